What follows belongs to an exercise in optimizing a design on an open flow for small area; a production flow would make more cautious choices.
Only simulation tests tie the RTL to the original design; equivalence was not proved.
Runs are listed by start time; runs that overlapped did not see each other's results, and the first one shown may already differ from the original design.
Not every run is shown, and edits may drop behaviour that the tests do not exercise.
Power figures rest on the tool's default switching activity, not on a simulated workload. The flow treats the clock pin as an ideal source, which a real chip does not have.

`flow/config.mk`:
```
export PLATFORM = sky130hd
export DESIGN_NAME = laser_log_top
export DESIGN_NICKNAME = laser_log_top
export VERILOG_FILES = /design/flow/design.v
export SDC_FILE = /design/flow/constraint.sdc
export NUM_CORES = 4
export LEC_CHECK = 0
export CAP_MARGIN = 20
export CORE_MARGIN = 2
export CORE_UTILIZATION = 40
export SLEW_MARGIN = 20
```
`flow/constraint.sdc`:
```
create_clock -name core_clock -period 8.0 [get_ports {clk1}]
set_input_delay 1.6000 -clock core_clock [delete_from_list [all_inputs] [get_ports {clk1}]]
set_output_delay 1.6000 -clock core_clock [all_outputs]
set_load 0.01 [all_outputs]
```
`flow/design.v`:
```
package laser_log_pkg;
	typedef struct packed {
		logic signed [16-1:0] adc0;
		logic signed [16-1:0] adc1;
	} adc_sample_t;
	typedef struct packed {
		logic                   wr;    
		logic [16-1:0] data;  
	} fifo_wr_t;
	typedef struct packed {
		logic [16-3-1:0] dropped;  
		logic [3-1:0]             din;
	} status_t;
	typedef struct packed {
		logic [16-1:0]  diff;    
		logic [16-1:0]  adc1;    
		logic [16-1:0]  adc0;    
		status_t                status;  
		logic [16-1:0] seq_hi;  
		logic [16-1:0] seq_lo;  
	} frame_fields_t;
	typedef union packed {
		logic [6-1:0][16-1:0] words;
		frame_fields_t                                 fields;
	} log_frame_u;
endpackage
`timescale 1ns/1ps
module ext_clk_conditioner (
	input  logic clk1,
	input  logic arst_n,
	input  logic ext_clk_pin,  
	output logic ext_tick      
);
	localparam int SYNC = 4;
	logic [SYNC-1:0] sync_q;  
	logic            fall_q;  
	always_ff @(posedge clk1 or negedge arst_n) begin
		if (!arst_n) begin
			sync_q   <= '0;
			fall_q   <= 1'b0;
			ext_tick <= 1'b0;
		end else begin
			sync_q   <= {sync_q[SYNC-2:0], ext_clk_pin};  
			fall_q   <= sync_q[SYNC-1] & ~sync_q[SYNC-2];  
			ext_tick <= fall_q;
		end
	end
endmodule
`timescale 1ns/1ps
module frame_logger #(
	parameter int DEPTH = 64  
) (
	input  logic                          clk1,
	input  logic                          arst_n,
	input  logic                          ext_tick,
	input  logic [3-1:0]         din,
	input  laser_log_pkg::adc_sample_t    adc,
	input  logic [$clog2(DEPTH):0]        level,    
	output laser_log_pkg::fifo_wr_t       fifo_wr
);
	localparam int CNT_W  = $clog2(DEPTH) + 1;
	localparam int NWORDS = 6;
	localparam int IDX_W  = $clog2(NWORDS);
	localparam int DROP_W = 16 - 3;
	logic [3-1:0]     din_q;    
	logic [2*16-1:0]  seq;      
	logic [DROP_W-1:0]         dropped;  
	logic                      busy;     
	logic [IDX_W-1:0]          idx;      
	logic                      room;     
	logic                      start;
	logic                      skip;
	laser_log_pkg::log_frame_u frame_d;
	laser_log_pkg::log_frame_u frame_q;
	assign room  = (level <= CNT_W'(DEPTH - NWORDS));
	assign start = ext_tick & ~busy & room;
	assign skip  = ext_tick & ~start;  
	always_comb begin
		frame_d.fields.seq_lo         = seq[16-1:0];
		frame_d.fields.seq_hi         = seq[2*16-1:16];
		frame_d.fields.status.dropped = dropped;
		frame_d.fields.status.din     = din_q;
		frame_d.fields.adc0           = adc.adc0;
		frame_d.fields.adc1           = adc.adc1;
		frame_d.fields.diff           = adc.adc0 - adc.adc1;  
	end
	always_ff @(posedge clk1) begin
		din_q <= din;
		if (start)
			frame_q <= frame_d;
	end
	always_ff @(posedge clk1 or negedge arst_n) begin
		if (!arst_n) begin
			seq     <= '0;
			dropped <= '0;
			busy    <= 1'b0;
			idx     <= '0;
		end else begin
			if (skip && dropped != '1)
				dropped <= dropped + 1'b1;  
			if (start) begin
				seq  <= seq + 1'b1;
				busy <= 1'b1;
				idx  <= '0;
			end else if (busy) begin
				if (idx == IDX_W'(NWORDS - 1))
					busy <= 1'b0;  
				else
					idx <= idx + 1'b1;
			end
		end
	end
	always_comb begin
		fifo_wr.wr   = busy;
		fifo_wr.data = frame_q.words[idx];
	end
endmodule
`timescale 1ns/1ps
module word_fifo #(
	parameter int DEPTH = 64  
) (
	input  logic                    clk1,
	input  logic                    arst_n,
	input  laser_log_pkg::fifo_wr_t fifo_wr,
	input  logic                    pop,    
	output logic [16-1:0]  head,   
	output logic                    empty,
	output logic [$clog2(DEPTH):0]  level   
);
	localparam int AW    = $clog2(DEPTH);
	localparam int CNT_W = AW + 1;
	logic [16-1:0] mem [DEPTH];
	logic [AW-1:0]          wr_ptr;
	logic [AW-1:0]          rd_ptr;
	logic [CNT_W-1:0]       count;
	logic                   full;
	logic                   push;
	logic                   pull;
	assign full  = (count == CNT_W'(DEPTH));
	assign empty = (count == '0);
	assign push  = fifo_wr.wr & ~full;
	assign pull  = pop & ~empty;
	assign level = count;
	assign head  = mem[rd_ptr];  
	always_ff @(posedge clk1) begin
		if (push)
			mem[wr_ptr] <= fifo_wr.data;
	end
	always_ff @(posedge clk1 or negedge arst_n) begin
		if (!arst_n) begin
			wr_ptr <= '0;
			rd_ptr <= '0;
			count  <= '0;
		end else begin
			if (push)
				wr_ptr <= wr_ptr + 1'b1;  
			if (pull)
				rd_ptr <= rd_ptr + 1'b1;
			case ({push, pull})
				2'b10:   count <= count + 1'b1;
				2'b01:   count <= count - 1'b1;
				default: count <= count;  
			endcase
		end
	end
endmodule
`timescale 1ns/1ps
module host_pipe_port (
	input  logic                   clk1,
	input  logic                   arst_n,
	input  logic                   pipe_read,      
	input  logic [16-1:0] head,           
	input  logic                   empty,
	output logic                   pop,
	output logic [16-1:0] pipe_data,
	output logic                   pipe_valid,     
	output logic                   pipe_empty,
	output logic                   pipe_underrun   
);
	assign pop        = pipe_read & ~empty;  
	assign pipe_empty = empty;
	always_ff @(posedge clk1) begin
		if (pop)
			pipe_data <= head;
	end
	always_ff @(posedge clk1 or negedge arst_n) begin
		if (!arst_n) begin
			pipe_valid    <= 1'b0;
			pipe_underrun <= 1'b0;
		end else begin
			pipe_valid <= pop;  
			if (pipe_read && empty)
				pipe_underrun <= 1'b1;
		end
	end
endmodule
`timescale 1ns/1ps
module laser_log_top #(
	parameter int DEPTH = 64
) (
	input  logic                       clk1,
	input  logic                       arst_n,
	input  logic                       ext_clk_pin,
	input  logic [3-1:0]      din,
	input  logic [2*16-1:0]    adc,            
	input  logic                       pipe_read,
	output logic [16-1:0]     pipe_data,
	output logic                       pipe_valid,
	output logic                       pipe_empty,
	output logic                       pipe_underrun
);
	logic                    ext_tick;
	laser_log_pkg::fifo_wr_t fifo_wr;
	logic [$clog2(DEPTH):0]  level;
	logic [16-1:0]  head;
	logic                    empty;
	logic                    pop;
	laser_log_pkg::adc_sample_t adc_s;
	assign adc_s = adc;
	ext_clk_conditioner u_ext_clk (
		.clk1        (clk1),
		.arst_n      (arst_n),
		.ext_clk_pin (ext_clk_pin),
		.ext_tick    (ext_tick)
	);
	frame_logger #(.DEPTH(DEPTH)) u_logger (
		.clk1     (clk1),
		.arst_n   (arst_n),
		.ext_tick (ext_tick),
		.din      (din),
		.adc      (adc_s),
		.level    (level),
		.fifo_wr  (fifo_wr)
	);
	word_fifo #(.DEPTH(DEPTH)) u_fifo (
		.clk1    (clk1),
		.arst_n  (arst_n),
		.fifo_wr (fifo_wr),
		.pop     (pop),
		.head    (head),
		.empty   (empty),
		.level   (level)
	);
	host_pipe_port u_pipe (
		.clk1          (clk1),
		.arst_n        (arst_n),
		.pipe_read     (pipe_read),
		.head          (head),
		.empty         (empty),
		.pop           (pop),
		.pipe_data     (pipe_data),
		.pipe_valid    (pipe_valid),
		.pipe_empty    (pipe_empty),
		.pipe_underrun (pipe_underrun)
	);
endmodule
```
`flow/run.sh`:
```
#!/bin/bash
# synth_recipe.tcl (not shown) runs the flow's synth.tcl, then flattens the netlist and writes it again
# the make line also repeats each setting of config.mk as NAME=value (left out here)
make -C /OpenROAD-flow-scripts/flow DESIGN_CONFIG=/design/flow/config.mk WORK_HOME=/design/flow/orfs CLKGATE_MAP_FILE= SYNTH_SCRIPT=/design/flow/synth_recipe.tcl finish
```
==> results.ini, run 1 <==
[sta]
hold_viol = 0
max_freq_mhz = 229.8
setup_viol = 0
drv_slew = 0
timing.final.crit_share_pct = 54.39
finClkSkew_ns = 0.02162
worstMarginPinSlew_ns = 1.143
layout_min_cycle_time_ns = 4.351
slew_headroom_pct = 23.35
final.setup.tns_ns = 0
rsz0062_at_grt = no

[yosys]
synth_nets = 2489
ys_types = 61
yosysWarnings = 4
synth_cells = 2425
synth.cell_area_sq_mm = 0.04759
synth_ff_type = edfxtp_1
ys_seq_area_share_pct = 75.80
synth-seq-cells = 1215
synth_edf_count = 1136
async_reset_ff_share_pct = 6.255
avgSynthCellArea_sq_um = 19.63

[detailed_routing]
vias_per_cell = 5.573
drc = 0
wl_per_cell_um = 26.57
first_pass_iters = 5
ant_nets = 0
vias = 23470
finalWirelength_um = 111900
drtIter0Drc = 2661

[finish]
mostFrequentLayoutCells = 1,136 x edfxtp_1, 209 x mux4_2, 189 x mux2i_1
multiInputGateArea_sq_mm = 0.01100
drive_gt1_share_pct = 19.79
final_nets = 2636
area_growth_pct = 14.20
fin_util_pct = 46.03
finalInstanceArea_sq_mm = 0.05435
fillers = 9756
seq_area_sq_mm = 0.03609
final_common_cell = edfxtp_1

[clock_network]
postCtsSetupBuffers = 0
cts-resized-gates = 0
cts_buffers = 118
htree_num_levels = 3
hold_buffers = 0
clock_sinks = 1215
clkTransAtPathRegs_ns = 0.06
clockBufferDepth = 3
cts_tree = done
worstSkewPairLatency_ns = 0.69
root_buffer = clkbuf_16

[placed_design]
place_hpwl_um = 65280
port_buffers = 57
place_congestion = 0.8296
place_area_sq_mm = 0.05051

[power]
leakagePower_nw = 17.96
power.density_mw_per_mm2 = 385.8
peakVddDrop_v = 0.0003725

[floorplanning]
die_w_um = 348.9
die-area_sq_mm = 0.1218
boundaryPins = 58
rows = 126
coreArea_sq_mm = 0.1181
start_util_pct = 40.31
dieHeight_um = 348.9

[worst_setup_path]
r2r_start = u_fifo.rd_ptr[1]
worst_ep_required_time_ns = 8.40
r2r_cells = 6
reg2reg_slack_ns = 3.65
criticalPathCategory = register to register
cp.arrival_ns = 4.75
start_kind = register
r2r-end = u_pipe.pipe_data[11]
critPathCaptureType = register
cp_max_fo = 136

[hold_path]
hold-path-endpoint = u_ext_clk.sync_q[1]
min_path_cells = 0
min_from = u_ext_clk.sync_q[0]
hold_class = register to register

[grt]
grt_max_degree = 137
grt.overflow.total = 0
grt_pass1_wl_um = 163200
grt_pass1_vias = 23770
grt.total_usage_pct = 18.35
antenna_found_initial = 2

[job]
drv_cap = 0

[status]
status = no timing/DRC/antenna violations

==> layer usage <==
| metal | vias to the layer above | wire length, um | part of all wire (%) | GRT usage (%) |
|---|---|---|---|---|
| li1 | 10190 | - | - | - |
| met1 | 12350 | 46730 | 42 | 25.11 |
| met2 | 763 | 55120 | 49 | 30.37 |
| met3 | 163 | 7076 | 6.3 | 3.140 |
| met4 | 2 | 2973 | 2.7 | 5.084 |
| met5 | - | 15 | 0.013 | 0 |
==> worst max-delay path, stage by stage (launching register included) <==
cell	delay, ns
dfrtp_4	0.95
buf_12	0.65
mux4_2	0.48
a211oi_1	0.77
a21oi_1	0.21
o21ai_0	0.60
a21oi_1	0.09
==> cells by family (layout without fill, tap and decap cells) <==
family	after synthesis	count (layout)	synth area share, %
fa+ha+maj	25	25	0.6730
simple gates	255	255	2.587
compound gates	279	279	3.886
xor+xnor	76	76	1.399
mux	403	403	13.98
buf+inv	172	420	1.675
other cells	0	3	0
flops	1215	1215	75.80
==> worst max-delay path by stage <==
stage                            to             start  cells after the start  slack, ns
2_1_floorplan      u_logger.seq[11]   u_fifo.count[1]                      7       3.53
3_3_place_gp        u_fifo.count[6]         pipe_read                     12       3.05
3_5_place_dp        u_fifo.count[6]         pipe_read                     12       3.18
4_1_cts        u_pipe.pipe_data[13]  u_fifo.rd_ptr[0]                      7       3.65
5_1_grt        u_pipe.pipe_data[15]  u_fifo.rd_ptr[0]                      7       3.31
6_report       u_pipe.pipe_data[11]  u_fifo.rd_ptr[1]                      6       3.65
==> cells in the mapped netlist (10+ instances only) <==
master    number  area, sq um
edfxtp_1    1136        34110
mux4_2       209         4707
mux2i_1      189         1892
nor2_1        99        371.6
o22ai_1       78        488.0
dfrtp_1       76         1902
a211oi_1      64        480.5
buf_2         49        245.2
xnor2_1       49        429.2
a21oi_1       48        240.2
clkbuf_1      48        180.2
inv_1         46        172.7
nand2_1       44        165.2
a22oi_1       33        247.7
xor2_1        27        236.5
ha_1          24        300.3
nand3_1       23        115.1
o21ai_0       22        110.1
buf_4         20        150.1
nor3_1        19        95.09
nand4_1       17        106.4
nor2b_1       10        62.56
==> registers in the layout, summed over array words and instances (netlist names), 3 cells and up <==
name              flops
u_logger.seq         32
u_pipe.pipe_data     16
u_logger.dropped     13
u_fifo.wr_ptr         6
u_fifo.count          7
u_logger.din_q        3
u_fifo.mem         1024
u_logger.idx          3
u_fifo.rd_ptr         6
u_logger.frame_q     96
u_ext_clk.sync_q      4
==> where the power goes <==
| group | internal (mW) | switching, mW |
|---|---|---|
| logic | 2.14 | 4.20 |
| clock network | 3.14 | 2.33 |
| registers | 8.68 | 0.474 |
==> area by class of cell <==
class / count / share of cell area [%]
sequential: 1215 / 66.40
multi-input combinational: 1038 / 20.24
clock buffer: 149 / 5.879
tap: 1536 / 3.536
timing repair buffer: 153 / 2.459
clock inverter: 72 / 1.153
inverter: 46 / 0.3177
antenna: 3 / 0.01381
==> metrics by stage <==
step | cells | hold WS [ns] | setup slack [ns] | power [mW]
2_1_floorplan | 2425 | 0.3312 | 3.527 | 12.98
3_3_place_gp | 3987 | 0.3343 | 3.054 | 15.50
3_5_place_dp | 3988 | 0.3379 | 3.185 | 15.72
4_1_cts | 4209 | 0.3532 | 3.647 | 21.17
5_1_grt | 4209 | 0.3542 | 3.308 | 21.78
6_report | 4212 | 0.3507 | 3.649 | 20.97
==> run 2, diff against run 1 <==
--- a/flow/design.v
+++ b/flow/design.v
@@ -58,3 +58,5 @@
 	input  logic [$clog2(DEPTH):0]        level,    
-	output laser_log_pkg::fifo_wr_t       fifo_wr
+	output logic                          start,    
+	output logic [3*16-1:0]      rec,      
+	output logic                          wr        
 );
@@ -62,102 +64,98 @@
 	localparam int NWORDS = 6;
-	localparam int IDX_W  = $clog2(NWORDS);
 	localparam int DROP_W = 16 - 3;
-	logic [3-1:0]     din_q;    
-	logic [2*16-1:0]  seq;      
-	logic [DROP_W-1:0]         dropped;  
-	logic                      busy;     
-	logic [IDX_W-1:0]          idx;      
-	logic                      room;     
-	logic                      start;
-	logic                      skip;
-	laser_log_pkg::log_frame_u frame_d;
-	laser_log_pkg::log_frame_u frame_q;
+	logic [3-1:0] din_q;    
+	logic [DROP_W-1:0]     dropped;  
+	logic [2:0]            wcnt;     
+	logic                  busy;
+	logic                  room;
+	logic                  skip;
+	assign busy  = (wcnt != 3'd0);
 	assign room  = (level <= CNT_W'(DEPTH - NWORDS));
 	assign start = ext_tick & ~busy & room;
-	assign skip  = ext_tick & ~start;  
+	assign skip  = ext_tick & ~start;
+	assign wr    = busy;
+	assign rec   = {dropped, din_q, adc.adc0, adc.adc1};
+	always_ff @(posedge clk1)
+		din_q <= din;
+	always_ff @(posedge clk1 or negedge arst_n) begin
+		if (!arst_n) begin
+			dropped <= '0;
+			wcnt    <= '0;
+		end else begin
+			if (skip && dropped != '1)
+				dropped <= dropped + 1'b1;
+			if (start)
+				wcnt <= 3'(NWORDS);
+			else if (busy)
+				wcnt <= wcnt - 1'b1;
+		end
+	end
+endmodule
+`timescale 1ns/1ps
+module word_fifo #(
+	parameter int DEPTH = 64
+) (
+	input  logic                       clk1,
+	input  logic                       arst_n,
+	input  logic                       start,   
+	input  logic [3*16-1:0]   rec,
+	input  logic                       wr,      
+	input  logic                       pop,     
+	output logic [16-1:0]     head,    
+	output logic                       empty,
+	output logic [$clog2(DEPTH):0]     level    
+);
+	localparam int CNT_W  = $clog2(DEPTH) + 1;
+	localparam int NSLOT  = 11;
+	localparam int SW     = 4;
+	localparam int W      = 16;
+	logic [3*W-1:0]   mem [NSLOT];
+	logic [SW-1:0]    wr_slot;
+	logic [SW-1:0]    rd_slot;
+	logic [2:0]       rd_idx;    
+	logic [2*W-1:0]   rd_seq;    
+	logic [CNT_W-1:0] count;
+	logic [3*W-1:0]   hrec;
+	logic             pull;
+	assign empty = (count == '0);
+	assign level = count;
+	assign pull  = pop & ~empty;
+	assign hrec  = mem[rd_slot];
 	always_comb begin
-		frame_d.fields.seq_lo         = seq[16-1:0];
-		frame_d.fields.seq_hi         = seq[2*16-1:16];
-		frame_d.fields.status.dropped = dropped;
-		frame_d.fields.status.din     = din_q;
-		frame_d.fields.adc0           = adc.adc0;
-		frame_d.fields.adc1           = adc.adc1;
-		frame_d.fields.diff           = adc.adc0 - adc.adc1;  
+		case (rd_idx)
+			3'd0:    head = rd_seq[W-1:0];
+			3'd1:    head = rd_seq[2*W-1:W];
+			3'd2:    head = hrec[3*W-1:2*W];
+			3'd3:    head = hrec[2*W-1:W];
+			3'd4:    head = hrec[W-1:0];
+			default: head = hrec[2*W-1:W] - hrec[W-1:0];
+		endcase
 	end
 	always_ff @(posedge clk1) begin
-		din_q <= din;
 		if (start)
-			frame_q <= frame_d;
-	end
-	always_ff @(posedge clk1 or negedge arst_n) begin
-		if (!arst_n) begin
-			seq     <= '0;
-			dropped <= '0;
-			busy    <= 1'b0;
-			idx     <= '0;
-		end else begin
-			if (skip && dropped != '1)
-				dropped <= dropped + 1'b1;  
-			if (start) begin
-				seq  <= seq + 1'b1;
-				busy <= 1'b1;
-				idx  <= '0;
-			end else if (busy) begin
-				if (idx == IDX_W'(NWORDS - 1))
-					busy <= 1'b0;  
-				else
-					idx <= idx + 1'b1;
+			mem[wr_slot] <= rec;
+	end
+	always_ff @(posedge clk1 or negedge arst_n) begin
+		if (!arst_n) begin
+			wr_slot <= '0;
+			rd_slot <= '0;
+			rd_idx  <= '0;
+			rd_seq  <= '0;
+			count   <= '0;
+		end else begin
+			if (start)
+				wr_slot <= (wr_slot == SW'(NSLOT - 1)) ? '0 : wr_slot + 1'b1;
+			if (pull) begin
+				if (rd_idx == 3'd5) begin
+					rd_idx  <= '0;
+					rd_seq  <= rd_seq + 1'b1;
+					rd_slot <= (rd_slot == SW'(NSLOT - 1)) ? '0 : rd_slot + 1'b1;
+				end else begin
+					rd_idx <= rd_idx + 1'b1;
+				end
 			end
-		end
-	end
-	always_comb begin
-		fifo_wr.wr   = busy;
-		fifo_wr.data = frame_q.words[idx];
-	end
-endmodule
-`timescale 1ns/1ps
-module word_fifo #(
-	parameter int DEPTH = 64  
-) (
-	input  logic                    clk1,
-	input  logic                    arst_n,
-	input  laser_log_pkg::fifo_wr_t fifo_wr,
-	input  logic                    pop,    
-	output logic [16-1:0]  head,   
-	output logic                    empty,
-	output logic [$clog2(DEPTH):0]  level   
-);
-	localparam int AW    = $clog2(DEPTH);
-	localparam int CNT_W = AW + 1;
-	logic [16-1:0] mem [DEPTH];
-	logic [AW-1:0]          wr_ptr;
-	logic [AW-1:0]          rd_ptr;
-	logic [CNT_W-1:0]       count;
-	logic                   full;
-	logic                   push;
-	logic                   pull;
-	assign full  = (count == CNT_W'(DEPTH));
-	assign empty = (count == '0);
-	assign push  = fifo_wr.wr & ~full;
-	assign pull  = pop & ~empty;
-	assign level = count;
-	assign head  = mem[rd_ptr];  
-	always_ff @(posedge clk1) begin
-		if (push)
-			mem[wr_ptr] <= fifo_wr.data;
-	end
-	always_ff @(posedge clk1 or negedge arst_n) begin
-		if (!arst_n) begin
-			wr_ptr <= '0;
-			rd_ptr <= '0;
-			count  <= '0;
-		end else begin
-			if (push)
-				wr_ptr <= wr_ptr + 1'b1;  
-			if (pull)
-				rd_ptr <= rd_ptr + 1'b1;
-			case ({push, pull})
+			case ({wr, pull})
 				2'b10:   count <= count + 1'b1;
 				2'b01:   count <= count - 1'b1;
-				default: count <= count;  
+				default: count <= count;
 			endcase
@@ -181,6 +179,4 @@
 	assign pipe_empty = empty;
-	always_ff @(posedge clk1) begin
-		if (pop)
-			pipe_data <= head;
-	end
+	always_ff @(posedge clk1)
+		pipe_data <= head;  
 	always_ff @(posedge clk1 or negedge arst_n) begin
@@ -211,8 +207,10 @@
 );
-	logic                    ext_tick;
-	laser_log_pkg::fifo_wr_t fifo_wr;
-	logic [$clog2(DEPTH):0]  level;
-	logic [16-1:0]  head;
-	logic                    empty;
-	logic                    pop;
+	logic                       ext_tick;
+	logic                       start;
+	logic [3*16-1:0]   rec;
+	logic                       wr;
+	logic [$clog2(DEPTH):0]     level;
+	logic [16-1:0]     head;
+	logic                       empty;
+	logic                       pop;
 	laser_log_pkg::adc_sample_t adc_s;
@@ -232,12 +230,16 @@
 		.level    (level),
-		.fifo_wr  (fifo_wr)
+		.start    (start),
+		.rec      (rec),
+		.wr       (wr)
 	);
 	word_fifo #(.DEPTH(DEPTH)) u_fifo (
-		.clk1    (clk1),
-		.arst_n  (arst_n),
-		.fifo_wr (fifo_wr),
-		.pop     (pop),
-		.head    (head),
-		.empty   (empty),
-		.level   (level)
+		.clk1   (clk1),
+		.arst_n (arst_n),
+		.start  (start),
+		.rec    (rec),
+		.wr     (wr),
+		.pop    (pop),
+		.head   (head),
+		.empty  (empty),
+		.level  (level)
 	);
==> results.ini, run 2 <==
[sta]
worst_hold_slack_ns = 0.3450  ; -0.005790 ns
drv_slew = 0  ; unchanged
rsz0062_at_grt = no
setup_viol = 0  ; unchanged
finClkSkew_ns = 0.02498  ; +0.003364 ns
worstMarginPinSlew_ns = 1.199  ; +0.05590 ns
max_freq_mhz = 206.3  ; -10%
layout_min_cycle_time_ns = 4.848  ; +0.4973 ns
timing.final.crit_share_pct = 60.60  ; +6.2 points
setup_ws_ns = 3.152  ; -0.4973 ns
hold_viol = 0  ; unchanged
slew_headroom_pct = 19.47  ; -3.9 points
final.setup.tns_ns = 0  ; unchanged

[yosys]
yosysMostFrequentCell = edfxtp_1
synth_cells = 1492  ; -38%
yosys-top-cells-count = 528 x edfxtp_1, 123 x nand2_1, 106 x mux2i_1
avgSynthCellArea_sq_um = 16.95  ; -14%
synth_nets = 1559  ; -37%
ys_seq_area_share_pct = 71.51  ; -4.3 points
synth_area_leader_cell = edfxtp_1
ys_types = 61  ; unchanged
synth_top_area_share_pct = 62.69  ; -9.0 points
synthTopCellsByArea = edfxtp_1 63%, mux4_2 8.5%, dfrtp_1 7.3%, mux2i_1 4.2%, o21ai_0 2.1%
yosysWarnings = 4  ; unchanged
synth_edf_count = 528  ; -54%
async_reset_ff_share_pct = 11.92  ; +5.7 points
synth_ff_type = edfxtp_1
synth-seq-cells = 621  ; -49%
synth.cell_area_sq_mm = 0.02529  ; -47%

[floorplanning]
rows = 92  ; -27%
die_w_um = 255.5  ; -27%
start_util_pct = 40.24  ; -0.062 points
dieHeight_um = 255.5  ; -27%
coreArea_sq_mm = 0.06285  ; -47%
die-area_sq_mm = 0.06526  ; -46%
boundaryPins = 58  ; unchanged

[finish]
reg_top3 = u_fifo.mem (528), u_fifo.rd_seq (32), u_pipe.pipe_data (16)
layoutNonFillerInstCount = 2473  ; -41%
largest_reg_flops = 528  ; -48%
drive_gt1_share_pct = 15.81  ; -4.0 points
finalInstanceArea_sq_mm = 0.02900  ; -47%
mostFrequentLayoutCells = 528 x edfxtp_1, 123 x nand2_1, 106 x mux2i_1
final_common_cell = edfxtp_1
area_growth_pct = 14.64
fin_util_pct = 46.14  ; +0.11 points
top_register = u_fifo.mem
fillers = 5432  ; -44%
final_nets = 1638  ; -38%

[detailed_routing]
vias = 13430  ; -43%
finalWirelength_um = 59020  ; -47%
drtIter0Drc = 1126  ; -58%
first_pass_iters = 5  ; unchanged
drc = 0  ; unchanged
vias_per_cell = 5.429  ; -2.6%
ant_nets = 0  ; unchanged
wl_per_cell_um = 23.87  ; -10%

[grt]
grt_pass1_wl_um = 87410  ; -46%
grt.total_usage_pct = 18.06  ; -0.29 points
grt.overflow.total = 0  ; unchanged
grt_pass1_vias = 13510  ; -43%
grt_max_degree = 140  ; +2.2%
antenna_found_initial = 1  ; -1

[placed_design]
port_buffers = 57  ; unchanged
place_congestion = 0.8667  ; +4.5%
placed_cells = 2347  ; -41%
place_worst_setup_slack_ns = 3.166  ; -0.01854 ns
place_hpwl_um = 34790  ; -47%
place_area_sq_mm = 0.02685  ; -47%

[worst_setup_path]
slowest_delay_ns = 0.99  ; +0.04 ns
worst_ep_required_time_ns = 8.47  ; +0.07 ns
critPathCaptureType = register
path_delay_family = compound AO/OA/AOI/OAI gates
criticalPathCategory = register to register
cp.arrival_ns = 5.32  ; +0.57 ns
cp-endpoint = u_pipe.pipe_data[11]
slowest_stage = dfrtp_4
cp.depth = 13  ; +7
r2r-end = u_pipe.pipe_data[11]
path_cells = buf_4, mux4_2, mux2i_1, nor2_1, a21oi_1, ha_1, o21ai_0, nand2b_1, o211a_1, a311oi_1, xor2_1, o22ai_1, a221o_1
path_buf_inv = 1  ; unchanged
crit_start = u_fifo.rd_slot[0]
cp_max_fo = 42  ; -69%
start_kind = register
reg2reg_slack_ns = 3.15  ; -0.50 ns
r2r_start = u_fifo.rd_slot[0]
r2r_cells = 13  ; +7

[clock_network]
clock_sinks = 621  ; -49%
worstSkewPairLatency_ns = 0.60  ; -0.09 ns
htree_num_levels = 3  ; unchanged
root_buffer = clkbuf_16
hold_buffers = 0  ; unchanged
postCtsSetupBuffers = 0  ; unchanged
cts_tree = done
cts-resized-gates = 0  ; unchanged
cts_buffers = 68  ; -42%
clockBufferDepth = 3  ; unchanged
clkTransAtPathRegs_ns = 0.06  ; about the same

[power]
peakVddDrop_v = 0.0002423  ; -35%
power.density_mw_per_mm2 = 351.4  ; -8.9%
leakagePower_nw = 9.672  ; -46%
power.total_mw = 10.19  ; -51%

[hold_path]
hold_class = register to register

[job]
drv_cap = 0  ; unchanged

[status]
status = no timing/DRC/antenna violations

run 2: changes by cell type in the layout (fill, tap and decap cells not counted), sizes merged, moves of 62 or more:
cell	previous run	this run
clkbuf	149	87
o22ai	78	10
mux2i	189	106
mux4	209	96
o21ai	22	104
nand2	44	123
buf	97	26
edfxtp	1136	528
run 2: cell families (layout without fill, tap and decap cells):
| group | count (synthesis) | in the layout | synth area share [%] |
|---|---|---|---|
| AOI/OAI and AO/OA | 223 | 223 | 5.382 |
| other | 0 | 1 | 0 |
| and+or+nand+nor | 254 | 254 | 4.640 |
| xor gates and xnor gates | 65 | 65 | 2.251 |
| buffers and inverters | 93 | 227 | 1.761 |
| adders and majority gates | 28 | 28 | 1.444 |
| DFF | 621 | 621 | 71.51 |
| muxes | 208 | 208 | 13.01 |
run 2: worst min-delay path by stage:
| stage | to | depth (start not counted) | from |
|---|---|---|---|
| after global routing | u_ext_clk.sync_q[2] | 0 | u_ext_clk.sync_q[1] |
| after CTS | u_ext_clk.sync_q[2] | 0 | u_ext_clk.sync_q[1] |
| final | u_ext_clk.sync_q[2] | 0 | u_ext_clk.sync_q[1] |
| after detailed placement | u_ext_clk.sync_q[2] | 0 | u_ext_clk.sync_q[1] |
| after global placement | u_ext_clk.sync_q[2] | 0 | u_ext_clk.sync_q[1] |
| after floorplan | u_ext_clk.ext_tick | 0 | u_ext_clk.fall_q |
run 2: metal layers:
layer	vias to the layer above	share of wire [%]	global-route usage, %
li1	5997	-	-
met1	6968	44	25.25
met2	376	48	29.02
met3	85	5.4	2.946
met4	0	2.3	5.848
met5	-	0	0
run 2: where the power goes:
| part | switching, mW | total (mW) | internal, mW |
|---|---|---|---|
| logic | 1.78 | 3.15 | 1.37 |
| clock network | 1.26 | 3.01 | 1.75 |
| registers | 0.332 | 4.03 | 3.70 |
run 2: final cells by class:
cell class                      instances  area (sq um)  share of cell area, %
Sequential cell                       621         18100                  62.43
Multi-Input combinational cell        778          6835                  23.57
Clock buffer                           87          1824                  6.291
Tap cell                              846          1059                  3.650
Timing Repair Buffer                   82         780.7                  2.693
Clock inverter                         38         317.8                  1.096
Inverter                               20         75.07                 0.2589
Antenna cell                            1         2.502               0.008630
==> run 3, diff against run 2 <==
--- a/flow/design.v
+++ b/flow/design.v
@@ -107,9 +107,14 @@
 );
-	localparam int CNT_W  = $clog2(DEPTH) + 1;
-	localparam int NSLOT  = 11;
-	localparam int SW     = 4;
-	localparam int W      = 16;
-	logic [3*W-1:0]   mem [NSLOT];
-	logic [SW-1:0]    wr_slot;
-	logic [SW-1:0]    rd_slot;
+	localparam int CNT_W = $clog2(DEPTH) + 1;
+	localparam int W     = 16;
+	localparam int RW    = 3 * W;
+	logic [RW-1:0]    ring [3][3];
+	logic [RW-1:0]    stage_q;   
+	logic             stage_v;
+	logic [RW-1:0]    head_q;    
+	logic             head_v;
+	logic [1:0]       phase;     
+	logic [1:0]       w_cls, w_slot;  
+	logic [1:0]       r_cls, r_slot;  
+	logic [3:0]       ring_n;    
 	logic [2:0]       rd_idx;    
@@ -117,4 +122,9 @@
 	logic [CNT_W-1:0] count;
-	logic [3*W-1:0]   hrec;
 	logic             pull;
+	logic             last;      
+	logic             want;      
+	logic             take_st;   
+	logic             take_rg;   
+	logic             ins;       
+	logic [RW-1:0]    tap;
 	assign empty = (count == '0);
@@ -122,3 +132,14 @@
 	assign pull  = pop & ~empty;
-	assign hrec  = mem[rd_slot];
+	assign last  = pull & (rd_idx == 3'd5);
+	assign want    = ~head_v | last;
+	assign take_rg = want & (ring_n != 4'd0) & (phase == r_slot);
+	assign take_st = want & (ring_n == 4'd0) & stage_v;
+	assign ins     = stage_v & ~take_st & ((ring_n != 4'd9) | take_rg) & (phase == w_slot);
+	always_comb begin
+		case (r_cls)
+			2'd0:    tap = ring[0][0];
+			2'd1:    tap = ring[1][0];
+			default: tap = ring[2][0];
+		endcase
+	end
 	always_comb begin
@@ -127,6 +148,6 @@
 			3'd1:    head = rd_seq[2*W-1:W];
-			3'd2:    head = hrec[3*W-1:2*W];
-			3'd3:    head = hrec[2*W-1:W];
-			3'd4:    head = hrec[W-1:0];
-			default: head = hrec[2*W-1:W] - hrec[W-1:0];
+			3'd2:    head = head_q[3*W-1:2*W];
+			3'd3:    head = head_q[2*W-1:W];
+			3'd4:    head = head_q[W-1:0];
+			default: head = head_q[2*W-1:W] - head_q[W-1:0];
 		endcase
@@ -134,4 +155,13 @@
 	always_ff @(posedge clk1) begin
+		for (int r = 0; r < 3; r++) begin
+			ring[r][0] <= ring[r][1];
+			ring[r][1] <= ring[r][2];
+			ring[r][2] <= (ins && w_cls == 2'(r)) ? stage_q : ring[r][0];
+		end
 		if (start)
-			mem[wr_slot] <= rec;
+			stage_q <= rec;
+		if (take_st)
+			head_q <= stage_q;
+		else if (take_rg)
+			head_q <= tap;
 	end
@@ -139,4 +169,10 @@
 		if (!arst_n) begin
-			wr_slot <= '0;
-			rd_slot <= '0;
+			phase   <= '0;
+			stage_v <= 1'b0;
+			head_v  <= 1'b0;
+			w_cls   <= '0;
+			w_slot  <= '0;
+			r_cls   <= '0;
+			r_slot  <= '0;
+			ring_n  <= '0;
 			rd_idx  <= '0;
@@ -145,9 +181,29 @@
 		end else begin
+			phase <= ((phase == 2'd2) ? 2'd0 : phase + 2'd1);
 			if (start)
-				wr_slot <= (wr_slot == SW'(NSLOT - 1)) ? '0 : wr_slot + 1'b1;
+				stage_v <= 1'b1;
+			else if (ins || take_st)
+				stage_v <= 1'b0;
+			if (ins || take_st) begin
+				w_cls <= ((w_cls == 2'd2) ? 2'd0 : w_cls + 2'd1);
+				if (w_cls == 2'd2)
+					w_slot <= ((w_slot == 2'd2) ? 2'd0 : w_slot + 2'd1);
+			end
+			if (take_rg || take_st) begin
+				r_cls <= ((r_cls == 2'd2) ? 2'd0 : r_cls + 2'd1);
+				if (r_cls == 2'd2)
+					r_slot <= ((r_slot == 2'd2) ? 2'd0 : r_slot + 2'd1);
+			end
+			if (take_rg || take_st)
+				head_v <= 1'b1;
+			else if (last)
+				head_v <= 1'b0;
+			if (ins && !take_rg)
+				ring_n <= ring_n + 1'b1;
+			else if (take_rg && !ins)
+				ring_n <= ring_n - 1'b1;
 			if (pull) begin
-				if (rd_idx == 3'd5) begin
-					rd_idx  <= '0;
-					rd_seq  <= rd_seq + 1'b1;
-					rd_slot <= (rd_slot == SW'(NSLOT - 1)) ? '0 : rd_slot + 1'b1;
+				if (last) begin
+					rd_idx <= '0;
+					rd_seq <= rd_seq + 1'b1;
 				end else begin
==> results.ini, run 3 <==
[sta]
setup_viol = 0  ; unchanged
worstMarginPinSlew_ns = 1.016  ; -0.1830 ns
timing.final.crit_share_pct = 50.57  ; -10 points
max_freq_mhz = 247.2  ; +20%
finClkSkew_ns = 0.02931  ; +0.004330 ns
slew_headroom_pct = 32.28  ; +13 points
drv_slew = 0  ; unchanged
final.setup.tns_ns = 0  ; unchanged
rsz0062_at_grt = no
layout_min_cycle_time_ns = 4.046  ; -0.8024 ns
hold_viol = 0  ; unchanged
setup_ws_ns = 3.954  ; +0.8024 ns

[detailed_routing]
drtIter0Drc = 691  ; -39%
vias = 11250  ; -16%
wl_per_cell_um = 16.92  ; -29%
ant_nets = 0  ; unchanged
vias_per_cell = 4.826  ; -11%
finalWirelength_um = 39430  ; -33%
first_pass_iters = 6  ; +1
drc = 0  ; unchanged

[status]
status = no timing/DRC/antenna violations

[power]
power.density_mw_per_mm2 = 349.8  ; -0.47%
power.total_mw = 8.302  ; -19%
leakagePower_nw = 9.659  ; -0.13%
peakVddDrop_v = 0.0001882  ; -22%

[placed_design]
place_worst_setup_slack_ns = 3.559  ; +0.3925 ns
place_congestion = 0.8633  ; -0.39%
placed_cells = 2221  ; -5.4%
place_hpwl_um = 24390  ; -30%
port_buffers = 57  ; unchanged

[worst_setup_path]
criticalPathCategory = register to output pin
slowest_delay_ns = 0.60  ; -0.39 ns
start_kind = register
cp_max_fo = 4  ; -90%
path_cells = or4_4, nor4_4, clkdlybuf4s50_1
reg2reg_slack_ns = 4.06  ; +0.91 ns
slowest_stage = or4_4
path_buf_inv = 1  ; unchanged
cp.arrival_ns = 2.45  ; -2.87 ns
path_delay_family = simple AND/OR/NAND/NOR gates
worst_ep_required_time_ns = 6.40  ; -2.07 ns
critPathCaptureType = output pin

[clock_network]
cts-resized-gates = 0  ; unchanged
htree_num_levels = 2  ; -1
cts_tree = done
worstSkewPairLatency_ns = 0.62  ; +0.02 ns
clock_sinks = 629  ; +1.3%
clockBufferDepth = 3  ; unchanged
clkTransAtPathRegs_ns = 0.07  ; about the same
cts_buffers = 58  ; -15%
root_buffer = clkbuf_16
postCtsSetupBuffers = 0  ; unchanged
hold_buffers = 0  ; unchanged

[yosys]
synthTopCellsByArea = dfxtp_1 44%, edfxtp_1 14%, dfrtp_1 10%, mux2_2 6.3%, mux2_4 2.9%
yosys-top-cells-count = 451 x dfxtp_1, 115 x mux2_2, 96 x edfxtp_1
avgSynthCellArea_sq_um = 13.42  ; -21%
synth_ff_type = dfxtp_1
synth-seq-cells = 629  ; +1.3%
yosysWarnings = 5  ; +1
synth_area_leader_cell = dfxtp_1
synth_cells = 1532  ; +2.7%
ys_seq_area_share_pct = 67.91  ; -3.6 points
synth.cell_area_sq_mm = 0.02056  ; -19%
synth_nets = 1607  ; +3.1%
synth_top_area_share_pct = 43.91  ; -19 points
async_reset_ff_share_pct = 13.04  ; +1.1 points
yosysMostFrequentCell = dfxtp_1
synth_edf_count = 96  ; -82%
ys_types = 60  ; -1.6%

[grt]
grt_pass1_wl_um = 63050  ; -28%
antenna_found_initial = 2  ; +1
grt.total_usage_pct = 15.05  ; -3.0 points
grt_max_degree = 77  ; -45%
grt_pass1_vias = 11280  ; -17%
grt.overflow.total = 0  ; unchanged

[floorplanning]
die_w_um = 230.7  ; -9.7%
rows = 83  ; -9.8%
die-area_sq_mm = 0.05323  ; -18%
dieHeight_um = 230.7  ; -9.7%
coreArea_sq_mm = 0.05109  ; -19%
start_util_pct = 40.24  ; about the same
boundaryPins = 58  ; unchanged

[finish]
drive_gt1_share_pct = 16.67  ; +0.86 points
layoutNonFillerInstCount = 2330  ; -5.8%
reg_top3 = u_fifo.ring (432), u_fifo.head_q (48), u_fifo.stage_q (48)
fin_util_pct = 46.45  ; +0.32 points
top_register = u_fifo.ring
final_nets = 1676  ; +2.3%
largest_reg_flops = 432  ; -18%
antenna_cells = 0  ; -1
mostFrequentLayoutCells = 451 x dfxtp_1, 115 x mux2_2, 96 x edfxtp_1
final_common_cell = dfxtp_1
area_growth_pct = 15.43

[job]
drv_cap = 0  ; unchanged

[hold_path]
hold_class = register to register

[run 3: cell types whose count changed after synthesis, sizes merged, moves of 40 or more]
cell	delta
mux4	-96
mux2i	-56
edfxtp	-432
dfxtp	+432
mux2	+149
a21oi	+40
[run 3: worst paths after layout]
check | start | endpoint | depth (start not counted)
hold reg to reg | u_fifo.ring[5][35] | u_fifo.ring[4][35] | 0
hold / removal | u_fifo.ring[5][35] | u_fifo.ring[4][35] | 0
setup reg to reg | u_fifo.count[2] | u_fifo.count[6] | 11
min in group asynchronous | arst_n | u_ext_clk.sync_q[2] | 1
setup / recovery | u_fifo.count[2] | pipe_empty | 3
max in group asynchronous | arst_n | u_fifo.r_cls[1] | 2
[run 3: cell type report]
class | instances | area (sq um)
fillers | 4559 | 27360
clock buffers | 82 | 1693
repair buffers | 67 | 643.1
multi-input cells | 810 | 6138
flip-flops and latches | 629 | 13970
inverters | 35 | 131.4
clock inverters | 27 | 309.0
well taps | 680 | 850.8
[run 3: metal layers]
metal / share of wire [%] / GRT usage, % / vias to the layer above / wire, um
met5: 0.033 / 0 / - / 13
met1: 48 / 21.04 / 5459 / 19020
li1: - / - / 5490 / -
met3: 5.3 / 3.409 / 62 / 2087
met2: 45 / 23.58 / 232 / 17580
met4: 1.8 / 3.972 / 2 / 727
[run 3: stage by stage]
step	area, sq um	hold slack, ns
after floorplan	20560	0.3096
after global placement	21730	0.3099
after detailed placement	21730	0.3121
after CTS	23730	0.3148
after global routing	23730	0.3165
final	23730	0.3188
[run 3: cell families (layout without fill, tap and decap cells)]
logic type	after synthesis	count (layout)	synth area share, %
buffers and inverters	93	211	2.355
flip-flops	629	629	67.91
AO/OA/AOI/OAI	227	227	6.536
XOR/XNOR	68	68	2.897
multiplexers	205	205	11.65
AND/OR/NAND/NOR	274	274	6.347
adder cells (fa/ha/maj)	36	36	2.300
[run 3: report_power, final]
part	total [mW]	internal [mW]	leakage, nW	switching [mW]
combinational	1.39	0.583	3.07	0.812
sequential	4.10	3.76	5.60	0.342
clock	2.81	1.64	0.984	1.17
==> run 4, diff against run 3 <==
--- a/flow/config.mk
+++ b/flow/config.mk
@@ -7,2 +7,3 @@
 export LEC_CHECK = 0
+export ABC_AREA = 1
 export CAP_MARGIN = 20
@@ -10,2 +11,4 @@
 export CORE_UTILIZATION = 40
+export CTS_BUF_LIST = sky130_fd_sc_hd__clkbuf_4
+export CTS_CLUSTER_SIZE = 30
 export SLEW_MARGIN = 20
==> results.ini, run 4 <==
[status]
status = no timing/DRC/antenna violations

[grt]
grt_max_degree = 78  ; +1.3%
grt_pass1_vias = 14470  ; +28%
grt.total_usage_pct = 18.87  ; +3.8 points
antenna_found_initial = 3  ; +1
grt_pass1_wl_um = 78490  ; +24%
grt.overflow.total = 0  ; unchanged

[finish]
largest_reg_flops = 432  ; unchanged
area_growth_pct = 15.51  ; about the same
mostFrequentLayoutCells = 606 x nand2_1, 451 x dfxtp_1, 231 x clkbuf_4
final_common_cell = nand2_1
reg_top3 = u_fifo.ring (432), u_fifo.head_q (48), u_fifo.stage_q (48)
top_register = u_fifo.ring
final_nets = 2265  ; +35%
drive_gt1_share_pct = 12.28  ; -4.4 points
finalInstanceArea_sq_mm = 0.02408  ; +1.5%

[yosys]
synth_nets = 2121  ; +32%
synth-seq-cells = 629  ; unchanged
async_reset_ff_share_pct = 13.04  ; unchanged
synth.cell_area_sq_mm = 0.02085  ; +1.4%
synth_area_leader_cell = dfxtp_1
synth_top_area_share_pct = 43.30  ; -0.61 points
yosysWarnings = 5  ; unchanged
ys_seq_area_share_pct = 66.97  ; -0.94 points
avgSynthCellArea_sq_um = 10.19  ; -24%
synth_edf_count = 96  ; unchanged
yosys-top-cells-count = 610 x nand2_1, 451 x dfxtp_1, 190 x nand3_1
ys_types = 43  ; -28%
synth_cells = 2046  ; +34%
synthTopCellsByArea = dfxtp_1 43%, edfxtp_1 14%, nand2_1 11%, dfrtp_1 9.8%, nand3_1 4.6%
yosysMostFrequentCell = nand2_1
synth_ff_type = dfxtp_1

[detailed_routing]
first_pass_iters = 5  ; -1
vias_per_cell = 4.861  ; +0.72%
ant_nets = 0  ; unchanged
drc = 0  ; unchanged
finalWirelength_um = 49360  ; +25%
drtIter0Drc = 1275  ; +85%
wl_per_cell_um = 16.52  ; -2.4%
vias = 14520  ; +29%

[power]
leakagePower_nw = 10.41  ; +7.7%
pwr-share-clk_pct = 28.8  ; -5.0 points
power.density_mw_per_mm2 = 390.0  ; +12%
p_sw_share_pct = 33.29  ; +5.3 points
seq_power_share_pct = 47.3  ; -2.1 points
pwr-share-comb_pct = 23.8  ; +7.0 points
power.switching_mw = 3.127  ; +35%
peakVddDrop_v = 0.0001379  ; -27%
p_int_mw = 6.267  ; +4.8%

[sta]
layout_min_cycle_time_ns = 3.947  ; -0.09868 ns
final.setup.tns_ns = 0  ; unchanged
worstMarginPinSlew_ns = 0.9033  ; -0.1124 ns
finClkSkew_ns = 0.06039  ; +0.03107 ns
slew_headroom_pct = 39.78  ; +7.5 points
timing.final.crit_share_pct = 49.34  ; -1.2 points
rsz0062_at_grt = no
hold_viol = 0  ; unchanged
worst_hold_slack_ns = 0.3057  ; -0.01311 ns
max_freq_mhz = 253.4  ; +2.5%
setup_ws_ns = 4.053  ; +0.09868 ns
drv_slew = 0  ; unchanged
setup_viol = 0  ; unchanged

[worst_setup_path]
cp_max_fo = 3  ; -1
critPathCaptureType = output pin
start_kind = register
slowest_delay_ns = 0.53  ; -0.07 ns
path_buf_inv = 3  ; +2
criticalPathCategory = register to output pin
cp.arrival_ns = 2.35  ; -0.10 ns
r2r_start = u_fifo.rd_idx[1]
path_delay_family = buffers and inverters
r2r-end = u_fifo.ring_n[3]
reg2reg_slack_ns = 4.46  ; +0.40 ns
path_cells = inv_1, nand2_1, nor2_1, nand2_2, inv_1, clkdlybuf4s50_1
cp_common_cell = inv_1
r2r_cells = 18  ; +7
slowest_stage = clkdlybuf4s50_1
worst_ep_required_time_ns = 6.40  ; about the same

[clock_network]
root_buffer = clkbuf_4
clkTransAtPathRegs_ns = 0.07  ; about the same
cts-resized-gates = 0  ; unchanged
cts_buffers = 154  ; +170%
clockBufferDepth = 3  ; unchanged
worstSkewPairLatency_ns = 0.95  ; +0.33 ns
clock_sinks = 629  ; unchanged
postCtsSetupBuffers = 0  ; unchanged
htree_num_levels = 4  ; +2
cts_tree = done
hold_buffers = 0  ; unchanged

[placed_design]
place_hpwl_um = 30360  ; +24%
port_buffers = 57  ; unchanged
place_congestion = 0.9172  ; +6.2%
place_area_sq_mm = 0.02204  ; +1.4%
place_worst_setup_slack_ns = 3.127  ; -0.4319 ns

[hold_path]
hold-path-endpoint = u_fifo.ring[0][41]
min_path_cells = 0  ; unchanged
hold_class = register to register
min_from = u_fifo.ring[1][41]

[floorplanning]
dieHeight_um = 232.3  ; +0.69%
coreArea_sq_mm = 0.05141  ; +0.61%
boundaryPins = 58  ; unchanged
die_w_um = 232.3  ; +0.69%
rows = 83  ; unchanged
start_util_pct = 40.56  ; +0.32 points
die-area_sq_mm = 0.05397  ; +1.4%

[job]
drv_cap = 0  ; unchanged

[run 4: cells by family (layout without fill, tap and decap cells)]
logic type,after synthesis,in the layout,synth area share [%]
adders and majority gates,36,36,2.268
other,0,2,0
xor gates and xnor gates,54,54,2.268
and+or+nand+nor,964,964,19.13
buffers and inverters,198,457,3.985
DFF,629,629,66.97
AOI/OAI and AO/OA,165,165,5.383
[run 4: worst max-delay path by stage]
stage	slack, ns	depth (start not counted)	to	startpoint
2_1_floorplan	4.23	8	u_fifo.r_slot[0]	pipe_read
3_3_place_gp	3.20	16	u_fifo.ring_n[3]	pipe_read
3_5_place_dp	3.13	15	u_fifo.ring_n[3]	pipe_read
4_1_cts	3.87	6	pipe_empty	u_fifo.count[4]
5_1_grt	3.81	6	pipe_empty	u_fifo.count[4]
6_report	4.05	6	pipe_empty	u_fifo.count[4]
[run 4: through the flow]
stage / total power, mW / utilization [%] / instances
finish: 9.393 / 46.85 / 2987
global route: 9.975 / 46.85 / 2987
CTS: 9.476 / 46.83 / 2985
detailed placement: 6.727 / 42.87 / 2714
global placement: 6.680 / 42.87 / 2714
floorplan: 5.828 / - / 2046
[run 4: power by group through the flow]
stage          logic [mW]  registers, mW  clock network, mW
6_report             2.24           4.45               2.71
5_1_grt              2.48           4.52               2.97
4_1_cts              2.23           4.45               2.80
3_5_place_dp         2.22           4.51                  0
3_3_place_gp         2.19           4.49                  0
2_1_floorplan        1.44           4.39                  0
[run 4: cell type report]
class	count	area, sq um
fill	4816	27320
sequential	629	13960
multi-input combinational	1219	6116
clock buffer	231	1734
tap	680	850.8
timing repair buffer	71	676.9
inverter	115	434.2
clock inverter	40	301.5
antenna	2	5.005
[run 4: layer usage]
| metal | wire length [um] | vias to the layer above | GRT usage [%] |
|---|---|---|---|
| met5 | 0 | - | 0 |
| met4 | 939 | 0 | 7.853 |
| met3 | 2727 | 65 | 5.145 |
| met2 | 22170 | 429 | 28.00 |
| met1 | 23520 | 6918 | 25.91 |
| li1 | - | 7108 | - |
==> run 5, diff against run 4 <==
--- a/flow/config.mk
+++ b/flow/config.mk
@@ -7,7 +7,6 @@
 export LEC_CHECK = 0
-export ABC_AREA = 1
 export CAP_MARGIN = 20
 export CORE_MARGIN = 2
-export CORE_UTILIZATION = 40
-export CTS_BUF_LIST = sky130_fd_sc_hd__clkbuf_4
+export CORE_UTILIZATION = 65
+export CTS_CLUSTER_DIAMETER = 100
 export CTS_CLUSTER_SIZE = 30
==> results.ini, run 5 <==
[sta]
finClkSkew_ns = 0.01536  ; -0.04503 ns
slew_headroom_pct = 26.98  ; -13 points
hold_viol = 0  ; unchanged
final.setup.tns_ns = 0  ; unchanged
layout_min_cycle_time_ns = 4.028  ; +0.08049 ns
drv_slew = 0  ; unchanged
worst_hold_slack_ns = 0.3283  ; +0.02260 ns
max_freq_mhz = 248.3  ; -2.0%
worstMarginPinSlew_ns = 1.093  ; +0.1897 ns
setup_ws_ns = 3.972  ; -0.08049 ns
rsz0062_at_grt = no
setup_viol = 0  ; unchanged
timing.final.crit_share_pct = 50.34  ; +1.0 points

[grt]
antenna_found_initial = 0  ; -3
grt.total_usage_pct = 22.51  ; +3.6 points
grt.overflow.total = 0  ; unchanged
grt_pass1_vias = 10780  ; -26%
grt_pass1_wl_um = 59030  ; -25%
grt_max_degree = 97  ; +24%

[yosys]
synthAdderAreaFrac_pct = 2.300  ; +0.032 points
synthTopCellsByArea = dfxtp_1 44%, edfxtp_1 14%, dfrtp_1 10%, mux2_2 6.3%, mux2_4 2.9%
synth_edf_count = 96  ; unchanged
synth_cells = 1532  ; -25%
synth.cell_area_sq_mm = 0.02056  ; -1.4%
yosys-top-cells-count = 451 x dfxtp_1, 115 x mux2_2, 96 x edfxtp_1
avgSynthCellArea_sq_um = 13.42  ; +32%
synth-xor-area-share_pct = 2.897  ; +0.63 points
ys_seq_area_share_pct = 67.91  ; +0.94 points
yosysMostFrequentCell = dfxtp_1
synth_mux_area_share_pct = 11.65  ; +12 points
synth_area_leader_cell = dfxtp_1
synth-simple-area-share_pct = 6.347  ; -13 points
synth_nets = 1607  ; -24%
synth_compound_area_share_pct = 6.536  ; +1.2 points
ys_types = 60  ; +40%
synth_top_area_share_pct = 43.91  ; +0.61 points
synth_ff_type = dfxtp_1
synth_comb_area_leader = multiplexers
async_reset_ff_share_pct = 13.04  ; unchanged
synth-seq-cells = 629  ; unchanged
yosysWarnings = 5  ; unchanged

[clock_network]
htree_num_levels = 1  ; -3
postCtsSetupBuffers = 0  ; unchanged
clock_sinks = 629  ; unchanged
clockBufferDepth = 3  ; unchanged
root_buffer = clkbuf_16
clkTransAtPathRegs_ns = 0.12  ; +0.05 ns
cts-resized-gates = 0  ; unchanged
hold_buffers = 0  ; unchanged
cts_tree = done
cts_buffers = 24  ; -84%
worstSkewPairLatency_ns = 0.57  ; -0.38 ns

[detailed_routing]
finalWirelength_um = 36250  ; -27%
drtIter0Drc = 825  ; -35%
first_pass_iters = 5  ; unchanged
vias_per_cell = 5.535  ; +14%
ant_nets = 0  ; unchanged
vias = 10980  ; -24%
drc = 0  ; unchanged
wl_per_cell_um = 18.28  ; +11%

[placed_design]
place_congestion = 0.9007  ; -1.8%
port_buffers = 57  ; unchanged
place_hpwl_um = 22420  ; -26%
place_area_sq_mm = 0.02135  ; -3.1%
place_worst_setup_slack_ns = 3.631  ; +0.5040 ns
placed_cells = 1939  ; -29%

[finish]
fillers = 2226  ; -54%
final_nets = 1638  ; -28%
drive_gt1_share_pct = 12.97  ; +0.69 points
multiInputGateArea_sq_mm = 0.006138  ; +0.37%
largest_reg_flops = 432  ; unchanged
top_register = u_fifo.ring
reg_top3 = u_fifo.ring (432), u_fifo.head_q (48), u_fifo.stage_q (48)
seq_area_sq_mm = 0.01397  ; about the same
mostFrequentLayoutCells = 451 x dfxtp_1, 115 x mux2_2, 96 x edfxtp_1
antenna_cells = 0  ; -2
fin_util_pct = 70.43  ; +24 points
area_growth_pct = 7.247
layoutNonFillerInstCount = 1983  ; -34%
finalInstanceArea_sq_mm = 0.02205  ; -8.4%
final_common_cell = dfxtp_1

[worst_setup_path]
crit_start = u_fifo.count[2]
criticalPathCategory = register to output pin
cp.arrival_ns = 2.43  ; +0.08 ns
reg2reg_slack_ns = 4.05  ; -0.41 ns
cp_max_fo = 4  ; +1
critPathCaptureType = output pin
start_kind = register
worst_ep_required_time_ns = 6.40  ; about the same
r2r-end = u_fifo.count[6]
r2r_start = u_fifo.count[2]
cp-endpoint = pipe_empty
r2r_cells = 11  ; -7

[power]
power.total_mw = 6.939  ; -26%
power.density_mw_per_mm2 = 314.7  ; -19%
leakagePower_nw = 8.987  ; -14%
peakVddDrop_v = 0.0002341  ; +70%

[floorplanning]
start_util_pct = 65.67  ; +25 points
coreArea_sq_mm = 0.03131  ; -39%
die-area_sq_mm = 0.03307  ; -39%
dieHeight_um = 181.9  ; -22%
die_w_um = 181.9  ; -22%
rows = 65  ; -22%
boundaryPins = 58  ; unchanged

[hold_path]
min_from = u_fifo.ring[7][19]
hold_class = register to register

[status]
status = no timing/DRC/antenna violations

[job]
drv_cap = 0  ; unchanged

[run 5: cell count changes after synthesis, moves of 50 or more]
cell,delta
nand3_1,-168
mux2i_1,+50
mux2_2,+115
a21oi_1,+56
inv_1,-77
nand2_1,-517
[run 5: layout make-up]
cell class / count / share of cell area, %
clock buffer: 44 / 3.160
inverter: 35 / 0.5958
multi-input combinational: 810 / 27.84
sequential: 629 / 63.35
tap: 402 / 2.281
timing repair buffer: 63 / 2.780
[run 5: critical path, stage by stage (launching register included)]
cell             delay [ns]
dfrtp_1                0.45
or4_4                  0.60
nor4_4                 0.22
clkdlybuf4s50_1        0.59
[run 5: per-layer routing]
metal,wire [um],vias up,GRT usage [%]
li1,-,5380,-
met4,624,0,4.516
met3,1759,31,3.490
met1,17600,5353,33.24
met5,0,-,0
met2,16260,211,35.82
[run 5: worst min path at each step]
| stage | to | cells past startpoint | slack [ns] |
|---|---|---|---|
| 2_1_floorplan | u_fifo.ring[0][0] | 0 | 0.31 |
| 3_3_place_gp | u_fifo.ring[1][30] | 0 | 0.31 |
| 3_5_place_dp | u_fifo.ring[0][28] | 0 | 0.31 |
| 4_1_cts | u_fifo.ring[1][43] | 0 | 0.33 |
| 5_1_grt | u_fifo.ring[1][43] | 0 | 0.32 |
| 6_report | u_fifo.ring[6][19] | 0 | 0.33 |
[run 5: where the power goes]
group          internal (mW)  switching, mW
clock network          0.599          0.889
logic                  0.579          0.757
registers               3.75          0.367
[run 5: logic make-up after synthesis]
kind of cell	after synthesis
flip-flops	629
AND/OR/NAND/NOR	274
AO/OA/AOI/OAI	227
multiplexers	205
buffers and inverters	93
XOR/XNOR	68
adder cells (fa/ha/maj)	36
==> run 6, diff against run 5 <==
--- a/flow/config.mk
+++ b/flow/config.mk
@@ -9,3 +9,3 @@
 export CORE_MARGIN = 2
-export CORE_UTILIZATION = 65
+export CORE_UTILIZATION = 40
 export CTS_CLUSTER_DIAMETER = 100
==> results.ini, run 6 <==
[status]
status = no timing/DRC/antenna violations

[yosys]
yosysWarnings = 5  ; unchanged
synthTopCellsByArea = dfxtp_1 44%, edfxtp_1 14%, dfrtp_1 10%, mux2_2 6.3%, mux2_4 2.9%
yosys-top-cells-count = 451 x dfxtp_1, 115 x mux2_2, 96 x edfxtp_1
synth_nets = 1607  ; unchanged
ys_seq_area_share_pct = 67.91  ; unchanged
synth_ff_type = dfxtp_1
synth-seq-cells = 629  ; unchanged
avgSynthCellArea_sq_um = 13.42  ; unchanged
ys_types = 60  ; unchanged
yosysMostFrequentCell = dfxtp_1
synth_area_leader_cell = dfxtp_1
synth_top_area_share_pct = 43.91  ; unchanged
synth.cell_area_sq_mm = 0.02056  ; unchanged
synth_cells = 1532  ; unchanged
async_reset_ff_share_pct = 13.04  ; unchanged
synth_edf_count = 96  ; unchanged

[sta]
slew_headroom_pct = 32.21  ; +5.2 points
setup_viol = 0  ; unchanged
final.setup.tns_ns = 0  ; unchanged
hold_viol = 0  ; unchanged
layout_min_cycle_time_ns = 4.063  ; +0.03497 ns
finClkSkew_ns = 0.02331  ; +0.007959 ns
drv_slew = 0  ; unchanged
timing.final.crit_share_pct = 50.78  ; +0.44 points
worstMarginPinSlew_ns = 1.017  ; -0.07613 ns
rsz0062_at_grt = no
max_freq_mhz = 246.2  ; -0.86%
setup_ws_ns = 3.937  ; -0.03497 ns

[worst_setup_path]
r2r_cells = 11  ; unchanged
path_cells = or4_4, nor4_4, clkdlybuf4s50_1
cp.arrival_ns = 2.46  ; +0.03 ns
start_kind = register
reg2reg_slack_ns = 4.04  ; about the same
cp_max_fo = 4  ; unchanged
path_buf_inv = 1  ; unchanged
worst_ep_required_time_ns = 6.40  ; about the same
criticalPathCategory = register to output pin
r2r-end = u_fifo.count[6]
r2r_start = u_fifo.count[2]
critPathCaptureType = output pin
path_delay_family = simple AND/OR/NAND/NOR gates
slowest_stage = or4_4
slowest_delay_ns = 0.60  ; about the same

[finish]
reg_top3 = u_fifo.ring (432), u_fifo.head_q (48), u_fifo.stage_q (48)
drive_gt1_share_pct = 13.42  ; +0.46 points
final_nets = 1643  ; +0.31%
antenna_cells = 0  ; unchanged
top_register = u_fifo.ring
area_growth_pct = 9.365
largest_reg_flops = 432  ; unchanged
final_common_cell = dfxtp_1
mostFrequentLayoutCells = 451 x dfxtp_1, 115 x mux2_2, 96 x edfxtp_1

[detailed_routing]
ant_nets = 0  ; unchanged
drc = 0  ; unchanged
vias = 10980  ; +0.046%
wl_per_cell_um = 16.95  ; -7.3%
first_pass_iters = 8  ; +3
drtIter0Drc = 720  ; -13%
vias_per_cell = 4.843  ; -12%
finalWirelength_um = 38420  ; +6.0%

[job]
drv_cap = 0  ; unchanged

[power]
leakagePower_nw = 9.036  ; +0.55%
peakVddDrop_v = 0.0001700  ; -27%
power.density_mw_per_mm2 = 313.5  ; -0.37%

[floorplanning]
rows = 83  ; +28%
die_w_um = 230.7  ; +27%
start_util_pct = 40.24  ; -25 points
dieHeight_um = 230.7  ; +27%
die-area_sq_mm = 0.05323  ; +61%
coreArea_sq_mm = 0.05109  ; +63%
boundaryPins = 58  ; unchanged

[clock_network]
clkTransAtPathRegs_ns = 0.11  ; about the same
cts-resized-gates = 0  ; unchanged
postCtsSetupBuffers = 0  ; unchanged
cts_tree = done
worstSkewPairLatency_ns = 0.60  ; +0.03 ns
clock_sinks = 629  ; unchanged
clockBufferDepth = 3  ; unchanged
cts_buffers = 25  ; +4.2%
root_buffer = clkbuf_16
hold_buffers = 0  ; unchanged
htree_num_levels = 1  ; unchanged

[hold_path]
min_path_cells = 0  ; unchanged
hold_class = register to register
hold-path-endpoint = u_fifo.ring[6][5]
min_from = u_fifo.ring[7][5]

[placed_design]
place_worst_setup_slack_ns = 3.559  ; -0.07213 ns
place_hpwl_um = 24390  ; +8.8%
place_congestion = 0.8633  ; -4.2%
port_buffers = 57  ; unchanged

[grt]
grt.total_usage_pct = 14.48  ; -8.0 points
grt_max_degree = 77  ; -21%
grt_pass1_vias = 10770  ; -0.083%
antenna_found_initial = 2  ; +2
grt_pass1_wl_um = 61330  ; +3.9%
grt.overflow.total = 0  ; unchanged

==> run 6: how the worst max path moves through the flow <==
stage	from	to	depth (start not counted)
final	u_fifo.count[2]	pipe_empty	3
after global routing	u_fifo.count[2]	u_fifo.count[6]	11
after CTS	u_fifo.count[2]	pipe_empty	3
after detailed placement	pipe_read	u_fifo.count[6]	11
after global placement	pipe_read	u_fifo.count[6]	11
after floorplan	pipe_read	u_fifo.r_slot[0]	5
==> run 6: cell type report <==
| class | instances | area (sq um) |
|---|---|---|
| fillers | 4681 | 28610 |
| flip-flops and latches | 629 | 13970 |
| multi-input cells | 810 | 6138 |
| well taps | 680 | 850.8 |
| clock buffers | 43 | 703.2 |
| repair buffers | 67 | 643.1 |
| inverters | 35 | 131.4 |
| clock inverters | 3 | 51.30 |
==> run 6: where the power goes <==
part           switching [mW]  total (mW)  leakage, nW  internal [mW]
Combinational           0.813        1.40         3.07          0.583
Clock                   0.940        1.56        0.361          0.624
Sequential              0.341        4.09         5.60           3.75
==> run 6: cell families after synthesis <==
family,after synthesis,share of synthesized area [%]
buf+inv,93,2.355
xor+xnor,68,2.897
compound gates,227,6.536
flops,629,67.91
simple gates,274,6.347
fa+ha+maj,36,2.300
mux,205,11.65
==> run 6: metal layers <==
layer | GRT usage (%) | vias up | share of wire, %
li1 | - | 5388 | -
met1 | 21.04 | 5355 | 49
met2 | 22.82 | 186 | 44
met3 | 2.384 | 49 | 4.4
met4 | 2.964 | 2 | 1.9
met5 | 0 | - | 0.034
==> run 6: worst register-to-register path, delay by kind of cell (launching register included) <==
kind	cells	cell delay, ns
fa+ha+maj	2	0.73
flops	1	0.44
xor+xnor	1	0.11
compound gates	3	1.20
simple gates	4	1.16
buf+inv	1	0.24
==> run 6: through the flow <==
step	utilization [%]	std cells	area, sq um	total power [mW]	hold WS, ns
3_3_place_gp	42.53	2221	21730	5.527	0.3099
5_1_grt	44.01	2267	22490	7.429	0.3083
6_report	44.01	2267	22490	7.050	0.3155
3_5_place_dp	42.53	2221	21730	5.560	0.3121
4_1_cts	44.01	2267	22490	7.125	0.3129
2_1_floorplan	-	1532	20560	4.971	0.3096
==> run 7, diff against run 6 <==
--- a/flow/design.v
+++ b/flow/design.v
@@ -103,3 +103,3 @@
 	input  logic                       pop,     
-	output logic [16-1:0]     head,    
+	output logic [16-1:0]     shown,   
 	output logic                       empty,
@@ -118,3 +118,4 @@
 	logic [1:0]       r_cls, r_slot;  
-	logic [3:0]       ring_n;    
+	logic             ring_full;  
+	logic             ring_any;   
 	logic [2:0]       rd_idx;    
@@ -133,6 +134,7 @@
 	assign last  = pull & (rd_idx == 3'd5);
-	assign want    = ~head_v | last;
-	assign take_rg = want & (ring_n != 4'd0) & (phase == r_slot);
-	assign take_st = want & (ring_n == 4'd0) & stage_v;
-	assign ins     = stage_v & ~take_st & ((ring_n != 4'd9) | take_rg) & (phase == w_slot);
+	assign ring_any = ring_full | (w_cls != r_cls) | (w_slot != r_slot);
+	assign want     = ~head_v;
+	assign take_rg  = want & ring_any & (phase == r_slot);
+	assign take_st  = want & ~ring_any & stage_v;
+	assign ins      = stage_v & ~take_st & (~ring_full | take_rg) & (phase == w_slot);
 	always_comb begin
@@ -146,8 +148,8 @@
 		case (rd_idx)
-			3'd0:    head = rd_seq[W-1:0];
-			3'd1:    head = rd_seq[2*W-1:W];
-			3'd2:    head = head_q[3*W-1:2*W];
-			3'd3:    head = head_q[2*W-1:W];
-			3'd4:    head = head_q[W-1:0];
-			default: head = head_q[2*W-1:W] - head_q[W-1:0];
+			3'd1:    shown = rd_seq[W-1:0];
+			3'd2:    shown = rd_seq[2*W-1:W];
+			3'd3:    shown = head_q[3*W-1:2*W];
+			3'd4:    shown = head_q[2*W-1:W];
+			3'd5:    shown = head_q[W-1:0];
+			default: shown = head_q[2*W-1:W] - head_q[W-1:0];
 		endcase
@@ -176,3 +178,3 @@
 			r_slot  <= '0;
-			ring_n  <= '0;
+			ring_full <= 1'b0;
 			rd_idx  <= '0;
@@ -200,6 +202,7 @@
 				head_v <= 1'b0;
-			if (ins && !take_rg)
-				ring_n <= ring_n + 1'b1;
-			else if (take_rg && !ins)
-				ring_n <= ring_n - 1'b1;
+			if (take_rg && !ins)
+				ring_full <= 1'b0;
+			else if (ins && !take_rg)
+				ring_full <= ({((w_cls == 2'd2) ? ((w_slot == 2'd2) ? 2'd0 : w_slot + 2'd1) : w_slot),
+				               ((w_cls == 2'd2) ? 2'd0 : w_cls + 2'd1)} == {r_slot, r_cls});
 			if (pull) begin
@@ -225,3 +228,3 @@
 	input  logic                   pipe_read,      
-	input  logic [16-1:0] head,           
+	input  logic [16-1:0] shown,          
 	input  logic                   empty,
@@ -235,4 +238,3 @@
 	assign pipe_empty = empty;
-	always_ff @(posedge clk1)
-		pipe_data <= head;  
+	assign pipe_data  = shown;  
 	always_ff @(posedge clk1 or negedge arst_n) begin
@@ -268,3 +270,3 @@
 	logic [$clog2(DEPTH):0]     level;
-	logic [16-1:0]     head;
+	logic [16-1:0]     shown;
 	logic                       empty;
@@ -297,3 +299,3 @@
 		.pop    (pop),
-		.head   (head),
+		.shown  (shown),
 		.empty  (empty),
@@ -305,3 +307,3 @@
 		.pipe_read     (pipe_read),
-		.head          (head),
+		.shown         (shown),
 		.empty         (empty),
==> results.ini, run 7 <==
[sta]
worst_hold_slack_ns = 0.3129  ; -0.002567 ns
finClkSkew_ns = 0.03542  ; +0.01210 ns
setup_viol = 0  ; unchanged
final.setup.tns_ns = 0  ; unchanged
layout_min_cycle_time_ns = 5.547  ; +1.484 ns
hold_viol = 0  ; unchanged
max_freq_mhz = 180.3  ; -27%
slew_headroom_pct = 31.43  ; -0.78 points
rsz0062_at_grt = no
timing.final.crit_share_pct = 69.33  ; +19 points
drv_slew = 0  ; unchanged
worstMarginPinSlew_ns = 1.029  ; +0.01175 ns

[status]
status = no timing/DRC/antenna violations

[clock_network]
cts_buffers = 24  ; -4.0%
clock_sinks = 610  ; -3.0%
postCtsSetupBuffers = 0  ; unchanged
clockBufferDepth = 3  ; unchanged
cts-resized-gates = 0  ; unchanged
worstSkewPairLatency_ns = 0.59  ; about the same
clkTransAtPathRegs_ns = 0.11  ; about the same
cts_tree = done
root_buffer = clkbuf_16
hold_buffers = 0  ; unchanged
htree_num_levels = 1  ; unchanged

[finish]
drive_gt1_share_pct = 12.27  ; -1.2 points
final_nets = 1623  ; -1.2%
reg_top3 = u_fifo.ring (432), u_fifo.head_q (48), u_fifo.stage_q (48)
layoutNonFillerInstCount = 2245  ; -0.97%
antenna_cells = 0  ; unchanged
finalInstanceArea_sq_mm = 0.02197  ; -2.3%
largest_reg_flops = 432  ; unchanged
top_register = u_fifo.ring
mostFrequentLayoutCells = 435 x dfxtp_1, 132 x mux2_2, 96 x edfxtp_1
final_common_cell = dfxtp_1
area_growth_pct = 9.365  ; about the same

[yosys]
synth_area_leader_cell = dfxtp_1
synth_ff_type = dfxtp_1
ys_types = 65  ; +8.3%
ys_seq_area_share_pct = 67.53  ; -0.39 points
yosysWarnings = 5  ; unchanged
synth-xor-area-share_pct = 3.095  ; +0.20 points
synth-simple-area-share_pct = 6.918  ; +0.57 points
synth_edf_count = 96  ; unchanged
synthAdderAreaFrac_pct = 1.781  ; -0.52 points
synth_mux_area_share_pct = 11.12  ; -0.53 points
synth_cells = 1532  ; unchanged
synth_comb_area_leader = multiplexers
avgSynthCellArea_sq_um = 13.12  ; -2.3%
yosysMostFrequentCell = dfxtp_1
synthTopCellsByArea = dfxtp_1 43%, edfxtp_1 14%, dfrtp_1 9.8%, mux2_2 7.4%, mux2i_1 2.5%
synth-seq-cells = 610  ; -3.0%
yosys-top-cells-count = 435 x dfxtp_1, 132 x mux2_2, 96 x edfxtp_1
synth_top_area_share_pct = 43.34  ; -0.57 points
async_reset_ff_share_pct = 12.95  ; -0.086 points
synth_compound_area_share_pct = 7.404  ; +0.87 points
synth_nets = 1599  ; -0.50%
synth.cell_area_sq_mm = 0.02009  ; -2.3%

[detailed_routing]
ant_nets = 0  ; unchanged
wl_per_cell_um = 17.77  ; +4.9%
vias = 10930  ; -0.46%
first_pass_iters = 6  ; -2
drc = 0  ; unchanged
drtIter0Drc = 742  ; +3.1%
finalWirelength_um = 39900  ; +3.9%
vias_per_cell = 4.868  ; +0.51%

[power]
power.density_mw_per_mm2 = 348.4  ; +11%
peakVddDrop_v = 0.0002244  ; +32%
leakagePower_nw = 8.707  ; -3.6%

[grt]
grt.overflow.total = 0  ; unchanged
grt_pass1_wl_um = 62510  ; +1.9%
antenna_found_initial = 2  ; unchanged
grt.total_usage_pct = 15.14  ; +0.66 points
grt_max_degree = 80  ; +3.9%
grt_pass1_vias = 10710  ; -0.59%

[worst_setup_path]
path_delay_family = compound AO/OA/AOI/OAI gates
path_cells = inv_1, ha_1, nor3_1, a21oi_1, nor4_1, a311oi_1, o311a_1, clkdlybuf4s50_1
criticalPathCategory = register to output pin
path_buf_inv = 2  ; +1
r2r_start = u_fifo.count[3]
cp.arrival_ns = 3.95  ; +1.49 ns
worst_ep_required_time_ns = 6.40  ; about the same
cp_max_fo = 30  ; +26
slowest_stage = ha_1
crit_start = u_fifo.rd_idx[1]
slowest_delay_ns = 0.87  ; +0.27 ns
critPathCaptureType = output pin
start_kind = register

[placed_design]
place_hpwl_um = 25990  ; +6.5%
place_congestion = 0.9050  ; +4.8%
port_buffers = 57  ; unchanged
place_area_sq_mm = 0.02126  ; -2.2%
placed_cells = 2202  ; -0.86%

[hold_path]
min_from = u_fifo.ring[4][15]
hold_class = register to register

[floorplanning]
die_w_um = 228.1  ; -1.1%
coreArea_sq_mm = 0.04986  ; -2.4%
dieHeight_um = 228.1  ; -1.1%
rows = 82  ; -1.2%
start_util_pct = 40.30  ; +0.055 points
boundaryPins = 58  ; unchanged
die-area_sq_mm = 0.05204  ; -2.2%

[job]
drv_cap = 0  ; unchanged

-- run 7: cell count changes in the layout (fill, tap and decap cells not counted), moves of 6 or more --
cell / before / now
dfxtp_1: 451 / 435
xor2_1: 18 / 25
ha_1: 33 / 27
mux2_2: 115 / 132
inv_1: 34 / 26
nand3_1: 21 / 13
o21ai_1: 17 / 2
a221o_1: 0 / 7
a221oi_1: 1 / 12
mux2_1: 0 / 22
mux2_4: 40 / 0
and2_1: 4 / 10
-- run 7: power by group --
group / internal [mW] / switching (mW) / total, mW
logic: 0.883 / 1.06 / 1.94
clock network: 0.606 / 0.900 / 1.51
registers: 3.78 / 0.423 / 4.21
-- run 7: worst paths after layout --
path,slack [ns],to,cells past startpoint
max,2.45,pipe_data[8],8
min,0.31,u_fifo.ring[3][15],0
max reg2reg,4.23,u_fifo.count[6],12
min reg2reg,0.31,u_fifo.ring[3][15],0
max in group asynchronous,6.38,u_fifo.r_cls[0],1
min in group asynchronous,1.03,u_fifo.count[2],1
-- run 7: per-stage QoR --
| step | power, mW | utilization [%] | worst slack [ns] |
|---|---|---|---|
| after global placement | 6.169 | 42.63 | 3.340 |
| final | 7.656 | 44.07 | 2.453 |
| after global routing | 8.066 | 44.07 | 2.269 |
| after CTS | 7.717 | 44.06 | 2.527 |
| after detailed placement | 6.206 | 42.63 | 3.218 |
| after floorplan | 5.421 | - | 4.217 |
-- run 7: per-layer routing --
| layer | vias up | part of all wire (%) | wire [um] | track usage (%) |
|---|---|---|---|---|
| met5 | - | 0 | 0 | 0 |
| met4 | 0 | 1.8 | 720 | 3.125 |
| met3 | 41 | 3.6 | 1437 | 1.888 |
| met2 | 201 | 44 | 17530 | 23.55 |
| met1 | 5321 | 51 | 20220 | 22.65 |
| li1 | 5366 | - | - | - |
-- run 7: area by class of cell --
class | count | area [sq um]
Tap cell | 672 | 840.8
Fill cell | 4624 | 27890
Clock inverter | 3 | 22.52
Multi-Input combinational cell | 827 | 6103
Sequential cell | 610 | 13580
Timing Repair Buffer | 66 | 639.4
Inverter | 27 | 101.3
Clock buffer | 40 | 691.9
-- run 7: cell families after synthesis --
family / after synthesis
AO/OA/AOI/OAI: 239
adder cells (fa/ha/maj): 28
buffers and inverters: 95
AND/OR/NAND/NOR: 285
multiplexers: 204
flip-flops: 610
XOR/XNOR: 71
==> run 8, diff against run 7 <==
--- a/flow/config.mk
+++ b/flow/config.mk
@@ -9,5 +9,5 @@
 export CORE_MARGIN = 2
-export CORE_UTILIZATION = 40
+export CORE_UTILIZATION = 65
 export CTS_CLUSTER_DIAMETER = 100
-export CTS_CLUSTER_SIZE = 30
+export CTS_CLUSTER_SIZE = 25
 export SLEW_MARGIN = 20
==> results.ini, run 8 <==
[placed_design]
port_buffers = 57  ; unchanged
place_hpwl_um = 24270  ; -6.6%
place_congestion = 0.9091  ; +0.45%
placed_cells = 1928  ; -12%

[power]
pwr-share-clk_pct = 20.5  ; +0.8 points
p_int_mw = 5.337  ; +1.3%
peakVddDrop_v = 0.0002453  ; +9.3%
pwr-share-comb_pct = 25.3  ; about the same
p_sw_share_pct = 31.08  ; -0.076 points
leakagePower_nw = 8.759  ; +0.59%
seq_power_share_pct = 54.3  ; -0.6 points
power.switching_mw = 2.406  ; +0.90%
power.density_mw_per_mm2 = 356.0  ; +2.2%

[worst_setup_path]
slowest_delay_ns = 0.88  ; about the same
path_buf_inv = 2  ; unchanged
path_delay_family = compound AO/OA/AOI/OAI gates
cp.depth = 8  ; unchanged
cp.arrival_ns = 4.10  ; +0.15 ns
path_cells = inv_1, ha_1, nor3_1, a21oi_1, nor4_1, a311oi_1, o311a_1, clkdlybuf4s50_1
r2r_cells = 8  ; -4
worst_ep_required_time_ns = 6.40  ; about the same
criticalPathCategory = register to output pin
cp_max_fo = 30  ; unchanged
slowest_stage = ha_1
start_kind = register
critPathCaptureType = output pin

[finish]
drive_gt1_share_pct = 12.44  ; +0.17 points
reg_top3 = u_fifo.ring (432), u_fifo.head_q (48), u_fifo.stage_q (48)
area_growth_pct = 8.269
fillers = 2110  ; -54%
layoutNonFillerInstCount = 1980  ; -12%
mostFrequentLayoutCells = 435 x dfxtp_1, 132 x mux2_2, 96 x edfxtp_1
largest_reg_flops = 432  ; unchanged
final_nets = 1629  ; +0.37%
antenna_cells = 0  ; unchanged
final_common_cell = dfxtp_1
top_register = u_fifo.ring

[sta]
drv_slew = 0  ; unchanged
setup_viol = 0  ; unchanged
slew_headroom_pct = 30.00  ; -1.4 points
worstMarginPinSlew_ns = 1.050  ; +0.02147 ns
worst_hold_slack_ns = 0.3253  ; +0.01234 ns
final.setup.tns_ns = 0  ; unchanged
layout_min_cycle_time_ns = 5.696  ; +0.1489 ns
rsz0062_at_grt = no
hold_viol = 0  ; unchanged
max_freq_mhz = 175.6  ; -2.6%
finClkSkew_ns = 0.01178  ; -0.02363 ns
timing.final.crit_share_pct = 71.19  ; +1.9 points

[clock_network]
cts-resized-gates = 0  ; unchanged
cts_buffers = 28  ; +17%
htree_num_levels = 1  ; unchanged
root_buffer = clkbuf_16
clkTransAtPathRegs_ns = 0.10  ; about the same
hold_buffers = 0  ; unchanged
cts_tree = done
clockBufferDepth = 3  ; unchanged
worstSkewPairLatency_ns = 0.60  ; about the same
clock_sinks = 610  ; unchanged
postCtsSetupBuffers = 0  ; unchanged

[floorplanning]
rows = 64  ; -22%
coreArea_sq_mm = 0.03051  ; -39%
die_w_um = 179.8  ; -21%
boundaryPins = 58  ; unchanged
dieHeight_um = 179.8  ; -21%
die-area_sq_mm = 0.03234  ; -38%
start_util_pct = 65.86  ; +26 points

[grt]
grt_pass1_wl_um = 60870  ; -2.6%
grt.total_usage_pct = 23.47  ; +8.3 points
grt.overflow.total = 0  ; unchanged
grt_pass1_vias = 10930  ; +2.1%
antenna_found_initial = 0  ; -2
grt_max_degree = 71  ; -11%

[detailed_routing]
ant_nets = 0  ; unchanged
first_pass_iters = 5  ; -1
drc = 0  ; unchanged
wl_per_cell_um = 19.04  ; +7.1%
finalWirelength_um = 37690  ; -5.5%
drtIter0Drc = 857  ; +15%
vias = 11070  ; +1.3%
vias_per_cell = 5.592  ; +15%

[job]
drv_cap = 0  ; unchanged

[yosys]
synth_ff_type = dfxtp_1
synth.cell_area_sq_mm = 0.02009  ; unchanged
yosysWarnings = 5  ; unchanged
yosys-top-cells-count = 435 x dfxtp_1, 132 x mux2_2, 96 x edfxtp_1
avgSynthCellArea_sq_um = 13.12  ; unchanged
synth_top_area_share_pct = 43.34  ; unchanged
synth_nets = 1599  ; unchanged
synth_cells = 1532  ; unchanged
async_reset_ff_share_pct = 12.95  ; unchanged
yosysMostFrequentCell = dfxtp_1
synth_edf_count = 96  ; unchanged
synthTopCellsByArea = dfxtp_1 43%, edfxtp_1 14%, dfrtp_1 9.8%, mux2_2 7.4%, mux2i_1 2.5%
synth-seq-cells = 610  ; unchanged
ys_seq_area_share_pct = 67.53  ; unchanged
synth_area_leader_cell = dfxtp_1
ys_types = 65  ; unchanged

[status]
status = no timing/DRC/antenna violations

[hold_path]
hold_class = register to register
min_path_cells = 0  ; unchanged

run 8: kinds of logic after synthesis:
family,count (synthesis),synth area share (%)
mux,204,11.12
flops,610,67.53
simple gates,285,6.918
compound gates,239,7.404
xor+xnor,71,3.095
fa+ha+maj,28,1.781
buf+inv,95,2.155
run 8: metrics by stage:
step | power, mW | cell area [sq um] | worst slack (ns) | util, %
final | 7.744 | 21750 | 2.304 | 71.30
after global routing | 8.141 | 21750 | 2.039 | 71.30
after CTS | 7.772 | 21750 | 2.386 | 71.30
after detailed placement | 6.199 | 20930 | 3.059 | 68.59
after global placement | 6.147 | 20930 | 3.163 | 68.59
after floorplan | 5.421 | 20090 | 4.217 | -
run 8: layer usage:
layer	vias to the layer above	global-route usage (%)	wire, um
met4	0	5.951	979
met1	5424	34.99	18100
met2	215	36.57	16950
met5	-	0	0
met3	48	3.302	1666
li1	5386	-	-
run 8: final timing paths:
path,from,slack (ns),endpoint
worst min register to register,u_fifo.ring[7][39],0.33,u_fifo.ring[6][39]
max in group asynchronous,arst_n,6.06,u_fifo.rd_seq[27]
worst min-delay path,u_fifo.ring[7][39],0.33,u_fifo.ring[6][39]
worst max-delay path,u_fifo.rd_idx[1],2.30,pipe_data[8]
min in group asynchronous,arst_n,0.91,u_ext_clk.sync_q[0]
worst max register to register,u_fifo.rd_idx[1],4.37,u_fifo.rd_seq[27]
run 8: layout make-up:
type | count | area, sq um | share of cell area, %
Multi-Input combinational cell | 827 | 6103 | 28.06
Clock inverter | 3 | 48.80 | 0.2243
Clock buffer | 49 | 779.5 | 3.583
Timing Repair Buffer | 68 | 650.6 | 2.991
Inverter | 27 | 101.3 | 0.4659
Tap cell | 396 | 495.5 | 2.278
Sequential cell | 610 | 13580 | 62.40
run 8: power groups by stage:
stage	registers, mW	logic, mW	clock network, mW
6_report	4.20	1.96	1.58
5_1_grt	4.27	2.14	1.73
4_1_cts	4.20	1.94	1.62
3_5_place_dp	4.27	1.93	0
3_3_place_gp	4.24	1.91	0
2_1_floorplan	4.03	1.40	0
==> run 9, diff against run 8 <==
==> flow/flow/run.sh (new file) <==
#!/bin/bash
# Standard layout (standard.sh, unchanged synthesis) with two changes:
# clock tree synthesis without dummy loads and with sink clusters of up to
# 25 flops, and plain buf_1 cells as the port buffers.
set -euo pipefail
bash standard.sh finish \
	"CTS_ARGS=-sink_clustering_enable -repair_clock_nets -dont_use_dummy_load -sink_clustering_size 25 -sink_clustering_max_diameter 100" \
	"BUFFER_PORTS_ARGS=-inputs -outputs -buffer_cell sky130_fd_sc_hd__buf_1" \
	> make.log 2>&1
==> flow/standard.sh (new file) <==
#!/bin/bash
# synth_recipe.tcl (not shown) runs the flow's synth.tcl, then flattens the netlist and writes it again
# the make line also repeats each setting of config.mk as NAME=value (left out here)
make -C /OpenROAD-flow-scripts/flow DESIGN_CONFIG=/design/flow/config.mk WORK_HOME=/design/flow/orfs CLKGATE_MAP_FILE= SYNTH_SCRIPT=/design/flow/synth_recipe.tcl "${@:-finish}"
--- a/flow/config.mk
+++ b/flow/config.mk
@@ -10,4 +10,2 @@
 export CORE_UTILIZATION = 65
-export CTS_CLUSTER_DIAMETER = 100
-export CTS_CLUSTER_SIZE = 25
 export SLEW_MARGIN = 20
removed: flow/run.sh
==> results.ini, run 9 <==
[status]
status = no timing/DRC/antenna violations

[finish]
largest_reg_flops = 432  ; unchanged
final_common_cell = dfxtp_1
mostFrequentLayoutCells = 435 x dfxtp_1, 132 x mux2_2, 96 x edfxtp_1
fillers = 2216  ; +5.0%
reg_top3 = u_fifo.ring (432), u_fifo.head_q (48), u_fifo.stage_q (48)
antenna_cells = 0  ; unchanged
drive_gt1_share_pct = 12.44  ; about the same
top_register = u_fifo.ring
final_nets = 1629  ; unchanged
layoutNonFillerInstCount = 1956  ; -1.2%
area_growth_pct = 5.891

[worst_setup_path]
path_delay_family = compound AO/OA/AOI/OAI gates
criticalPathCategory = register to output pin
start_kind = register
slowest_delay_ns = 0.84  ; -0.04 ns
cp-endpoint = pipe_data[8]
r2r-end = u_fifo.count[6]
path_buf_inv = 2  ; unchanged
r2r_start = u_fifo.count[3]
crit_start = u_fifo.rd_idx[1]
critPathCaptureType = output pin
reg2reg_slack_ns = 4.33  ; -0.04 ns
cp.arrival_ns = 3.52  ; -0.58 ns
slowest_stage = ha_1
r2r_cells = 12  ; +4
cp_max_fo = 30  ; unchanged
path_cells = inv_1, ha_1, nor3_1, a21oi_1, nor4_1, a311oi_1, o311a_1, buf_1
worst_ep_required_time_ns = 6.40  ; about the same
cp.depth = 8  ; unchanged

[floorplanning]
start_util_pct = 65.86  ; unchanged
die-area_sq_mm = 0.03234  ; unchanged
dieHeight_um = 179.8  ; unchanged
coreArea_sq_mm = 0.03051  ; unchanged
rows = 64  ; unchanged
die_w_um = 179.8  ; unchanged
boundaryPins = 58  ; unchanged

[detailed_routing]
ant_nets = 0  ; unchanged
wl_per_cell_um = 19.10  ; +0.34%
first_pass_iters = 5  ; unchanged
vias_per_cell = 5.597  ; about the same
drc = 0  ; unchanged
finalWirelength_um = 37360  ; -0.88%
drtIter0Drc = 846  ; -1.3%
vias = 10950  ; -1.1%

[yosys]
synth_nets = 1599  ; unchanged
ys_seq_area_share_pct = 67.53  ; unchanged
synthTopCellsByArea = dfxtp_1 43%, edfxtp_1 14%, dfrtp_1 9.8%, mux2_2 7.4%, mux2i_1 2.5%
synth.cell_area_sq_mm = 0.02009  ; unchanged
avgSynthCellArea_sq_um = 13.12  ; unchanged
synth_ff_type = dfxtp_1
yosysWarnings = 5  ; unchanged
synth-seq-cells = 610  ; unchanged
synth_cells = 1532  ; unchanged
yosysMostFrequentCell = dfxtp_1
synth_area_leader_cell = dfxtp_1
synth_top_area_share_pct = 43.34  ; unchanged
async_reset_ff_share_pct = 12.95  ; unchanged
synth_edf_count = 96  ; unchanged
yosys-top-cells-count = 435 x dfxtp_1, 132 x mux2_2, 96 x edfxtp_1
ys_types = 65  ; unchanged

[hold_path]
hold_class = register to register

[power]
p_int_mw = 5.137  ; -3.7%
seq_power_share_pct = 56.0  ; +1.7 points
power.density_mw_per_mm2 = 352.5  ; -0.98%
peakVddDrop_v = 0.0002562  ; +4.4%
leakagePower_nw = 8.565  ; -2.2%
pwr-share-comb_pct = 24.3  ; -1.0 points
pwr-share-clk_pct = 19.6  ; -0.9 points
p_sw_share_pct = 31.50  ; +0.42 points
power.switching_mw = 2.362  ; -1.8%

[sta]
timing.final.crit_share_pct = 63.98  ; -7.2 points
layout_min_cycle_time_ns = 5.118  ; -0.5771 ns
drv_slew = 0  ; unchanged
rsz0062_at_grt = no
max_freq_mhz = 195.4  ; +11%
hold_viol = 0  ; unchanged
finClkSkew_ns = 0.06901  ; +0.05723 ns
slew_headroom_pct = 33.87  ; +3.9 points
worstMarginPinSlew_ns = 0.9919  ; -0.05814 ns
final.setup.tns_ns = 0  ; unchanged
setup_viol = 0  ; unchanged

[grt]
grt.overflow.total = 0  ; unchanged
grt_max_degree = 73  ; +2.8%
grt.total_usage_pct = 23.18  ; -0.30 points
grt_pass1_wl_um = 59670  ; -2.0%
grt_pass1_vias = 10690  ; -2.3%
antenna_found_initial = 0  ; unchanged

[clock_network]
clockBufferDepth = 3  ; unchanged
htree_num_levels = 1  ; unchanged
clkTransAtPathRegs_ns = 0.09  ; about the same
worstSkewPairLatency_ns = 0.60  ; about the same
clock_sinks = 610  ; unchanged
postCtsSetupBuffers = 0  ; unchanged
cts-resized-gates = 0  ; unchanged
cts_tree = done
hold_buffers = 0  ; unchanged
cts_buffers = 28  ; unchanged
root_buffer = clkbuf_16

[placed_design]
place_hpwl_um = 23850  ; -1.7%
place_congestion = 0.9245  ; +1.7%
placed_cells = 1928  ; unchanged
port_buffers = 57  ; unchanged

[job]
drv_cap = 0  ; unchanged

run 9: worst min path at each step:
stage	from	endpoint	slack, ns	depth (start not counted)
after floorplan	u_fifo.ring[1][0]	u_fifo.ring[0][0]	0.31	0
after global placement	u_fifo.ring[1][35]	u_fifo.ring[0][35]	0.31	0
after detailed placement	u_fifo.ring[1][13]	u_fifo.ring[0][13]	0.31	0
after CTS	u_fifo.ring[7][18]	u_fifo.ring[6][18]	0.33	0
after global routing	u_fifo.ring[5][14]	u_fifo.ring[4][14]	0.34	0
final	u_fifo.ring[7][18]	u_fifo.ring[6][18]	0.32	0
run 9: layer usage:
layer | vias up | GRT usage, % | part of all wire [%]
met2 | 204 | 36.55 | 45
met5 | - | 0 | 0
met3 | 44 | 2.836 | 3.9
met1 | 5329 | 34.95 | 49
met4 | 0 | 4.650 | 2.1
li1 | 5370 | - | -
run 9: logic make-up after synthesis:
kind of cell | count (synthesis) | synth area share (%)
compound gates | 239 | 7.404
xor+xnor | 71 | 3.095
flops | 610 | 67.53
buf+inv | 95 | 2.155
fa+ha+maj | 28 | 1.781
mux | 204 | 11.12
simple gates | 285 | 6.918
run 9: final cells by class:
type                       count  area, sq um  share of cell area [%]
inverter                      27        101.3                  0.4763
multi-input combinational    827         6103                   28.69
sequential                   610        13580                   63.80
clock buffer                  28        700.7                   3.293
tap                          396        495.5                   2.329
timing repair buffer          68        300.3                   1.411
run 9: per-stage QoR:
stage	power [mW]	hold slack [ns]	cell area, sq um	utilization [%]	setup WS, ns
after floorplan	5.421	0.3096	20090	-	4.217
after global placement	6.016	0.3096	20580	67.44	3.577
after detailed placement	6.066	0.3121	20580	67.44	3.481
after CTS	7.529	0.3285	21280	69.74	2.860
after global routing	7.893	0.3366	21280	69.74	2.552
final	7.499	0.3233	21280	69.74	2.882
run 9: power by group through the flow:
stage,Clock [mW],Sequential [mW],Combinational (mW)
after floorplan,0,4.03,1.40
after global placement,0,4.25,1.77
after detailed placement,0,4.27,1.79
after CTS,1.51,4.21,1.81
after global routing,1.62,4.27,2.01
final,1.47,4.20,1.82
run 9: worst register-to-register path, stage by stage, from the launching register on:
cell and delay (ns):
dfrtp_1 0.48, or4_4 0.57, o41ai_4 0.47, inv_1 0.28, ha_1 0.43, xor2_1 0.21
ha_1 0.23, and3b_1 0.18, o21a_1 0.19, a21oi_1 0.11, nand3_1 0.08, a21oi_1 0.22
xor2_1 0.16
==> run 10, diff against run 9 <==
--- a/flow/flow/run.sh
+++ b/flow/flow/run.sh
@@ -6,3 +6,3 @@
 bash standard.sh finish \
-	"CTS_ARGS=-sink_clustering_enable -repair_clock_nets -dont_use_dummy_load -sink_clustering_size 25 -sink_clustering_max_diameter 100" \
+	"CTS_ARGS=-sink_clustering_enable -repair_clock_nets -dont_use_dummy_load -sink_clustering_size 20 -sink_clustering_max_diameter 60 -buf_list sky130_fd_sc_hd__clkbuf_8" \
 	"BUFFER_PORTS_ARGS=-inputs -outputs -buffer_cell sky130_fd_sc_hd__buf_1" \
==> results.ini, run 10 <==
[finish]
multiInputGateArea_sq_mm = 0.006103  ; unchanged
reg_top3 = u_fifo.ring (432), u_fifo.head_q (48), u_fifo.stage_q (48)
drive_gt1_share_pct = 13.05  ; +0.61 points
fillers = 2251  ; +1.6%
final_common_cell = dfxtp_1
seq_area_sq_mm = 0.01358  ; unchanged
mostFrequentLayoutCells = 435 x dfxtp_1, 132 x mux2_2, 96 x edfxtp_1
layoutNonFillerInstCount = 1967  ; +0.56%
largest_reg_flops = 432  ; unchanged
top_register = u_fifo.ring
antenna_cells = 0  ; unchanged
final_nets = 1640  ; +0.68%
area_growth_pct = 5.075

[floorplanning]
dieHeight_um = 179.8  ; unchanged
die_w_um = 179.8  ; unchanged
die-area_sq_mm = 0.03234  ; unchanged
coreArea_sq_mm = 0.03051  ; unchanged
boundaryPins = 58  ; unchanged
rows = 64  ; unchanged
start_util_pct = 65.86  ; unchanged

[detailed_routing]
vias = 10980  ; +0.28%
wl_per_cell_um = 18.96  ; -0.73%
vias_per_cell = 5.581  ; -0.28%
drc = 0  ; unchanged
ant_nets = 0  ; unchanged
first_pass_iters = 5  ; unchanged
drtIter0Drc = 895  ; +5.8%
finalWirelength_um = 37300  ; -0.17%

[worst_setup_path]
worst_ep_required_time_ns = 6.40  ; about the same
path_cells = inv_1, ha_1, nor3_1, a21oi_1, nor4_1, a311oi_1, o311a_1, buf_1
r2r-end = u_fifo.count[6]
slowest_stage = ha_1
r2r_cells = 12  ; unchanged
critPathCaptureType = output pin
criticalPathCategory = register to output pin
cp.arrival_ns = 3.53  ; about the same
start_kind = register
cp_max_fo = 30  ; unchanged
crit_start = u_fifo.rd_idx[1]
slowest_delay_ns = 0.84  ; about the same
r2r_start = u_fifo.count[3]
reg2reg_slack_ns = 4.33  ; about the same
cp-endpoint = pipe_data[8]

[sta]
timing.final.crit_share_pct = 64.18  ; +0.20 points
max_freq_mhz = 194.8  ; -0.31%
hold_viol = 0  ; unchanged
setup_ws_ns = 2.866  ; -0.01578 ns
worst_hold_slack_ns = 0.3135  ; -0.009801 ns
rsz0062_at_grt = no
drv_slew = 0  ; unchanged
slew_headroom_pct = 34.05  ; +0.18 points
setup_viol = 0  ; unchanged
layout_min_cycle_time_ns = 5.134  ; +0.01578 ns
worstMarginPinSlew_ns = 0.9892  ; -0.002714 ns
final.setup.tns_ns = 0  ; unchanged
finClkSkew_ns = 0.08253  ; +0.01352 ns

[yosys]
yosys-top-cells-count = 435 x dfxtp_1, 132 x mux2_2, 96 x edfxtp_1
yosysWarnings = 5  ; unchanged
synth_edf_count = 96  ; unchanged
ys_seq_area_share_pct = 67.53  ; unchanged
synth-seq-cells = 610  ; unchanged
ys_types = 65  ; unchanged
yosysMostFrequentCell = dfxtp_1
synth_top_area_share_pct = 43.34  ; unchanged
async_reset_ff_share_pct = 12.95  ; unchanged
synth.cell_area_sq_mm = 0.02009  ; unchanged
synth_ff_type = dfxtp_1
avgSynthCellArea_sq_um = 13.12  ; unchanged
synthTopCellsByArea = dfxtp_1 43%, edfxtp_1 14%, dfrtp_1 9.8%, mux2_2 7.4%, mux2i_1 2.5%
synth_nets = 1599  ; unchanged
synth_area_leader_cell = dfxtp_1
synth_cells = 1532  ; unchanged

[grt]
antenna_found_initial = 0  ; unchanged
grt_pass1_vias = 10800  ; +1.1%
busiest_layer = met2
grt_max_degree = 73  ; unchanged
grt_pass1_wl_um = 59680  ; about the same
gr-usage-met1_pct = 34.77  ; -0.18 points
grt.overflow.total = 0  ; unchanged
grt.total_usage_pct = 23.23  ; +0.055 points
met2_usage_pct = 36.17  ; -0.38 points
use_met3_pct = 3.485  ; +0.65 points

[power]
p_int_mw = 4.954  ; -3.6%
power.total_mw = 7.295  ; -2.7%
power.switching_mw = 2.340  ; -0.92%
seq_power_share_pct = 57.6  ; +1.6 points
peakVddDrop_v = 0.0002274  ; -11%
pwr-share-clk_pct = 17.5  ; -2.1 points
pwr-share-comb_pct = 24.9  ; +0.6 points
leakagePower_nw = 8.501  ; -0.75%
power.density_mw_per_mm2 = 345.5  ; -2.0%
p_sw_share_pct = 32.08  ; +0.59 points

[clock_network]
cts-resized-gates = 0  ; unchanged
root_buffer = clkbuf_8
clock_sinks = 610  ; unchanged
cts_tree = done
htree_num_levels = 2  ; +1
cts_buffers = 39  ; +39%
postCtsSetupBuffers = 0  ; unchanged
clkTransAtPathRegs_ns = 0.12  ; +0.03 ns
worstSkewPairLatency_ns = 0.59  ; about the same
hold_buffers = 0  ; unchanged
clockBufferDepth = 3  ; unchanged

[placed_design]
placed_cells = 1928  ; unchanged
port_buffers = 57  ; unchanged
place_hpwl_um = 23850  ; unchanged
place_worst_setup_slack_ns = 3.481  ; unchanged
place_congestion = 0.9245  ; unchanged

[job]
drv_cap = 0  ; unchanged

[hold_path]
hold_class = register to register

[status]
status = no timing/DRC/antenna violations

-- run 10: worst max-delay path, delay by kind of cell (launching register included) --
kind                       cells  cell delay (ns)
AOI/OAI and AO/OA              3             0.99
adders and majority gates      1             0.84
buffers and inverters          2             0.37
DFF                            1             0.54
and+or+nand+nor                2             0.23
-- run 10: power groups by stage --
stage | registers, mW | logic (mW) | clock network, mW
CTS | 4.21 | 1.81 | 1.32
floorplan | 4.03 | 1.40 | 0
global route | 4.27 | 2.01 | 1.42
detailed placement | 4.27 | 1.79 | 0
global placement | 4.25 | 1.77 | 0
finish | 4.20 | 1.82 | 1.28
-- run 10: cell families after synthesis --
family	synth area share (%)
flip-flops	67.53
AND/OR/NAND/NOR	6.918
AO/OA/AOI/OAI	7.404
multiplexers	11.12
buffers and inverters	2.155
XOR/XNOR	3.095
adder cells (fa/ha/maj)	1.781
-- run 10: worst min path at each step --
stage | slack [ns] | from | cells after the start | to
4_1_cts | 0.31 | u_fifo.ring[4][44] | 0 | u_fifo.ring[3][44]
3_5_place_dp | 0.31 | u_fifo.ring[1][13] | 0 | u_fifo.ring[0][13]
5_1_grt | 0.33 | u_fifo.ring[4][44] | 0 | u_fifo.ring[3][44]
6_report | 0.31 | u_fifo.ring[4][44] | 0 | u_fifo.ring[3][44]
2_1_floorplan | 0.31 | u_fifo.ring[1][0] | 0 | u_fifo.ring[0][0]
3_3_place_gp | 0.31 | u_fifo.ring[1][35] | 0 | u_fifo.ring[0][35]
-- run 10: final cells by class --
type,count,share of cell area [%]
Tap cell,396,2.347
Inverter,27,0.4800
Clock buffer,39,2.542
Multi-Input combinational cell,827,28.91
Timing Repair Buffer,68,1.422
Sequential cell,610,64.30
-- run 10: metal layers --
metal  wire length (um)  share of wire (%)
met3               1720                4.6
met5                  0                  0
met1              18150                 49
met4                669                1.8
met2              16760                 45
-- run 10: metrics by stage --
step | area [sq um] | utilization [%]
after floorplan | 20090 | -
after global placement | 20580 | 67.44
after detailed placement | 20580 | 67.44
after CTS | 21110 | 69.20
after global routing | 21110 | 69.20
final | 21110 | 69.20
==> run 11, diff against run 10 <==
--- a/flow/flow/run.sh
+++ b/flow/flow/run.sh
@@ -6,3 +6,3 @@
 bash standard.sh finish \
-	"CTS_ARGS=-sink_clustering_enable -repair_clock_nets -dont_use_dummy_load -sink_clustering_size 20 -sink_clustering_max_diameter 60 -buf_list sky130_fd_sc_hd__clkbuf_8" \
+	"CTS_ARGS=-sink_clustering_enable -repair_clock_nets -dont_use_dummy_load -sink_clustering_size 30 -sink_clustering_max_diameter 100" \
 	"BUFFER_PORTS_ARGS=-inputs -outputs -buffer_cell sky130_fd_sc_hd__buf_1" \
==> results.ini, run 11 <==
[yosys]
synth_ff_type = dfxtp_1
synth-xor-area-share_pct = 3.095  ; unchanged
async_reset_ff_share_pct = 12.95  ; unchanged
synth_cells = 1532  ; unchanged
synth_comb_area_leader = multiplexers
yosysMostFrequentCell = dfxtp_1
synth_nets = 1599  ; unchanged
synth_top_area_share_pct = 43.34  ; unchanged
ys_seq_area_share_pct = 67.53  ; unchanged
synth-simple-area-share_pct = 6.918  ; unchanged
synth.cell_area_sq_mm = 0.02009  ; unchanged
ys_types = 65  ; unchanged
synth_area_leader_cell = dfxtp_1
synthTopCellsByArea = dfxtp_1 43%, edfxtp_1 14%, dfrtp_1 9.8%, mux2_2 7.4%, mux2i_1 2.5%
yosys-top-cells-count = 435 x dfxtp_1, 132 x mux2_2, 96 x edfxtp_1
synth-seq-cells = 610  ; unchanged
synth_compound_area_share_pct = 7.404  ; unchanged
synth_edf_count = 96  ; unchanged
synth_mux_area_share_pct = 11.12  ; unchanged
yosysWarnings = 5  ; unchanged
avgSynthCellArea_sq_um = 13.12  ; unchanged
synthAdderAreaFrac_pct = 1.781  ; unchanged

[detailed_routing]
wl_per_cell_um = 19.18  ; +1.2%
vias_per_cell = 5.619  ; +0.69%
first_pass_iters = 5  ; unchanged
drc = 0  ; unchanged
ant_nets = 0  ; unchanged
finalWirelength_um = 37440  ; +0.39%
drtIter0Drc = 884  ; -1.2%
vias = 10970  ; -0.082%

[placed_design]
port_buffers = 57  ; unchanged
place_congestion = 0.9245  ; unchanged
placed_cells = 1928  ; unchanged
place_area_sq_mm = 0.02058  ; unchanged
place_hpwl_um = 23850  ; unchanged

[floorplanning]
dieHeight_um = 179.8  ; unchanged
boundaryPins = 58  ; unchanged
die_w_um = 179.8  ; unchanged
start_util_pct = 65.86  ; unchanged
rows = 64  ; unchanged
die-area_sq_mm = 0.03234  ; unchanged
coreArea_sq_mm = 0.03051  ; unchanged

[sta]
worstMarginPinSlew_ns = 1.002  ; +0.01254 ns
layout_min_cycle_time_ns = 5.126  ; -0.008130 ns
drv_slew = 0  ; unchanged
finClkSkew_ns = 0.06076  ; -0.02177 ns
hold_viol = 0  ; unchanged
max_freq_mhz = 195.1  ; +0.16%
rsz0062_at_grt = no
final.setup.tns_ns = 0  ; unchanged
worst_hold_slack_ns = 0.2868  ; -0.02670 ns
setup_viol = 0  ; unchanged
timing.final.crit_share_pct = 64.08  ; -0.10 points
slew_headroom_pct = 33.22  ; -0.84 points

[worst_setup_path]
r2r_cells = 12  ; unchanged
path_cells = inv_1, ha_1, nor3_1, a21o_1, a311oi_1, o311a_1, buf_1
crit_start = u_fifo.rd_idx[1]
cp-endpoint = pipe_data[8]
slowest_delay_ns = 0.84  ; about the same
cp_max_fo = 30  ; unchanged
start_kind = register
cp.arrival_ns = 3.53  ; about the same
path_buf_inv = 2  ; unchanged
criticalPathCategory = register to output pin
r2r_start = u_fifo.count[3]
worst_ep_required_time_ns = 6.40  ; about the same
r2r-end = u_fifo.count[6]
path_delay_family = compound AO/OA/AOI/OAI gates
reg2reg_slack_ns = 4.29  ; -0.04 ns
slowest_stage = ha_1
critPathCaptureType = output pin
cp.depth = 7  ; -1

[hold_path]
min_from = u_fifo.ring[4][24]
hold_class = register to register

[power]
p_int_mw = 5.054  ; +2.0%
pwr-share-clk_pct = 18.6  ; +1.1 points
peakVddDrop_v = 0.0002405  ; +5.8%
power.total_mw = 7.406  ; +1.5%
p_sw_share_pct = 31.76  ; -0.33 points
power.density_mw_per_mm2 = 349.7  ; +1.2%
power.switching_mw = 2.352  ; +0.49%
leakagePower_nw = 8.516  ; +0.18%
pwr-share-comb_pct = 24.6  ; -0.3 points
seq_power_share_pct = 56.8  ; -0.8 points

[finish]
fillers = 2218  ; -1.5%
drive_gt1_share_pct = 12.21  ; -0.84 points
finalInstanceArea_sq_mm = 0.02118  ; +0.30%
largest_reg_flops = 432  ; unchanged
antenna_cells = 0  ; unchanged
mostFrequentLayoutCells = 435 x dfxtp_1, 132 x mux2_2, 96 x edfxtp_1
final_nets = 1625  ; -0.91%
layoutNonFillerInstCount = 1952  ; -0.76%
reg_top3 = u_fifo.ring (432), u_fifo.head_q (48), u_fifo.stage_q (48)
top_register = u_fifo.ring
area_growth_pct = 5.393
final_common_cell = dfxtp_1

[clock_network]
cts_buffers = 24  ; -38%
hold_buffers = 0  ; unchanged
clkTransAtPathRegs_ns = 0.11  ; about the same
cts_tree = done
htree_num_levels = 1  ; -1
clock_sinks = 610  ; unchanged
root_buffer = clkbuf_16
clockBufferDepth = 3  ; unchanged
postCtsSetupBuffers = 0  ; unchanged
cts-resized-gates = 0  ; unchanged
worstSkewPairLatency_ns = 0.59  ; about the same

[grt]
grt_pass1_vias = 10690  ; -1.1%
grt.overflow.total = 0  ; unchanged
grt.total_usage_pct = 23.16  ; -0.076 points
grt_max_degree = 73  ; unchanged
grt_pass1_wl_um = 59720  ; about the same
antenna_found_initial = 0  ; unchanged

[status]
status = no timing/DRC/antenna violations

[job]
drv_cap = 0  ; unchanged

run 11: cell counts after synthesis:
Identical to the previous run, type by type.
run 11: logic make-up (layout without fill, tap and decap cells):
family,Yosys count,in the layout
AO/OA/AOI/OAI,239,239
XOR/XNOR,71,71
adder cells (fa/ha/maj),28,28
buffers and inverters,95,119
flip-flops,610,610
multiplexers,204,204
AND/OR/NAND/NOR,285,285
run 11: power groups by stage:
stage               clock network (mW)  logic (mW)  registers (mW)
finish                            1.38        1.82            4.21
global placement                     0        1.77            4.25
global route                      1.51        2.01            4.27
detailed placement                   0        1.79            4.27
CTS                               1.42        1.81            4.21
floorplan                            0        1.40            4.03
run 11: metal layers:
metal | vias to the layer above | track usage [%] | routed length (um) | part of all wire (%)
li1 | 5356 | - | - | -
met1 | 5351 | 34.84 | 18350 | 49
met2 | 207 | 36.03 | 16620 | 44
met3 | 55 | 2.816 | 1411 | 3.8
met4 | 0 | 5.886 | 1068 | 2.9
met5 | - | 0 | 0 | 0
run 11: per-stage QoR:
| step | setup slack (ns) | utilization [%] |
|---|---|---|
| floorplan | 4.217 | - |
| global placement | 3.577 | 67.44 |
| detailed placement | 3.481 | 67.44 |
| CTS | 2.856 | 69.41 |
| global route | 2.555 | 69.41 |
| finish | 2.874 | 69.41 |
run 11: worst min path at each step:
stage | to | slack, ns | cells after the start
after CTS | u_fifo.ring[4][0] | 0.28 | 0
after detailed placement | u_fifo.ring[0][13] | 0.31 | 0
after global placement | u_fifo.ring[0][35] | 0.31 | 0
after global routing | u_fifo.ring[4][0] | 0.28 | 0
after floorplan | u_fifo.ring[0][0] | 0.31 | 0
final | u_fifo.ring[3][24] | 0.29 | 0
run 11: layout make-up:
cell class | count | area, sq um | share of cell area, %
sequential | 610 | 13580 | 64.11
multi-input combinational | 827 | 6103 | 28.82
clock buffer | 24 | 600.6 | 2.836
tap | 396 | 495.5 | 2.340
timing repair buffer | 68 | 300.3 | 1.418
inverter | 27 | 101.3 | 0.4786
==> run 12, diff against run 11 <==
==> flow/flow/run.sh (replaced) <==
#!/bin/bash
# The standard layout (standard.sh) with three changes:
#  - synthesis maps logic with an area-oriented ABC script (flow/synth.tcl);
#  - clock tree synthesis inserts no dummy loads and clusters up to 30 flops;
#  - the port buffers are plain buf_1 cells.
# make's full output goes to make.log, each step's log to orfs/logs/.
set -euo pipefail
export FLOW_SYNTH_TCL="$PWD/synth_recipe.tcl"
export AREA_ABC_SCRIPT="$PWD/flow/area.abc"
bash standard.sh finish \
	"SYNTH_SCRIPT=$PWD/flow/synth.tcl" \
	"CTS_ARGS=-sink_clustering_enable -repair_clock_nets -dont_use_dummy_load -sink_clustering_size 30 -sink_clustering_max_diameter 100" \
	"BUFFER_PORTS_ARGS=-inputs -outputs -buffer_cell sky130_fd_sc_hd__buf_1" \
	> make.log 2>&1
==> flow/flow/area.abc (new file) <==
strash
dc2
dc2
dch -f
amap
topo
==> flow/flow/synth.tcl (new file) <==
# The standard synthesis script, with ABC's technology mapping run on an
# area script (flow/area.abc) in place of ORFS's speed script. Registers are
# mapped before ABC runs, so they keep the standard synthesis's names and cells.
proc abc {args} {
	set i [lsearch -exact $args -script]
	if {$i >= 0} {
		set args [lreplace $args [expr {$i + 1}] [expr {$i + 1}] $::env(AREA_ABC_SCRIPT)]
	}
	yosys abc {*}$args
}
source $::env(FLOW_SYNTH_TCL)
==> results.ini, run 12 <==
[yosys]
synth_edf_count = 96  ; unchanged
synth_top_area_share_pct = 46.83  ; +3.5 points
ys_seq_area_share_pct = 72.96  ; +5.4 points
synth-seq-cells = 610  ; unchanged
synth-simple-area-share_pct = 6.217  ; -0.70 points
synth_area_leader_cell = dfxtp_1
synth_ff_type = dfxtp_1
synth_mux_area_share_pct = 0  ; -11 points
ys_types = 43  ; -34%
async_reset_ff_share_pct = 12.95  ; unchanged
synth-xor-area-share_pct = 0.09419  ; -3.0 points
synth_cells = 1481  ; -3.3%
yosys-top-cells-count = 435 x dfxtp_1, 186 x nor2_1, 143 x clkinv_1
synthAdderAreaFrac_pct = 1.924  ; +0.14 points
avgSynthCellArea_sq_um = 12.56  ; -4.3%
synth_comb_area_leader = compound AO/OA/AOI/OAI gates
synthTopCellsByArea = dfxtp_1 47%, edfxtp_1 16%, dfrtp_1 11%, a21oi_1 3.8%, nor2_1 3.8%
synth.cell_area_sq_mm = 0.01860  ; -7.4%
synth_compound_area_share_pct = 15.90  ; +8.5 points
synth_nets = 1548  ; -3.2%
yosysWarnings = 5  ; unchanged
yosysMostFrequentCell = dfxtp_1

[sta]
slew_headroom_pct = 33.07  ; -0.15 points
final.setup.tns_ns = 0  ; unchanged
hold_viol = 0  ; unchanged
rsz0062_at_grt = no
max_freq_mhz = 164.7  ; -16%
layout_min_cycle_time_ns = 6.072  ; +0.9454 ns
setup_ws_ns = 1.928  ; -0.9454 ns
drv_slew = 0  ; unchanged
timing.final.crit_share_pct = 75.89  ; +12 points
worst_hold_slack_ns = 0.2717  ; -0.01514 ns
finClkSkew_ns = 0.06868  ; +0.007923 ns
worstMarginPinSlew_ns = 1.003  ; +0.0007920 ns
setup_viol = 0  ; unchanged

[detailed_routing]
first_pass_iters = 6  ; +1
vias_per_cell = 5.913  ; +5.2%
vias = 11570  ; +5.4%
drc = 0  ; unchanged
ant_nets = 0  ; unchanged
finalWirelength_um = 38180  ; +2.0%
wl_per_cell_um = 19.52  ; +1.8%
drtIter0Drc = 1255  ; +42%

[clock_network]
cts-resized-gates = 0  ; unchanged
hold_buffers = 0  ; unchanged
worstSkewPairLatency_ns = 0.59  ; about the same
root_buffer = clkbuf_16
clkTransAtPathRegs_ns = 0.11  ; about the same
htree_num_levels = 1  ; unchanged
clock_sinks = 610  ; unchanged
cts_tree = done
postCtsSetupBuffers = 0  ; unchanged
clockBufferDepth = 3  ; unchanged
cts_buffers = 24  ; unchanged

[floorplanning]
die-area_sq_mm = 0.02998  ; -7.3%
rows = 61  ; -4.7%
boundaryPins = 58  ; unchanged
start_util_pct = 66.39  ; +0.53 points
coreArea_sq_mm = 0.02801  ; -8.2%
die_w_um = 173.1  ; -3.7%
dieHeight_um = 173.1  ; -3.7%

[finish]
mostFrequentLayoutCells = 435 x dfxtp_1, 184 x nor2_1, 142 x a21oi_1
area_growth_pct = 7.778
largest_reg_flops = 432  ; unchanged
antenna_cells = 0  ; unchanged
layoutNonFillerInstCount = 1956  ; +0.20%
final_nets = 1647  ; +1.4%
reg_top3 = u_fifo.ring (432), u_fifo.head_q (48), u_fifo.stage_q (48)
final_common_cell = dfxtp_1
top_register = u_fifo.ring
finalInstanceArea_sq_mm = 0.02004  ; -5.4%
drive_gt1_share_pct = 3.232  ; -9.0 points

[worst_setup_path]
worst_ep_required_time_ns = 6.40  ; about the same
crit_start = u_fifo.rd_idx[1]
r2r_start = u_fifo.rd_idx[1]
start_kind = register
cp_max_fo = 17  ; -43%
r2r-end = u_fifo.rd_seq[30]
critPathCaptureType = output pin
criticalPathCategory = register to output pin
cp.arrival_ns = 4.47  ; +0.94 ns
r2r_cells = 30  ; +18
reg2reg_slack_ns = 2.36  ; -1.93 ns

[placed_design]
place_congestion = 0.9510  ; +2.9%
place_area_sq_mm = 0.01944  ; -5.5%
placed_cells = 1932  ; +0.21%
port_buffers = 57  ; unchanged
place_hpwl_um = 24110  ; +1.1%
place_worst_setup_slack_ns = 1.754  ; -1.727 ns

[grt]
antenna_found_initial = 0  ; unchanged
grt_pass1_wl_um = 60320  ; +1.0%
grt_max_degree = 75  ; +2.7%
grt.overflow.total = 0  ; unchanged
grt.total_usage_pct = 25.26  ; +2.1 points
grt_pass1_vias = 11170  ; +4.5%

[power]
leakagePower_nw = 7.547  ; -11%
peakVddDrop_v = 0.0002899  ; +21%
power.density_mw_per_mm2 = 393.5  ; +13%

[hold_path]
hold-path-endpoint = u_fifo.ring[0][14]
min_from = u_fifo.ring[1][14]
min_path_cells = 0  ; unchanged
hold_class = register to register

[status]
status = no timing/DRC/antenna violations

[job]
drv_cap = 0  ; unchanged

[run 12: changes by cell type after synthesis, sizes merged, moves of 27 or more]
cell,previous run,this run
buf,32,1
o22a,0,71
mux2i,50,0
o21ai,71,21
clkbuf,36,0
nor2,87,186
a21oi,87,142
a222oi,8,62
xnor2,46,1
mux2,154,0
o22ai,0,45
clkinv,0,143
nand2,94,41
inv,27,0
[run 12: report_power, final]
part           switching [mW]  leakage, nW  internal [mW]
clock network           0.835        0.296          0.541
logic                    1.21         1.86          0.794
registers               0.451         5.39           4.06
total                    2.50         7.55           5.39
[run 12: how the worst max path moves through the flow]
stage | endpoint | slack [ns] | cells after the start
floorplan | u_logger.dropped[11] | 0.29 | 15
global placement | u_fifo.rd_seq[30] | 1.90 | 29
detailed placement | u_fifo.rd_seq[30] | 1.75 | 29
CTS | pipe_data[14] | 2.01 | 24
global route | u_fifo.rd_seq[30] | 1.45 | 29
finish | pipe_data[9] | 1.93 | 11
[run 12: cell families after synthesis]
family / count (synthesis)
buffers and inverters: 144
XOR/XNOR: 2
AO/OA/AOI/OAI: 417
flip-flops: 610
AND/OR/NAND/NOR: 280
adder cells (fa/ha/maj): 28
[run 12: final cells by class]
class                           instances  area, sq um
Timing Repair Buffer                   74        349.1
Multi-Input combinational cell        727         4512
Clock buffer                           24        600.6
Inverter                              143        539.3
Tap cell                              378        473.0
Fill cell                            1967         7968
Sequential cell                       610        13570
[run 12: critical path: stages, from the launching register on]
cell and delay [ns]:
dfrtp_1 0.43, clkinv_1 0.10, ha_1 0.15, clkinv_1 0.07, nor2_1 0.71, clkinv_1 0.50, o221ai_1 0.18, buf_4 0.26
clkinv_1 0.50, a221oi_1 0.57, a21oi_1 0.23, buf_1 0.17
[run 12: through the flow]
stage | utilization, % | power [mW]
finish | 71.55 | 7.886
detailed placement | 69.40 | 6.542
CTS | 71.54 | 7.916
global placement | 69.40 | 6.480
global route | 71.55 | 8.328
floorplan | - | 5.778
[run 12: per-layer routing]
layer  up-vias  global-route usage (%)  share of wire, %  wire [um]
met1      5607                   37.12                47      17810
met2       349                   40.07                45      17090
met5         -                       0                 0          0
li1       5542                       -                 -          -
met3        67                   2.990               5.6       2127
met4         0                   7.274               3.0       1146
==> run 13, diff against run 12 <==
==> flow/flow/run.sh (replaced) <==
#!/bin/bash
# The standard layout (standard.sh) with three changes:
#  - synthesis maps logic with an area-oriented ABC script (flow/synth.tcl);
#  - clock tree synthesis inserts no dummy loads and clusters up to 25 flops;
#  - the port buffers are plain buf_1 cells.
# make's full output goes to make.log, each step's log to orfs/logs/.
set -euo pipefail
export FLOW_SYNTH_TCL="$PWD/synth_recipe.tcl"
export AREA_ABC_SCRIPT="$PWD/flow/area.abc"
bash standard.sh finish \
	"SYNTH_SCRIPT=$PWD/flow/synth.tcl" \
	"CTS_ARGS=-sink_clustering_enable -repair_clock_nets -dont_use_dummy_load -sink_clustering_size 25 -sink_clustering_max_diameter 100" \
	"BUFFER_PORTS_ARGS=-inputs -outputs -buffer_cell sky130_fd_sc_hd__buf_1" \
	> make.log 2>&1
==> results.ini, run 13 <==
[status]
status = no timing/DRC/antenna violations

[sta]
max_freq_mhz = 165.8  ; +0.64%
timing.final.crit_share_pct = 75.41  ; -0.49 points
rsz0062_at_grt = no
hold_viol = 0  ; unchanged
worstMarginPinSlew_ns = 1.012  ; +0.009679 ns
slew_headroom_pct = 32.52  ; -0.55 points
finClkSkew_ns = 0.04922  ; -0.01946 ns
final.setup.tns_ns = 0  ; unchanged
drv_slew = 0  ; unchanged
layout_min_cycle_time_ns = 6.033  ; -0.03884 ns
setup_viol = 0  ; unchanged

[power]
p_int_mw = 5.476  ; +1.6%
pwr-share-comb_pct = 25.1  ; -0.3 points
leakagePower_nw = 7.596  ; +0.65%
power.density_mw_per_mm2 = 396.7  ; +0.81%
p_sw_share_pct = 31.47  ; -0.18 points
power.total_mw = 7.990  ; +1.3%
peakVddDrop_v = 0.0002297  ; -21%
seq_power_share_pct = 56.4  ; -0.8 points
pwr-share-clk_pct = 18.5  ; +1.1 points
power.switching_mw = 2.515  ; +0.75%

[job]
drv_cap = 0  ; unchanged

[finish]
largest_reg_flops = 432  ; unchanged
mostFrequentLayoutCells = 435 x dfxtp_1, 184 x nor2_1, 142 x a21oi_1
final_nets = 1651  ; +0.24%
area_growth_pct = 8.316
antenna_cells = 0  ; unchanged
fin_util_pct = 71.91  ; +0.36 points
final_common_cell = dfxtp_1
drive_gt1_share_pct = 3.477  ; +0.24 points
reg_top3 = u_fifo.ring (432), u_fifo.head_q (48), u_fifo.stage_q (48)
top_register = u_fifo.ring

[yosys]
yosysMostFrequentCell = dfxtp_1
synth_area_leader_cell = dfxtp_1
synth_cells = 1481  ; unchanged
synth.cell_area_sq_mm = 0.01860  ; unchanged
synth-seq-cells = 610  ; unchanged
yosys-top-cells-count = 435 x dfxtp_1, 186 x nor2_1, 143 x clkinv_1
ys_seq_area_share_pct = 72.96  ; unchanged
synth_ff_type = dfxtp_1
synth_nets = 1548  ; unchanged
synth_edf_count = 96  ; unchanged
synthTopCellsByArea = dfxtp_1 47%, edfxtp_1 16%, dfrtp_1 11%, a21oi_1 3.8%, nor2_1 3.8%
avgSynthCellArea_sq_um = 12.56  ; unchanged
yosysWarnings = 5  ; unchanged
async_reset_ff_share_pct = 12.95  ; unchanged
synth_top_area_share_pct = 46.83  ; unchanged
ys_types = 43  ; unchanged

[floorplanning]
die-area_sq_mm = 0.02998  ; unchanged
die_w_um = 173.1  ; unchanged
rows = 61  ; unchanged
boundaryPins = 58  ; unchanged
coreArea_sq_mm = 0.02801  ; unchanged
start_util_pct = 66.39  ; unchanged
dieHeight_um = 173.1  ; unchanged

[clock_network]
worstSkewPairLatency_ns = 0.59  ; about the same
postCtsSetupBuffers = 0  ; unchanged
htree_num_levels = 1  ; unchanged
clockBufferDepth = 3  ; unchanged
cts_buffers = 28  ; +17%
clkTransAtPathRegs_ns = 0.09  ; -0.02 ns
hold_buffers = 0  ; unchanged
clock_sinks = 610  ; unchanged
cts_tree = done
cts-resized-gates = 0  ; unchanged
root_buffer = clkbuf_16

[grt]
grt_max_degree = 75  ; unchanged
grt.total_usage_pct = 25.46  ; +0.21 points
grt.overflow.total = 0  ; unchanged
grt_pass1_vias = 11280  ; +0.96%
met2_usage_pct = 40.50  ; +0.43 points
busiest_layer = met2
antenna_found_initial = 0  ; unchanged
grt_pass1_wl_um = 60730  ; +0.69%
gr-usage-met1_pct = 37.06  ; -0.063 points
use_met3_pct = 3.342  ; +0.35 points

[worst_setup_path]
r2r_start = u_fifo.rd_idx[1]
cp_max_fo = 17  ; unchanged
criticalPathCategory = register to output pin
start_kind = register
critPathCaptureType = output pin
cp.arrival_ns = 4.43  ; -0.04 ns
crit_start = u_fifo.rd_idx[1]
worst_ep_required_time_ns = 6.40  ; about the same

[detailed_routing]
wl_per_cell_um = 19.57  ; +0.27%
ant_nets = 0  ; unchanged
vias_per_cell = 5.927  ; +0.24%
finalWirelength_um = 38360  ; +0.47%
vias = 11620  ; +0.44%
first_pass_iters = 7  ; +1
drc = 0  ; unchanged
drtIter0Drc = 1301  ; +3.7%

[hold_path]
hold_class = register to register
min_from = u_fifo.ring[8][45]

[placed_design]
port_buffers = 57  ; unchanged
place_hpwl_um = 24110  ; unchanged
place_congestion = 0.9510  ; unchanged

## run 13: metrics by stage
step	cells	instance area, sq um	worst slack, ns	hold slack [ns]
3_5_place_dp	1932	19440	1.754	0.3121
5_1_grt	1960	20140	1.463	0.3100
2_1_floorplan	1481	18600	0.2915	0.3096
6_report	1960	20140	1.967	0.2955
4_1_cts	1960	20140	2.027	0.2931
3_3_place_gp	1932	19440	1.900	0.3096
## run 13: layout make-up
type,count,area [sq um]
Timing Repair Buffer,74,349.1
Inverter,143,539.3
Multi-Input combinational cell,727,4512
Fill cell,1952,7868
Sequential cell,610,13570
Clock buffer,28,700.7
Tap cell,378,473.0
## run 13: critical path, stage by stage, from the launching register on
cell	delay, ns
dfrtp_1	0.43
clkinv_1	0.10
ha_1	0.15
clkinv_1	0.07
nor2_1	0.71
clkinv_1	0.51
o221ai_1	0.18
buf_4	0.26
clkinv_1	0.49
a221oi_1	0.58
a21oi_1	0.23
buf_1	0.17
## run 13: kinds of logic after synthesis
kind of cell    after synthesis  share of synthesized area (%)
simple gates                280                          6.217
buf+inv                     144                          2.907
compound gates              417                          15.90
fa+ha+maj                    28                          1.924
flops                       610                          72.96
xor+xnor                      2                        0.09421
## run 13: per-layer routing
metal	wire, um	up-vias
met5	0	-
met4	1140	0
met3	2313	71
met2	17280	394
met1	17620	5610
li1	-	5541
## run 13: power by group through the flow
| stage | Clock [mW] | Sequential (mW) | Combinational [mW] |
|---|---|---|---|
| 2_1_floorplan | 0 | 4.40 | 1.38 |
| 3_3_place_gp | 0 | 4.53 | 1.95 |
| 3_5_place_dp | 0 | 4.56 | 1.99 |
| 4_1_cts | 1.51 | 4.50 | 2.01 |
| 5_1_grt | 1.62 | 4.60 | 2.22 |
| 6_report | 1.48 | 4.51 | 2.00 |
## run 13: final timing paths
check                                      to  slack, ns  depth (start not counted)
min reg2reg                u_fifo.ring[7][45]       0.30                          0
min                        u_fifo.ring[7][45]       0.30                          0
max in group asynchronous     u_fifo.r_cls[1]       6.20                          2
min in group asynchronous     u_fifo.count[1]       0.86                          1
max reg2reg                 u_fifo.rd_seq[30]       2.40                         30
max                              pipe_data[9]       1.97                         11
==> run 14, diff against run 13 <==
==> flow/flow/run.sh (replaced) <==
#!/bin/bash
# The standard layout (standard.sh) with three changes:
#  - synthesis maps logic with an area-oriented ABC script (flow/synth.tcl);
#  - clock tree synthesis inserts no dummy loads and clusters up to 30 flops;
#  - the port buffers are plain buf_1 cells.
# make's full output goes to make.log, each step's log to orfs/logs/.
set -euo pipefail
export FLOW_SYNTH_TCL="$PWD/synth_recipe.tcl"
export AREA_ABC_SCRIPT="$PWD/flow/area.abc"
bash standard.sh finish \
	"SYNTH_SCRIPT=$PWD/flow/synth.tcl" \
	"CTS_ARGS=-sink_clustering_enable -repair_clock_nets -dont_use_dummy_load -sink_clustering_size 30 -sink_clustering_max_diameter 100" \
	"BUFFER_PORTS_ARGS=-inputs -outputs -buffer_cell sky130_fd_sc_hd__buf_1" \
	> make.log 2>&1
--- a/flow/config.mk
+++ b/flow/config.mk
@@ -9,3 +9,3 @@
 export CORE_MARGIN = 2
-export CORE_UTILIZATION = 65
+export CORE_UTILIZATION = 80
 export SLEW_MARGIN = 20
==> results.ini, run 14 <==
[clock_network]
hold_buffers = 0  ; unchanged
clock_sinks = 610  ; unchanged
cts_buffers = 24  ; -14%
clockBufferDepth = 3  ; unchanged
clkTransAtPathRegs_ns = 0.11  ; +0.02 ns
worstSkewPairLatency_ns = 0.59  ; about the same
root_buffer = clkbuf_16
cts-resized-gates = 0  ; unchanged
postCtsSetupBuffers = 0  ; unchanged
cts_tree = done
htree_num_levels = 1  ; unchanged

[grt]
grt_pass1_vias = 12680  ; +12%
grt_pass1_wl_um = 69600  ; +15%
antenna_found_initial = 0  ; unchanged
grt_max_degree = 63  ; -16%
grt.overflow.total = 0  ; unchanged
grt.total_usage_pct = 37.42  ; +12 points

[worst_setup_path]
r2r_cells = 31  ; +3.3%
cp.arrival_ns = 6.89  ; +2.46 ns
cp_max_fo = 7  ; -10
worst_ep_required_time_ns = 8.41  ; +2.01 ns
r2r-end = u_fifo.rd_seq[30]
path_buf_inv = 8  ; +2
crit_start = pipe_read
path_delay_family = simple AND/OR/NAND/NOR gates
reg2reg_slack_ns = 1.84  ; -0.56 ns
criticalPathCategory = input pin to register
r2r_start = u_fifo.count[2]
slowest_delay_ns = 0.43  ; -0.28 ns
slowest_stage = nor2_1
critPathCaptureType = register
cp_common_cell = clkinv_1
start_kind = input pin

[floorplanning]
dieHeight_um = 156.5  ; -9.6%
die-area_sq_mm = 0.02448  ; -18%
coreArea_sq_mm = 0.02271  ; -19%
rows = 55  ; -9.8%
boundaryPins = 58  ; unchanged
die_w_um = 156.5  ; -9.6%
start_util_pct = 81.89  ; +15 points

[sta]
hold_viol = 0  ; unchanged
drv_slew = 0  ; unchanged
layout_min_cycle_time_ns = 6.478  ; +0.4454 ns
slew_headroom_pct = 26.33  ; -6.2 points
setup_viol = 0  ; unchanged
rsz0062_at_grt = no
timing.final.crit_share_pct = 80.98  ; +5.6 points
final.setup.tns_ns = 0  ; unchanged
finClkSkew_ns = 0.07142  ; +0.02220 ns
worstMarginPinSlew_ns = 1.105  ; +0.09282 ns
max_freq_mhz = 154.4  ; -6.9%

[hold_path]
hold_class = register to register
min_path_cells = 0  ; unchanged
hold-path-endpoint = u_fifo.ring[0][19]
min_from = u_fifo.ring[1][19]

[detailed_routing]
drtIter0Drc = 1574  ; +21%
drc = 0  ; unchanged
finalWirelength_um = 44900  ; +17%
first_pass_iters = 6  ; -1
ant_nets = 0  ; unchanged
wl_per_cell_um = 24.10  ; +23%
vias_per_cell = 6.635  ; +12%
vias = 12360  ; +6.4%

[power]
peakVddDrop_v = 0.0003220  ; +40%
leakagePower_nw = 7.542  ; -0.71%
power.density_mw_per_mm2 = 405.1  ; +2.1%
power.total_mw = 8.068  ; +0.97%

[finish]
top_register = u_fifo.ring
drive_gt1_share_pct = 3.171  ; -0.31 points
final_common_cell = dfxtp_1
mostFrequentLayoutCells = 435 x dfxtp_1, 184 x nor2_1, 142 x a21oi_1
reg_top3 = u_fifo.ring (432), u_fifo.head_q (48), u_fifo.stage_q (48)
largest_reg_flops = 432  ; unchanged
area_growth_pct = 7.092
final_nets = 1646  ; -0.30%

[yosys]
synth_edf_count = 96  ; unchanged
yosys-top-cells-count = 435 x dfxtp_1, 186 x nor2_1, 143 x clkinv_1
synth_ff_type = dfxtp_1
synth-seq-cells = 610  ; unchanged
avgSynthCellArea_sq_um = 12.56  ; unchanged
yosysMostFrequentCell = dfxtp_1
ys_types = 43  ; unchanged
synthTopCellsByArea = dfxtp_1 47%, edfxtp_1 16%, dfrtp_1 11%, a21oi_1 3.8%, nor2_1 3.8%
ys_seq_area_share_pct = 72.96  ; unchanged
synth_nets = 1548  ; unchanged
synth_area_leader_cell = dfxtp_1
synth_cells = 1481  ; unchanged
yosysWarnings = 5  ; unchanged
synth_top_area_share_pct = 46.83  ; unchanged
async_reset_ff_share_pct = 12.95  ; unchanged
synth.cell_area_sq_mm = 0.01860  ; unchanged

[placed_design]
port_buffers = 57  ; unchanged
place_hpwl_um = 26850  ; +11%
place_congestion = 0.9546  ; +0.38%

[status]
status = no timing/DRC/antenna violations

[job]
drv_cap = 0  ; unchanged

-- run 14: power breakdown --
part	internal (mW)	switching (mW)
registers	4.06	0.512
logic	0.799	1.30
clock network	0.542	0.853
-- run 14: worst max-delay path by stage --
stage                                      end  slack [ns]  depth (start not counted)
final                        u_fifo.rd_seq[30]        1.52                         28
after global routing         u_fifo.rd_seq[30]        1.13                         28
after CTS                    u_fifo.rd_seq[30]        1.72                         28
after detailed placement     u_fifo.rd_seq[30]        1.33                         28
after global placement       u_fifo.rd_seq[30]        1.73                         28
after floorplan           u_logger.dropped[11]        0.29                         15
-- run 14: stage by stage --
step	hold slack, ns	utilization, %	worst slack, ns	instances	cell area (sq um)
after floorplan	0.3096	-	0.2915	1481	18600
after global placement	0.3095	85.04	1.731	1838	19310
after detailed placement	0.3121	85.04	1.333	1838	19310
after CTS	0.2810	87.69	1.722	1862	19910
after global routing	0.2757	87.69	1.131	1862	19910
final	0.2922	87.70	1.522	1863	19920
-- run 14: area by class of cell --
type | count | area, sq um
Sequential cell | 610 | 13570
Multi-Input combinational cell | 727 | 4512
Fill cell | 1018 | 2794
Clock buffer | 24 | 600.6
Inverter | 143 | 536.8
Tap cell | 285 | 356.6
Timing Repair Buffer | 73 | 337.8
Antenna cell | 1 | 2.502
-- run 14: kinds of logic after synthesis --
family          synth area share, %
compound gates                15.90
xor+xnor                    0.09421
flops                         72.96
simple gates                  6.217
buf+inv                       2.907
fa+ha+maj                     1.924
-- run 14: metal layers --
| metal | routed length, um | track usage [%] |
|---|---|---|
| met4 | 2177 | 17.69 |
| met1 | 17190 | 48.10 |
| met2 | 21890 | 62.68 |
| met3 | 3652 | 6.425 |
| met5 | 0 | 0 |
-- run 14: worst register-to-register path, delay by kind of cell, from the launching register on --
family	cells	cell delay (ns)
buffers and inverters	8	1.15
AO/OA/AOI/OAI	1	0.08
AND/OR/NAND/NOR	22	4.41
flip-flops	1	0.40
==> run 15, diff against run 14 <==
==> flow/flow/run.sh (replaced) <==
#!/bin/bash
# The standard layout (standard.sh) with three changes:
#  - synthesis maps logic with an area-oriented ABC script (flow/synth.tcl);
#  - clock tree synthesis inserts no dummy loads and clusters up to 28 flops;
#  - the port buffers are plain buf_1 cells.
# make's full output goes to make.log, each step's log to orfs/logs/.
set -euo pipefail
export FLOW_SYNTH_TCL="$PWD/synth_recipe.tcl"
export AREA_ABC_SCRIPT="$PWD/flow/area.abc"
bash standard.sh finish \
	"SYNTH_SCRIPT=$PWD/flow/synth.tcl" \
	"CTS_ARGS=-sink_clustering_enable -repair_clock_nets -dont_use_dummy_load -sink_clustering_size 28 -sink_clustering_max_diameter 100" \
	"BUFFER_PORTS_ARGS=-inputs -outputs -buffer_cell sky130_fd_sc_hd__buf_1" \
	> make.log 2>&1
==> flow/flow/area.abc (replaced) <==
strash
dc2
dc2
dch -f
amap -A 20 -F 4
topo
--- a/flow/config.mk
+++ b/flow/config.mk
@@ -9,3 +9,3 @@
 export CORE_MARGIN = 2
-export CORE_UTILIZATION = 80
+export CORE_UTILIZATION = 65
 export SLEW_MARGIN = 20
==> results.ini, run 15 <==
[power]
peakVddDrop_v = 0.0002249  ; -30%
power.total_mw = 7.352  ; -8.9%
leakagePower_nw = 7.545  ; about the same
power.density_mw_per_mm2 = 367.2  ; -9.4%

[floorplanning]
boundaryPins = 58  ; unchanged
die-area_sq_mm = 0.02989  ; +22%
coreArea_sq_mm = 0.02793  ; +23%
die_w_um = 172.9  ; +10%
start_util_pct = 66.36  ; -16 points
dieHeight_um = 172.9  ; +10%
rows = 61  ; +11%

[worst_setup_path]
worst_ep_required_time_ns = 6.40  ; -2.01 ns
reg2reg_slack_ns = 2.58  ; +0.74 ns
slowest_delay_ns = 0.39  ; -0.04 ns
path_buf_inv = 2  ; -6
cp.arrival_ns = 4.29  ; -2.60 ns
path_delay_family = simple AND/OR/NAND/NOR gates
cp_max_fo = 2  ; -5
slowest_stage = edfxtp_1
start_kind = register
criticalPathCategory = register to output pin
cp_common_cell = nor2_1
critPathCaptureType = output pin

[yosys]
async_reset_ff_share_pct = 12.95  ; unchanged
synth_area_leader_cell = dfxtp_1
synth.cell_area_sq_mm = 0.01854  ; -0.32%
synth-seq-cells = 610  ; unchanged
avgSynthCellArea_sq_um = 12.55  ; about the same
synthTopCellsByArea = dfxtp_1 47%, edfxtp_1 16%, dfrtp_1 11%, a21oi_1 4.2%, nor2_1 4.1%
synth_cells = 1477  ; -0.27%
ys_seq_area_share_pct = 73.19  ; +0.23 points
ys_types = 38  ; -12%
yosysMostFrequentCell = dfxtp_1
yosys-top-cells-count = 435 x dfxtp_1, 204 x nor2_1, 157 x a21oi_1
synth_top_area_share_pct = 46.98  ; +0.15 points
synth_edf_count = 96  ; unchanged
synth_ff_type = dfxtp_1
synth_nets = 1544  ; -0.26%
yosysWarnings = 5  ; unchanged

[sta]
worstMarginPinSlew_ns = 1.034  ; -0.07119 ns
layout_min_cycle_time_ns = 5.891  ; -0.5867 ns
setup_viol = 0  ; unchanged
max_freq_mhz = 169.7  ; +10%
drv_slew = 0  ; unchanged
timing.final.crit_share_pct = 73.64  ; -7.3 points
hold_viol = 0  ; unchanged
final.setup.tns_ns = 0  ; unchanged
setup_ws_ns = 2.109  ; +0.5867 ns
slew_headroom_pct = 30.65  ; +4.3 points
finClkSkew_ns = 0.05196  ; -0.01946 ns
rsz0062_at_grt = no

[grt]
antenna_found_initial = 0  ; unchanged
grt.total_usage_pct = 25.92  ; -11 points
grt_pass1_vias = 11260  ; -11%
grt.overflow.total = 0  ; unchanged
grt_max_degree = 80  ; +27%
grt_pass1_wl_um = 61640  ; -11%

[job]
drv_cap = 0  ; unchanged

[detailed_routing]
finalWirelength_um = 38490  ; -14%
wl_per_cell_um = 19.73  ; -18%
drtIter0Drc = 1102  ; -30%
ant_nets = 0  ; unchanged
first_pass_iters = 8  ; +2
vias = 11510  ; -6.9%
vias_per_cell = 5.898  ; -11%
drc = 0  ; unchanged

[clock_network]
root_buffer = clkbuf_16
worstSkewPairLatency_ns = 0.59  ; about the same
postCtsSetupBuffers = 0  ; unchanged
hold_buffers = 0  ; unchanged
clock_sinks = 610  ; unchanged
clkTransAtPathRegs_ns = 0.11  ; about the same
cts-resized-gates = 0  ; unchanged
cts_buffers = 25  ; +4.2%
cts_tree = done
clockBufferDepth = 3  ; unchanged
htree_num_levels = 1  ; unchanged

[status]
status = no timing/DRC/antenna violations

[finish]
drive_gt1_share_pct = 3.306  ; +0.14 points
area_growth_pct = 7.998
reg_top3 = u_fifo.ring (432), u_fifo.head_q (48), u_fifo.stage_q (48)
antenna_cells = 0  ; -1
mostFrequentLayoutCells = 435 x dfxtp_1, 200 x nor2_1, 157 x a21oi_1
final_common_cell = dfxtp_1
largest_reg_flops = 432  ; unchanged
finalInstanceArea_sq_mm = 0.02002  ; +0.53%
top_register = u_fifo.ring
fin_util_pct = 71.67  ; -16 points
final_nets = 1642  ; -0.24%

[placed_design]
place_worst_setup_slack_ns = 1.998  ; +0.6655 ns
port_buffers = 57  ; unchanged
place_congestion = 0.8963  ; -6.1%
place_area_sq_mm = 0.01939  ; +0.39%
place_hpwl_um = 23310  ; -13%

[hold_path]
hold_class = register to register

-- run 15: per-stage QoR --
step           hold WS, ns  instances
2_1_floorplan       0.3096       1477
3_3_place_gp        0.3095       1926
3_5_place_dp        0.3121       1926
4_1_cts             0.2901       1951
5_1_grt             0.3018       1951
6_report            0.2929       1951
-- run 15: layout make-up --
class / count / area (sq um)
well taps: 378 / 473.0
fillers: 2023 / 7914
multi-input cells: 730 / 4507
flip-flops and latches: 610 / 13570
inverters: 136 / 511.7
clock buffers: 25 / 625.6
repair buffers: 72 / 334.1
-- run 15: kinds of logic (layout without fill, tap and decap cells) --
kind of cell | after synthesis | count (layout) | synth area share [%]
compound gates | 417 | 417 | 15.71
flops | 610 | 610 | 73.19
buf+inv | 137 | 233 | 2.774
xor+xnor | 4 | 4 | 0.1890
fa+ha+maj | 28 | 28 | 1.930
simple gates | 281 | 281 | 6.203
-- run 15: report_power, final --
part           internal [mW]  total (mW)  switching, mW
registers               3.84        4.22          0.378
clock network          0.562        1.42          0.856
logic                  0.609        1.71           1.10
total                   5.01        7.35           2.34
-- run 15: worst paths after layout --
| kind | start | endpoint | cells after the start |
|---|---|---|---|
| max | u_fifo.head_q[16] | pipe_data[14] | 28 |
| min | u_fifo.ring[7][16] | u_fifo.ring[6][16] | 0 |
| max reg2reg | u_fifo.rd_idx[1] | u_fifo.rd_seq[30] | 28 |
| min reg2reg | u_fifo.ring[7][16] | u_fifo.ring[6][16] | 0 |
| max in group asynchronous | arst_n | u_fifo.r_cls[1] | 2 |
| min in group asynchronous | arst_n | u_fifo.count[1] | 2 |
-- run 15: per-layer routing --
metal / GRT usage, % / routed length [um] / part of all wire [%]
met1: 38.41 / 17680 / 46
met2: 41.50 / 17970 / 47
met3: 2.748 / 1991 / 5.2
met4: 6.674 / 848 / 2.2
met5: 0 / 0 / 0
==> run 16, diff against run 15 <==
--- a/flow/config.mk
+++ b/flow/config.mk
@@ -7,5 +7,5 @@
 export LEC_CHECK = 0
-export CAP_MARGIN = 20
+export CAP_MARGIN = 10
 export CORE_MARGIN = 2
 export CORE_UTILIZATION = 65
-export SLEW_MARGIN = 20
+export SLEW_MARGIN = 10
==> results.ini, run 16 <==
[status]
status = no timing/DRC/antenna violations

[finish]
antenna_cells = 0  ; unchanged
mostFrequentLayoutCells = 435 x dfxtp_1, 201 x nor2_1, 157 x a21oi_1
finalInstanceArea_sq_mm = 0.02001  ; about the same
largest_reg_flops = 432  ; unchanged
fillers = 2024  ; +0.049%
final_common_cell = dfxtp_1
reg_top3 = u_fifo.ring (432), u_fifo.head_q (48), u_fifo.stage_q (48)
final_nets = 1642  ; unchanged
area_growth_pct = 7.957  ; about the same
top_register = u_fifo.ring
drive_gt1_share_pct = 3.242  ; -0.064 points

[worst_setup_path]
r2r_start = u_fifo.rd_idx[1]
r2r_cells = 28  ; unchanged
start_kind = register
worst_ep_required_time_ns = 6.40  ; about the same
cp_common_cell = nor2_1
cp.arrival_ns = 4.29  ; about the same
cp.depth = 28  ; unchanged
critPathCaptureType = output pin
slowest_stage = edfxtp_1
slowest_delay_ns = 0.40  ; about the same
cp_max_fo = 2  ; unchanged
path_delay_family = simple AND/OR/NAND/NOR gates
r2r-end = u_fifo.rd_seq[30]
crit_start = u_fifo.head_q[16]
path_buf_inv = 2  ; unchanged
reg2reg_slack_ns = 2.64  ; +0.06 ns
cp-endpoint = pipe_data[14]
criticalPathCategory = register to output pin

[detailed_routing]
first_pass_iters = 6  ; -2
wl_per_cell_um = 19.70  ; -0.14%
ant_nets = 0  ; unchanged
drc = 0  ; unchanged
vias = 11470  ; -0.30%
finalWirelength_um = 38440  ; -0.14%
vias_per_cell = 5.881  ; -0.30%
drtIter0Drc = 1113  ; +1.0%

[clock_network]
clock_sinks = 610  ; unchanged
postCtsSetupBuffers = 0  ; unchanged
worstSkewPairLatency_ns = 0.58  ; about the same
cts_tree = done
cts-resized-gates = 0  ; unchanged
clockBufferDepth = 3  ; unchanged
clkTransAtPathRegs_ns = 0.11  ; about the same
root_buffer = clkbuf_16
htree_num_levels = 1  ; unchanged
hold_buffers = 0  ; unchanged
cts_buffers = 25  ; unchanged

[sta]
setup_viol = 0  ; unchanged
timing.final.crit_share_pct = 73.66  ; about the same
worstMarginPinSlew_ns = 1.257  ; +0.2231 ns
rsz0062_at_grt = no
hold_viol = 0  ; unchanged
layout_min_cycle_time_ns = 5.893  ; +0.001550 ns
finClkSkew_ns = 0.04915  ; -0.002813 ns
max_freq_mhz = 169.7  ; about the same
final.setup.tns_ns = 0  ; unchanged
drv_slew = 0  ; unchanged
slew_headroom_pct = 15.89  ; -15 points

[placed_design]
place_hpwl_um = 23310  ; unchanged
place_congestion = 0.8963  ; unchanged
port_buffers = 57  ; unchanged
place_area_sq_mm = 0.01939  ; unchanged

[power]
p_sw_share_pct = 31.76  ; about the same
peakVddDrop_v = 0.0002250  ; about the same
pwr-share-clk_pct = 19.3  ; about the same
leakagePower_nw = 7.544  ; about the same
p_int_mw = 5.014  ; about the same
power.switching_mw = 2.334  ; -0.14%
seq_power_share_pct = 57.5  ; about the same
pwr-share-comb_pct = 23.3  ; about the same
power.density_mw_per_mm2 = 367.2  ; about the same

[job]
drv_cap = 0  ; unchanged

[yosys]
avgSynthCellArea_sq_um = 12.55  ; unchanged
yosysWarnings = 5  ; unchanged
synth_edf_count = 96  ; unchanged
synth_nets = 1544  ; unchanged
async_reset_ff_share_pct = 12.95  ; unchanged
synth_cells = 1477  ; unchanged
synth.cell_area_sq_mm = 0.01854  ; unchanged
synth_area_leader_cell = dfxtp_1
ys_seq_area_share_pct = 73.19  ; unchanged
yosysMostFrequentCell = dfxtp_1
synth_top_area_share_pct = 46.98  ; unchanged
yosys-top-cells-count = 435 x dfxtp_1, 204 x nor2_1, 157 x a21oi_1
ys_types = 38  ; unchanged
synthTopCellsByArea = dfxtp_1 47%, edfxtp_1 16%, dfrtp_1 11%, a21oi_1 4.2%, nor2_1 4.1%
synth-seq-cells = 610  ; unchanged
synth_ff_type = dfxtp_1

[floorplanning]
start_util_pct = 66.36  ; unchanged
dieHeight_um = 172.9  ; unchanged
coreArea_sq_mm = 0.02793  ; unchanged
die_w_um = 172.9  ; unchanged
die-area_sq_mm = 0.02989  ; unchanged
boundaryPins = 58  ; unchanged
rows = 61  ; unchanged

[grt]
grt.total_usage_pct = 25.92  ; unchanged
grt_max_degree = 80  ; unchanged
grt.overflow.total = 0  ; unchanged
antenna_found_initial = 0  ; unchanged
grt_pass1_wl_um = 61640  ; unchanged
grt_pass1_vias = 11260  ; unchanged

[hold_path]
hold_class = register to register

[run 16: cell counts after synthesis]
Identical to the previous run, type by type.
[run 16: power groups by stage]
| stage | logic, mW | clock network (mW) | registers (mW) |
|---|---|---|---|
| floorplan | 1.14 | 0 | 4.14 |
| global placement | 1.67 | 0 | 4.26 |
| detailed placement | 1.69 | 0 | 4.28 |
| CTS | 1.71 | 1.45 | 4.22 |
| global route | 1.90 | 1.55 | 4.29 |
| finish | 1.71 | 1.42 | 4.22 |
[run 16: worst min-delay path by stage]
stage	start	to	slack, ns	cells past startpoint
after global placement	u_fifo.ring[7][14]	u_fifo.ring[6][14]	0.31	0
after detailed placement	u_fifo.ring[1][43]	u_fifo.ring[0][43]	0.31	0
final	u_fifo.ring[7][16]	u_fifo.ring[6][16]	0.29	0
after global routing	u_fifo.ring[7][16]	u_fifo.ring[6][16]	0.30	0
after CTS	u_fifo.ring[7][16]	u_fifo.ring[6][16]	0.29	0
after floorplan	u_fifo.ring[1][0]	u_fifo.ring[0][0]	0.31	0
[run 16: logic make-up after synthesis]
family	count (synthesis)	synth area share, %
AO/OA/AOI/OAI	417	15.71
flip-flops	610	73.19
XOR/XNOR	4	0.1890
buffers and inverters	137	2.774
AND/OR/NAND/NOR	281	6.203
adder cells (fa/ha/maj)	28	1.930
[run 16: layer usage]
metal / up-vias / GRT usage (%) / wire length, um
met5: - / 0 / 0
met4: 0 / 6.674 / 871
met3: 55 / 2.748 / 2225
met2: 360 / 41.50 / 17960
met1: 5528 / 38.41 / 17380
li1: 5530 / - / -
[run 16: through the flow]
| step | utilization, % | instances | power [mW] | setup slack, ns | hold WS (ns) |
|---|---|---|---|---|---|
| after floorplan | - | 1477 | 5.281 | 0.3166 | 0.3096 |
| after global placement | 69.40 | 1926 | 5.926 | 2.140 | 0.3095 |
| after detailed placement | 69.40 | 1926 | 5.973 | 1.998 | 0.3121 |
| after CTS | 71.64 | 1951 | 7.373 | 2.124 | 0.2901 |
| after global routing | 71.64 | 1951 | 7.750 | 1.633 | 0.3018 |
| final | 71.64 | 1951 | 7.348 | 2.107 | 0.2932 |
[run 16: cell type report]
type	instances	area (sq um)	area share, %
Sequential cell	610	13570	67.80
Multi-Input combinational cell	730	4504	22.51
Clock buffer	25	625.6	3.126
Inverter	136	510.5	2.551
Tap cell	378	473.0	2.363
Timing Repair Buffer	72	330.3	1.651
==> run 17, diff against run 16 <==
==> flow/flow/run.sh (replaced) <==
#!/bin/bash
# The standard layout (standard.sh) with three changes:
#  - synthesis maps logic with an area-oriented ABC script (flow/synth.tcl);
#  - clock tree synthesis inserts no dummy loads and clusters up to 25 flops;
#  - the port buffers are plain buf_1 cells.
# make's full output goes to make.log, each step's log to orfs/logs/.
set -euo pipefail
export FLOW_SYNTH_TCL="$PWD/synth_recipe.tcl"
export AREA_ABC_SCRIPT="$PWD/flow/area.abc"
bash standard.sh finish \
	"SYNTH_SCRIPT=$PWD/flow/synth.tcl" \
	"CTS_ARGS=-sink_clustering_enable -repair_clock_nets -dont_use_dummy_load -sink_clustering_size 25 -sink_clustering_max_diameter 100" \
	"BUFFER_PORTS_ARGS=-inputs -outputs -buffer_cell sky130_fd_sc_hd__buf_1" \
	> make.log 2>&1
--- a/flow/config.mk
+++ b/flow/config.mk
@@ -7,5 +7,5 @@
 export LEC_CHECK = 0
-export CAP_MARGIN = 10
+export CAP_MARGIN = 20
 export CORE_MARGIN = 2
 export CORE_UTILIZATION = 65
-export SLEW_MARGIN = 10
+export SLEW_MARGIN = 20
==> results.ini, run 17 <==
[job]
drv_cap = 0  ; unchanged

[finish]
drive_gt1_share_pct = 3.490  ; +0.25 points
reg_top3 = u_fifo.ring (432), u_fifo.head_q (48), u_fifo.stage_q (48)
mostFrequentLayoutCells = 435 x dfxtp_1, 200 x nor2_1, 157 x a21oi_1
final_nets = 1645  ; +0.18%
top_register = u_fifo.ring
largest_reg_flops = 432  ; unchanged
area_growth_pct = 8.403
final_common_cell = dfxtp_1
seq_area_sq_mm = 0.01357  ; unchanged
antenna_cells = 0  ; unchanged
fillers = 2021  ; -0.15%
multiInputGateArea_sq_mm = 0.004507  ; about the same

[detailed_routing]
wl_per_cell_um = 19.65  ; -0.28%
first_pass_iters = 9  ; +3
vias = 11470  ; -0.0087%
ant_nets = 0  ; unchanged
vias_per_cell = 5.871  ; -0.16%
drtIter0Drc = 1181  ; +6.1%
finalWirelength_um = 38390  ; -0.12%
drc = 0  ; unchanged

[worst_setup_path]
start_kind = register
reg2reg_slack_ns = 2.58  ; -0.06 ns
cp.arrival_ns = 4.25  ; -0.04 ns
critPathCaptureType = output pin
cp_max_fo = 2  ; unchanged
criticalPathCategory = register to output pin
worst_ep_required_time_ns = 6.40  ; about the same

[sta]
layout_min_cycle_time_ns = 5.852  ; -0.04081 ns
worstMarginPinSlew_ns = 1.012  ; -0.2451 ns
worst_hold_slack_ns = 0.2863  ; -0.006894 ns
rsz0062_at_grt = no
final.setup.tns_ns = 0  ; unchanged
timing.final.crit_share_pct = 73.15  ; -0.51 points
setup_ws_ns = 2.148  ; +0.04081 ns
setup_viol = 0  ; unchanged
max_freq_mhz = 170.9  ; +0.70%
finClkSkew_ns = 0.04452  ; -0.004631 ns
drv_slew = 0  ; unchanged
slew_headroom_pct = 32.12  ; +16 points
hold_viol = 0  ; unchanged

[floorplanning]
rows = 61  ; unchanged
boundaryPins = 58  ; unchanged
dieHeight_um = 172.9  ; unchanged
die-area_sq_mm = 0.02989  ; unchanged
start_util_pct = 66.36  ; unchanged
coreArea_sq_mm = 0.02793  ; unchanged
die_w_um = 172.9  ; unchanged

[power]
leakagePower_nw = 7.582  ; +0.50%
power.density_mw_per_mm2 = 369.5  ; +0.64%
peakVddDrop_v = 0.0002621  ; +17%

[yosys]
synth_area_leader_cell = dfxtp_1
synth_ff_type = dfxtp_1
synth.cell_area_sq_mm = 0.01854  ; unchanged
yosysWarnings = 5  ; unchanged
avgSynthCellArea_sq_um = 12.55  ; unchanged
synth_edf_count = 96  ; unchanged
synth-seq-cells = 610  ; unchanged
synthTopCellsByArea = dfxtp_1 47%, edfxtp_1 16%, dfrtp_1 11%, a21oi_1 4.2%, nor2_1 4.1%
synth_nets = 1544  ; unchanged
yosys-top-cells-count = 435 x dfxtp_1, 204 x nor2_1, 157 x a21oi_1
ys_seq_area_share_pct = 73.19  ; unchanged
async_reset_ff_share_pct = 12.95  ; unchanged
yosysMostFrequentCell = dfxtp_1
synth_top_area_share_pct = 46.98  ; unchanged
synth_cells = 1477  ; unchanged
ys_types = 38  ; unchanged

[grt]
grt_pass1_wl_um = 61220  ; -0.67%
antenna_found_initial = 0  ; unchanged
grt.overflow.total = 0  ; unchanged
grt_pass1_vias = 11240  ; -0.098%
grt.total_usage_pct = 25.74  ; -0.18 points
grt_max_degree = 80  ; unchanged

[clock_network]
hold_buffers = 0  ; unchanged
clock_sinks = 610  ; unchanged
worstSkewPairLatency_ns = 0.58  ; about the same
clockBufferDepth = 3  ; unchanged
cts-resized-gates = 0  ; unchanged
clkTransAtPathRegs_ns = 0.10  ; about the same
htree_num_levels = 1  ; unchanged
cts_buffers = 28  ; +12%
postCtsSetupBuffers = 0  ; unchanged
cts_tree = done
root_buffer = clkbuf_16

[hold_path]
hold_class = register to register

[placed_design]
place_worst_setup_slack_ns = 1.998  ; unchanged
port_buffers = 57  ; unchanged
place_hpwl_um = 23310  ; unchanged
place_congestion = 0.8963  ; unchanged

[status]
status = no timing/DRC/antenna violations

run 17: layout make-up:
| class | count | share of cell area [%] |
|---|---|---|
| Clock buffer | 28 | 3.487 |
| Multi-Input combinational cell | 730 | 22.43 |
| Tap cell | 378 | 2.354 |
| Timing Repair Buffer | 72 | 1.662 |
| Inverter | 136 | 2.547 |
| Sequential cell | 610 | 67.52 |
run 17: worst max-delay path, cell delays in order, from the launching register on:
cell	delay (ns)
edfxtp_1	0.45
ha_1	0.26
fa_1	0.38
nor2_1	0.13
or2_0	0.12
a21oi_1	0.08
nor2_1	0.14
nor2_1	0.06
nor2_1	0.08
nor2_1	0.06
nor2_1	0.12
nor2_1	0.06
nor2_1	0.08
nor2_1	0.06
nor2_1	0.12
nor2_1	0.07
nor2_1	0.08
nor2_1	0.06
nor2_1	0.12
nor2_1	0.06
nor2_1	0.12
nor2_1	0.07
nor2_1	0.12
nor2_1	0.05
o21bai_1	0.18
a21oi_1	0.09
a31oi_1	0.28
buf_1	0.21
run 17: per-layer routing:
metal | part of all wire, % | GRT usage [%]
met1 | 47 | 38.17
met3 | 5.2 | 2.836
met4 | 2.5 | 6.638
met2 | 46 | 41.10
met5 | 0 | 0
run 17: kinds of logic after synthesis:
logic type / synth area share, %
flip-flops: 73.19
AO/OA/AOI/OAI: 15.71
buffers and inverters: 2.774
XOR/XNOR: 0.1890
AND/OR/NAND/NOR: 6.203
adder cells (fa/ha/maj): 1.930
run 17: where the power goes:
part	leakage [nW]	switching, mW	internal [mW]
Clock	0.345	0.868	0.624
Combinational	1.85	1.10	0.609
Sequential	5.39	0.377	3.84
Total	7.58	2.35	5.08
run 17: stage by stage:
stage,utilization [%],std cells,instance area (sq um),power [mW]
global placement,69.40,1926,19390,5.926
CTS,71.91,1954,20090,7.441
detailed placement,69.40,1926,19390,5.973
finish,71.94,1954,20100,7.426
floorplan,-,1477,18540,5.281
global route,71.94,1954,20100,7.817
run 17: worst paths after layout:
| kind | from | end | depth (start not counted) |
|---|---|---|---|
| hold / removal | u_fifo.ring[4][14] | u_fifo.ring[3][14] | 0 |
| min in group asynchronous | arst_n | u_fifo.count[1] | 2 |
| setup / recovery | u_fifo.head_q[0] | pipe_data[14] | 27 |
| hold reg to reg | u_fifo.ring[4][14] | u_fifo.ring[3][14] | 0 |
| setup reg to reg | u_fifo.rd_idx[1] | u_fifo.rd_seq[30] | 28 |
| max in group asynchronous | arst_n | u_ext_clk.sync_q[0] | 2 |
==> run 18, diff against run 17 <==
==> flow/flow/run.sh (replaced) <==
#!/bin/bash
# The standard layout (standard.sh) with three changes:
#  - synthesis maps logic with an area-oriented ABC script (flow/synth.tcl);
#  - clock tree synthesis inserts no dummy loads and clusters up to 26 flops;
#  - the port buffers are plain buf_1 cells.
# make's full output goes to make.log, each step's log to orfs/logs/.
set -euo pipefail
export FLOW_SYNTH_TCL="$PWD/synth_recipe.tcl"
export AREA_ABC_SCRIPT="$PWD/flow/area.abc"
bash standard.sh finish \
	"SYNTH_SCRIPT=$PWD/flow/synth.tcl" \
	"CTS_ARGS=-sink_clustering_enable -repair_clock_nets -dont_use_dummy_load -sink_clustering_size 26 -sink_clustering_max_diameter 100" \
	"BUFFER_PORTS_ARGS=-inputs -outputs -buffer_cell sky130_fd_sc_hd__buf_1" \
	> make.log 2>&1
==> results.ini, run 18 <==
[finish]
seq_area_sq_mm = 0.01357  ; unchanged
antenna_cells = 0  ; unchanged
drive_gt1_share_pct = 3.429  ; -0.061 points
reg_top3 = u_fifo.ring (432), u_fifo.head_q (48), u_fifo.stage_q (48)
multiInputGateArea_sq_mm = 0.004507  ; unchanged
largest_reg_flops = 432  ; unchanged
mostFrequentLayoutCells = 435 x dfxtp_1, 200 x nor2_1, 157 x a21oi_1
final_common_cell = dfxtp_1
final_nets = 1644  ; -0.061%
fillers = 2024  ; +0.15%
area_growth_pct = 8.268
top_register = u_fifo.ring
fin_util_pct = 71.85  ; -0.090 points

[floorplanning]
rows = 61  ; unchanged
die-area_sq_mm = 0.02989  ; unchanged
coreArea_sq_mm = 0.02793  ; unchanged
dieHeight_um = 172.9  ; unchanged
die_w_um = 172.9  ; unchanged
start_util_pct = 66.36  ; unchanged
boundaryPins = 58  ; unchanged

[placed_design]
place_hpwl_um = 23310  ; unchanged
port_buffers = 57  ; unchanged
place_congestion = 0.8963  ; unchanged

[yosys]
async_reset_ff_share_pct = 12.95  ; unchanged
synth_top_area_share_pct = 46.98  ; unchanged
synth-seq-cells = 610  ; unchanged
synth_area_leader_cell = dfxtp_1
ys_types = 38  ; unchanged
ys_seq_area_share_pct = 73.19  ; unchanged
synth_nets = 1544  ; unchanged
synthTopCellsByArea = dfxtp_1 47%, edfxtp_1 16%, dfrtp_1 11%, a21oi_1 4.2%, nor2_1 4.1%
synth_cells = 1477  ; unchanged
yosys-top-cells-count = 435 x dfxtp_1, 204 x nor2_1, 157 x a21oi_1
synth_ff_type = dfxtp_1
avgSynthCellArea_sq_um = 12.55  ; unchanged
synth_edf_count = 96  ; unchanged
synth.cell_area_sq_mm = 0.01854  ; unchanged
yosysWarnings = 5  ; unchanged
yosysMostFrequentCell = dfxtp_1

[clock_network]
cts_tree = done
clockBufferDepth = 3  ; unchanged
cts_buffers = 27  ; -3.6%
clock_sinks = 610  ; unchanged
hold_buffers = 0  ; unchanged
clkTransAtPathRegs_ns = 0.10  ; about the same
root_buffer = clkbuf_16
postCtsSetupBuffers = 0  ; unchanged
worstSkewPairLatency_ns = 0.59  ; about the same
htree_num_levels = 1  ; unchanged
cts-resized-gates = 0  ; unchanged

[hold_path]
min_path_cells = 0  ; unchanged
hold_class = register to register

[detailed_routing]
finalWirelength_um = 38450  ; +0.15%
drc = 0  ; unchanged
wl_per_cell_um = 19.69  ; +0.20%
ant_nets = 0  ; unchanged
drtIter0Drc = 1154  ; -2.3%
vias_per_cell = 5.903  ; +0.55%
vias = 11530  ; +0.50%
first_pass_iters = 6  ; -3

[grt]
grt_max_degree = 80  ; unchanged
antenna_found_initial = 0  ; unchanged
grt.total_usage_pct = 25.87  ; +0.13 points
grt.overflow.total = 0  ; unchanged
grt_pass1_vias = 11290  ; +0.43%
grt_pass1_wl_um = 61560  ; +0.55%

[power]
p_int_mw = 5.056  ; -0.41%
pwr-share-clk_pct = 19.8  ; -0.3 points
power.density_mw_per_mm2 = 368.6  ; -0.25%
power.switching_mw = 2.341  ; -0.29%
p_sw_share_pct = 31.65  ; about the same
pwr-share-comb_pct = 23.1  ; about the same
peakVddDrop_v = 0.0002503  ; -4.5%
seq_power_share_pct = 57.1  ; +0.3 points
leakagePower_nw = 7.569  ; -0.16%

[sta]
final.setup.tns_ns = 0  ; unchanged
slew_headroom_pct = 33.80  ; +1.7 points
timing.final.crit_share_pct = 73.38  ; +0.23 points
worstMarginPinSlew_ns = 0.9931  ; -0.01882 ns
hold_viol = 0  ; unchanged
rsz0062_at_grt = no
finClkSkew_ns = 0.05214  ; +0.007616 ns
max_freq_mhz = 170.3  ; -0.31%
layout_min_cycle_time_ns = 5.870  ; +0.01830 ns
setup_viol = 0  ; unchanged
drv_slew = 0  ; unchanged

[job]
drv_cap = 0  ; unchanged

[worst_setup_path]
worst_ep_required_time_ns = 6.40  ; about the same
cp_max_fo = 2  ; unchanged
slowest_stage = edfxtp_1
cp.arrival_ns = 4.27  ; +0.02 ns
path_delay_family = simple AND/OR/NAND/NOR gates
cp_common_cell = nor2_1
cp.depth = 28  ; +3.7%
critPathCaptureType = output pin
r2r_cells = 28  ; unchanged
start_kind = register
slowest_delay_ns = 0.40  ; -0.05 ns
path_buf_inv = 2  ; +1
criticalPathCategory = register to output pin

[status]
status = no timing/DRC/antenna violations

-- run 18: cell counts after synthesis --
No cell type changed its count.
-- run 18: through the flow --
step	setup WS [ns]	power, mW	hold WS [ns]	instances	instance area, sq um
after floorplan	0.3166	5.281	0.3096	1477	18540
final	2.130	7.398	0.2870	1953	20070
after CTS	2.178	7.418	0.2809	1953	20060
after detailed placement	1.998	5.973	0.3121	1926	19390
after global placement	2.140	5.926	0.3095	1926	19390
after global routing	1.698	7.792	0.2875	1953	20070
-- run 18: worst paths after layout --
| check | startpoint | end | slack, ns |
|---|---|---|---|
| max reg2reg | u_fifo.rd_idx[1] | u_fifo.rd_seq[30] | 2.63 |
| min reg2reg | u_fifo.ring[7][16] | u_fifo.ring[6][16] | 0.29 |
| min | u_fifo.ring[7][16] | u_fifo.ring[6][16] | 0.29 |
| min in group asynchronous | arst_n | u_fifo.count[2] | 1.18 |
| max in group asynchronous | arst_n | u_ext_clk.sync_q[0] | 6.25 |
| max | u_fifo.head_q[16] | pipe_data[14] | 2.13 |
-- run 18: logic make-up (layout without fill, tap and decap cells) --
family	count (synthesis)	count (layout)	share of synthesized area, %
AND/OR/NAND/NOR	281	281	6.203
adder cells (fa/ha/maj)	28	28	1.930
flip-flops	610	610	73.19
XOR/XNOR	4	4	0.1890
buffers and inverters	137	235	2.774
AO/OA/AOI/OAI	417	417	15.71
-- run 18: layer usage --
layer | GRT usage [%] | vias up | part of all wire, %
met2 | 41.78 | 364 | 46
met5 | 0 | - | 0
met1 | 37.98 | 5584 | 46
li1 | - | 5525 | -
met3 | 2.990 | 56 | 5.4
met4 | 6.285 | 0 | 2.1
-- run 18: final cells by class --
| class | instances | area share [%] |
|---|---|---|
| flip-flops and latches | 610 | 67.61 |
| multi-input cells | 730 | 22.45 |
| clock buffers | 27 | 3.366 |
| inverters | 136 | 2.550 |
| well taps | 378 | 2.356 |
| repair buffers | 72 | 1.664 |
-- run 18: power groups by stage --
stage          Clock, mW  Combinational [mW]  Sequential [mW]
6_report            1.46                1.71             4.22
3_5_place_dp           0                1.69             4.28
5_1_grt             1.60                1.90             4.29
4_1_cts             1.49                1.71             4.22
3_3_place_gp           0                1.67             4.26
2_1_floorplan          0                1.14             4.14
==> run 19, diff against run 18 <==
--- a/flow/design.v
+++ b/flow/design.v
@@ -139,19 +139,12 @@
 	assign ins      = stage_v & ~take_st & (~ring_full | take_rg) & (phase == w_slot);
-	always_comb begin
-		case (r_cls)
-			2'd0:    tap = ring[0][0];
-			2'd1:    tap = ring[1][0];
-			default: tap = ring[2][0];
-		endcase
-	end
-	always_comb begin
-		case (rd_idx)
-			3'd1:    shown = rd_seq[W-1:0];
-			3'd2:    shown = rd_seq[2*W-1:W];
-			3'd3:    shown = head_q[3*W-1:2*W];
-			3'd4:    shown = head_q[2*W-1:W];
-			3'd5:    shown = head_q[W-1:0];
-			default: shown = head_q[2*W-1:W] - head_q[W-1:0];
-		endcase
-	end
+	assign tap = ({RW{take_st}} & stage_q) |
+	             ({RW{take_rg & (r_cls == 2'd0)}} & ring[0][0]) |
+	             ({RW{take_rg & (r_cls == 2'd1)}} & ring[1][0]) |
+	             ({RW{take_rg & (r_cls == 2'd2)}} & ring[2][0]);
+	assign shown = ({W{rd_idx == 3'd1}} & rd_seq[W-1:0]) |
+	               ({W{rd_idx == 3'd2}} & rd_seq[2*W-1:W]) |
+	               ({W{rd_idx == 3'd3}} & head_q[3*W-1:2*W]) |
+	               ({W{rd_idx == 3'd4}} & head_q[2*W-1:W]) |
+	               ({W{rd_idx == 3'd5}} & head_q[W-1:0]) |
+	               ({W{rd_idx == 3'd0}} & (head_q[2*W-1:W] - head_q[W-1:0]));
 	always_ff @(posedge clk1) begin
@@ -164,5 +157,3 @@
 			stage_q <= rec;
-		if (take_st)
-			head_q <= stage_q;
-		else if (take_rg)
+		if (take_st || take_rg)
 			head_q <= tap;
==> flow/flow/run.sh (replaced) <==
#!/bin/bash
# The standard layout (standard.sh) with three changes:
#  - synthesis maps logic with an area-oriented ABC script (flow/synth.tcl);
#  - clock tree synthesis inserts no dummy loads and clusters up to 25 flops;
#  - the port buffers are plain buf_1 cells.
# make's full output goes to make.log, each step's log to orfs/logs/.
set -euo pipefail
export FLOW_SYNTH_TCL="$PWD/synth_recipe.tcl"
export AREA_ABC_SCRIPT="$PWD/flow/area.abc"
bash standard.sh finish \
	"SYNTH_SCRIPT=$PWD/flow/synth.tcl" \
	"CTS_ARGS=-sink_clustering_enable -repair_clock_nets -dont_use_dummy_load -sink_clustering_size 25 -sink_clustering_max_diameter 100" \
	"BUFFER_PORTS_ARGS=-inputs -outputs -buffer_cell sky130_fd_sc_hd__buf_1" \
	> make.log 2>&1
==> results.ini, run 19 <==
[finish]
final_nets = 1551  ; -5.7%
fin_util_pct = 71.68  ; -0.17 points
layoutNonFillerInstCount = 1860  ; -4.8%
top_register = u_fifo.ring
drive_gt1_share_pct = 4.049  ; +0.62 points
final_common_cell = dfxtp_1
largest_reg_flops = 432  ; unchanged
mostFrequentLayoutCells = 435 x dfxtp_1, 146 x o22a_1, 116 x nand2_1
reg_top3 = u_fifo.ring (432), u_fifo.head_q (48), u_fifo.stage_q (48)
antenna_cells = 0  ; unchanged
area_growth_pct = 8.572

[placed_design]
port_buffers = 57  ; unchanged
placed_cells = 1832  ; -4.9%
place_worst_setup_slack_ns = 1.962  ; -0.03666 ns
place_congestion = 0.8623  ; -3.8%
place_hpwl_um = 21890  ; -6.1%

[worst_setup_path]
slowest_delay_ns = 0.41  ; about the same
cp.arrival_ns = 4.34  ; +0.07 ns
critPathCaptureType = output pin
worst_ep_required_time_ns = 6.40  ; about the same
criticalPathCategory = register to output pin
r2r_cells = 28  ; unchanged
cp_max_fo = 3  ; +1
start_kind = register
slowest_stage = edfxtp_1
cp_common_cell = nor2_1

[detailed_routing]
wl_per_cell_um = 20.26  ; +2.9%
vias = 11120  ; -3.6%
first_pass_iters = 8  ; +2
finalWirelength_um = 37680  ; -2.0%
met3_wirelength_um = 2153  ; +3.8%
met1_length_um = 17890  ; +0.93%
drc = 0  ; unchanged
ant_nets = 0  ; unchanged
wl_met2_um = 16820  ; -5.6%
maxUsedRoutingLayer = met4
vias_per_cell = 5.977  ; +1.3%
drtIter0Drc = 1196  ; +3.6%

[yosys]
ys_seq_area_share_pct = 73.77  ; +0.58 points
avgSynthCellArea_sq_um = 13.35  ; +6.3%
synth.cell_area_sq_mm = 0.01839  ; -0.79%
synth_ff_type = dfxtp_1
synthTopCellsByArea = dfxtp_1 47%, edfxtp_1 16%, dfrtp_1 11%, o22a_1 7.0%, a222oi_1 3.6%
async_reset_ff_share_pct = 12.95  ; unchanged
yosysWarnings = 5  ; unchanged
synth_cells = 1378  ; -6.7%
ys_types = 38  ; unchanged
synth-seq-cells = 610  ; unchanged
synth_area_leader_cell = dfxtp_1
yosysMostFrequentCell = dfxtp_1
yosys-top-cells-count = 435 x dfxtp_1, 146 x o22a_1, 117 x nand2_1
synth_edf_count = 96  ; unchanged
synth_nets = 1445  ; -6.4%
synth_top_area_share_pct = 47.35  ; +0.37 points

[clock_network]
clkTransAtPathRegs_ns = 0.09  ; about the same
clock_sinks = 610  ; unchanged
cts_tree = done
root_buffer = clkbuf_16
htree_num_levels = 1  ; unchanged
clockBufferDepth = 3  ; unchanged
cts-resized-gates = 0  ; unchanged
hold_buffers = 0  ; unchanged
postCtsSetupBuffers = 0  ; unchanged
cts_buffers = 28  ; +3.7%
worstSkewPairLatency_ns = 0.60  ; about the same

[sta]
setup_viol = 0  ; unchanged
rsz0062_at_grt = no
slew_headroom_pct = 37.74  ; +3.9 points
layout_min_cycle_time_ns = 5.935  ; +0.06489 ns
setup_ws_ns = 2.065  ; -0.06489 ns
hold_viol = 0  ; unchanged
timing.final.crit_share_pct = 74.19  ; +0.81 points
max_freq_mhz = 168.5  ; -1.1%
final.setup.tns_ns = 0  ; unchanged
finClkSkew_ns = 0.05857  ; +0.006434 ns
drv_slew = 0  ; unchanged
worstMarginPinSlew_ns = 0.9338  ; -0.05924 ns

[grt]
grt.overflow.total = 0  ; unchanged
grt_pass1_wl_um = 58880  ; -4.3%
grt_pass1_vias = 10790  ; -4.5%
grt.total_usage_pct = 25.65  ; -0.22 points
antenna_found_initial = 0  ; unchanged
grt_max_degree = 55  ; -31%

[floorplanning]
die-area_sq_mm = 0.02966  ; -0.77%
rows = 61  ; unchanged
die_w_um = 172.2  ; -0.38%
dieHeight_um = 172.2  ; -0.38%
start_util_pct = 66.02  ; -0.34 points
boundaryPins = 58  ; unchanged
coreArea_sq_mm = 0.02786  ; -0.27%

[job]
drv_cap = 0  ; unchanged

[hold_path]
min_path_cells = 0  ; unchanged
hold_class = register to register

[power]
peakVddDrop_v = 0.0002363  ; -5.6%
power.total_mw = 7.733  ; +4.5%
leakagePower_nw = 7.780  ; +2.8%
power.density_mw_per_mm2 = 387.3  ; +5.1%

[status]
status = no timing/DRC/antenna violations

==> run 19: power by group <==
part	switching, mW	internal, mW
clock network	0.858	0.624
logic	0.968	0.770
registers	0.463	4.05
==> run 19: critical path: cells and delay by family, from the launching register on <==
kind,cells,cell delay [ns]
AO/OA/AOI/OAI,4,0.52
adder cells (fa/ha/maj),1,0.30
buffers and inverters,2,0.28
flip-flops,1,0.41
AND/OR/NAND/NOR,25,2.21
==> run 19: cell type report <==
class	instances	area, sq um
flip-flops and latches	610	13570
inverters	101	380.4
fillers	1936	7890
clock buffers	28	700.7
repair buffers	76	360.3
multi-input cells	667	4486
well taps	378	473.0
==> run 19: per-layer routing <==
metal	GRT usage (%)	up-vias
li1	-	5269
met4	6.540	0
met1	37.86	5448
met5	0	-
met3	3.159	57
met2	40.79	344
==> run 19: per-stage QoR <==
stage                     hold WS [ns]  cell area [sq um]
after floorplan                 0.3096              18390
after global placement          0.3100              19270
after detailed placement        0.3121              19270
after CTS                       0.2911              19970
after global routing            0.2895              19970
final                           0.2913              19970
==> run 19: logic make-up after synthesis <==
family | share of synthesized area [%]
DFF | 73.77
AOI/OAI and AO/OA | 15.93
and+or+nand+nor | 6.198
buffers and inverters | 2.061
adders and majority gates | 1.946
xor gates and xnor gates | 0.09526
==> run 19: final timing paths <==
path | to | slack, ns | from
setup / recovery | pipe_data[15] | 2.06 | u_fifo.head_q[1]
hold / removal | u_fifo.ring[6][33] | 0.29 | u_fifo.ring[7][33]
setup reg to reg | u_fifo.rd_seq[30] | 3.11 | u_fifo.count[2]
hold reg to reg | u_fifo.ring[6][33] | 0.29 | u_fifo.ring[7][33]
max in group asynchronous | u_fifo.rd_seq[29] | 5.98 | arst_n
min in group asynchronous | u_fifo.count[2] | 0.97 | arst_n
==> run 20, diff against run 19 <==
==> flow/flow/run.sh (replaced) <==
#!/bin/bash
# The standard layout (standard.sh) with three changes:
#  - synthesis maps logic with an area-oriented ABC script (flow/synth.tcl);
#  - clock tree synthesis inserts no dummy loads and clusters up to 26 flops;
#  - the port buffers are plain buf_1 cells.
# make's full output goes to make.log, each step's log to orfs/logs/.
set -euo pipefail
export FLOW_SYNTH_TCL="$PWD/synth_recipe.tcl"
export AREA_ABC_SCRIPT="$PWD/flow/area.abc"
bash standard.sh finish \
	"SYNTH_SCRIPT=$PWD/flow/synth.tcl" \
	"CTS_ARGS=-sink_clustering_enable -repair_clock_nets -dont_use_dummy_load -sink_clustering_size 26 -sink_clustering_max_diameter 100" \
	"BUFFER_PORTS_ARGS=-inputs -outputs -buffer_cell sky130_fd_sc_hd__buf_1" \
	> make.log 2>&1
==> results.ini, run 20 <==
[status]
status = no timing/DRC/antenna violations

[finish]
largest_reg_flops = 432  ; unchanged
top_register = u_fifo.ring
fillers = 1934  ; -0.10%
reg_top3 = u_fifo.ring (432), u_fifo.head_q (48), u_fifo.stage_q (48)
area_growth_pct = 8.436
final_common_cell = dfxtp_1
drive_gt1_share_pct = 3.984  ; -0.065 points
finalInstanceArea_sq_mm = 0.01994  ; -0.13%
mostFrequentLayoutCells = 435 x dfxtp_1, 146 x o22a_1, 116 x nand2_1
layoutNonFillerInstCount = 1859  ; -0.054%
seq_area_sq_mm = 0.01357  ; unchanged
fin_util_pct = 71.59  ; -0.090 points
antenna_cells = 0  ; unchanged
multiInputGateArea_sq_mm = 0.004486  ; unchanged
final_nets = 1550  ; -0.064%

[yosys]
synth_area_leader_cell = dfxtp_1
yosysMostFrequentCell = dfxtp_1
synth_edf_count = 96  ; unchanged
synth-seq-cells = 610  ; unchanged
avgSynthCellArea_sq_um = 13.35  ; unchanged
synth_ff_type = dfxtp_1
synth.cell_area_sq_mm = 0.01839  ; unchanged
ys_types = 38  ; unchanged
async_reset_ff_share_pct = 12.95  ; unchanged
synth_nets = 1445  ; unchanged
ys_seq_area_share_pct = 73.77  ; unchanged
synth_top_area_share_pct = 47.35  ; unchanged
synthTopCellsByArea = dfxtp_1 47%, edfxtp_1 16%, dfrtp_1 11%, o22a_1 7.0%, a222oi_1 3.6%
yosys-top-cells-count = 435 x dfxtp_1, 146 x o22a_1, 117 x nand2_1
yosysWarnings = 5  ; unchanged
synth_cells = 1378  ; unchanged

[sta]
worstMarginPinSlew_ns = 0.9394  ; +0.005569 ns
rsz0062_at_grt = no
setup_viol = 0  ; unchanged
hold_viol = 0  ; unchanged
slew_headroom_pct = 37.37  ; -0.37 points
setup_ws_ns = 2.108  ; +0.04341 ns
timing.final.crit_share_pct = 73.65  ; -0.54 points
final.setup.tns_ns = 0  ; unchanged
drv_slew = 0  ; unchanged
finClkSkew_ns = 0.06640  ; +0.007834 ns
layout_min_cycle_time_ns = 5.892  ; -0.04341 ns
max_freq_mhz = 169.7  ; +0.74%
worst_hold_slack_ns = 0.2841  ; -0.007174 ns

[worst_setup_path]
cp.depth = 32  ; unchanged
reg2reg_slack_ns = 3.10  ; about the same
cp_common_cell = nor2_1
path_buf_inv = 2  ; unchanged
r2r-end = u_fifo.rd_seq[30]
r2r_start = u_fifo.count[2]
slowest_delay_ns = 0.41  ; about the same
criticalPathCategory = register to output pin
worst_ep_required_time_ns = 6.40  ; about the same
critPathCaptureType = output pin
cp_max_fo = 3  ; unchanged
r2r_cells = 28  ; unchanged
start_kind = register
slowest_stage = edfxtp_1
path_delay_family = simple AND/OR/NAND/NOR gates
cp.arrival_ns = 4.29  ; -0.05 ns

[floorplanning]
die_w_um = 172.2  ; unchanged
die-area_sq_mm = 0.02966  ; unchanged
dieHeight_um = 172.2  ; unchanged
rows = 61  ; unchanged
boundaryPins = 58  ; unchanged
coreArea_sq_mm = 0.02786  ; unchanged
start_util_pct = 66.02  ; unchanged

[placed_design]
placed_cells = 1832  ; unchanged
place_congestion = 0.8623  ; unchanged
port_buffers = 57  ; unchanged
place_hpwl_um = 21890  ; unchanged
place_area_sq_mm = 0.01927  ; unchanged
place_worst_setup_slack_ns = 1.962  ; unchanged

[clock_network]
cts_buffers = 27  ; -3.6%
cts-resized-gates = 0  ; unchanged
postCtsSetupBuffers = 0  ; unchanged
clkTransAtPathRegs_ns = 0.09  ; about the same
clock_sinks = 610  ; unchanged
hold_buffers = 0  ; unchanged
cts_tree = done
worstSkewPairLatency_ns = 0.59  ; about the same
root_buffer = clkbuf_16
htree_num_levels = 1  ; unchanged
clockBufferDepth = 3  ; unchanged

[detailed_routing]
first_pass_iters = 6  ; -2
vias = 11180  ; +0.52%
vias_per_cell = 6.012  ; +0.58%
drc = 0  ; unchanged
drtIter0Drc = 1265  ; +5.8%
wl_per_cell_um = 20.21  ; -0.22%
ant_nets = 0  ; unchanged
finalWirelength_um = 37570  ; -0.27%

[grt]
antenna_found_initial = 0  ; unchanged
grt_max_degree = 55  ; unchanged
grt.overflow.total = 0  ; unchanged
grt.total_usage_pct = 25.66  ; about the same
grt_pass1_vias = 10770  ; -0.16%
grt_pass1_wl_um = 58950  ; +0.12%

[power]
power.density_mw_per_mm2 = 386.3  ; -0.26%
leakagePower_nw = 7.768  ; -0.16%
power.total_mw = 7.703  ; -0.38%
peakVddDrop_v = 0.0002085  ; -12%

[hold_path]
min_path_cells = 0  ; unchanged
hold_class = register to register
min_from = u_fifo.ring[4][5]
hold-path-endpoint = u_fifo.ring[3][5]

[job]
drv_cap = 0  ; unchanged

-- run 20: layer usage --
layer  vias up  wire length, um  track usage (%)
met5         -                0                0
met4         0              733            5.627
met3        56             2150            3.571
met2       344            16930            41.26
met1      5507            17760            37.57
li1       5269                -                -
-- run 20: cell families (layout without fill, tap and decap cells) --
| family | after synthesis | in the layout | synth area share (%) |
|---|---|---|---|
| compound gates | 364 | 364 | 15.93 |
| xor+xnor | 2 | 2 | 0.09526 |
| fa+ha+maj | 28 | 28 | 1.946 |
| buf+inv | 101 | 204 | 2.061 |
| flops | 610 | 610 | 73.77 |
| simple gates | 273 | 273 | 6.198 |
-- run 20: worst max-delay path by stage --
| stage | from | to | slack, ns |
|---|---|---|---|
| 2_1_floorplan | u_logger.wcnt[0] | u_logger.dropped[9] | 0.30 |
| 3_3_place_gp | pipe_read | u_fifo.rd_seq[30] | 2.01 |
| 3_5_place_dp | pipe_read | u_fifo.rd_seq[30] | 1.96 |
| 4_1_cts | u_fifo.head_q[1] | pipe_data[15] | 2.09 |
| 5_1_grt | u_fifo.head_q[1] | pipe_data[15] | 1.62 |
| 6_report | u_fifo.head_q[1] | pipe_data[15] | 2.11 |
-- run 20: layout make-up --
type / count / share of cell area (%)
clock buffers: 27 / 3.388
inverters: 101 / 1.907
multi-input cells: 667 / 22.49
flip-flops and latches: 610 / 68.03
well taps: 378 / 2.372
repair buffers: 76 / 1.807
-- run 20: report_power, final --
part	internal [mW]	switching, mW	total [mW]
combinational	0.769	0.965	1.73
sequential	4.05	0.461	4.51
clock	0.604	0.855	1.46
total	5.42	2.28	7.70
-- run 20: worst register-to-register path, delay by kind of cell (launching register included) --
family / cells / cell delay, ns
buffers and inverters: 7 / 0.81
AND/OR/NAND/NOR: 20 / 3.49
flip-flops: 1 / 0.44
AO/OA/AOI/OAI: 1 / 0.10
==> run 21, diff against run 20 <==
--- a/flow/config.mk
+++ b/flow/config.mk
@@ -10,2 +10,3 @@
 export CORE_UTILIZATION = 65
+export GPL_TIMING_DRIVEN = 0
 export SLEW_MARGIN = 20
==> results.ini, run 21 <==
[yosys]
synth-seq-cells = 610  ; unchanged
yosysWarnings = 5  ; unchanged
yosysMostFrequentCell = dfxtp_1
yosys-top-cells-count = 435 x dfxtp_1, 146 x o22a_1, 117 x nand2_1
ys_seq_area_share_pct = 73.77  ; unchanged
synth.cell_area_sq_mm = 0.01839  ; unchanged
synth_edf_count = 96  ; unchanged
ys_types = 38  ; unchanged
synthTopCellsByArea = dfxtp_1 47%, edfxtp_1 16%, dfrtp_1 11%, o22a_1 7.0%, a222oi_1 3.6%
synth_top_area_share_pct = 47.35  ; unchanged
synth_ff_type = dfxtp_1
avgSynthCellArea_sq_um = 13.35  ; unchanged
synth_area_leader_cell = dfxtp_1
synth_cells = 1378  ; unchanged
synth_nets = 1445  ; unchanged
async_reset_ff_share_pct = 12.95  ; unchanged

[detailed_routing]
vias_per_cell = 5.964  ; -0.80%
drtIter0Drc = 1251  ; -1.1%
vias = 11260  ; +0.75%
drc = 0  ; unchanged
wl_per_cell_um = 20.05  ; -0.81%
first_pass_iters = 8  ; +2
finalWirelength_um = 37850  ; +0.74%
ant_nets = 0  ; unchanged

[clock_network]
cts_buffers = 27  ; unchanged
hold_buffers = 0  ; unchanged
worstSkewPairLatency_ns = 0.57  ; -0.02 ns
htree_num_levels = 1  ; unchanged
clkTransAtPathRegs_ns = 0.10  ; about the same
cts-resized-gates = 0  ; unchanged
cts_tree = done
clock_sinks = 610  ; unchanged
root_buffer = clkbuf_16
postCtsSetupBuffers = 0  ; unchanged
clockBufferDepth = 3  ; unchanged

[status]
status = no timing/DRC/antenna violations

[floorplanning]
coreArea_sq_mm = 0.02786  ; unchanged
die_w_um = 172.2  ; unchanged
start_util_pct = 66.02  ; unchanged
dieHeight_um = 172.2  ; unchanged
rows = 61  ; unchanged
boundaryPins = 58  ; unchanged
die-area_sq_mm = 0.02966  ; unchanged

[worst_setup_path]
r2r-end = u_fifo.rd_seq[30]
slowest_stage = nor2b_1
worst_ep_required_time_ns = 8.45  ; +2.05 ns
r2r_cells = 28  ; unchanged
r2r_start = u_fifo.rd_idx[1]
reg2reg_slack_ns = 1.68  ; -1.42 ns
criticalPathCategory = input pin to register
cp_max_fo = 8  ; +5
critPathCaptureType = register
path_delay_family = simple AND/OR/NAND/NOR gates
path_buf_inv = 7  ; +5
cp.arrival_ns = 7.09  ; +2.80 ns
start_kind = input pin
slowest_delay_ns = 0.66  ; +0.25 ns

[power]
power.total_mw = 7.748  ; +0.59%
p_sw_share_pct = 29.63  ; about the same
power.switching_mw = 2.296  ; +0.69%
leakagePower_nw = 7.993  ; +2.9%
p_int_mw = 5.452  ; +0.55%
seq_power_share_pct = 58.3  ; -0.3 points
power.density_mw_per_mm2 = 381.3  ; -1.3%
peakVddDrop_v = 0.0002882  ; +38%
pwr-share-comb_pct = 22.9  ; +0.4 points
pwr-share-clk_pct = 18.8  ; about the same

[sta]
layout_min_cycle_time_ns = 6.645  ; +0.7532 ns
max_freq_mhz = 150.5  ; -11%
rsz0062_at_grt = no
drv_slew = 0  ; unchanged
setup_viol = 0  ; unchanged
worstMarginPinSlew_ns = 0.9174  ; -0.02204 ns
slew_headroom_pct = 38.78  ; +1.4 points
hold_viol = 0  ; unchanged
finClkSkew_ns = 0.03826  ; -0.02814 ns
timing.final.crit_share_pct = 83.06  ; +9.4 points

[finish]
final_common_cell = dfxtp_1
final_nets = 1579  ; +1.9%
area_growth_pct = 10.48
fin_util_pct = 72.94  ; +1.4 points
multiInputGateArea_sq_mm = 0.004501  ; +0.33%
drive_gt1_share_pct = 6.093  ; +2.1 points
layoutNonFillerInstCount = 1888  ; +1.6%
top_register = u_fifo.ring
seq_area_sq_mm = 0.01357  ; unchanged
mostFrequentLayoutCells = 435 x dfxtp_1, 146 x o22a_1, 116 x nand2_1
largest_reg_flops = 432  ; unchanged
reg_top3 = u_fifo.ring (432), u_fifo.head_q (48), u_fifo.stage_q (48)
antenna_cells = 0  ; unchanged
fillers = 1877  ; -2.9%

[hold_path]
hold-path-endpoint = u_fifo.ring[4][5]
hold_class = register to register
min_from = u_fifo.ring[5][5]
min_path_cells = 0  ; unchanged

[grt]
grt.total_usage_pct = 26.11  ; +0.45 points
antenna_found_initial = 0  ; unchanged
grt_max_degree = 31  ; -44%
grt_pass1_vias = 10950  ; +1.7%
grt_pass1_wl_um = 59890  ; +1.6%
grt.overflow.total = 0  ; unchanged

[job]
drv_cap = 0  ; unchanged

[placed_design]
port_buffers = 57  ; unchanged
placed_cells = 1861  ; +1.6%
place_hpwl_um = 25300  ; +16%
place_congestion = 0.8381  ; -2.8%

## run 21: cell counts after synthesis
Identical to the previous run, type by type.
## run 21: power groups by stage
stage          registers, mW  clock network, mW  logic (mW)
2_1_floorplan           4.39                  0        1.27
3_3_place_gp            4.53                  0        1.66
3_5_place_dp            4.56                  0        1.76
4_1_cts                 4.51               1.49        1.78
5_1_grt                 4.60               1.61        1.99
6_report                4.51               1.46        1.78
## run 21: final cells by class
type	count	share of cell area (%)
Clock buffer	27	3.325
Inverter	101	1.890
Multi-Input combinational cell	667	22.15
Sequential cell	610	66.77
Tap cell	378	2.328
Timing Repair Buffer	105	3.534
## run 21: logic make-up (layout without fill, tap and decap cells)
family                     Yosys count  count (layout)  share of synthesized area [%]
DFF                                610             610                          73.77
AOI/OAI and AO/OA                  364             364                          15.93
and+or+nand+nor                    273             273                          6.198
buffers and inverters              101             233                          2.061
adders and majority gates           28              28                          1.946
xor gates and xnor gates             2               2                        0.09526
## run 21: worst max path at each step
stage / from / end / slack, ns / cells after the start
3_3_place_gp: u_fifo.w_slot[0] / u_fifo.ring[5][33] / -4.93 / 9
6_report: pipe_read / u_fifo.rd_seq[30] / 1.35 / 26
2_1_floorplan: u_logger.wcnt[0] / u_logger.dropped[9] / 0.30 / 15
5_1_grt: pipe_read / u_fifo.rd_seq[30] / 0.95 / 27
4_1_cts: pipe_read / u_fifo.rd_seq[30] / 1.43 / 26
3_5_place_dp: pipe_read / u_fifo.rd_seq[30] / 0.88 / 26
## run 21: metal layers
| metal | share of wire (%) | vias up | GRT usage [%] |
|---|---|---|---|
| li1 | - | 5325 | - |
| met1 | 48 | 5541 | 39.44 |
| met2 | 45 | 344 | 40.89 |
| met3 | 5.1 | 50 | 2.792 |
| met4 | 1.9 | 0 | 6.540 |
| met5 | 0 | - | 0 |
## run 21: through the flow
step / cell area (sq um) / setup TNS, ns / hold WS [ns] / worst slack [ns]
2_1_floorplan: 18390 / 0 / 0.3096 / 0.2953
3_3_place_gp: 19080 / -597.97 / 0.3096 / -4.932
3_5_place_dp: 19640 / 0 / 0.3121 / 0.8810
4_1_cts: 20320 / 0 / 0.2949 / 1.435
5_1_grt: 20320 / 0 / 0.2941 / 0.9459
6_report: 20320 / 0 / 0.2934 / 1.355
==> run 22, diff against run 21 <==
--- a/flow/design.v
+++ b/flow/design.v
@@ -84,4 +84,3 @@
 		end else begin
-			if (skip && dropped != '1)
-				dropped <= dropped + 1'b1;
+			dropped <= dropped + DROP_W'(skip && dropped != '1);  
 			if (start)
@@ -198,15 +197,8 @@
 				               ((w_cls == 2'd2) ? 2'd0 : w_cls + 2'd1)} == {r_slot, r_cls});
-			if (pull) begin
-				if (last) begin
-					rd_idx <= '0;
-					rd_seq <= rd_seq + 1'b1;
-				end else begin
-					rd_idx <= rd_idx + 1'b1;
-				end
-			end
-			case ({wr, pull})
-				2'b10:   count <= count + 1'b1;
-				2'b01:   count <= count - 1'b1;
-				default: count <= count;
-			endcase
+			rd_seq <= rd_seq + (2*W)'(last);
+			if (last)
+				rd_idx <= '0;
+			else
+				rd_idx <= rd_idx + 3'(pull);
+			count <= count + {{(CNT_W-1){pull & ~wr}}, wr ^ pull};  
 		end
--- a/flow/config.mk
+++ b/flow/config.mk
@@ -10,3 +10,2 @@
 export CORE_UTILIZATION = 65
-export GPL_TIMING_DRIVEN = 0
 export SLEW_MARGIN = 20
==> results.ini, run 22 <==
[floorplanning]
die_w_um = 171.8  ; -0.22%
coreArea_sq_mm = 0.02778  ; -0.27%
boundaryPins = 58  ; unchanged
die-area_sq_mm = 0.02953  ; -0.44%
rows = 61  ; unchanged
start_util_pct = 65.90  ; -0.12 points
dieHeight_um = 171.8  ; -0.22%

[detailed_routing]
drtIter0Drc = 1109  ; -11%
vias_per_cell = 5.931  ; -0.55%
wl_per_cell_um = 19.99  ; -0.29%
finalWirelength_um = 37020  ; -2.2%
ant_nets = 0  ; unchanged
first_pass_iters = 6  ; -2
drc = 0  ; unchanged
vias = 10990  ; -2.4%

[sta]
setup_viol = 0  ; unchanged
layout_min_cycle_time_ns = 6.395  ; -0.2497 ns
final.setup.tns_ns = 0  ; unchanged
max_freq_mhz = 156.4  ; +3.9%
finClkSkew_ns = 0.04069  ; +0.002422 ns
worstMarginPinSlew_ns = 0.9054  ; -0.01195 ns
hold_viol = 0  ; unchanged
worst_hold_slack_ns = 0.2950  ; +0.001634 ns
rsz0062_at_grt = no
slew_headroom_pct = 39.57  ; +0.79 points
timing.final.crit_share_pct = 79.94  ; -3.1 points
drv_slew = 0  ; unchanged

[hold_path]
min_path_cells = 0  ; unchanged
min_from = u_fifo.ring[7][15]
hold-path-endpoint = u_fifo.ring[6][15]
hold_class = register to register

[yosys]
synth.cell_area_sq_mm = 0.01831  ; -0.45%
synth-seq-cells = 610  ; unchanged
synth_nets = 1439  ; -0.42%
synthTopCellsByArea = dfxtp_1 48%, edfxtp_1 16%, dfrtp_1 11%, o22a_1 6.9%, a222oi_1 3.4%
ys_types = 38  ; unchanged
synth_ff_type = dfxtp_1
yosys-top-cells-count = 435 x dfxtp_1, 144 x o22a_1, 125 x nand2_1
yosysWarnings = 5  ; unchanged
synth_area_leader_cell = dfxtp_1
synth_edf_count = 96  ; unchanged
yosysMostFrequentCell = dfxtp_1
ys_seq_area_share_pct = 74.11  ; +0.33 points
synth_cells = 1371  ; -0.51%
avgSynthCellArea_sq_um = 13.35  ; about the same
async_reset_ff_share_pct = 12.95  ; unchanged
synth_top_area_share_pct = 47.56  ; +0.21 points

[finish]
fin_util_pct = 71.61  ; -1.3 points
final_common_cell = dfxtp_1
top_register = u_fifo.ring
finalInstanceArea_sq_mm = 0.01990  ; -2.1%
antenna_cells = 0  ; unchanged
reg_top3 = u_fifo.ring (432), u_fifo.head_q (48), u_fifo.stage_q (48)
largest_reg_flops = 432  ; unchanged
drive_gt1_share_pct = 4.342  ; -1.8 points
mostFrequentLayoutCells = 435 x dfxtp_1, 144 x o22a_1, 125 x nand2_1
area_growth_pct = 8.665
final_nets = 1544  ; -2.2%

[clock_network]
clockBufferDepth = 3  ; unchanged
worstSkewPairLatency_ns = 0.58  ; about the same
clkTransAtPathRegs_ns = 0.09  ; about the same
clock_sinks = 610  ; unchanged
hold_buffers = 0  ; unchanged
cts-resized-gates = 0  ; unchanged
cts_buffers = 27  ; unchanged
cts_tree = done
root_buffer = clkbuf_16
htree_num_levels = 1  ; unchanged
postCtsSetupBuffers = 0  ; unchanged

[worst_setup_path]
r2r_start = u_fifo.rd_idx[0]
cp_max_fo = 5  ; -3
criticalPathCategory = input pin to register
cp.arrival_ns = 6.91  ; -0.18 ns
r2r_cells = 30  ; +7.1%
reg2reg_slack_ns = 1.63  ; -0.05 ns
slowest_delay_ns = 0.33  ; -0.33 ns
cp_common_cell = nor3_1
path_buf_inv = 8  ; +1
r2r-end = u_fifo.rd_seq[30]
worst_ep_required_time_ns = 8.51  ; +0.06 ns
start_kind = input pin
slowest_stage = nor2b_1
path_delay_family = simple AND/OR/NAND/NOR gates
critPathCaptureType = register

[placed_design]
port_buffers = 57  ; unchanged
place_hpwl_um = 21970  ; -13%
place_area_sq_mm = 0.01921  ; -2.2%
place_congestion = 0.8862  ; +5.7%

[status]
status = no timing/DRC/antenna violations

[power]
leakagePower_nw = 7.707  ; -3.6%
power.density_mw_per_mm2 = 357.5  ; -6.2%
power.total_mw = 7.113  ; -8.2%
peakVddDrop_v = 0.0002616  ; -9.2%

[grt]
grt_pass1_vias = 10700  ; -2.3%
grt_pass1_wl_um = 58090  ; -3.0%
grt_max_degree = 80  ; +160%
antenna_found_initial = 1  ; +1
grt.total_usage_pct = 25.52  ; -0.58 points
grt.overflow.total = 0  ; unchanged

[job]
drv_cap = 0  ; unchanged

-- run 22: layout make-up --
class	count	area, sq um
fill	1976	7886
inverter	100	376.6
clock buffer	27	675.6
multi-input combinational	660	4431
timing repair buffer	77	371.6
sequential	610	13570
tap	378	473.0
-- run 22: layer usage --
metal	track usage [%]	part of all wire, %	vias up	wire, um
li1	-	-	5222	-
met1	37.09	46	5397	17080
met2	41.45	46	311	17030
met3	3.083	5.6	53	2068
met4	6.211	2.2	2	832
met5	0	0.035	-	13
-- run 22: how the worst max path moves through the flow --
stage | startpoint | end | depth (start not counted)
final | pipe_read | u_fifo.rd_seq[30] | 29
after global routing | pipe_read | u_fifo.rd_seq[30] | 29
after CTS | pipe_read | u_fifo.rd_seq[30] | 29
after detailed placement | pipe_read | u_fifo.rd_seq[30] | 29
after global placement | pipe_read | u_fifo.rd_seq[30] | 29
after floorplan | u_logger.wcnt[0] | u_logger.dropped[12] | 14
-- run 22: through the flow --
stage                     setup WS, ns  cells
after floorplan                 0.7418   1371
after global placement           1.198   1825
after detailed placement         1.065   1825
after CTS                        1.654   1852
after global routing            0.8273   1852
final                            1.605   1852
-- run 22: power by group --
part	switching [mW]	internal, mW	leakage, nW	total (mW)
clock network	0.845	0.603	0.333	1.45
registers	0.362	3.83	5.40	4.20
logic	0.872	0.597	1.98	1.47
total	2.08	5.03	7.71	7.11
-- run 22: cell families (layout without fill, tap and decap cells) --
| logic type | count (synthesis) | in the layout | synth area share (%) |
|---|---|---|---|
| DFF | 610 | 610 | 74.11 |
| xor gates and xnor gates | 1 | 1 | 0.04785 |
| AOI/OAI and AO/OA | 351 | 351 | 15.44 |
| and+or+nand+nor | 279 | 279 | 6.315 |
| adders and majority gates | 29 | 29 | 2.023 |
| buffers and inverters | 101 | 204 | 2.071 |
==> run 23, diff against run 22 <==
==> flow/flow/run.sh (replaced) <==
#!/bin/bash
# The standard layout (standard.sh) with three changes:
#  - synthesis maps logic with an area-oriented ABC script (flow/synth.tcl);
#  - clock tree synthesis inserts no dummy loads and clusters up to 10 flops
#    under clkbuf_4 leaf buffers;
#  - the port buffers are plain buf_1 cells.
# make's full output goes to make.log, each step's log to orfs/logs/.
set -euo pipefail
export FLOW_SYNTH_TCL="$PWD/synth_recipe.tcl"
export AREA_ABC_SCRIPT="$PWD/flow/area.abc"
bash standard.sh finish \
	"SYNTH_SCRIPT=$PWD/flow/synth.tcl" \
	"CTS_ARGS=-sink_clustering_enable -repair_clock_nets -dont_use_dummy_load -sink_clustering_size 10 -sink_clustering_max_diameter 60 -buf_list sky130_fd_sc_hd__clkbuf_4" \
	"BUFFER_PORTS_ARGS=-inputs -outputs -buffer_cell sky130_fd_sc_hd__buf_1" \
	> make.log 2>&1
==> results.ini, run 23 <==
[sta]
timing.final.crit_share_pct = 80.40  ; +0.46 points
final.setup.tns_ns = 0  ; unchanged
setup_ws_ns = 1.568  ; -0.03663 ns
hold_viol = 0  ; unchanged
layout_min_cycle_time_ns = 6.432  ; +0.03663 ns
finClkSkew_ns = 0.07132  ; +0.03063 ns
max_freq_mhz = 155.5  ; -0.57%
drv_slew = 0  ; unchanged
worstMarginPinSlew_ns = 0.9073  ; +0.001917 ns
slew_headroom_pct = 39.44  ; -0.13 points
setup_viol = 0  ; unchanged
rsz0062_at_grt = no

[worst_setup_path]
slowest_stage = dfrtp_1
cp_max_fo = 14  ; +9
slowest_delay_ns = 0.50  ; +0.17 ns
critPathCaptureType = register
worst_ep_required_time_ns = 8.60  ; +0.09 ns
cp.arrival_ns = 7.03  ; +0.12 ns
criticalPathCategory = register to register
path_buf_inv = 9  ; +1
start_kind = register
path_delay_family = simple AND/OR/NAND/NOR gates

[placed_design]
port_buffers = 57  ; unchanged
place_area_sq_mm = 0.01921  ; unchanged
place_congestion = 0.8862  ; unchanged
place_worst_setup_slack_ns = 1.065  ; unchanged
place_hpwl_um = 21970  ; unchanged

[clock_network]
clock_sinks = 610  ; unchanged
cts_buffers = 70  ; +160%
postCtsSetupBuffers = 0  ; unchanged
hold_buffers = 0  ; unchanged
htree_num_levels = 3  ; +2
cts-resized-gates = 0  ; unchanged
root_buffer = clkbuf_4
clkTransAtPathRegs_ns = 0.11  ; +0.02 ns
cts_tree = done
clockBufferDepth = 3  ; unchanged
worstSkewPairLatency_ns = 0.72  ; +0.14 ns

[yosys]
yosys-top-cells-count = 435 x dfxtp_1, 144 x o22a_1, 125 x nand2_1
yosysWarnings = 5  ; unchanged
synth.cell_area_sq_mm = 0.01831  ; unchanged
synth_area_leader_cell = dfxtp_1
synth_edf_count = 96  ; unchanged
synth_nets = 1439  ; unchanged
synth-seq-cells = 610  ; unchanged
synth_top_area_share_pct = 47.56  ; unchanged
ys_types = 38  ; unchanged
yosysMostFrequentCell = dfxtp_1
avgSynthCellArea_sq_um = 13.35  ; unchanged
synth_cells = 1371  ; unchanged
synth_ff_type = dfxtp_1
async_reset_ff_share_pct = 12.95  ; unchanged
ys_seq_area_share_pct = 74.11  ; unchanged
synthTopCellsByArea = dfxtp_1 48%, edfxtp_1 16%, dfrtp_1 11%, o22a_1 6.9%, a222oi_1 3.4%

[detailed_routing]
finalWirelength_um = 37670  ; +1.8%
vias = 11150  ; +1.5%
drtIter0Drc = 994  ; -10%
drc = 0  ; unchanged
ant_nets = 0  ; unchanged
first_pass_iters = 6  ; unchanged
wl_per_cell_um = 19.87  ; -0.60%
vias_per_cell = 5.879  ; -0.88%

[power]
peakVddDrop_v = 0.0001948  ; -26%
power.density_mw_per_mm2 = 351.5  ; -1.7%
leakagePower_nw = 7.696  ; -0.14%

[finish]
finalInstanceArea_sq_mm = 0.01975  ; -0.74%
drive_gt1_share_pct = 7.053  ; +2.7 points
largest_reg_flops = 432  ; unchanged
top_register = u_fifo.ring
area_growth_pct = 7.859
fin_util_pct = 71.08  ; -0.53 points
mostFrequentLayoutCells = 435 x dfxtp_1, 144 x o22a_1, 125 x nand2_1
final_nets = 1587  ; +2.8%
final_common_cell = dfxtp_1
reg_top3 = u_fifo.ring (432), u_fifo.head_q (48), u_fifo.stage_q (48)

[grt]
antenna_found_initial = 2  ; +1
grt.overflow.total = 0  ; unchanged
grt_pass1_wl_um = 59260  ; +2.0%
grt_pass1_vias = 11140  ; +4.1%
grt_max_degree = 80  ; unchanged
grt.total_usage_pct = 26.24  ; +0.72 points

[floorplanning]
start_util_pct = 65.90  ; unchanged
die_w_um = 171.8  ; unchanged
coreArea_sq_mm = 0.02778  ; unchanged
rows = 61  ; unchanged
dieHeight_um = 171.8  ; unchanged
die-area_sq_mm = 0.02953  ; unchanged
boundaryPins = 58  ; unchanged

[status]
status = no timing/DRC/antenna violations

[hold_path]
hold_class = register to register

[job]
drv_cap = 0  ; unchanged

==> run 23: cell counts after synthesis <==
Identical to the previous run, type by type.
==> run 23: logic make-up after synthesis <==
kind of cell,count (synthesis),share of synthesized area (%)
AO/OA/AOI/OAI,351,15.44
XOR/XNOR,1,0.04785
adder cells (fa/ha/maj),29,2.023
AND/OR/NAND/NOR,279,6.315
flip-flops,610,74.11
buffers and inverters,101,2.071
==> run 23: worst paths after layout <==
path                                     from            endpoint  slack, ns  depth (start not counted)
setup / recovery             u_fifo.rd_idx[0]   u_fifo.rd_seq[30]       1.57                         30
min in group asynchronous              arst_n   u_fifo.rd_seq[26]       1.08                          2
max in group asynchronous              arst_n   u_fifo.rd_seq[16]       6.39                          2
hold / removal             u_fifo.ring[2][35]  u_fifo.ring[1][35]       0.30                          0
hold reg to reg            u_fifo.ring[2][35]  u_fifo.ring[1][35]       0.30                          0
setup reg to reg             u_fifo.rd_idx[0]   u_fifo.rd_seq[30]       1.57                         30
==> run 23: metal layers <==
layer  wire [um]  vias up  track usage, %
li1            -     5323               -
met5          18        -               0
met4         840        2           8.988
met3        2311       69           4.648
met1       17190     5378           36.99
met2       17310      375           41.54
==> run 23: layout make-up <==
type	instances	area, sq um
diodes	1	2.502
clock buffers	70	525.5
fillers	2034	8034
inverters	100	376.6
multi-input cells	660	4431
flip-flops and latches	610	13570
well taps	378	473.0
repair buffers	77	371.6
==> run 23: metrics by stage <==
stage | hold slack, ns | power, mW | cells
global placement | 0.3097 | 5.648 | 1825
detailed placement | 0.3121 | 5.709 | 1825
finish | 0.3027 | 6.940 | 1896
global route | 0.3045 | 7.346 | 1896
floorplan | 0.3096 | 5.150 | 1371
CTS | 0.2903 | 6.985 | 1895
==> run 23: report_power, final <==
group / internal (mW) / switching [mW]
clock: 0.406 / 0.872
sequential: 3.83 / 0.361
combinational: 0.597 / 0.871
total: 4.84 / 2.10
==> run 24, diff against run 23 <==
==> flow/flow/run.sh (replaced) <==
#!/bin/bash
# The standard layout (standard.sh) with three changes:
#  - synthesis maps logic with an area-oriented ABC script (flow/synth.tcl);
#  - clock tree synthesis inserts no dummy loads and clusters up to 8 flops
#    under clkbuf_4 leaf buffers;
#  - the port buffers are plain buf_1 cells.
# make's full output goes to make.log, each step's log to orfs/logs/.
set -euo pipefail
export FLOW_SYNTH_TCL="$PWD/synth_recipe.tcl"
export AREA_ABC_SCRIPT="$PWD/flow/area.abc"
bash standard.sh finish \
	"SYNTH_SCRIPT=$PWD/flow/synth.tcl" \
	"CTS_ARGS=-sink_clustering_enable -repair_clock_nets -dont_use_dummy_load -sink_clustering_size 8 -sink_clustering_max_diameter 50 -buf_list sky130_fd_sc_hd__clkbuf_4" \
	"BUFFER_PORTS_ARGS=-inputs -outputs -buffer_cell sky130_fd_sc_hd__buf_1" \
	> make.log 2>&1
==> results.ini, run 24 <==
[status]
status = no timing/DRC/antenna violations

[worst_setup_path]
slowest_stage = o311ai_0
criticalPathCategory = register to output pin
worst_ep_required_time_ns = 6.40  ; -2.20 ns
critPathCaptureType = output pin
cp_max_fo = 3  ; -11
cp.arrival_ns = 4.85  ; -2.18 ns
r2r_cells = 30  ; unchanged
start_kind = register
slowest_delay_ns = 0.72  ; +0.22 ns
cp_common_cell = nor2_1

[finish]
largest_reg_flops = 432  ; unchanged
final_common_cell = dfxtp_1
drive_gt1_share_pct = 8.023  ; +0.97 points
fillers = 2015  ; -0.93%
seq_area_sq_mm = 0.01357  ; unchanged
mostFrequentLayoutCells = 435 x dfxtp_1, 144 x o22a_1, 125 x nand2_1
layoutNonFillerInstCount = 1912  ; +0.84%
final_nets = 1603  ; +1.0%
reg_top3 = u_fifo.ring (432), u_fifo.head_q (48), u_fifo.stage_q (48)
area_growth_pct = 8.515
finalInstanceArea_sq_mm = 0.01987  ; +0.61%
top_register = u_fifo.ring
multiInputGateArea_sq_mm = 0.004431  ; unchanged

[hold_path]
min_path_cells = 0  ; unchanged
hold_class = register to register

[detailed_routing]
finalWirelength_um = 37790  ; +0.33%
vias = 11250  ; +0.96%
drc = 0  ; unchanged
drtIter0Drc = 1087  ; +9.4%
first_pass_iters = 8  ; +2
vias_per_cell = 5.886  ; +0.12%
ant_nets = 0  ; unchanged
wl_per_cell_um = 19.77  ; -0.51%

[clock_network]
worstSkewPairLatency_ns = 0.74  ; +0.02 ns
htree_num_levels = 3  ; unchanged
clockBufferDepth = 3  ; unchanged
clock_sinks = 610  ; unchanged
hold_buffers = 0  ; unchanged
cts_tree = done
cts_buffers = 86  ; +23%
postCtsSetupBuffers = 0  ; unchanged
root_buffer = clkbuf_4
cts-resized-gates = 0  ; unchanged
clkTransAtPathRegs_ns = 0.09  ; -0.02 ns

[yosys]
synth_area_leader_cell = dfxtp_1
synth-seq-cells = 610  ; unchanged
synth.cell_area_sq_mm = 0.01831  ; unchanged
ys_seq_area_share_pct = 74.11  ; unchanged
ys_types = 38  ; unchanged
async_reset_ff_share_pct = 12.95  ; unchanged
synth_mux_area_share_pct = 0  ; unchanged
synth_edf_count = 96  ; unchanged
synth_compound_area_share_pct = 15.44  ; unchanged
yosysWarnings = 5  ; unchanged
synth_comb_area_leader = compound AO/OA/AOI/OAI gates
synthTopCellsByArea = dfxtp_1 48%, edfxtp_1 16%, dfrtp_1 11%, o22a_1 6.9%, a222oi_1 3.4%
yosysMostFrequentCell = dfxtp_1
yosys-top-cells-count = 435 x dfxtp_1, 144 x o22a_1, 125 x nand2_1
synth-xor-area-share_pct = 0.04784  ; unchanged
synth_cells = 1371  ; unchanged
synth_top_area_share_pct = 47.56  ; unchanged
synth-simple-area-share_pct = 6.314  ; unchanged
synth_nets = 1439  ; unchanged
synth_ff_type = dfxtp_1
avgSynthCellArea_sq_um = 13.35  ; unchanged
synthAdderAreaFrac_pct = 2.023  ; unchanged

[floorplanning]
die_w_um = 171.8  ; unchanged
die-area_sq_mm = 0.02953  ; unchanged
dieHeight_um = 171.8  ; unchanged
coreArea_sq_mm = 0.02778  ; unchanged
start_util_pct = 65.90  ; unchanged
boundaryPins = 58  ; unchanged
rows = 61  ; unchanged

[sta]
setup_viol = 0  ; unchanged
drv_slew = 0  ; unchanged
slew_headroom_pct = 38.40  ; -1.0 points
timing.final.crit_share_pct = 80.58  ; +0.18 points
worstMarginPinSlew_ns = 0.9230  ; +0.01565 ns
worst_hold_slack_ns = 0.2945  ; -0.008169 ns
rsz0062_at_grt = no
hold_viol = 0  ; unchanged
layout_min_cycle_time_ns = 6.446  ; +0.01408 ns
final.setup.tns_ns = 0  ; unchanged
finClkSkew_ns = 0.08413  ; +0.01281 ns
max_freq_mhz = 155.1  ; -0.22%

[placed_design]
place_area_sq_mm = 0.01921  ; unchanged
port_buffers = 57  ; unchanged
placed_cells = 1825  ; unchanged
place_congestion = 0.8862  ; unchanged
place_hpwl_um = 21970  ; unchanged

[grt]
grt_pass1_vias = 11270  ; +1.2%
grt_pass1_wl_um = 59610  ; +0.59%
grt.overflow.total = 0  ; unchanged
antenna_found_initial = 1  ; -1
grt_max_degree = 80  ; unchanged
grt.total_usage_pct = 26.42  ; +0.17 points

[power]
leakagePower_nw = 7.770  ; +0.96%
peakVddDrop_v = 0.0002110  ; +8.3%
power.total_mw = 7.061  ; +1.7%
power.density_mw_per_mm2 = 355.4  ; +1.1%

[job]
drv_cap = 0  ; unchanged

[run 24: cell families (layout without fill, tap and decap cells)]
family,Yosys count,count (layout)
flops,610,610
fa+ha+maj,29,29
xor+xnor,1,1
compound gates,351,351
simple gates,279,279
buf+inv,101,263
other cells,0,1
[run 24: area by class of cell]
cell class,count,share of cell area (%)
well taps,378,2.381
inverters,100,1.896
clock buffers,86,3.250
repair buffers,77,1.870
multi-input cells,660,22.30
diodes,1,0.01260
flip-flops and latches,610,68.29
[run 24: path summary, 6_finish.rpt]
| check | endpoint | slack, ns | from |
|---|---|---|---|
| worst max-delay path | pipe_data[14] | 1.55 | u_fifo.head_q[16] |
| worst min-delay path | u_fifo.ring[1][35] | 0.29 | u_fifo.ring[2][35] |
| worst max register to register | u_fifo.rd_seq[30] | 1.59 | u_fifo.rd_idx[0] |
| worst min register to register | u_fifo.ring[1][35] | 0.29 | u_fifo.ring[2][35] |
| max in group asynchronous | u_fifo.rd_seq[14] | 6.36 | arst_n |
| min in group asynchronous | u_fifo.rd_seq[4] | 1.07 | arst_n |
[run 24: layer usage]
layer  global-route usage [%]  share of wire [%]  up-vias
li1                         -                  -     5362
met1                    36.96                 46     5496
met2                    41.92                 46      329
met3                    4.418                6.1       67
met4                    9.865                2.1        0
met5                        0                  0        -
[run 24: report_power, final]
part | internal (mW) | switching (mW) | total (mW)
sequential | 3.83 | 0.360 | 4.19
clock | 0.495 | 0.904 | 1.40
combinational | 0.597 | 0.870 | 1.47
[run 24: through the flow]
step / worst slack (ns) / util [%]
after CTS: 1.615 / 71.49
after global routing: 0.7848 / 71.51
after floorplan: 0.7418 / -
final: 1.554 / 71.51
after global placement: 1.198 / 69.14
after detailed placement: 1.065 / 69.16
[run 24: worst max-delay path: cells and delay by family, from the launching register on]
kind	cells	cell delay [ns]
AO/OA/AOI/OAI	2	0.87
adder cells (fa/ha/maj)	2	0.54
buffers and inverters	3	0.36
flip-flops	1	0.42
AND/OR/NAND/NOR	23	1.98
==> run 25, diff against run 24 <==
--- a/flow/design.v
+++ b/flow/design.v
@@ -57,8 +57,7 @@
 	input  laser_log_pkg::adc_sample_t    adc,
-	input  logic [$clog2(DEPTH):0]        level,    
+	input  logic                          room,     
 	output logic                          start,    
 	output logic [3*16-1:0]      rec,      
-	output logic                          wr        
-);
-	localparam int CNT_W  = $clog2(DEPTH) + 1;
+	output logic [2:0]                    wleft     
+);
 	localparam int NWORDS = 6;
@@ -69,9 +68,7 @@
 	logic                  busy;
-	logic                  room;
 	logic                  skip;
 	assign busy  = (wcnt != 3'd0);
-	assign room  = (level <= CNT_W'(DEPTH - NWORDS));
 	assign start = ext_tick & ~busy & room;
 	assign skip  = ext_tick & ~start;
-	assign wr    = busy;
+	assign wleft = wcnt;
 	assign rec   = {dropped, din_q, adc.adc0, adc.adc1};
@@ -100,3 +97,3 @@
 	input  logic [3*16-1:0]   rec,
-	input  logic                       wr,      
+	input  logic [2:0]                 wleft,   
 	input  logic                       pop,     
@@ -104,5 +101,4 @@
 	output logic                       empty,
-	output logic [$clog2(DEPTH):0]     level    
-);
-	localparam int CNT_W = $clog2(DEPTH) + 1;
+	output logic                       room     
+);
 	localparam int W     = 16;
@@ -121,3 +117,3 @@
 	logic [2*W-1:0]   rd_seq;    
-	logic [CNT_W-1:0] count;
+	logic [3:0]       live;      
 	logic             pull;
@@ -129,4 +125,5 @@
 	logic [RW-1:0]    tap;
-	assign empty = (count == '0);
-	assign level = count;
+	assign empty = (live == 4'd0) | ((live == 4'd1) & (4'(rd_idx) + 4'(wleft) == 4'd6));
+	assign room  = (live <= 4'((DEPTH - 6) / 6)) |
+	               ((live == 4'((DEPTH - 6) / 6 + 1)) & (rd_idx >= 3'(6 - (DEPTH - 6) % 6)));  
 	assign pull  = pop & ~empty;
@@ -171,3 +168,3 @@
 			rd_seq  <= '0;
-			count   <= '0;
+			live    <= '0;
 		end else begin
@@ -202,3 +199,3 @@
 				rd_idx <= rd_idx + 3'(pull);
-			count <= count + {{(CNT_W-1){pull & ~wr}}, wr ^ pull};  
+			live <= live + {{3{last & ~start}}, start ^ last};  
 		end
@@ -251,4 +248,4 @@
 	logic [3*16-1:0]   rec;
-	logic                       wr;
-	logic [$clog2(DEPTH):0]     level;
+	logic [2:0]                 wleft;
+	logic                       room;
 	logic [16-1:0]     shown;
@@ -270,6 +267,6 @@
 		.adc      (adc_s),
-		.level    (level),
+		.room     (room),
 		.start    (start),
 		.rec      (rec),
-		.wr       (wr)
+		.wleft    (wleft)
 	);
@@ -280,3 +277,3 @@
 		.rec    (rec),
-		.wr     (wr),
+		.wleft  (wleft),
 		.pop    (pop),
@@ -284,3 +281,3 @@
 		.empty  (empty),
-		.level  (level)
+		.room   (room)
 	);
==> results.ini, run 25 <==
[sta]
timing.final.crit_share_pct = 88.14  ; +7.6 points
hold_viol = 0  ; unchanged
finClkSkew_ns = 0.06750  ; -0.01663 ns
max_freq_mhz = 141.8  ; -8.6%
worstMarginPinSlew_ns = 0.9164  ; -0.006553 ns
drv_slew = 0  ; unchanged
final.setup.tns_ns = 0  ; unchanged
slew_headroom_pct = 38.91  ; +0.51 points
setup_viol = 0  ; unchanged
layout_min_cycle_time_ns = 7.051  ; +0.6052 ns

[finish]
final_common_cell = dfxtp_1
mostFrequentLayoutCells = 435 x dfxtp_1, 144 x o22a_1, 120 x nand2_1
drive_gt1_share_pct = 8.515  ; +0.49 points
top_register = u_fifo.ring
area_growth_pct = 8.745
final_nets = 1590  ; -0.81%
fillers = 1943  ; -3.6%
reg_top3 = u_fifo.ring (432), u_fifo.head_q (48), u_fifo.stage_q (48)
largest_reg_flops = 432  ; unchanged
fin_util_pct = 71.60  ; +0.089 points
layoutNonFillerInstCount = 1899  ; -0.68%

[yosys]
async_reset_ff_share_pct = 12.52  ; -0.43 points
ys_seq_area_share_pct = 73.96  ; -0.14 points
synth_nets = 1428  ; -0.76%
synthTopCellsByArea = dfxtp_1 48%, edfxtp_1 16%, dfrtp_1 10%, o22a_1 6.9%, a222oi_1 3.6%
synth_ff_type = dfxtp_1
yosys-top-cells-count = 435 x dfxtp_1, 144 x o22a_1, 121 x nand2_1
synth.cell_area_sq_mm = 0.01824  ; -0.36%
avgSynthCellArea_sq_um = 13.46  ; +0.81%
ys_types = 38  ; unchanged
yosysWarnings = 5  ; unchanged
synth-seq-cells = 607  ; -0.49%
synth_edf_count = 96  ; unchanged
synth_cells = 1355  ; -1.2%
synth_top_area_share_pct = 47.74  ; +0.17 points
synth_area_leader_cell = dfxtp_1
yosysMostFrequentCell = dfxtp_1

[grt]
grt_pass1_vias = 10860  ; -3.6%
grt.overflow.total = 0  ; unchanged
grt_max_degree = 77  ; -3.8%
grt.total_usage_pct = 26.57  ; +0.16 points
grt_pass1_wl_um = 58820  ; -1.3%
antenna_found_initial = 2  ; +1

[detailed_routing]
met3_wirelength_um = 2834  ; +23%
wl_met2_um = 17020  ; -2.7%
met1_length_um = 17140  ; -0.44%
maxUsedRoutingLayer = met4
finalWirelength_um = 38230  ; +1.2%
first_pass_iters = 8  ; unchanged
vias_per_cell = 5.937  ; +0.86%
vias = 11270  ; +0.18%
drtIter0Drc = 1036  ; -4.7%
drc = 0  ; unchanged
wl_per_cell_um = 20.13  ; +1.9%
ant_nets = 0  ; unchanged

[power]
leakagePower_nw = 7.703  ; -0.86%
peakVddDrop_v = 0.0001732  ; -18%
power.total_mw = 6.693  ; -5.2%
power.density_mw_per_mm2 = 337.4  ; -5.1%

[worst_setup_path]
r2r_cells = 37  ; +23%
cp_max_fo = 6  ; +3
start_kind = register
slowest_stage = dfrtp_1
criticalPathCategory = register to register
worst_ep_required_time_ns = 8.56  ; +2.16 ns
cp_common_cell = clkinv_1
critPathCaptureType = register
cp.arrival_ns = 7.61  ; +2.76 ns
slowest_delay_ns = 0.47  ; -0.25 ns

[placed_design]
placed_cells = 1808  ; -0.93%
place_congestion = 0.8502  ; -4.1%
place_hpwl_um = 22000  ; +0.13%
port_buffers = 57  ; unchanged

[clock_network]
worstSkewPairLatency_ns = 0.72  ; -0.02 ns
cts_buffers = 85  ; -1.2%
hold_buffers = 0  ; unchanged
root_buffer = clkbuf_4
htree_num_levels = 3  ; unchanged
clockBufferDepth = 3  ; unchanged
clkTransAtPathRegs_ns = 0.10  ; about the same
clock_sinks = 607  ; -0.49%
cts_tree = done
postCtsSetupBuffers = 0  ; unchanged

[floorplanning]
die_w_um = 171.5  ; -0.18%
rows = 61  ; unchanged
dieHeight_um = 171.5  ; -0.18%
coreArea_sq_mm = 0.02771  ; -0.27%
die-area_sq_mm = 0.02942  ; -0.35%
start_util_pct = 65.84  ; about the same
boundaryPins = 58  ; unchanged

[hold_path]
min_path_cells = 0  ; unchanged
hold_class = register to register

[job]
drv_cap = 0  ; unchanged

[status]
status = no timing/DRC/antenna violations

==> run 25: power by group <==
part	switching (mW)	internal, mW
logic	0.805	0.483
clock network	0.901	0.489
registers	0.305	3.71
total	2.01	4.68
==> run 25: what timing repair did <==
action / CTS / global route
gates resized for setup: 0 / 8
setup endpoints to repair: 0 / 3
endpoints found under the hold margin: 0 / 0
==> run 25: logic make-up (layout without fill, tap and decap cells) <==
group	count (synthesis)	in the layout	share of synthesized area, %
other	0	6	0
adders and majority gates	34	34	2.455
and+or+nand+nor	263	263	5.905
xor gates and xnor gates	2	2	0.09604
DFF	607	607	73.96
AOI/OAI and AO/OA	342	342	15.38
buffers and inverters	107	267	2.202
==> run 25: worst max-delay path: cells and delay by family, from the launching register on <==
family,cells,cell delay (ns)
flops,1,0.47
simple gates,19,3.71
buf+inv,11,1.34
fa+ha+maj,4,1.07
compound gates,3,0.32
==> run 25: layout make-up <==
| type | count | area [sq um] | share of cell area, % |
|---|---|---|---|
| Sequential cell | 607 | 13490 | 68.02 |
| Multi-Input combinational cell | 641 | 4456 | 22.46 |
| Clock buffer | 85 | 638.1 | 3.217 |
| Tap cell | 378 | 473.0 | 2.384 |
| Inverter | 106 | 399.1 | 2.012 |
| Timing Repair Buffer | 76 | 364.1 | 1.835 |
| Antenna cell | 6 | 15.01 | 0.07569 |
==> run 25: per-stage QoR <==
stage                     instance area (sq um)  hold slack [ns]  setup WS, ns
final                                     19840           0.2846        0.9487
after floorplan                           18240           0.3096         1.041
after detailed placement                  19140           0.3121        0.3900
after global placement                    19140           0.3098        0.4921
after CTS                                 19780           0.2856        0.4800
after global routing                      19840           0.3013      -0.05975
==> run 25: routing by layer <==
| metal | vias to the layer above | track usage [%] |
|---|---|---|
| met3 | 85 | 5.338 |
| met1 | 5429 | 37.50 |
| met4 | 0 | 11.46 |
| met2 | 445 | 40.39 |
| li1 | 5315 | - |
| met5 | - | 0 |
==> run 25: worst paths after layout <==
kind	from	endpoint	slack (ns)
min in group asynchronous	arst_n	u_logger.dropped[8]	0.93
setup reg to reg	u_fifo.rd_idx[0]	u_fifo.rd_seq[30]	0.95
setup / recovery	u_fifo.rd_idx[0]	u_fifo.rd_seq[30]	0.95
hold / removal	u_fifo.ring[2][13]	u_fifo.ring[1][13]	0.28
hold reg to reg	u_fifo.ring[2][13]	u_fifo.ring[1][13]	0.28
max in group asynchronous	arst_n	u_fifo.rd_seq[16]	6.56
==> run 26, diff against run 25 <==
==> flow/flow/run.sh (replaced) <==
#!/bin/bash
# The standard layout (standard.sh) with three changes:
#  - synthesis maps logic with an area-oriented ABC script (flow/synth.tcl);
#  - clock tree synthesis inserts no dummy loads and clusters up to 10 flops
#    under clkbuf_4 leaf buffers;
#  - the port buffers are plain buf_1 cells.
# make's full output goes to make.log, each step's log to orfs/logs/.
set -euo pipefail
export FLOW_SYNTH_TCL="$PWD/synth_recipe.tcl"
export AREA_ABC_SCRIPT="$PWD/flow/area.abc"
bash standard.sh finish \
	"SYNTH_SCRIPT=$PWD/flow/synth.tcl" \
	"CTS_ARGS=-sink_clustering_enable -repair_clock_nets -dont_use_dummy_load -sink_clustering_size 10 -sink_clustering_max_diameter 60 -buf_list sky130_fd_sc_hd__clkbuf_4" \
	"BUFFER_PORTS_ARGS=-inputs -outputs -buffer_cell sky130_fd_sc_hd__buf_1" \
	> make.log 2>&1
==> results.ini, run 26 <==
[status]
status = no timing/DRC/antenna violations

[yosys]
synth.cell_area_sq_mm = 0.01824  ; unchanged
yosysMostFrequentCell = dfxtp_1
synthTopCellsByArea = dfxtp_1 48%, edfxtp_1 16%, dfrtp_1 10%, o22a_1 6.9%, a222oi_1 3.6%
synth-simple-area-share_pct = 5.905  ; unchanged
synth-seq-cells = 607  ; unchanged
synth_comb_area_leader = compound AO/OA/AOI/OAI gates
synthAdderAreaFrac_pct = 2.455  ; unchanged
synth-xor-area-share_pct = 0.09602  ; unchanged
yosys-top-cells-count = 435 x dfxtp_1, 144 x o22a_1, 121 x nand2_1
async_reset_ff_share_pct = 12.52  ; unchanged
avgSynthCellArea_sq_um = 13.46  ; unchanged
ys_seq_area_share_pct = 73.96  ; unchanged
synth_area_leader_cell = dfxtp_1
synth_cells = 1355  ; unchanged
synth_compound_area_share_pct = 15.38  ; unchanged
synth_edf_count = 96  ; unchanged
ys_types = 38  ; unchanged
synth_nets = 1428  ; unchanged
synth_mux_area_share_pct = 0  ; unchanged
yosysWarnings = 5  ; unchanged
synth_top_area_share_pct = 47.74  ; unchanged
synth_ff_type = dfxtp_1

[worst_setup_path]
criticalPathCategory = register to register
start_kind = register
cp_common_cell = clkinv_1
path_buf_inv = 11  ; unchanged
cp.arrival_ns = 7.55  ; -0.06 ns
worst_ep_required_time_ns = 8.54  ; -0.02 ns
cp_max_fo = 6  ; unchanged
path_delay_family = simple AND/OR/NAND/NOR gates
slowest_delay_ns = 0.48  ; about the same
critPathCaptureType = register
slowest_stage = dfrtp_1

[sta]
hold_viol = 0  ; unchanged
timing.final.crit_share_pct = 87.66  ; -0.48 points
rsz0062_at_grt = no
drv_slew = 0  ; unchanged
max_freq_mhz = 142.6  ; +0.55%
worstMarginPinSlew_ns = 0.9275  ; +0.01111 ns
setup_viol = 0  ; unchanged
finClkSkew_ns = 0.07847  ; +0.01097 ns
final.setup.tns_ns = 0  ; unchanged
slew_headroom_pct = 38.16  ; -0.74 points
layout_min_cycle_time_ns = 7.013  ; -0.03878 ns

[finish]
reg_top3 = u_fifo.ring (432), u_fifo.head_q (48), u_fifo.stage_q (48)
layoutNonFillerInstCount = 1879  ; -1.1%
fillers = 1978  ; +1.8%
fin_util_pct = 71.17  ; -0.43 points
multiInputGateArea_sq_mm = 0.004461  ; +0.11%
area_growth_pct = 8.087
seq_area_sq_mm = 0.01349  ; unchanged
final_common_cell = dfxtp_1
finalInstanceArea_sq_mm = 0.01972  ; -0.61%
drive_gt1_share_pct = 7.667  ; -0.85 points
largest_reg_flops = 432  ; unchanged
final_nets = 1575  ; -0.94%
mostFrequentLayoutCells = 435 x dfxtp_1, 144 x o22a_1, 120 x nand2_1
top_register = u_fifo.ring

[grt]
grt_max_degree = 77  ; unchanged
antenna_found_initial = 1  ; -1
grt_pass1_wl_um = 58440  ; -0.64%
grt.total_usage_pct = 26.38  ; -0.20 points
grt_pass1_vias = 10720  ; -1.3%
grt.overflow.total = 0  ; unchanged

[detailed_routing]
drtIter0Drc = 1036  ; unchanged
ant_nets = 0  ; unchanged
vias = 11130  ; -1.3%
finalWirelength_um = 37950  ; -0.74%
drc = 0  ; unchanged
wl_per_cell_um = 20.20  ; +0.31%
first_pass_iters = 8  ; unchanged
vias_per_cell = 5.924  ; -0.21%

[floorplanning]
rows = 61  ; unchanged
dieHeight_um = 171.5  ; unchanged
start_util_pct = 65.84  ; unchanged
coreArea_sq_mm = 0.02771  ; unchanged
die_w_um = 171.5  ; unchanged
boundaryPins = 58  ; unchanged
die-area_sq_mm = 0.02942  ; unchanged

[clock_network]
worstSkewPairLatency_ns = 0.72  ; about the same
hold_buffers = 0  ; unchanged
htree_num_levels = 3  ; unchanged
root_buffer = clkbuf_4
clockBufferDepth = 3  ; unchanged
clkTransAtPathRegs_ns = 0.11  ; about the same
clock_sinks = 607  ; unchanged
cts-resized-gates = 0  ; unchanged
cts_buffers = 70  ; -18%
postCtsSetupBuffers = 0  ; unchanged
cts_tree = done

[power]
leakagePower_nw = 7.635  ; -0.88%
peakVddDrop_v = 0.0001799  ; +3.9%
power.density_mw_per_mm2 = 333.3  ; -1.2%

[placed_design]
port_buffers = 57  ; unchanged
placed_cells = 1808  ; unchanged
place_hpwl_um = 22000  ; unchanged
place_area_sq_mm = 0.01914  ; unchanged
place_congestion = 0.8502  ; unchanged

[job]
drv_cap = 0  ; unchanged

[hold_path]
hold_class = register to register

run 26: changes by cell type in the layout (fill, tap and decap cells not counted):
cell      before  now
nor3_1        10    9
nor3_2        17   18
diode_2        6    1
clkbuf_4      85   70
run 26: through the flow:
step                hold slack [ns]  power [mW]  setup slack, ns
detailed placement           0.3121       5.359           0.3900
finish                       0.2872       6.572           0.9874
CTS                          0.2581       6.615           0.4682
global placement             0.3098       5.289           0.4921
floorplan                    0.3096       4.835            1.041
global route                 0.2934       6.948          0.01804
run 26: cell families after synthesis:
kind of cell	count (synthesis)
buffers and inverters	107
flip-flops	607
AO/OA/AOI/OAI	342
adder cells (fa/ha/maj)	34
AND/OR/NAND/NOR	263
XOR/XNOR	2
run 26: worst paths after layout:
kind	slack, ns	to	startpoint	depth (start not counted)
max in group asynchronous	6.53	u_logger.dropped[3]	arst_n	1
worst min-delay path	0.29	u_fifo.ring[0][18]	u_fifo.ring[1][18]	0
worst min register to register	0.29	u_fifo.ring[0][18]	u_fifo.ring[1][18]	0
min in group asynchronous	0.94	u_fifo.rd_seq[1]	arst_n	1
worst max-delay path	0.99	u_fifo.rd_seq[30]	u_fifo.rd_idx[0]	37
worst max register to register	0.99	u_fifo.rd_seq[30]	u_fifo.rd_idx[0]	37
run 26: worst register-to-register path: cells and delay by family (launching register included):
family | cells | cell delay (ns)
compound gates | 3 | 0.31
simple gates | 19 | 3.67
fa+ha+maj | 4 | 1.08
buf+inv | 11 | 1.34
flops | 1 | 0.48
run 26: layer usage:
metal | track usage [%] | share of wire, % | vias to the layer above
met2 | 40.28 | 45 | 375
met3 | 5.131 | 6.7 | 83
li1 | - | - | 5270
met4 | 10.43 | 3.0 | 0
met5 | 0 | 0 | -
met1 | 37.56 | 45 | 5404
run 26: layout make-up:
| class | instances | share of cell area (%) |
|---|---|---|
| multi-input combinational | 641 | 22.62 |
| timing repair buffer | 76 | 1.847 |
| clock buffer | 70 | 2.665 |
| inverter | 106 | 2.024 |
| antenna | 1 | 0.01269 |
| tap | 378 | 2.399 |
| sequential | 607 | 68.43 |
run 26: where the power goes:
part	leakage [nW]	internal [mW]	switching, mW
combinational	1.99	0.483	0.802
clock	0.322	0.406	0.867
sequential	5.32	3.71	0.305
total	7.64	4.60	1.97
==> run 27, diff against run 26 <==
==> flow/flow/run.sh (replaced) <==
#!/bin/bash
# The standard layout (standard.sh) with three changes:
#  - synthesis maps logic with an area-oriented ABC script and leaves
#    adders to ABC (flow/synth.tcl);
#  - clock tree synthesis inserts no dummy loads and clusters up to 8 flops
#    under clkbuf_4 leaf buffers;
#  - the port buffers are plain buf_1 cells.
# make's full output goes to make.log, each step's log to orfs/logs/.
set -euo pipefail
export FLOW_SYNTH_TCL="$PWD/synth_recipe.tcl"
export AREA_ABC_SCRIPT="$PWD/flow/area.abc"
bash standard.sh finish \
	"SYNTH_SCRIPT=$PWD/flow/synth.tcl" \
	"CTS_ARGS=-sink_clustering_enable -repair_clock_nets -dont_use_dummy_load -sink_clustering_size 8 -sink_clustering_max_diameter 50 -buf_list sky130_fd_sc_hd__clkbuf_4" \
	"BUFFER_PORTS_ARGS=-inputs -outputs -buffer_cell sky130_fd_sc_hd__buf_1" \
	> make.log 2>&1
==> flow/flow/synth.tcl (replaced) <==
# The standard synthesis script with two changes to the mapping of the
# logic between registers: ABC runs an area script (flow/area.abc) in place of
# ORFS's speed script, and adders are left to ABC instead of being extracted
# into full/half-adder cells first. Registers are mapped as in the standard
# synthesis, so they keep its names and cells.
proc abc {args} {
	set i [lsearch -exact $args -script]
	if {$i >= 0} {
		set args [lreplace $args [expr {$i + 1}] [expr {$i + 1}] $::env(AREA_ABC_SCRIPT)]
	}
	yosys abc {*}$args
}
proc extract_fa {args} {
	puts "extract_fa skipped: adders are mapped by ABC"
}
source $::env(FLOW_SYNTH_TCL)
==> results.ini, run 27 <==
[finish]
fillers = 1909  ; -3.5%
area_growth_pct = 8.461
final_nets = 1527  ; -3.0%
reg_top3 = u_fifo.ring (432), u_fifo.head_q (48), u_fifo.stage_q (48)
largest_reg_flops = 432  ; unchanged
fin_util_pct = 71.65  ; +0.48 points
top_register = u_fifo.ring
mostFrequentLayoutCells = 435 x dfxtp_1, 144 x o22a_1, 118 x nand2_1
drive_gt1_share_pct = 8.277  ; +0.61 points
finalInstanceArea_sq_mm = 0.01931  ; -2.1%
final_common_cell = dfxtp_1

[sta]
hold_viol = 0  ; unchanged
setup_ws_ns = 0.8146  ; -0.1728 ns
finClkSkew_ns = 0.09301  ; +0.01454 ns
slew_headroom_pct = 35.73  ; -2.4 points
setup_viol = 0  ; unchanged
worst_hold_slack_ns = 0.2513  ; -0.03585 ns
drv_slew = 0  ; unchanged
layout_min_cycle_time_ns = 7.185  ; +0.1728 ns
max_freq_mhz = 139.2  ; -2.4%
worstMarginPinSlew_ns = 0.9640  ; +0.03650 ns
timing.final.crit_share_pct = 89.82  ; +2.2 points
final.setup.tns_ns = 0  ; unchanged

[clock_network]
hold_buffers = 0  ; unchanged
cts_buffers = 85  ; +21%
worstSkewPairLatency_ns = 0.73  ; about the same
root_buffer = clkbuf_4
clkTransAtPathRegs_ns = 0.10  ; about the same
cts-resized-gates = 0  ; unchanged
clock_sinks = 607  ; unchanged
htree_num_levels = 3  ; unchanged
cts_tree = done
clockBufferDepth = 3  ; unchanged
postCtsSetupBuffers = 0  ; unchanged

[floorplanning]
boundaryPins = 58  ; unchanged
dieHeight_um = 169.5  ; -1.2%
start_util_pct = 66.06  ; +0.22 points
die-area_sq_mm = 0.02873  ; -2.3%
die_w_um = 169.5  ; -1.2%
coreArea_sq_mm = 0.02695  ; -2.7%
rows = 60  ; -1.6%

[worst_setup_path]
cp_common_cell = o21ai_0
r2r-end = u_fifo.rd_seq[31]
worst_ep_required_time_ns = 6.40  ; -2.14 ns
critPathCaptureType = output pin
cp.arrival_ns = 5.59  ; -1.96 ns
cp_max_fo = 4  ; -2
r2r_cells = 40  ; +8.1%
r2r_start = u_fifo.rd_idx[0]
slowest_stage = edfxtp_1
slowest_delay_ns = 0.35  ; -0.13 ns
start_kind = register
criticalPathCategory = register to output pin
reg2reg_slack_ns = 1.16  ; +0.17 ns

[grt]
grt_pass1_vias = 11150  ; +4.0%
antenna_found_initial = 1  ; unchanged
grt.overflow.total = 0  ; unchanged
grt_max_degree = 77  ; unchanged
grt.total_usage_pct = 26.98  ; +0.61 points
grt_pass1_wl_um = 59490  ; +1.8%

[detailed_routing]
wl_per_cell_um = 20.86  ; +3.3%
maxUsedRoutingLayer = met4
drtIter0Drc = 1119  ; +8.0%
ant_nets = 0  ; unchanged
vias = 11120  ; -0.099%
vias_per_cell = 6.084  ; +2.7%
finalWirelength_um = 38140  ; +0.51%
met1_length_um = 17190  ; -0.47%
drc = 0  ; unchanged
first_pass_iters = 6  ; -2
met3_wirelength_um = 2191  ; -13%
wl_met2_um = 17660  ; +3.9%

[hold_path]
min_path_cells = 0  ; unchanged
min_from = u_fifo.ring[8][42]
hold-path-endpoint = u_fifo.ring[7][42]
hold_class = register to register

[yosys]
async_reset_ff_share_pct = 12.52  ; unchanged
synth.cell_area_sq_mm = 0.01780  ; -2.4%
synth-seq-cells = 607  ; unchanged
synth_nets = 1360  ; -4.8%
synth_edf_count = 96  ; unchanged
yosys-top-cells-count = 435 x dfxtp_1, 144 x o22a_1, 119 x nand2_1
avgSynthCellArea_sq_um = 13.48  ; +0.11%
synth_area_leader_cell = dfxtp_1
yosysMostFrequentCell = dfxtp_1
synthTopCellsByArea = dfxtp_1 49%, edfxtp_1 16%, dfrtp_1 11%, o22a_1 7.1%, a222oi_1 3.6%
synth_top_area_share_pct = 48.91  ; +1.2 points
ys_seq_area_share_pct = 75.78  ; +1.8 points
synth_ff_type = dfxtp_1
yosysWarnings = 5  ; unchanged
ys_types = 36  ; -5.3%
synth_cells = 1321  ; -2.5%

[placed_design]
place_hpwl_um = 22430  ; +1.9%
place_congestion = 0.8554  ; +0.61%
place_worst_setup_slack_ns = 1.096  ; +0.7057 ns
place_area_sq_mm = 0.01866  ; -2.5%
port_buffers = 57  ; unchanged

[job]
drv_cap = 0  ; unchanged

[power]
leakagePower_nw = 7.618  ; -0.22%
peakVddDrop_v = 0.0002234  ; +24%
power.density_mw_per_mm2 = 381.1  ; +14%

[status]
status = no timing/DRC/antenna violations

run 27: changes by cell type after synthesis, moves of 12 or more:
cell,previous run,this run
ha_1,31,0
o21ai_0,13,38
clkinv_1,106,83
nor3_1,27,7
o22ai_1,11,27
a21o_1,13,1
run 27: worst max-delay path by stage:
stage                           start                end  slack (ns)  cells past startpoint
floorplan            u_fifo.rd_idx[1]     u_fifo.live[3]        0.36                     13
global placement            pipe_read  u_fifo.rd_seq[31]        1.31                     35
detailed placement          pipe_read  u_fifo.rd_seq[31]        1.10                     35
CTS                 u_fifo.head_q[17]      pipe_data[15]        0.60                     33
global route        u_fifo.head_q[17]      pipe_data[15]     -0.0008                     33
finish              u_fifo.head_q[17]      pipe_data[15]        0.81                     33
run 27: cell families after synthesis:
logic type,after synthesis,synth area share [%]
buf+inv,83,1.750
flops,607,75.78
simple gates,264,6.297
compound gates,367,16.17
run 27: area by class of cell:
type	count	area, sq um	share of cell area (%)
Tap cell	341	426.7	2.209
Antenna cell	1	2.502	0.01296
Timing Repair Buffer	80	390.4	2.022
Sequential cell	607	13490	69.87
Clock buffer	85	638.1	3.304
Multi-Input combinational cell	631	4049	20.97
Inverter	83	311.5	1.613
run 27: critical path, delay by kind of cell (launching register included):
kind | cells | cell delay, ns
flops | 1 | 0.35
simple gates | 4 | 0.39
buf+inv | 2 | 0.30
compound gates | 27 | 3.79
run 27: layer usage:
metal / global-route usage, % / vias to the layer above
met4: 11.00 / 0
met3: 4.454 / 84
met2: 42.72 / 403
met5: 0 / -
met1: 37.61 / 5429
li1: - / 5205
run 27: stage by stage:
stage | cells | power, mW
5_1_grt | 1828 | 7.763
2_1_floorplan | 1321 | 5.438
6_report | 1828 | 7.360
3_5_place_dp | 1742 | 6.008
4_1_cts | 1827 | 7.388
3_3_place_gp | 1742 | 5.931
run 27: report_power, final:
| group | leakage (nW) | switching (mW) | total (mW) | internal (mW) |
|---|---|---|---|---|
| Sequential | 5.44 | 0.455 | 4.58 | 4.12 |
| Clock | 0.391 | 0.893 | 1.38 | 0.490 |
| Combinational | 1.78 | 0.820 | 1.40 | 0.582 |
==> run 28, diff against run 27 <==
--- a/flow/flow/run.sh
+++ b/flow/flow/run.sh
@@ -4,3 +4,3 @@
 #    adders to ABC (flow/synth.tcl);
-#  - clock tree synthesis inserts no dummy loads and clusters up to 8 flops
+#  - clock tree synthesis inserts no dummy loads and clusters up to 10 flops
 #    under clkbuf_4 leaf buffers;
@@ -13,3 +13,3 @@
 	"SYNTH_SCRIPT=$PWD/flow/synth.tcl" \
-	"CTS_ARGS=-sink_clustering_enable -repair_clock_nets -dont_use_dummy_load -sink_clustering_size 8 -sink_clustering_max_diameter 50 -buf_list sky130_fd_sc_hd__clkbuf_4" \
+	"CTS_ARGS=-sink_clustering_enable -repair_clock_nets -dont_use_dummy_load -sink_clustering_size 10 -sink_clustering_max_diameter 60 -buf_list sky130_fd_sc_hd__clkbuf_4" \
 	"BUFFER_PORTS_ARGS=-inputs -outputs -buffer_cell sky130_fd_sc_hd__buf_1" \
==> results.ini, run 28 <==
[clock_network]
hold_buffers = 0  ; unchanged
clock_sinks = 607  ; unchanged
worstSkewPairLatency_ns = 0.73  ; about the same
cts_tree = done
clkTransAtPathRegs_ns = 0.12  ; +0.02 ns
postCtsSetupBuffers = 0  ; unchanged
htree_num_levels = 3  ; unchanged
clockBufferDepth = 3  ; unchanged
cts_buffers = 70  ; -18%
root_buffer = clkbuf_4

[yosys]
synth-xor-area-share_pct = 0  ; unchanged
synth_ff_type = dfxtp_1
synth_edf_count = 96  ; unchanged
yosysMostFrequentCell = dfxtp_1
async_reset_ff_share_pct = 12.52  ; unchanged
avgSynthCellArea_sq_um = 13.48  ; unchanged
synth_compound_area_share_pct = 16.17  ; unchanged
synth_area_leader_cell = dfxtp_1
synthTopCellsByArea = dfxtp_1 49%, edfxtp_1 16%, dfrtp_1 11%, o22a_1 7.1%, a222oi_1 3.6%
synth_mux_area_share_pct = 0  ; unchanged
synth.cell_area_sq_mm = 0.01780  ; unchanged
yosys-top-cells-count = 435 x dfxtp_1, 144 x o22a_1, 119 x nand2_1
ys_seq_area_share_pct = 75.78  ; unchanged
synth_comb_area_leader = compound AO/OA/AOI/OAI gates
synth_nets = 1360  ; unchanged
synth_cells = 1321  ; unchanged
synth-seq-cells = 607  ; unchanged
ys_types = 36  ; unchanged
synth_top_area_share_pct = 48.91  ; unchanged
synth-simple-area-share_pct = 6.297  ; unchanged
synthAdderAreaFrac_pct = 0  ; unchanged
yosysWarnings = 5  ; unchanged

[placed_design]
place_hpwl_um = 22430  ; unchanged
place_congestion = 0.8554  ; unchanged
place_worst_setup_slack_ns = 1.096  ; unchanged
port_buffers = 57  ; unchanged

[power]
leakagePower_nw = 7.549  ; -0.91%
peakVddDrop_v = 0.0002117  ; -5.3%
power.density_mw_per_mm2 = 377.4  ; -0.99%

[detailed_routing]
drtIter0Drc = 1156  ; +3.3%
drc = 0  ; unchanged
vias = 11010  ; -1.0%
wl_per_cell_um = 20.84  ; -0.14%
first_pass_iters = 6  ; unchanged
finalWirelength_um = 37770  ; -0.96%
ant_nets = 0  ; unchanged
vias_per_cell = 6.072  ; -0.19%

[grt]
antenna_found_initial = 1  ; unchanged
grt.total_usage_pct = 26.80  ; -0.19 points
grt_pass1_vias = 10990  ; -1.4%
grt_max_degree = 77  ; unchanged
grt.overflow.total = 0  ; unchanged
grt_pass1_wl_um = 59040  ; -0.75%

[worst_setup_path]
cp_common_cell = o21ai_0
crit_start = u_fifo.head_q[17]
start_kind = register
cp.arrival_ns = 5.54  ; -0.05 ns
critPathCaptureType = output pin
r2r_start = u_fifo.rd_idx[0]
reg2reg_slack_ns = 1.19  ; +0.03 ns
r2r_cells = 40  ; unchanged
slowest_delay_ns = 0.35  ; about the same
criticalPathCategory = register to output pin
worst_ep_required_time_ns = 6.40  ; about the same
slowest_stage = edfxtp_1
cp_max_fo = 4  ; unchanged
r2r-end = u_fifo.rd_seq[31]

[finish]
drive_gt1_share_pct = 7.342  ; -0.94 points
final_nets = 1512  ; -0.98%
reg_top3 = u_fifo.ring (432), u_fifo.head_q (48), u_fifo.stage_q (48)
area_growth_pct = 7.828
largest_reg_flops = 432  ; unchanged
top_register = u_fifo.ring
fin_util_pct = 71.23  ; -0.42 points
final_common_cell = dfxtp_1
mostFrequentLayoutCells = 435 x dfxtp_1, 144 x o22a_1, 118 x nand2_1

[hold_path]
min_from = u_fifo.ring[8][41]
hold-path-endpoint = u_fifo.ring[7][41]
hold_class = register to register
min_path_cells = 0  ; unchanged

[floorplanning]
die-area_sq_mm = 0.02873  ; unchanged
dieHeight_um = 169.5  ; unchanged
start_util_pct = 66.06  ; unchanged
rows = 60  ; unchanged
boundaryPins = 58  ; unchanged
coreArea_sq_mm = 0.02695  ; unchanged
die_w_um = 169.5  ; unchanged

[sta]
finClkSkew_ns = 0.07461  ; -0.01840 ns
rsz0062_at_grt = no
worst_hold_slack_ns = 0.3003  ; +0.04895 ns
setup_viol = 0  ; unchanged
layout_min_cycle_time_ns = 7.141  ; -0.04486 ns
drv_slew = 0  ; unchanged
final.setup.tns_ns = 0  ; unchanged
slew_headroom_pct = 35.77  ; +0.040 points
timing.final.crit_share_pct = 89.26  ; -0.56 points
hold_viol = 0  ; unchanged
worstMarginPinSlew_ns = 0.9634  ; -0.0006074 ns
max_freq_mhz = 140.0  ; +0.63%
setup_ws_ns = 0.8595  ; +0.04486 ns

[job]
drv_cap = 0  ; unchanged

[status]
status = no timing/DRC/antenna violations

## run 28: cell counts after synthesis
No cell type changed its count.
## run 28: power breakdown
part,internal (mW),total (mW),switching (mW)
Sequential,4.12,4.57,0.456
Combinational,0.582,1.40,0.816
Clock,0.406,1.27,0.866
## run 28: cells by family after synthesis
group	after synthesis
buffers and inverters	83
AO/OA/AOI/OAI	367
AND/OR/NAND/NOR	264
flip-flops	607
## run 28: worst max-delay path by stage
| stage | end | cells after the start | slack [ns] |
|---|---|---|---|
| after floorplan | u_fifo.live[3] | 13 | 0.36 |
| after global placement | u_fifo.rd_seq[31] | 35 | 1.31 |
| after detailed placement | u_fifo.rd_seq[31] | 35 | 1.10 |
| after CTS | pipe_data[15] | 33 | 0.61 |
| after global routing | pipe_data[15] | 33 | 0.008 |
| final | pipe_data[15] | 33 | 0.86 |
## run 28: critical path: cells and delay by family, from the launching register on
| family | cells | cell delay (ns) |
|---|---|---|
| AND/OR/NAND/NOR | 4 | 0.39 |
| flip-flops | 1 | 0.35 |
| AO/OA/AOI/OAI | 27 | 3.79 |
| buffers and inverters | 2 | 0.30 |
## run 28: layer usage
layer	track usage (%)	vias up	wire [um]
met5	0	-	0
met3	4.408	95	2133
met4	10.55	0	1196
li1	-	5181	-
met2	42.70	352	17360
met1	37.26	5381	17080
## run 28: through the flow
stage | instances | power (mW) | cell area, sq um
floorplan | 1321 | 5.438 | 17800
global placement | 1742 | 5.931 | 18660
detailed placement | 1742 | 6.008 | 18660
CTS | 1812 | 7.273 | 19190
global route | 1813 | 7.634 | 19200
finish | 1813 | 7.245 | 19200
## run 28: final cells by class
cell class                      instances  area [sq um]
Antenna cell                            1         2.502
Clock buffer                           70         525.5
Fill cell                            1895          7752
Inverter                               83         311.5
Multi-Input combinational cell        631          4049
Sequential cell                       607         13490
Tap cell                              341         426.7
Timing Repair Buffer                   80         390.4
## run 28: what timing repair did
item | CTS | global route
gates resized for setup | 0 | 5
endpoints found under the setup margin | 0 | 1
hold endpoints to repair | 0 | 0
==> run 29, diff against run 28 <==
--- a/flow/flow/run.sh
+++ b/flow/flow/run.sh
@@ -3,3 +3,4 @@
 #  - synthesis maps logic with an area-oriented ABC script and leaves
-#    adders to ABC (flow/synth.tcl);
+#    adders to ABC (flow/synth.tcl), without ORFS's Kogge-Stone adder map
+#    (SYNTH_OPERATIONS_ARGS set to a flag the synthesis already uses);
 #  - clock tree synthesis inserts no dummy loads and clusters up to 10 flops
@@ -13,2 +14,3 @@
 	"SYNTH_SCRIPT=$PWD/flow/synth.tcl" \
+	"SYNTH_OPERATIONS_ARGS=-noshare" \
 	"CTS_ARGS=-sink_clustering_enable -repair_clock_nets -dont_use_dummy_load -sink_clustering_size 10 -sink_clustering_max_diameter 60 -buf_list sky130_fd_sc_hd__clkbuf_4" \
==> results.ini, run 29 <==
[yosys]
async_reset_ff_share_pct = 12.52  ; unchanged
yosysWarnings = 5  ; unchanged
synth_nets = 1350  ; -0.74%
synth-seq-cells = 607  ; unchanged
yosysMostFrequentCell = dfxtp_1
synth_top_area_share_pct = 49.10  ; +0.19 points
ys_types = 32  ; -11%
synth_edf_count = 96  ; unchanged
synth_cells = 1311  ; -0.76%
yosys-top-cells-count = 435 x dfxtp_1, 144 x o22a_1, 124 x nand2_1
synth.cell_area_sq_mm = 0.01773  ; -0.39%
synthTopCellsByArea = dfxtp_1 49%, edfxtp_1 16%, dfrtp_1 11%, o22a_1 7.1%, a222oi_1 3.6%
avgSynthCellArea_sq_um = 13.53  ; +0.37%
synth_area_leader_cell = dfxtp_1
ys_seq_area_share_pct = 76.08  ; +0.30 points
synth_ff_type = dfxtp_1

[sta]
timing.final.crit_share_pct = 85.44  ; -3.8 points
drv_slew = 0  ; unchanged
max_freq_mhz = 146.3  ; +4.5%
rsz0062_at_grt = no
hold_viol = 0  ; unchanged
finClkSkew_ns = 0.05023  ; -0.02438 ns
final.setup.tns_ns = 0  ; unchanged
layout_min_cycle_time_ns = 6.835  ; -0.3051 ns
slew_headroom_pct = 38.23  ; +2.5 points
worstMarginPinSlew_ns = 0.9169  ; -0.04655 ns
setup_viol = 0  ; unchanged

[status]
status = no timing/DRC/antenna violations

[detailed_routing]
drtIter0Drc = 1115  ; -3.5%
vias = 10900  ; -0.98%
first_pass_iters = 6  ; unchanged
vias_per_cell = 6.046  ; -0.43%
wl_per_cell_um = 20.69  ; -0.71%
drc = 0  ; unchanged
ant_nets = 0  ; unchanged
finalWirelength_um = 37300  ; -1.3%

[worst_setup_path]
critPathCaptureType = output pin
cp_common_cell = o21ai_0
r2r_cells = 38  ; -5.0%
path_delay_family = compound AO/OA/AOI/OAI gates
r2r-end = u_fifo.rd_seq[31]
cp_max_fo = 3  ; -1
slowest_delay_ns = 0.50  ; +0.15 ns
r2r_start = u_fifo.rd_idx[1]
worst_ep_required_time_ns = 6.40  ; about the same
start_kind = register
cp.arrival_ns = 5.24  ; -0.30 ns
criticalPathCategory = register to output pin
slowest_stage = o311ai_0
path_buf_inv = 2  ; unchanged
reg2reg_slack_ns = 1.50  ; +0.31 ns

[grt]
grt_pass1_wl_um = 58060  ; -1.7%
grt.total_usage_pct = 26.55  ; -0.25 points
grt_pass1_vias = 10730  ; -2.4%
grt_max_degree = 77  ; unchanged
antenna_found_initial = 1  ; unchanged
grt.overflow.total = 0  ; unchanged

[clock_network]
postCtsSetupBuffers = 0  ; unchanged
cts_tree = done
root_buffer = clkbuf_4
clkTransAtPathRegs_ns = 0.11  ; about the same
cts-resized-gates = 0  ; unchanged
hold_buffers = 0  ; unchanged
clockBufferDepth = 3  ; unchanged
cts_buffers = 70  ; unchanged
worstSkewPairLatency_ns = 0.70  ; -0.03 ns
clock_sinks = 607  ; unchanged
htree_num_levels = 3  ; unchanged

[finish]
seq_area_sq_mm = 0.01349  ; unchanged
area_growth_pct = 7.951
final_common_cell = dfxtp_1
layoutNonFillerInstCount = 1803  ; -0.55%
top_register = u_fifo.ring
reg_top3 = u_fifo.ring (432), u_fifo.head_q (48), u_fifo.stage_q (48)
final_nets = 1502  ; -0.66%
multiInputGateArea_sq_mm = 0.003991  ; -1.4%
fillers = 1912  ; +0.90%
drive_gt1_share_pct = 7.392  ; +0.050 points
mostFrequentLayoutCells = 435 x dfxtp_1, 144 x o22a_1, 124 x nand2_1
largest_reg_flops = 432  ; unchanged

[floorplanning]
boundaryPins = 58  ; unchanged
dieHeight_um = 169.2  ; -0.19%
coreArea_sq_mm = 0.02688  ; -0.28%
rows = 60  ; unchanged
die_w_um = 169.2  ; -0.19%
die-area_sq_mm = 0.02862  ; -0.38%
start_util_pct = 65.99  ; -0.076 points

[power]
power.density_mw_per_mm2 = 380.7  ; +0.89%
power.total_mw = 7.289  ; +0.61%
peakVddDrop_v = 0.0002525  ; +19%
leakagePower_nw = 7.500  ; -0.65%

[placed_design]
placed_cells = 1731  ; -0.63%
place_congestion = 0.8650  ; +1.1%
place_hpwl_um = 22080  ; -1.5%
port_buffers = 57  ; unchanged

[hold_path]
min_from = u_fifo.ring[5][10]
min_path_cells = 0  ; unchanged
hold_class = register to register
hold-path-endpoint = u_fifo.ring[4][10]

[job]
drv_cap = 0  ; unchanged

-- run 29: worst max path at each step --
stage | startpoint | to | slack (ns) | cells past startpoint
2_1_floorplan | u_fifo.r_cls[0] | u_fifo.ring[5][0] | 1.41 | 10
3_3_place_gp | pipe_read | u_fifo.rd_seq[31] | 1.53 | 32
3_5_place_dp | pipe_read | u_fifo.rd_seq[31] | 1.33 | 32
4_1_cts | u_fifo.head_q[17] | pipe_data[15] | 1.24 | 34
5_1_grt | u_fifo.head_q[17] | pipe_data[15] | 0.47 | 34
6_report | u_fifo.head_q[17] | pipe_data[15] | 1.16 | 34
-- run 29: worst reg2reg max path, delay by kind of cell, from the launching register on --
kind,cells,cell delay (ns)
flops,1,0.45
buf+inv,6,0.70
compound gates,4,0.55
simple gates,28,4.77
-- run 29: area by class of cell --
class | count | share of cell area, %
multi-input cells | 624 | 20.85
inverters | 80 | 1.582
diodes | 1 | 0.01307
clock buffers | 70 | 2.745
well taps | 341 | 2.229
flip-flops and latches | 607 | 70.48
repair buffers | 80 | 2.104
-- run 29: layer usage --
metal  wire length (um)  track usage, %
met5                  0               0
met4               1255           10.63
met3               2319           4.524
met2              16620           40.96
met1              17100           38.00
-- run 29: logic make-up after synthesis --
family,share of synthesized area [%]
AND/OR/NAND/NOR,5.990
flip-flops,76.08
buffers and inverters,1.693
AO/OA/AOI/OAI,16.23
-- run 29: metrics by stage --
stage,utilization [%],setup WS (ns),hold WS [ns],area [sq um]
final,71.23,1.165,0.2940,19140
after detailed placement,69.19,1.329,0.3121,18600
after floorplan,-,1.406,0.3096,17730
after global routing,71.23,0.4675,0.3294,19140
after global placement,69.19,1.532,0.3096,18590
after CTS,71.15,1.244,0.3098,19120
-- run 29: where the power goes --
group | leakage, nW | internal, mW | total [mW] | switching (mW)
Sequential | 5.45 | 4.16 | 4.63 | 0.478
Clock | 0.322 | 0.406 | 1.27 | 0.869
Combinational | 1.73 | 0.574 | 1.38 | 0.805
==> run 30, diff against run 29 <==
--- a/flow/config.mk
+++ b/flow/config.mk
@@ -7,5 +7,5 @@
 export LEC_CHECK = 0
-export CAP_MARGIN = 20
+export CAP_MARGIN = 0
 export CORE_MARGIN = 2
 export CORE_UTILIZATION = 65
-export SLEW_MARGIN = 20
+export SLEW_MARGIN = 0
==> results.ini, run 30 <==
[detailed_routing]
drc = 0  ; unchanged
drtIter0Drc = 1224  ; +9.8%
vias_per_cell = 6.073  ; +0.44%
finalWirelength_um = 36860  ; -1.2%
ant_nets = 0  ; unchanged
vias = 10940  ; +0.39%
first_pass_iters = 7  ; +1
wl_per_cell_um = 20.46  ; -1.1%

[sta]
setup_viol = 0  ; unchanged
layout_min_cycle_time_ns = 6.873  ; +0.03717 ns
hold_viol = 0  ; unchanged
timing.final.crit_share_pct = 85.91  ; +0.46 points
worstMarginPinSlew_ns = 1.211  ; +0.2938 ns
final.setup.tns_ns = 0  ; unchanged
slew_headroom_pct = 19.17  ; -19 points
setup_ws_ns = 1.127  ; -0.03717 ns
drv_slew = 0  ; unchanged
finClkSkew_ns = 0.07406  ; +0.02383 ns
rsz0062_at_grt = no
max_freq_mhz = 145.5  ; -0.54%
worst_hold_slack_ns = 0.2709  ; -0.02305 ns

[grt]
grt.overflow.total = 0  ; unchanged
gr-usage-met1_pct = 37.02  ; -0.97 points
grt_max_degree = 77  ; unchanged
busiest_layer = met2
use_met3_pct = 5.271  ; +0.75 points
met2_usage_pct = 40.51  ; -0.44 points
grt_pass1_wl_um = 57420  ; -1.1%
grt.total_usage_pct = 26.19  ; -0.36 points
grt_pass1_vias = 10740  ; +0.028%
antenna_found_initial = 1  ; unchanged

[worst_setup_path]
path_delay_family = compound AO/OA/AOI/OAI gates
worst_ep_required_time_ns = 6.40  ; about the same
start_kind = register
r2r_start = u_fifo.rd_idx[1]
cp.arrival_ns = 5.27  ; +0.03 ns
r2r-end = u_fifo.rd_seq[31]
slowest_delay_ns = 0.54  ; +0.04 ns
cp_common_cell = o21ai_0
path_buf_inv = 2  ; unchanged
slowest_stage = o311ai_0
reg2reg_slack_ns = 1.46  ; -0.04 ns
r2r_cells = 38  ; unchanged
cp_max_fo = 3  ; unchanged
criticalPathCategory = register to output pin
critPathCaptureType = output pin

[power]
power.density_mw_per_mm2 = 380.8  ; about the same
power.total_mw = 7.282  ; about the same
leakagePower_nw = 7.490  ; -0.14%
peakVddDrop_v = 0.0002209  ; -13%

[yosys]
synth_nets = 1350  ; unchanged
ys_types = 32  ; unchanged
synth_edf_count = 96  ; unchanged
async_reset_ff_share_pct = 12.52  ; unchanged
synth-seq-cells = 607  ; unchanged
yosysWarnings = 5  ; unchanged
synth_ff_type = dfxtp_1
synth_area_leader_cell = dfxtp_1
yosys-top-cells-count = 435 x dfxtp_1, 144 x o22a_1, 124 x nand2_1
synth.cell_area_sq_mm = 0.01773  ; unchanged
ys_seq_area_share_pct = 76.08  ; unchanged
synth_cells = 1311  ; unchanged
synthTopCellsByArea = dfxtp_1 49%, edfxtp_1 16%, dfrtp_1 11%, o22a_1 7.1%, a222oi_1 3.6%
yosysMostFrequentCell = dfxtp_1
avgSynthCellArea_sq_um = 13.53  ; unchanged
synth_top_area_share_pct = 49.10  ; unchanged

[hold_path]
hold-path-endpoint = u_fifo.ring[7][3]
min_path_cells = 0  ; unchanged
hold_class = register to register
min_from = u_fifo.ring[8][3]

[clock_network]
worstSkewPairLatency_ns = 0.73  ; +0.03 ns
clkTransAtPathRegs_ns = 0.11  ; about the same
cts_buffers = 70  ; unchanged
root_buffer = clkbuf_4
htree_num_levels = 3  ; unchanged
clockBufferDepth = 3  ; unchanged
hold_buffers = 0  ; unchanged
cts-resized-gates = 0  ; unchanged
clock_sinks = 607  ; unchanged
postCtsSetupBuffers = 0  ; unchanged
cts_tree = done

[placed_design]
place_hpwl_um = 21930  ; -0.70%
place_congestion = 0.8650  ; unchanged
place_area_sq_mm = 0.01859  ; about the same
place_worst_setup_slack_ns = 1.307  ; -0.02222 ns
port_buffers = 57  ; unchanged

[finish]
reg_top3 = u_fifo.ring (432), u_fifo.head_q (48), u_fifo.stage_q (48)
finalInstanceArea_sq_mm = 0.01912  ; -0.12%
top_register = u_fifo.ring
area_growth_pct = 7.824
drive_gt1_share_pct = 7.329  ; -0.063 points
final_common_cell = dfxtp_1
final_nets = 1501  ; -0.067%
largest_reg_flops = 432  ; unchanged
mostFrequentLayoutCells = 435 x dfxtp_1, 144 x o22a_1, 124 x nand2_1

[floorplanning]
dieHeight_um = 169.2  ; unchanged
coreArea_sq_mm = 0.02688  ; unchanged
start_util_pct = 65.99  ; unchanged
rows = 60  ; unchanged
die-area_sq_mm = 0.02862  ; unchanged
die_w_um = 169.2  ; unchanged
boundaryPins = 58  ; unchanged

[status]
status = no timing/DRC/antenna violations

[job]
drv_cap = 0  ; unchanged

## run 30: changes by cell type in the layout (fill, tap and decap cells not counted), sizes merged
cell / previous run / this run
buf: 80 / 78
clkbuf: 70 / 71
## run 30: power breakdown
group          switching [mW]  internal, mW
Sequential              0.478          4.16
Clock                   0.867         0.406
Combinational           0.802         0.573
Total                    2.15          5.14
## run 30: worst reg2reg max path, delay by kind of cell, from the launching register on
kind	cells	cell delay [ns]
simple gates	28	4.81
buf+inv	6	0.68
compound gates	4	0.56
flops	1	0.44
## run 30: per-stage QoR
| stage | instances | utilization (%) |
|---|---|---|
| finish | 1802 | 71.15 |
| global route | 1802 | 71.15 |
| CTS | 1801 | 71.14 |
| detailed placement | 1731 | 69.19 |
| global placement | 1731 | 69.19 |
| floorplan | 1311 | - |
## run 30: cell type report
cell class / instances / area, sq um
fill: 1907 / 7754
tap: 341 / 426.7
sequential: 607 / 13490
clock buffer: 70 / 525.5
multi-input combinational: 624 / 3991
antenna: 1 / 2.502
inverter: 80 / 300.3
timing repair buffer: 79 / 382.9
## run 30: how the worst max path moves through the flow
stage / slack (ns) / start / cells after the start / end
floorplan: 1.41 / u_fifo.r_cls[0] / 10 / u_fifo.ring[5][0]
global placement: 1.53 / pipe_read / 32 / u_fifo.rd_seq[31]
detailed placement: 1.31 / pipe_read / 32 / u_fifo.rd_seq[31]
CTS: 1.26 / u_fifo.head_q[17] / 34 / pipe_data[15]
global route: 0.53 / u_fifo.head_q[17] / 34 / pipe_data[15]
finish: 1.13 / u_fifo.head_q[17] / 34 / pipe_data[15]
## run 30: cell families after synthesis
group,after synthesis,synth area share (%)
AO/OA/AOI/OAI,364,16.23
buffers and inverters,80,1.693
flip-flops,607,76.08
AND/OR/NAND/NOR,260,5.990
## run 30: routing by layer
layer | vias up | wire [um]
li1 | 5154 | -
met1 | 5294 | 16580
met2 | 425 | 16550
met3 | 70 | 2722
met4 | 0 | 1008
met5 | - | 0
==> run 31, diff against run 30 <==
--- a/flow/config.mk
+++ b/flow/config.mk
@@ -7,5 +7,5 @@
 export LEC_CHECK = 0
-export CAP_MARGIN = 0
+export CAP_MARGIN = 10
 export CORE_MARGIN = 2
 export CORE_UTILIZATION = 65
-export SLEW_MARGIN = 0
+export SLEW_MARGIN = 10
==> results.ini, run 31 <==
[detailed_routing]
maxUsedRoutingLayer = met4
ant_nets = 0  ; unchanged
first_pass_iters = 7  ; unchanged
finalWirelength_um = 36860  ; unchanged
drtIter0Drc = 1224  ; unchanged
wl_per_cell_um = 20.46  ; unchanged
wl_met2_um = 16550  ; unchanged
met3_wirelength_um = 2722  ; unchanged
vias = 10940  ; unchanged
met1_length_um = 16580  ; unchanged
vias_per_cell = 6.073  ; unchanged
drc = 0  ; unchanged

[finish]
top_register = u_fifo.ring
final_common_cell = dfxtp_1
drive_gt1_share_pct = 7.329  ; unchanged
reg_top3 = u_fifo.ring (432), u_fifo.head_q (48), u_fifo.stage_q (48)
largest_reg_flops = 432  ; unchanged
area_growth_pct = 7.824  ; unchanged
final_nets = 1501  ; unchanged
mostFrequentLayoutCells = 435 x dfxtp_1, 144 x o22a_1, 124 x nand2_1

[worst_setup_path]
start_kind = register
r2r_start = u_fifo.rd_idx[1]
path_delay_family = compound AO/OA/AOI/OAI gates
path_buf_inv = 2  ; unchanged
reg2reg_slack_ns = 1.46  ; about the same
r2r_cells = 38  ; unchanged
cp_common_cell = o21ai_0
slowest_delay_ns = 0.54  ; about the same
criticalPathCategory = register to output pin
slowest_stage = o311ai_0
cp_max_fo = 3  ; unchanged
worst_ep_required_time_ns = 6.40  ; about the same
cp.arrival_ns = 5.27  ; about the same
r2r-end = u_fifo.rd_seq[31]
critPathCaptureType = output pin

[grt]
grt_max_degree = 77  ; unchanged
antenna_found_initial = 1  ; unchanged
grt.overflow.total = 0  ; unchanged
grt_pass1_vias = 10740  ; unchanged
grt.total_usage_pct = 26.19  ; unchanged
grt_pass1_wl_um = 57420  ; unchanged

[power]
power.switching_mw = 2.147  ; unchanged
seq_power_share_pct = 63.6  ; about the same
p_int_mw = 5.135  ; unchanged
pwr-share-comb_pct = 18.9  ; about the same
peakVddDrop_v = 0.0002209  ; unchanged
power.density_mw_per_mm2 = 380.8  ; unchanged
leakagePower_nw = 7.490  ; unchanged
p_sw_share_pct = 29.48  ; unchanged
pwr-share-clk_pct = 17.5  ; about the same

[floorplanning]
die_w_um = 169.2  ; unchanged
coreArea_sq_mm = 0.02688  ; unchanged
die-area_sq_mm = 0.02862  ; unchanged
boundaryPins = 58  ; unchanged
rows = 60  ; unchanged
dieHeight_um = 169.2  ; unchanged
start_util_pct = 65.99  ; unchanged

[yosys]
synth_area_leader_cell = dfxtp_1
synth_top_area_share_pct = 49.10  ; unchanged
synth_edf_count = 96  ; unchanged
yosysMostFrequentCell = dfxtp_1
synth_cells = 1311  ; unchanged
synth-seq-cells = 607  ; unchanged
yosys-top-cells-count = 435 x dfxtp_1, 144 x o22a_1, 124 x nand2_1
async_reset_ff_share_pct = 12.52  ; unchanged
ys_types = 32  ; unchanged
ys_seq_area_share_pct = 76.08  ; unchanged
synth_nets = 1350  ; unchanged
yosysWarnings = 5  ; unchanged
avgSynthCellArea_sq_um = 13.53  ; unchanged
synthTopCellsByArea = dfxtp_1 49%, edfxtp_1 16%, dfrtp_1 11%, o22a_1 7.1%, a222oi_1 3.6%
synth_ff_type = dfxtp_1
synth.cell_area_sq_mm = 0.01773  ; unchanged

[sta]
drv_slew = 0  ; unchanged
slew_headroom_pct = 19.17  ; unchanged
max_freq_mhz = 145.5  ; unchanged
layout_min_cycle_time_ns = 6.873  ; unchanged
finClkSkew_ns = 0.07406  ; unchanged
timing.final.crit_share_pct = 85.91  ; unchanged
rsz0062_at_grt = no
hold_viol = 0  ; unchanged
setup_viol = 0  ; unchanged
worst_hold_slack_ns = 0.2709  ; unchanged
worstMarginPinSlew_ns = 1.211  ; unchanged
final.setup.tns_ns = 0  ; unchanged

[hold_path]
hold_class = register to register
min_path_cells = 0  ; unchanged
hold-path-endpoint = u_fifo.ring[7][3]
min_from = u_fifo.ring[8][3]

[clock_network]
htree_num_levels = 3  ; unchanged
cts_tree = done
clock_sinks = 607  ; unchanged
clkTransAtPathRegs_ns = 0.11  ; about the same
clockBufferDepth = 3  ; unchanged
cts_buffers = 70  ; unchanged
worstSkewPairLatency_ns = 0.73  ; about the same
postCtsSetupBuffers = 0  ; unchanged
cts-resized-gates = 0  ; unchanged
root_buffer = clkbuf_4
hold_buffers = 0  ; unchanged

[placed_design]
port_buffers = 57  ; unchanged
place_congestion = 0.8650  ; unchanged
place_hpwl_um = 21930  ; unchanged

[status]
status = no timing/DRC/antenna violations

[job]
drv_cap = 0  ; unchanged

-- run 31: cell counts after synthesis --
No cell type changed its count.
-- run 31: kinds of logic (layout without fill, tap and decap cells) --
family          count (synthesis)  in the layout  share of synthesized area, %
compound gates                364            364                         16.23
simple gates                  260            260                         5.990
flops                         607            607                         76.08
buf+inv                        80            229                         1.693
other cells                     0              1                             0
-- run 31: cell type report --
type / count / area, sq um
inverter: 80 / 300.3
antenna: 1 / 2.502
timing repair buffer: 79 / 382.9
fill: 1907 / 7754
tap: 341 / 426.7
multi-input combinational: 624 / 3991
sequential: 607 / 13490
clock buffer: 70 / 525.5
-- run 31: through the flow --
stage / setup WS (ns) / power, mW / util [%] / instances / instance area, sq um
finish: 1.127 / 7.282 / 71.15 / 1802 / 19120
floorplan: 1.406 / 5.461 / - / 1311 / 17730
detailed placement: 1.307 / 6.050 / 69.19 / 1731 / 18590
CTS: 1.264 / 7.316 / 71.14 / 1801 / 19120
global route: 0.5322 / 7.678 / 71.15 / 1802 / 19120
global placement: 1.532 / 5.981 / 69.19 / 1731 / 18590
-- run 31: worst max-delay path by stage --
| stage | depth (start not counted) | end | from | slack, ns |
|---|---|---|---|---|
| final | 34 | pipe_data[15] | u_fifo.head_q[17] | 1.13 |
| after global routing | 34 | pipe_data[15] | u_fifo.head_q[17] | 0.53 |
| after CTS | 34 | pipe_data[15] | u_fifo.head_q[17] | 1.26 |
| after detailed placement | 32 | u_fifo.rd_seq[31] | pipe_read | 1.31 |
| after global placement | 32 | u_fifo.rd_seq[31] | pipe_read | 1.53 |
| after floorplan | 10 | u_fifo.ring[5][0] | u_fifo.r_cls[0] | 1.41 |
-- run 31: metal layers --
layer	global-route usage, %	vias to the layer above
li1	-	5154
met1	37.02	5294
met2	40.51	425
met3	5.271	70
met4	9.996	0
met5	0	-
-- run 31: power by group through the flow --
stage	Clock, mW	Sequential (mW)	Combinational [mW]
after detailed placement	0	4.69	1.36
after global placement	0	4.64	1.34
final	1.27	4.63	1.37
after global routing	1.44	4.73	1.51
after floorplan	0	4.51	0.952
after CTS	1.32	4.63	1.37

-- afterwards: timing with drivers on the ports --
No port has a modelled driver above. Below, the same layouts with a new extraction and two added sets of constraints. Step 1 (the two cells are an assumption about what drives the block):
set clk [get_ports {clk1}]
set_driving_cell -lib_cell sky130_fd_sc_hd__clkbuf_16 $clk
set_driving_cell -lib_cell sky130_fd_sc_hd__buf_2 [delete_from_list [all_inputs] $clk]
Step 2 moves the port delays by t, midway between the first and last clock arrival at a register: inputs arrive t later, outputs are due t later. That takes back most of the time a late clock gives input paths. Three values: ideal, step 1, step 2; two values: the first two.
run	t, ns	slack for setup (ns)	clock arrival spread, ns
run 1	0.748	3.649 / 3.649 / 3.147	0.025 / 0.025
run 2	0.651	3.152 / 3.152 / 3.152	0.025 / 0.025
run 3	0.662	3.954 / 3.898 / 3.525	0.036 / 0.036
run 4	0.966	4.053 / 4.003 / 3.134	0.060 / 0.061
run 5	0.616	3.972 / 3.918 / 3.588	0.017 / 0.016
run 6	0.643	3.937 / 3.881 / 3.529	0.025 / 0.025
run 7	0.633	2.453 / 2.397 / 3.030	0.038 / 0.038
run 8	0.641	2.304 / 2.253 / 2.894	0.018 / 0.018
run 9	0.609	2.882 / 2.832 / 3.441	0.082 / 0.082
run 10	0.585	2.866 / 2.819 / 3.403	0.114 / 0.115
run 11	0.607	2.874 / 2.825 / 3.432	0.067 / 0.066
run 12	0.602	1.928 / 1.880 / 1.643	0.071 / 0.070
run 13	0.612	1.967 / 1.918 / 1.659	0.055 / 0.054
run 14	0.605	1.522 / 1.546 / 0.941	0.075 / 0.076
run 15	0.613	2.109 / 2.055 / 1.987	0.052 / 0.052
run 16	0.611	2.107 / 2.054 / 1.993	0.051 / 0.051
run 17	0.615	2.148 / 2.098 / 1.970	0.049 / 0.049
run 18	0.615	2.130 / 2.076 / 2.011	0.053 / 0.053
run 19	0.615	2.065 / 2.015 / 2.003	0.063 / 0.062
run 20	0.611	2.108 / 2.057 / 1.995	0.066 / 0.066
run 21	0.603	1.355 / 1.386 / 0.783	0.041 / 0.041
run 22	0.610	1.605 / 1.623 / 1.013	0.044 / 0.044
run 23	0.729	1.568 / 1.568 / 0.938	0.082 / 0.082
run 24	0.731	1.554 / 1.506 / 0.941	0.112 / 0.112
run 25	0.738	0.949 / 0.949 / 0.790	0.073 / 0.073
run 26	0.712	0.987 / 0.987 / 0.839	0.104 / 0.105
run 27	0.735	0.815 / 0.767 / 0.960	0.094 / 0.094
run 28	0.732	0.859 / 0.816 / 0.990	0.083 / 0.082
run 29	0.718	1.165 / 1.116 / 1.295	0.056 / 0.055
run 30	0.736	1.127 / 1.079 / 1.208	0.083 / 0.083
run 31	0.736	1.127 / 1.079 / 1.208	0.083 / 0.083
After both steps setup and hold are still met in every run listed. The setup slack of run 4, which loses most, moves by -0.050 ns with the drivers and by -0.919 ns with both steps.
